From an optimization exercise on the open Yosys and OpenROAD flow, aimed at small area, a short achievable clock period and few clock cycles; shortcuts taken in it are not production practice.
RTL that was checked went through simulation tests only; none was proved equivalent to the original.
Runs are listed by start time; runs that overlapped did not see each other's results, and the first one shown may already differ from the original design.
Not every run is shown, and edits may drop behaviour that the tests do not exercise.
Function not checked in runs 5, 8 and 10: the RTL went through the layout flow alone.
Power and IR drop assume default switching activity.

File: flow/run.sh
#!/bin/bash
# synth_recipe.tcl (not shown) runs the flow's synth.tcl, then flattens the netlist and writes it again
# the make line also repeats each setting of config.mk as NAME=value (left out here)
make -C /OpenROAD-flow-scripts/flow DESIGN_CONFIG=/design/flow/config.mk WORK_HOME=/design/flow/orfs CLKGATE_MAP_FILE= SYNTH_SCRIPT=/design/flow/synth_recipe.tcl finish
File: flow/config.mk
export PLATFORM = sky130hd
export DESIGN_NAME = mul16_top
export DESIGN_NICKNAME = mul16_top
export VERILOG_FILES = /design/flow/design.v
export SDC_FILE = /design/flow/constraint.sdc
export NUM_CORES = 4
export LEC_CHECK = 0
export CAP_MARGIN = 20
export CORE_MARGIN = 2
export CORE_UTILIZATION = 40
export SLEW_MARGIN = 20
File: flow/constraint.sdc
create_clock -name core_clock -period 6.5 [get_ports {clk}]
set_input_delay 1.3000 -clock core_clock [delete_from_list [all_inputs] [get_ports {clk}]]
set_output_delay 1.3000 -clock core_clock [all_outputs]
set_load 0.01 [all_outputs]
File: flow/design.v
package mul16_pkg;
  localparam int HALF_W = 8;
  localparam int OP_W   = 16;
  localparam int PROD_W = 32;
  localparam int LANES = 4;
  localparam int CLA_GRP = 4;
  localparam int ADR_W = 2;
  typedef enum logic [ADR_W-1:0] {
    REG_OPERANDS = 2'd0,   
    REG_PRODUCT  = 2'd1,
    REG_STATUS   = 2'd2    
  } wb_reg_e;
  typedef enum logic [1:0] {
    ST_IDLE = 2'd0,
    ST_BUSY = 2'd1,
    ST_DONE = 2'd2
  } mul_state_e;
endpackage
`timescale 1ns/1ps
import mul16_pkg::*;
module cla_adder32 (
  input  logic [PROD_W-1:0] a,
  input  logic [PROD_W-1:0] b,
  output logic [PROD_W-1:0] sum
);
  logic [PROD_W-1:0]           p;
  logic [PROD_W-1:0]           g;
  logic [PROD_W/CLA_GRP-1:0]   grp_p;
  logic [PROD_W/CLA_GRP-1:0]   grp_g;
  logic [PROD_W/CLA_GRP-1:0]   grp_c;
  function automatic logic grp_gen(input logic [CLA_GRP-1:0] pv,
                                   input logic [CLA_GRP-1:0] gv);
    logic gen;
    logic term;
    gen = 1'b0;
    for (int m = 0; m < CLA_GRP; m++) begin
      term = gv[m];
      for (int n = m + 1; n < CLA_GRP; n++) begin
        term = term & pv[n];
      end
      gen = gen | term;
    end
    grp_gen = gen;
  endfunction
  function automatic logic [CLA_GRP-1:0] bit_carries(input logic [CLA_GRP-1:0] pv,
                                                     input logic [CLA_GRP-1:0] gv,
                                                     input logic cin);
    logic [CLA_GRP-1:0] cy;
    logic term;
    for (int i = 0; i < CLA_GRP; i++) begin
      cy[i] = cin;
      for (int m = 0; m < i; m++) begin
        cy[i] = cy[i] & pv[m];
      end
      for (int m = 0; m < i; m++) begin
        term = gv[m];
        for (int n = m + 1; n < i; n++) begin
          term = term & pv[n];
        end
        cy[i] = cy[i] | term;
      end
    end
    bit_carries = cy;
  endfunction
  assign p = a ^ b;
  assign g = a & b;
  always_comb begin : p_grp_carry
    logic term;
    grp_c = '0;
    for (int k = 1; k < PROD_W / CLA_GRP; k++) begin
      for (int m = 0; m < k; m++) begin
        term = grp_g[m];
        for (int n = m + 1; n < k; n++) begin
          term = term & grp_p[n];
        end
        grp_c[k] = grp_c[k] | term;
      end
    end
  end
  for (genvar k = 0; k < PROD_W / CLA_GRP; k++) begin : g_grp
    logic [CLA_GRP-1:0] gp;
    logic [CLA_GRP-1:0] gg;
    logic [CLA_GRP-1:0] cy;
    assign gp       = p[k*CLA_GRP +: CLA_GRP];
    assign gg       = g[k*CLA_GRP +: CLA_GRP];
    assign grp_p[k] = &gp;
    assign grp_g[k] = grp_gen(gp, gg);
    assign cy       = bit_carries(gp, gg, grp_c[k]);
    assign sum[k*CLA_GRP +: CLA_GRP] = gp ^ cy;
  end
endmodule
`timescale 1ns/1ps
import mul16_pkg::*;
module mul8_array (
  input  logic                  clk,
  input  logic [HALF_W-1:0]     a,
  input  logic [HALF_W-1:0]     b,
  output logic [2*HALF_W-1:0]   prod
);
  logic [HALF_W-1:0] pp [HALF_W];
  logic [HALF_W-1:0] s  [HALF_W];
  logic [HALF_W-1:0] c  [HALF_W];
  logic [HALF_W-1:0] lo;
  logic [HALF_W-1:0] hi;
  logic [HALF_W-1:0] r;
  for (genvar j = 0; j < HALF_W; j++) begin : g_and
    assign pp[j] = a & {HALF_W{b[j]}};
  end
  assign s[0] = pp[0];
  assign c[0] = '0;
  for (genvar j = 1; j < HALF_W; j++) begin : g_row
    for (genvar i = 0; i < HALF_W; i++) begin : g_cell
      logic s_in;
      if (i == HALF_W - 1) begin : g_edge
        assign s_in = 1'b0;
      end else begin : g_inner
        assign s_in = s[j-1][i+1];
      end
      assign s[j][i] = pp[j][i] ^ s_in ^ c[j-1][i];
      assign c[j][i] = (pp[j][i] & s_in) | (c[j-1][i] & (pp[j][i] ^ s_in));
    end
  end
  for (genvar j = 0; j < HALF_W; j++) begin : g_lo
    assign lo[j] = s[j][0];
  end
  assign r[0] = 1'b0;
  for (genvar k = 0; k < HALF_W - 1; k++) begin : g_ripple
    logic x;
    logic y;
    assign x        = s[HALF_W-1][k+1];
    assign y        = c[HALF_W-1][k];
    assign hi[k]    = x ^ y ^ r[k];
    assign r[k+1]   = (x & y) | (r[k] & (x ^ y));
  end
  assign hi[HALF_W-1] = c[HALF_W-1][HALF_W-1] ^ r[HALF_W-1];
  always_ff @(posedge clk) begin
    prod <= {hi, lo};
  end
endmodule
`timescale 1ns/1ps
import mul16_pkg::*;
module mul16_operand_split (
  input  logic                         clk,
  input  logic                         rst,
  input  logic                         start,
  input  logic [OP_W-1:0]              op_a,
  input  logic [OP_W-1:0]              op_b,
  output logic [LANES-1:0][HALF_W-1:0] lane_a,
  output logic [LANES-1:0][HALF_W-1:0] lane_b,
  output logic                         lane_valid
);
  always_ff @(posedge clk) begin
    if (start) begin
      for (int i = 0; i < LANES; i++) begin
        lane_a[i] <= op_a[(i % 2) * HALF_W +: HALF_W];
        lane_b[i] <= op_b[(i / 2) * HALF_W +: HALF_W];
      end
    end
  end
  always_ff @(posedge clk) begin
    if (rst) begin
      lane_valid <= 1'b0;
    end else begin
      lane_valid <= start;
    end
  end
endmodule
`timescale 1ns/1ps
import mul16_pkg::*;
module mul16_product_combine (
  input  logic                           clk,
  input  logic                           rst,
  input  logic                           lane_valid,
  input  logic [LANES-1:0][2*HALF_W-1:0] lane_prod,
  output logic [PROD_W-1:0]              product,
  output logic                           product_valid
);
  logic [PROD_W-1:0] outer_pair;
  logic [PROD_W-1:0] cross_hl;
  logic [PROD_W-1:0] cross_lh;
  logic [PROD_W-1:0] partial_sum;
  logic [PROD_W-1:0] full_sum;
  logic              prod_stage;
  assign outer_pair = {lane_prod[LANES-1], lane_prod[0]};
  assign cross_hl   = {{HALF_W{1'b0}}, lane_prod[1], {HALF_W{1'b0}}};
  assign cross_lh   = {{HALF_W{1'b0}}, lane_prod[2], {HALF_W{1'b0}}};
  cla_adder32 u_add_hl (
    .a   (outer_pair),
    .b   (cross_hl),
    .sum (partial_sum)
  );
  cla_adder32 u_add_lh (
    .a   (partial_sum),
    .b   (cross_lh),
    .sum (full_sum)
  );
  always_ff @(posedge clk) begin
    if (rst) begin
      prod_stage    <= 1'b0;
      product_valid <= 1'b0;
    end else begin
      prod_stage    <= lane_valid;
      product_valid <= prod_stage;
    end
  end
  always_ff @(posedge clk) begin
    if (prod_stage) begin
      product <= full_sum;
    end
  end
endmodule
`timescale 1ns/1ps
import mul16_pkg::*;
module mul16_wb_regs (
  input  logic              clk,
  input  logic              rst,
  input  logic              wb_cyc,
  input  logic              wb_stb,
  input  logic              wb_we,
  input  logic [ADR_W-1:0]  wb_adr,
  input  logic [PROD_W-1:0] wb_dat_w,
  output logic [PROD_W-1:0] wb_dat_r,
  output logic              wb_ack,
  output logic              start,
  output logic [OP_W-1:0]   op_a,
  output logic [OP_W-1:0]   op_b,
  input  logic [PROD_W-1:0] product,
  input  logic              product_valid
);
  mul16_pkg::mul_state_e state;
  mul16_pkg::wb_reg_e    reg_sel;
  logic              req;
  logic              accept;
  logic [PROD_W-1:0] product_q;
  logic [PROD_W-1:0] rd_data;
  assign req     = wb_cyc & wb_stb & ~wb_ack;
  assign reg_sel = mul16_pkg::wb_reg_e'(wb_adr);
  assign accept = req & wb_we & (reg_sel == REG_OPERANDS) & (state != ST_BUSY);
  always_comb begin
    case (reg_sel)
      REG_OPERANDS: rd_data = {op_b, op_a};
      REG_PRODUCT:  rd_data = product_q;
      REG_STATUS:   rd_data = {{(PROD_W - 2){1'b0}}, state};
      default:      rd_data = '0;
    endcase
  end
  always_ff @(posedge clk) begin
    if (rst) begin
      wb_ack <= 1'b0;
      start  <= 1'b0;
    end else begin
      wb_ack <= req;
      start  <= accept;
    end
  end
  always_ff @(posedge clk) begin
    if (req) begin
      wb_dat_r <= rd_data;
    end
  end
  always_ff @(posedge clk) begin
    if (accept) begin
      op_a <= wb_dat_w[OP_W-1:0];
      op_b <= wb_dat_w[PROD_W-1:OP_W];
    end
  end
  always_ff @(posedge clk) begin
    if (rst) begin
      state     <= ST_IDLE;
      product_q <= '0;
    end else begin
      if (product_valid) begin
        product_q <= product;
      end
      case (state)
        ST_IDLE, ST_DONE: begin
          if (accept) begin
            state <= ST_BUSY;
          end
        end
        ST_BUSY: begin
          if (product_valid) begin
            state <= ST_DONE;
          end
        end
        default: state <= ST_IDLE;
      endcase
    end
  end
endmodule
`timescale 1ns/1ps
import mul16_pkg::*;
module mul16_top (
  input  logic              clk,
  input  logic              rst,
  input  logic              wb_cyc,
  input  logic              wb_stb,
  input  logic              wb_we,
  input  logic [ADR_W-1:0]  wb_adr,
  input  logic [PROD_W-1:0] wb_dat_w,
  output logic [PROD_W-1:0] wb_dat_r,
  output logic              wb_ack
);
  logic                           start;
  logic [OP_W-1:0]                op_a;
  logic [OP_W-1:0]                op_b;
  logic [LANES-1:0][HALF_W-1:0]   lane_a;
  logic [LANES-1:0][HALF_W-1:0]   lane_b;
  logic                           lane_valid;
  logic [LANES-1:0][2*HALF_W-1:0] lane_prod;
  logic [PROD_W-1:0]              product;
  logic                           product_valid;
  mul16_wb_regs u_regs (
    .clk           (clk),
    .rst           (rst),
    .wb_cyc        (wb_cyc),
    .wb_stb        (wb_stb),
    .wb_we         (wb_we),
    .wb_adr        (wb_adr),
    .wb_dat_w      (wb_dat_w),
    .wb_dat_r      (wb_dat_r),
    .wb_ack        (wb_ack),
    .start         (start),
    .op_a          (op_a),
    .op_b          (op_b),
    .product       (product),
    .product_valid (product_valid)
  );
  mul16_operand_split u_split (
    .clk        (clk),
    .rst        (rst),
    .start      (start),
    .op_a       (op_a),
    .op_b       (op_b),
    .lane_a     (lane_a),
    .lane_b     (lane_b),
    .lane_valid (lane_valid)
  );
  for (genvar i = 0; i < LANES; i++) begin : g_lane
    mul8_array u_mul (
      .clk  (clk),
      .a    (lane_a[i]),
      .b    (lane_b[i]),
      .prod (lane_prod[i])
    );
  end
  mul16_product_combine u_combine (
    .clk           (clk),
    .rst           (rst),
    .lane_valid    (lane_valid),
    .lane_prod     (lane_prod),
    .product       (product),
    .product_valid (product_valid)
  );
endmodule
==> impl_metrics.env, run 1 <==
export IMPL_cts_made_buffers=25
export IMPL_grt_pass1_vias=9015
export IMPL_gp_congestion=0.8088
export IMPL_ys_warn_count=8
export IMPL_die_area_um2=38470
export IMPL_ys_ff_latch=231
export IMPL_cts_sinks=231
export IMPL_synthesis_nets=1552
export IMPL_track_usage_pct=16.17
export IMPL_grt_overflow_total=0
export IMPL_synth_edf_count=128
export IMPL_cts_tree="built"
export IMPL_cts_root_buf="clkbuf_16"
export IMPL_power_density_nw_per_um2=212.6
export IMPL_seq_area_frac_synth_pct=40.00
export IMPL_coreArea_um2=36520
export IMPL_antenna_found_initial=2
export IMPL_finalHoldViolations=0
export IMPL_grt_pass1_wl_um=48130
export IMPL_pin_count=72
export IMPL_via_per_inst=4.736
export IMPL_die_y_um=196.1
export IMPL_async_flop_share_pct=0
export IMPL_dpl_hpwl_um=22570
export IMPL_layout_cells_non_filler=1821
export IMPL_critPathMaxFanout=4
export IMPL_setup_viol=0
export IMPL_post_place_cells=1763
export IMPL_area_delta_synth_final_pct=16.82
export IMPL_p_leak_nw=7.180
export IMPL_synthCells=1229
export IMPL_wire_per_inst_um=16.45
export IMPL_yosysTopAreaCell="fa_1"
export IMPL_postRouteAntennaNets=0
export IMPL_tightest_slew_ns=1.098
export IMPL_critical_path_arrival_ns=6.74
export IMPL_start_util_pct=40.43
export IMPL_cp_end_kind="flop"
export IMPL_start_kind="flop"
export IMPL_dr_first_iter_drc_count=360
export IMPL_synthDistinctLibCells=34
export IMPL_status="timing/DRC/antenna clean"
export IMPL_rows=70
export IMPL_layout_nets=1656
export IMPL_portBuffers=71
export IMPL_path_clk_slew_ns=0.06
export IMPL_fin_crit_sh_pct=97.34
export IMPL_finalWirelength_um=29950
export IMPL_power_mw=3.666
export IMPL_die_w_um=196.1
export IMPL_clkLatencyLatePin_ns=0.54
export IMPL_final_core_util_pct=47.23
export IMPL_grt_max_degree=40
export IMPL_drc=0
export IMPL_dr_pass1_iters=7
export IMPL_crit_type="flop to flop"
export IMPL_vias=8625
export IMPL_slew_viol_final=0
export IMPL_slew_headroom_pct=26.80
export IMPL_syn_area_um2=14770
export IMPL_clockBufferDepth=3
export IMPL_synth_ff_type="edfxtp_1"
export IMPL_maxCapViolCount=0
export IMPL_synth_area_leaders="fa_1 (27%), edfxtp_1 (26%), dfxtp_1 (14%), ha_1 (7.1%), and2_1 (6.8%)"
export IMPL_period_needed_ns=6.327
export IMPL_yosysTopAreaCellShare_pct=27.12
export IMPL_crit_required_ns=6.92
export IMPL_htree_levels=1
export IMPL_synth_area_per_cell_um2=12.01
export IMPL_ir_worst_vdd_mv=0.1735
export IMPL_max_freq_mhz=158.1
export IMPL_skew_ns=0.01136
export IMPL_hp_class="flop to flop"
export IMPL_drive_gt1_share_pct=10.36
==> area by class of cell <==
cell class | count | area [um2]
Inverter | 155 | 584.3
Timing Repair Buffer | 125 | 1174
Tap cell | 468 | 585.6
Clock inverter | 13 | 110.1
Sequential cell | 231 | 5907
Clock buffer | 33 | 716.9
Antenna cell | 1 | 2.502
Multi-Input combinational cell | 795 | 8169
Fill cell | 3255 | 19270
==> sequential cells by signal, indices dropped and copies added, names as in the netlist <==
| register | count |
|---|---|
| u_regs.op_b | 16 |
| u_regs.wb_ack | 1 |
| u_regs.wb_dat_r | 32 |
| u_split.lane_a | 16 |
| u_regs.product_q | 32 |
| u_split.lane_valid | 1 |
| u_combine.product | 32 |
| u_regs.start | 1 |
| g_lane.u_mul.prod | 64 |
| u_regs.state | 2 |
| u_combine.prod_stage | 1 |
| u_split.lane_b | 16 |
| u_combine.product_valid | 1 |
| u_regs.op_a | 16 |
==> routing by layer <==
layer	routed length (um)	global-route usage [%]	vias to the layer above	part of all wire [%]
met3	1390	2.304	47	4.6
li1	-	-	4082	-
met5	0	0	-	0
met1	13350	21.75	4358	45
met4	753	4.658	0	2.5
met2	14460	27.36	138	48
==> logic make-up (layout without fill, tap and decap cells) <==
group                    count (synthesis)  in the layout  share of synthesized area, %
adder cells (fa/ha/maj)                284            284                         34.23
AND/OR/NAND/NOR                        375            375                         12.66
multiplexers                            65             65                         4.415
flip-flops                             231            231                         40.00
buffers and inverters                  203            326                         5.355
other                                    0              1                             0
AO/OA/AOI/OAI                           50             50                         2.093
XOR/XNOR                                21             21                         1.246
==> worst max-delay path, stage by stage, from the launching register on <==
cell and delay (ns):
edfxtp_1 0.44, and2_4 0.19, ha_1 0.27, inv_1 0.05
fa_1 0.51, fa_1 0.44, fa_2 0.56, fa_1 0.45
fa_1 0.41, inv_1 0.09, fa_1 0.43, ha_2 0.20
fa_1 0.37, fa_2 0.35, fa_2 0.35, fa_2 0.34
fa_2 0.34, fa_1 0.42
==> cells in the mapped netlist (all sizes together) (16+ instances only) <==
master / count
mux2i: 64
clkbuf: 39
inv: 155
nand2: 109
dfxtp: 103
nor2: 82
and2: 161
edfxtp: 128
a21oi: 22
xnor2: 16
ha: 84
fa: 200
==> repair_timing <==
item                                    CTS  global route
endpoints found under the setup margin    4             8
endpoints found under the hold margin     0             0
cloned                                    0             1
pin swaps                                 3            24
hold buffers                              0             0
setup buffers                             2             7
resized for setup                         3            33
==> placed cells by master (no fill, tap or decap), types with 16 or more instances in the layout <==
master / instances
fa_1: 171
and2_1: 159
inv_1: 153
edfxtp_1: 128
nand2_1: 109
dfxtp_1: 102
ha_1: 82
nor2_1: 81
clkdlybuf4s50_1: 70
mux2i_1: 64
buf_4: 47
fa_2: 29
clkbuf_16: 26
a21oi_1: 20
xnor2_1: 16
==> stage by stage <==
stage                     instance area [um2]  setup TNS [ns]  worst slack (ns)  hold WS (ns)
final                                   17250               0            0.1729        0.4024
after floorplan                         14770               0           0.04260        0.3855
after global routing                    17250        -0.04633          -0.02206        0.4079
after CTS                               17070               0          0.003098        0.4034
after global placement                  16220        -0.02149          -0.01239        0.3861
after detailed placement                16220         -0.1043          -0.05423        0.3887
==> where the power goes <==
part           total, mW  switching [mW]  leakage, nW  internal (mW)
combinational      0.607           0.331         4.75          0.276
clock               1.41           0.592        0.403          0.821
sequential          1.65          0.0267         2.03           1.62
==> worst paths after layout <==
check        depth (start not counted)                  endpoint                    start  slack (ns)
max                                 17  g_lane[0].u_mul.prod[14]        u_split.lane_b[9]        0.17
min                                  0      u_combine.product[3]  g_lane[0].u_mul.prod[3]        0.40
max reg2reg                         17  g_lane[0].u_mul.prod[14]        u_split.lane_b[9]        0.17
min reg2reg                          0      u_combine.product[3]  g_lane[0].u_mul.prod[3]        0.40
Testbench counts, summed over its fixed seeds: cycles 32,000.
==> run 2: changes to the inputs <==
==> flow/design.v (replaced) <==
package mul16_pkg;
  localparam int HALF_W = 8;
  localparam int OP_W   = 16;
  localparam int PROD_W = 32;
  localparam int LANES = 4;
  localparam int CLA_GRP = 4;
  localparam int ADR_W = 2;
  typedef enum logic [ADR_W-1:0] {
    REG_OPERANDS = 2'd0,   
    REG_PRODUCT  = 2'd1,
    REG_STATUS   = 2'd2    
  } wb_reg_e;
  typedef enum logic [1:0] {
    ST_IDLE = 2'd0,
    ST_BUSY = 2'd1,
    ST_DONE = 2'd2
  } mul_state_e;
endpackage
`timescale 1ns/1ps
module mul16_top (
  input  logic        clk,
  input  logic        rst,
  input  logic        wb_cyc,
  input  logic        wb_stb,
  input  logic        wb_we,
  input  logic [1:0]  wb_adr,
  input  logic [31:0] wb_dat_w,
  output logic [31:0] wb_dat_r,
  output logic        wb_ack
);
  logic        req;
  logic        accept;
  logic        busy_q;
  logic        done_q;
  logic [3:0]  ph_q;
  logic        rd_ops_q;
  logic        rd_prod_q;
  logic        rd_stat_q;
  logic [15:0] a;
  logic [15:0] b;
  logic [17:0] a3;
  logic [17:0] a3_in;
  logic [3:0]  nib;
  logic [1:0]  s1_q;
  logic [1:0]  s2_q;
  logic [1:0]  s3_q;
  logic [31:0] acc_q;
  logic [19:0] row_a;
  logic [19:0] row_b;
  logic [19:0] cg0;
  logic [19:0] cp0;
  logic [19:0] mac;
  logic pp1;
  logic pp2;
  logic pp3;
  logic pp4;
  logic pp5;
  logic pp6;
  logic pp7;
  logic pp8;
  logic pp9;
  logic pp10;
  logic pp11;
  logic pp12;
  logic pp13;
  logic pp14;
  logic pp15;
  logic pp16;
  logic pp17;
  logic pp18;
  logic pp19;
  logic pp20;
  logic pp21;
  logic pp22;
  logic pp23;
  logic pp24;
  logic pp25;
  logic pp26;
  logic pp27;
  logic pp28;
  logic pp29;
  logic pp30;
  logic pp31;
  logic pp32;
  logic pp33;
  logic pp34;
  logic pp35;
  logic pp36;
  logic ah37;
  logic ah38;
  logic ah39;
  logic ah40;
  logic ah41;
  logic ah42;
  logic ah43;
  logic ah44;
  logic ah45;
  logic ah46;
  logic ah47;
  logic ah48;
  logic ah49;
  logic ah50;
  logic ah51;
  logic ah52;
  logic hs53;
  logic hc54;
  logic fs55;
  logic fc56;
  logic fs57;
  logic fc58;
  logic fs59;
  logic fc60;
  logic fs61;
  logic fc62;
  logic fs63;
  logic fc64;
  logic fs65;
  logic fc66;
  logic fs67;
  logic fc68;
  logic fs69;
  logic fc70;
  logic fs71;
  logic fc72;
  logic fs73;
  logic fc74;
  logic fs75;
  logic fc76;
  logic fs77;
  logic fc78;
  logic fs79;
  logic fc80;
  logic hs81;
  logic hc82;
  logic hs83;
  logic hc84;
  logic xg1;
  logic xg2;
  logic xp2;
  logic xg3;
  logic xp3;
  logic xg4;
  logic xp4;
  logic xg5;
  logic xp5;
  logic xg6;
  logic xp6;
  logic xg7;
  logic xp7;
  logic xg8;
  logic xp8;
  logic xg9;
  logic xp9;
  logic xg10;
  logic xp10;
  logic xg11;
  logic xp11;
  logic xg12;
  logic xp12;
  logic xg13;
  logic xp13;
  logic xg14;
  logic xp14;
  logic xg15;
  logic xp15;
  logic xg16;
  logic xp16;
  logic xg17;
  logic xp17;
  logic xg18;
  logic xp18;
  logic xg19;
  logic xp19;
  logic xg20;
  logic xg21;
  logic xg22;
  logic xp22;
  logic xg23;
  logic xp23;
  logic xg24;
  logic xp24;
  logic xg25;
  logic xp25;
  logic xg26;
  logic xp26;
  logic xg27;
  logic xp27;
  logic xg28;
  logic xp28;
  logic xg29;
  logic xp29;
  logic xg30;
  logic xp30;
  logic xg31;
  logic xp31;
  logic xg32;
  logic xp32;
  logic xg33;
  logic xp33;
  logic xg34;
  logic xp34;
  logic xg35;
  logic xp35;
  logic xg36;
  logic xp36;
  logic xg37;
  logic xp37;
  logic xg38;
  logic xg39;
  logic xg40;
  logic xg41;
  logic xg42;
  logic xp42;
  logic xg43;
  logic xp43;
  logic xg44;
  logic xp44;
  logic xg45;
  logic xp45;
  logic xg46;
  logic xp46;
  logic xg47;
  logic xp47;
  logic xg48;
  logic xp48;
  logic xg49;
  logic xp49;
  logic xg50;
  logic xp50;
  logic xg51;
  logic xp51;
  logic xg52;
  logic xp52;
  logic xg53;
  logic xp53;
  logic xg54;
  logic xg55;
  logic xg56;
  logic xg57;
  logic xg58;
  logic xg59;
  logic xg60;
  logic xg61;
  logic xg62;
  logic xp62;
  logic xg63;
  logic xp63;
  logic xg64;
  logic xp64;
  logic xg65;
  logic xp65;
  logic xg66;
  logic xg67;
  logic xg68;
  logic xg69;
  assign req    = wb_cyc & wb_stb & ~wb_ack;
  assign accept = req & wb_we & (wb_adr == 2'd0) & ~busy_q;
  always_ff @(posedge clk) begin
    if (rst) begin
      wb_ack <= 1'b0;
      done_q <= 1'b0;
      busy_q <= 1'b0;
      ph_q   <= '0;
    end else begin
      wb_ack <= req;
      if (accept) begin
        done_q <= 1'b1;
        busy_q <= 1'b1;
      end else if (ph_q[3]) begin
        busy_q <= 1'b0;
      end
      ph_q <= {ph_q[2:0], accept};
    end
  end
  assign a3_in = {2'b00, wb_dat_w[15:0]} + {1'b0, wb_dat_w[15:0], 1'b0};
  always_ff @(posedge clk) begin
    if (accept) begin
      a  <= wb_dat_w[15:0];
      b  <= wb_dat_w[31:16];
      a3 <= a3_in;
    end
  end
  always_comb begin
    if (accept) begin
      nib = wb_dat_w[19:16];
    end else if (ph_q[0]) begin
      nib = b[7:4];
    end else if (ph_q[1]) begin
      nib = b[11:8];
    end else begin
      nib = b[15:12];
    end
  end
  always_ff @(posedge clk) begin
    s1_q <= {nib[3:2] == 2'd1, nib[1:0] == 2'd1};
    s2_q <= {nib[3:2] == 2'd2, nib[1:0] == 2'd2};
    s3_q <= {nib[3:2] == 2'd3, nib[1:0] == 2'd3};
  end
  assign pp1 = (s1_q[0] & a[0]) | (s3_q[0] & a3[0]);
  assign pp2 = (s1_q[0] & a[1]) | (s2_q[0] & a[0]) | (s3_q[0] & a3[1]);
  assign pp3 = (s1_q[0] & a[2]) | (s2_q[0] & a[1]) | (s3_q[0] & a3[2]);
  assign pp4 = (s1_q[0] & a[3]) | (s2_q[0] & a[2]) | (s3_q[0] & a3[3]);
  assign pp5 = (s1_q[0] & a[4]) | (s2_q[0] & a[3]) | (s3_q[0] & a3[4]);
  assign pp6 = (s1_q[0] & a[5]) | (s2_q[0] & a[4]) | (s3_q[0] & a3[5]);
  assign pp7 = (s1_q[0] & a[6]) | (s2_q[0] & a[5]) | (s3_q[0] & a3[6]);
  assign pp8 = (s1_q[0] & a[7]) | (s2_q[0] & a[6]) | (s3_q[0] & a3[7]);
  assign pp9 = (s1_q[0] & a[8]) | (s2_q[0] & a[7]) | (s3_q[0] & a3[8]);
  assign pp10 = (s1_q[0] & a[9]) | (s2_q[0] & a[8]) | (s3_q[0] & a3[9]);
  assign pp11 = (s1_q[0] & a[10]) | (s2_q[0] & a[9]) | (s3_q[0] & a3[10]);
  assign pp12 = (s1_q[0] & a[11]) | (s2_q[0] & a[10]) | (s3_q[0] & a3[11]);
  assign pp13 = (s1_q[0] & a[12]) | (s2_q[0] & a[11]) | (s3_q[0] & a3[12]);
  assign pp14 = (s1_q[0] & a[13]) | (s2_q[0] & a[12]) | (s3_q[0] & a3[13]);
  assign pp15 = (s1_q[0] & a[14]) | (s2_q[0] & a[13]) | (s3_q[0] & a3[14]);
  assign pp16 = (s1_q[0] & a[15]) | (s2_q[0] & a[14]) | (s3_q[0] & a3[15]);
  assign pp17 = (s2_q[0] & a[15]) | (s3_q[0] & a3[16]);
  assign pp18 = (s3_q[0] & a3[17]);
  assign pp19 = (s1_q[1] & a[0]) | (s3_q[1] & a3[0]);
  assign pp20 = (s1_q[1] & a[1]) | (s2_q[1] & a[0]) | (s3_q[1] & a3[1]);
  assign pp21 = (s1_q[1] & a[2]) | (s2_q[1] & a[1]) | (s3_q[1] & a3[2]);
  assign pp22 = (s1_q[1] & a[3]) | (s2_q[1] & a[2]) | (s3_q[1] & a3[3]);
  assign pp23 = (s1_q[1] & a[4]) | (s2_q[1] & a[3]) | (s3_q[1] & a3[4]);
  assign pp24 = (s1_q[1] & a[5]) | (s2_q[1] & a[4]) | (s3_q[1] & a3[5]);
  assign pp25 = (s1_q[1] & a[6]) | (s2_q[1] & a[5]) | (s3_q[1] & a3[6]);
  assign pp26 = (s1_q[1] & a[7]) | (s2_q[1] & a[6]) | (s3_q[1] & a3[7]);
  assign pp27 = (s1_q[1] & a[8]) | (s2_q[1] & a[7]) | (s3_q[1] & a3[8]);
  assign pp28 = (s1_q[1] & a[9]) | (s2_q[1] & a[8]) | (s3_q[1] & a3[9]);
  assign pp29 = (s1_q[1] & a[10]) | (s2_q[1] & a[9]) | (s3_q[1] & a3[10]);
  assign pp30 = (s1_q[1] & a[11]) | (s2_q[1] & a[10]) | (s3_q[1] & a3[11]);
  assign pp31 = (s1_q[1] & a[12]) | (s2_q[1] & a[11]) | (s3_q[1] & a3[12]);
  assign pp32 = (s1_q[1] & a[13]) | (s2_q[1] & a[12]) | (s3_q[1] & a3[13]);
  assign pp33 = (s1_q[1] & a[14]) | (s2_q[1] & a[13]) | (s3_q[1] & a3[14]);
  assign pp34 = (s1_q[1] & a[15]) | (s2_q[1] & a[14]) | (s3_q[1] & a3[15]);
  assign pp35 = (s2_q[1] & a[15]) | (s3_q[1] & a3[16]);
  assign pp36 = (s3_q[1] & a3[17]);
  assign ah37 = acc_q[16] & ~ph_q[0];
  assign ah38 = acc_q[17] & ~ph_q[0];
  assign ah39 = acc_q[18] & ~ph_q[0];
  assign ah40 = acc_q[19] & ~ph_q[0];
  assign ah41 = acc_q[20] & ~ph_q[0];
  assign ah42 = acc_q[21] & ~ph_q[0];
  assign ah43 = acc_q[22] & ~ph_q[0];
  assign ah44 = acc_q[23] & ~ph_q[0];
  assign ah45 = acc_q[24] & ~ph_q[0];
  assign ah46 = acc_q[25] & ~ph_q[0];
  assign ah47 = acc_q[26] & ~ph_q[0];
  assign ah48 = acc_q[27] & ~ph_q[0];
  assign ah49 = acc_q[28] & ~ph_q[0];
  assign ah50 = acc_q[29] & ~ph_q[0];
  assign ah51 = acc_q[30] & ~ph_q[0];
  assign ah52 = acc_q[31] & ~ph_q[0];
  assign {hc54, hs53} = {1'b0, pp3} + {1'b0, pp19};
  assign {fc56, fs55} = {1'b0, pp4} + {1'b0, pp20} + {1'b0, ah40};
  assign {fc58, fs57} = {1'b0, pp5} + {1'b0, pp21} + {1'b0, ah41};
  assign {fc60, fs59} = {1'b0, pp6} + {1'b0, pp22} + {1'b0, ah42};
  assign {fc62, fs61} = {1'b0, pp7} + {1'b0, pp23} + {1'b0, ah43};
  assign {fc64, fs63} = {1'b0, pp8} + {1'b0, pp24} + {1'b0, ah44};
  assign {fc66, fs65} = {1'b0, pp9} + {1'b0, pp25} + {1'b0, ah45};
  assign {fc68, fs67} = {1'b0, pp10} + {1'b0, pp26} + {1'b0, ah46};
  assign {fc70, fs69} = {1'b0, pp11} + {1'b0, pp27} + {1'b0, ah47};
  assign {fc72, fs71} = {1'b0, pp12} + {1'b0, pp28} + {1'b0, ah48};
  assign {fc74, fs73} = {1'b0, pp13} + {1'b0, pp29} + {1'b0, ah49};
  assign {fc76, fs75} = {1'b0, pp14} + {1'b0, pp30} + {1'b0, ah50};
  assign {fc78, fs77} = {1'b0, pp15} + {1'b0, pp31} + {1'b0, ah51};
  assign {fc80, fs79} = {1'b0, pp16} + {1'b0, pp32} + {1'b0, ah52};
  assign {hc82, hs81} = {1'b0, pp17} + {1'b0, pp33};
  assign {hc84, hs83} = {1'b0, pp18} + {1'b0, pp34};
  assign row_a = {pp36, pp35, hc82, fc80, fc78, fc76, fc74, fc72, fc70, fc68, fc66, fc64, fc62, fc60, fc58, fc56, hc54, ah39, pp2, pp1};
  assign row_b = {1'b0, hc84, hs83, hs81, fs79, fs77, fs75, fs73, fs71, fs69, fs67, fs65, fs63, fs61, fs59, fs57, fs55, hs53, ah38, ah37};
  assign cg0 = row_a & row_b;
  assign cp0 = row_a ^ row_b;
  assign xg1 = cg0[1] | (cp0[1] & cg0[0]);
  assign xg2 = cg0[2] | (cp0[2] & cg0[1]);
  assign xp2 = cp0[2] & cp0[1];
  assign xg3 = cg0[3] | (cp0[3] & cg0[2]);
  assign xp3 = cp0[3] & cp0[2];
  assign xg4 = cg0[4] | (cp0[4] & cg0[3]);
  assign xp4 = cp0[4] & cp0[3];
  assign xg5 = cg0[5] | (cp0[5] & cg0[4]);
  assign xp5 = cp0[5] & cp0[4];
  assign xg6 = cg0[6] | (cp0[6] & cg0[5]);
  assign xp6 = cp0[6] & cp0[5];
  assign xg7 = cg0[7] | (cp0[7] & cg0[6]);
  assign xp7 = cp0[7] & cp0[6];
  assign xg8 = cg0[8] | (cp0[8] & cg0[7]);
  assign xp8 = cp0[8] & cp0[7];
  assign xg9 = cg0[9] | (cp0[9] & cg0[8]);
  assign xp9 = cp0[9] & cp0[8];
  assign xg10 = cg0[10] | (cp0[10] & cg0[9]);
  assign xp10 = cp0[10] & cp0[9];
  assign xg11 = cg0[11] | (cp0[11] & cg0[10]);
  assign xp11 = cp0[11] & cp0[10];
  assign xg12 = cg0[12] | (cp0[12] & cg0[11]);
  assign xp12 = cp0[12] & cp0[11];
  assign xg13 = cg0[13] | (cp0[13] & cg0[12]);
  assign xp13 = cp0[13] & cp0[12];
  assign xg14 = cg0[14] | (cp0[14] & cg0[13]);
  assign xp14 = cp0[14] & cp0[13];
  assign xg15 = cg0[15] | (cp0[15] & cg0[14]);
  assign xp15 = cp0[15] & cp0[14];
  assign xg16 = cg0[16] | (cp0[16] & cg0[15]);
  assign xp16 = cp0[16] & cp0[15];
  assign xg17 = cg0[17] | (cp0[17] & cg0[16]);
  assign xp17 = cp0[17] & cp0[16];
  assign xg18 = cg0[18] | (cp0[18] & cg0[17]);
  assign xp18 = cp0[18] & cp0[17];
  assign xg19 = cg0[19] | (cp0[19] & cg0[18]);
  assign xp19 = cp0[19] & cp0[18];
  assign xg20 = xg2 | (xp2 & cg0[0]);
  assign xg21 = xg3 | (xp3 & xg1);
  assign xg22 = xg4 | (xp4 & xg2);
  assign xp22 = xp4 & xp2;
  assign xg23 = xg5 | (xp5 & xg3);
  assign xp23 = xp5 & xp3;
  assign xg24 = xg6 | (xp6 & xg4);
  assign xp24 = xp6 & xp4;
  assign xg25 = xg7 | (xp7 & xg5);
  assign xp25 = xp7 & xp5;
  assign xg26 = xg8 | (xp8 & xg6);
  assign xp26 = xp8 & xp6;
  assign xg27 = xg9 | (xp9 & xg7);
  assign xp27 = xp9 & xp7;
  assign xg28 = xg10 | (xp10 & xg8);
  assign xp28 = xp10 & xp8;
  assign xg29 = xg11 | (xp11 & xg9);
  assign xp29 = xp11 & xp9;
  assign xg30 = xg12 | (xp12 & xg10);
  assign xp30 = xp12 & xp10;
  assign xg31 = xg13 | (xp13 & xg11);
  assign xp31 = xp13 & xp11;
  assign xg32 = xg14 | (xp14 & xg12);
  assign xp32 = xp14 & xp12;
  assign xg33 = xg15 | (xp15 & xg13);
  assign xp33 = xp15 & xp13;
  assign xg34 = xg16 | (xp16 & xg14);
  assign xp34 = xp16 & xp14;
  assign xg35 = xg17 | (xp17 & xg15);
  assign xp35 = xp17 & xp15;
  assign xg36 = xg18 | (xp18 & xg16);
  assign xp36 = xp18 & xp16;
  assign xg37 = xg19 | (xp19 & xg17);
  assign xp37 = xp19 & xp17;
  assign xg38 = xg22 | (xp22 & cg0[0]);
  assign xg39 = xg23 | (xp23 & xg1);
  assign xg40 = xg24 | (xp24 & xg20);
  assign xg41 = xg25 | (xp25 & xg21);
  assign xg42 = xg26 | (xp26 & xg22);
  assign xp42 = xp26 & xp22;
  assign xg43 = xg27 | (xp27 & xg23);
  assign xp43 = xp27 & xp23;
  assign xg44 = xg28 | (xp28 & xg24);
  assign xp44 = xp28 & xp24;
  assign xg45 = xg29 | (xp29 & xg25);
  assign xp45 = xp29 & xp25;
  assign xg46 = xg30 | (xp30 & xg26);
  assign xp46 = xp30 & xp26;
  assign xg47 = xg31 | (xp31 & xg27);
  assign xp47 = xp31 & xp27;
  assign xg48 = xg32 | (xp32 & xg28);
  assign xp48 = xp32 & xp28;
  assign xg49 = xg33 | (xp33 & xg29);
  assign xp49 = xp33 & xp29;
  assign xg50 = xg34 | (xp34 & xg30);
  assign xp50 = xp34 & xp30;
  assign xg51 = xg35 | (xp35 & xg31);
  assign xp51 = xp35 & xp31;
  assign xg52 = xg36 | (xp36 & xg32);
  assign xp52 = xp36 & xp32;
  assign xg53 = xg37 | (xp37 & xg33);
  assign xp53 = xp37 & xp33;
  assign xg54 = xg42 | (xp42 & cg0[0]);
  assign xg55 = xg43 | (xp43 & xg1);
  assign xg56 = xg44 | (xp44 & xg20);
  assign xg57 = xg45 | (xp45 & xg21);
  assign xg58 = xg46 | (xp46 & xg38);
  assign xg59 = xg47 | (xp47 & xg39);
  assign xg60 = xg48 | (xp48 & xg40);
  assign xg61 = xg49 | (xp49 & xg41);
  assign xg62 = xg50 | (xp50 & xg42);
  assign xp62 = xp50 & xp42;
  assign xg63 = xg51 | (xp51 & xg43);
  assign xp63 = xp51 & xp43;
  assign xg64 = xg52 | (xp52 & xg44);
  assign xp64 = xp52 & xp44;
  assign xg65 = xg53 | (xp53 & xg45);
  assign xp65 = xp53 & xp45;
  assign xg66 = xg62 | (xp62 & cg0[0]);
  assign xg67 = xg63 | (xp63 & xg1);
  assign xg68 = xg64 | (xp64 & xg20);
  assign xg69 = xg65 | (xp65 & xg21);
  assign mac = cp0 ^ {xg68, xg67, xg66, xg61, xg60, xg59, xg58, xg57, xg56, xg55, xg54, xg41, xg40, xg39, xg38, xg21, xg20, xg1, cg0[0], 1'b0};
  always_ff @(posedge clk) begin
    if (busy_q) begin
      acc_q <= {mac, acc_q[15:4]};
    end
  end
  always_ff @(posedge clk) begin
    rd_ops_q  <= wb_adr == 2'd0;
    rd_prod_q <= (wb_adr == 2'd1) & done_q;
    rd_stat_q <= wb_adr == 2'd2;
  end
  assign wb_dat_r = ({32{rd_ops_q}} & {b, a}) |
                    ({32{rd_prod_q}} & acc_q) |
                    ({32{rd_stat_q}} & {30'd0, done_q & ~busy_q, busy_q});
endmodule
==> flow/flow/run.sh (new file) <==
#!/bin/bash
# The standard layout (standard.sh) with two changes:
#  - ports are buffered with sky130_fd_sc_hd__buf_1 instead of the delay
#    buffer that buffer_ports picks by default;
#  - CTS uses small clock buffers and no dummy loads (the tree feeds ~80 flops).
# All tool output goes to standard_flow.log (and ORFS's own logs under orfs/).
set -euo pipefail
export BUFFER_PORTS_ARGS="-buffer_cell sky130_fd_sc_hd__buf_1"
export CTS_ARGS="-sink_clustering_enable -repair_clock_nets -dont_use_dummy_load -buf_list {sky130_fd_sc_hd__clkbuf_4 sky130_fd_sc_hd__clkbuf_8} -root_buf sky130_fd_sc_hd__clkbuf_8"
bash standard.sh "BUFFER_PORTS_ARGS=$BUFFER_PORTS_ARGS" "CTS_ARGS=$CTS_ARGS" finish > standard_flow.log 2>&1
==> flow/standard.sh (new file) <==
#!/bin/bash
# synth_recipe.tcl (not shown) runs the flow's synth.tcl, then flattens the netlist and writes it again
# the make line also repeats each setting of config.mk as NAME=value (left out here)
make -C /OpenROAD-flow-scripts/flow DESIGN_CONFIG=/design/flow/config.mk WORK_HOME=/design/flow/orfs CLKGATE_MAP_FILE= SYNTH_SCRIPT=/design/flow/synth_recipe.tcl "${@:-finish}"
--- a/flow/config.mk
+++ b/flow/config.mk
@@ -8,4 +8,5 @@
 export CAP_MARGIN = 20
 export CORE_MARGIN = 2
 export CORE_UTILIZATION = 40
+export SETUP_SLACK_MARGIN = 2.0
 export SLEW_MARGIN = 20
removed: flow/run.sh
==> impl_metrics.env, run 2 <==
export IMPL_grt_max_degree=58
export IMPL_clkLatencyLatePin_ns=0.38
export IMPL_ctsHoldBuffers=0
export IMPL_maxCapViolCount=0
export IMPL_fin_crit_sh_pct=51.62
export IMPL_hp_class="flop to flop"
export IMPL_coreArea_um2=14420
export IMPL_power_mw=1.262
export IMPL_status="timing/DRC/antenna clean"
export IMPL_crit_family="compound AO/OA/AOI/OAI gates"
export IMPL_largest_reg_flops=32
export IMPL_cp_slowest_cell="dfxtp_1"
export IMPL_p_leak_nw=2.443
export IMPL_finalWirelength_um=14000
export IMPL_cts_sinks=97
export IMPL_area_delta_synth_final_pct=9.673
export IMPL_ir_worst_vdd_mv=0.08793
export IMPL_via_per_inst=5.702
export IMPL_layout_nets=675
export IMPL_regMostFlops="acc_q"
export IMPL_antennaDiodeCount=0
export IMPL_cpPeakStageDelay_ns=0.71
export IMPL_muxShareOfSynthArea_pct=0.8560
export IMPL_cts_made_buffers=9
export IMPL_final_area_um2=6412
export IMPL_crit_buf_inv=1
export IMPL_dr_pass1_iters=9
export IMPL_vias=4356
export IMPL_synth_common_cells="edfxtp_1 (81), inv_1 (49), ha_1 (39)"
export IMPL_die_area_um2=15600
export IMPL_async_flop_share_pct=0
export IMPL_cts_tree="built"
export IMPL_min_from="acc_q[6]"
export IMPL_final_cell_mix="edfxtp_1 (81), buf_1 (71), inv_1 (49), ha_1 (39)"
export IMPL_grt_pass1_vias=4186
export IMPL_synth_area_per_cell_um2=11.27
export IMPL_postRouteAntennaNets=0
export IMPL_synth_most_common_cell="edfxtp_1"
export IMPL_cts_resized=0
export IMPL_setup_viol=0
export IMPL_htree_levels=3
export IMPL_slew_viol_final=0
export IMPL_path_clk_slew_ns=0.09
export IMPL_layout_commonest_cell="edfxtp_1"
export IMPL_synth_area_leaders="edfxtp_1 (42%), ha_1 (8.3%), dfxtp_1 (5.5%), a222oi_1 (5.3%), fa_1 (5.1%)"
export IMPL_place_area_um2=6286
export IMPL_cp_startpoint="s3_q[0]"
export IMPL_synthCells=519
export IMPL_cts_root_buf="clkbuf_8"
export IMPL_drc=0
export IMPL_ys_warn_count=1
export IMPL_wire_per_inst_um=18.32
export IMPL_clockBufferDepth=2
export IMPL_syn_area_um2=5847
export IMPL_synth_xor_area_share_pct=3.895
export IMPL_hold_slack_ns=0.4618
export IMPL_synth_comb_area_leader="compound AO/OA/AOI/OAI gates"
export IMPL_synth_edf_count=81
export IMPL_postCtsSetupRepairBufs=0
export IMPL_fillers=1372
export IMPL_crit_type="flop to flop"
export IMPL_portBuffers=71
export IMPL_setup_tns_ns=0
export IMPL_crit_required_ns=6.71
export IMPL_synthDistinctLibCells=47
export IMPL_critical_path_arrival_ns=3.56
export IMPL_max_freq_mhz=298.1
export IMPL_antenna_found_initial=0
export IMPL_skew_ns=0.01978
export IMPL_rows=44
export IMPL_ys_ff_latch=97
export IMPL_start_util_pct=40.54
export IMPL_finalHoldViolations=0
export IMPL_yosysTopAreaCellShare_pct=41.60
export IMPL_critPathMaxFanout=18
export IMPL_die_w_um=124.9
export IMPL_dr_first_iter_drc_count=491
export IMPL_rsz0062_at_grt="false"
export IMPL_crit_chain="a222oi_1 -> fa_1 -> inv_1 -> ha_1 -> a2111o_1 -> o211ai_2 -> a21boi_2 -> or4_1 -> o2111ai_1"
export IMPL_cp_end_kind="flop"
export IMPL_largestRegisters="acc_q: 32 flops, a3: 18 flops, b: 16 flops"
export IMPL_seq_area_frac_synth_pct=47.08
export IMPL_die_y_um=124.9
export IMPL_track_usage_pct=17.91
export IMPL_gp_congestion=0.8769
export IMPL_synth_fa_ha_area_share_pct=13.48
export IMPL_pin_count=72
export IMPL_yosysTopAreaCell="edfxtp_1"
export IMPL_grt_overflow_total=0
export IMPL_dpl_hpwl_um=10650
export IMPL_slew_headroom_pct=48.19
export IMPL_drive_gt1_share_pct=3.103
export IMPL_synth_compound_area_share_pct=20.97
export IMPL_synth_simple_area_share_pct=9.202
export IMPL_r2r_start="s3_q[0]"
export IMPL_tightest_slew_ns=0.7761
export IMPL_synthesis_nets=612
export IMPL_grt_pass1_wl_um=22070
export IMPL_start_kind="flop"
export IMPL_period_needed_ns=3.355
export IMPL_synth_ff_type="edfxtp_1"
export IMPL_power_density_nw_per_um2=196.8
## run 2: final cells by class
cell class              instances  area, um2  area share (%)
multi-input cells             352       2838           44.25
flip-flops and latches         97       2755           42.97
repair buffers                 73      281.5           4.390
well taps                     184      230.2           3.590
inverters                      49      183.9           2.868
clock buffers                   9      123.9           1.932
## run 2: cells by family (layout without fill, tap and decap cells)
kind of cell             after synthesis  count (layout)
XOR/XNOR                              26              26
multiplexers                           5               5
adder cells (fa/ha/maj)               54              54
AND/OR/NAND/NOR                      107             107
AO/OA/AOI/OAI                        160             160
buffers and inverters                 70             131
flip-flops                            97              97
## run 2: routing by layer
metal	track usage [%]	up-vias	wire length, um
met1	26.48	2086	6776
met5	0	-	0
met4	5.359	0	143
met3	3.565	11	898
met2	26.74	176	6176
li1	-	2083	-
## run 2: worst paths after layout
kind	endpoint	slack, ns	cells past startpoint
hold / removal	acc_q[2]	0.46	0
hold reg to reg	acc_q[2]	0.46	0
setup reg to reg	acc_q[28]	3.15	9
setup / recovery	acc_q[28]	3.15	9
## run 2: power by group
group	leakage (nW)	switching, mW	internal (mW)
combinational	1.51	0.138	0.105
clock	0.0647	0.186	0.124
sequential	0.863	0.0150	0.694
## run 2: through the flow
step           cells  setup WS, ns  utilization [%]
2_1_floorplan    519         2.936                -
3_3_place_gp     755         3.130            43.58
3_5_place_dp     755         3.002            43.58
4_1_cts          764         2.968            44.44
5_1_grt          764         2.907            44.46
6_report         764         3.145            44.46
Testbench counts for the RTL of run 2, summed over its fixed seeds: cycles 25,600.
==> run 3: changes to the inputs <==
--- a/flow/config.mk
+++ b/flow/config.mk
@@ -8,5 +8,5 @@
 export CAP_MARGIN = 20
 export CORE_MARGIN = 2
 export CORE_UTILIZATION = 40
-export SETUP_SLACK_MARGIN = 2.0
+export SETUP_SLACK_MARGIN = 3.0
 export SLEW_MARGIN = 20
==> impl_metrics.env, run 3 <==
export IMPL_ys_ff_latch=97
export IMPL_pin_count=72
export IMPL_period_needed_ns=3.293
export IMPL_async_flop_share_pct=0
export IMPL_synth_simple_area_share_pct=9.202
export IMPL_largest_reg_flops=32
export IMPL_dr_first_iter_drc_count=325
export IMPL_coreArea_um2=14420
export IMPL_ir_worst_vdd_mv=0.08659
export IMPL_yosysTopAreaCellShare_pct=41.60
export IMPL_synth_area_per_cell_um2=11.27
export IMPL_dpl_hpwl_um=10510
export IMPL_grt_pass1_wl_um=22120
export IMPL_antennaDiodeCount=0
export IMPL_cpPeakStageDelay_ns=0.67
export IMPL_hp_class="flop to flop"
export IMPL_status="timing/DRC/antenna clean"
export IMPL_finalWirelength_um=13590
export IMPL_synthCells=519
export IMPL_cp_slowest_cell="dfxtp_1"
export IMPL_clkLatencyLatePin_ns=0.37
export IMPL_syn_area_um2=5847
export IMPL_maxCapViolCount=0
export IMPL_drc=0
export IMPL_synth_compound_area_share_pct=20.97
export IMPL_p_leak_nw=2.444
export IMPL_final_core_util_pct=44.50
export IMPL_synth_common_cells="edfxtp_1 (81), inv_1 (49), ha_1 (39)"
export IMPL_path_clk_slew_ns=0.09
export IMPL_synth_most_common_cell="edfxtp_1"
export IMPL_cts_sinks=97
export IMPL_start_util_pct=40.54
export IMPL_cp_end_kind="flop"
export IMPL_synth_xor_area_share_pct=3.895
export IMPL_ctsHoldBuffers=0
export IMPL_muxShareOfSynthArea_pct=0.8560
export IMPL_via_per_inst=5.691
export IMPL_crit_buf_inv=1
export IMPL_cts_resized=0
export IMPL_synthesis_nets=612
export IMPL_place_worst_setup_slack_ns=3.096
export IMPL_synth_comb_area_leader="compound AO/OA/AOI/OAI gates"
export IMPL_start_kind="flop"
export IMPL_gp_congestion=0.8696
export IMPL_power_density_nw_per_um2=195.4
export IMPL_synth_edf_count=81
export IMPL_synth_ff_type="edfxtp_1"
export IMPL_skew_ns=0.01660
export IMPL_cts_tree="built"
export IMPL_grt_max_degree=58
export IMPL_cts_root_buf="clkbuf_8"
export IMPL_power_mw=1.254
export IMPL_slew_headroom_pct=52.15
export IMPL_grt_pass1_vias=4238
export IMPL_portBuffers=71
export IMPL_fin_crit_sh_pct=50.67
export IMPL_drive_gt1_share_pct=3.966
export IMPL_crit_required_ns=6.61
export IMPL_final_cell_mix="edfxtp_1 (81), buf_1 (71), inv_1 (49), ha_1 (39)"
export IMPL_setup_tns_ns=0
export IMPL_dr_pass1_iters=10
export IMPL_fillers=1379
export IMPL_regMostFlops="acc_q"
export IMPL_synth_fa_ha_area_share_pct=13.48
export IMPL_yosysTopAreaCell="edfxtp_1"
export IMPL_clockBufferDepth=2
export IMPL_wire_per_inst_um=17.79
export IMPL_rows=44
export IMPL_postRouteAntennaNets=0
export IMPL_setup_viol=0
export IMPL_critPathMaxFanout=16
export IMPL_crit_type="flop to flop"
export IMPL_layout_nets=675
export IMPL_timing_final_ws_setup_ns=3.207
export IMPL_die_area_um2=15600
export IMPL_slew_viol_final=0
export IMPL_ys_warn_count=1
export IMPL_max_freq_mhz=303.6
export IMPL_vias=4348
export IMPL_track_usage_pct=17.82
export IMPL_synth_area_leaders="edfxtp_1 (42%), ha_1 (8.3%), dfxtp_1 (5.5%), a222oi_1 (5.3%), fa_1 (5.1%)"
export IMPL_crit_chain="a222oi_1 -> fa_1 -> inv_1 -> ha_1 -> o21ai_0 -> o21bai_1 -> o22ai_2 -> o21ai_1 -> a211oi_1 -> xor2_1"
export IMPL_cts_made_buffers=9
export IMPL_largestRegisters="acc_q: 32 flops, a3: 18 flops, b: 16 flops"
export IMPL_layout_commonest_cell="edfxtp_1"
export IMPL_postCtsSetupRepairBufs=0
export IMPL_antenna_found_initial=0
export IMPL_seq_area_frac_synth_pct=47.08
export IMPL_r2r_slack_ns=3.21
export IMPL_tightest_slew_ns=0.7178
export IMPL_rsz0062_at_grt="false"
export IMPL_die_w_um=124.9
export IMPL_grt_overflow_total=0
export IMPL_synthDistinctLibCells=47
export IMPL_htree_levels=3
export IMPL_crit_family="compound AO/OA/AOI/OAI gates"
export IMPL_area_delta_synth_final_pct=9.780
export IMPL_die_y_um=124.9
export IMPL_critical_path_arrival_ns=3.40
export IMPL_finalHoldViolations=0
## run 3: power breakdown
part	internal [mW]	switching (mW)	total, mW
logic	0.105	0.138	0.242
registers	0.694	0.0148	0.709
clock network	0.124	0.179	0.303
## run 3: per-layer routing
metal  GRT usage, %  routed length [um]  vias to the layer above
li1               -                   -                     2091
met1          25.65                6511                     2075
met2          27.45                5994                      169
met3          3.909                 905                       13
met4          4.641                 181                        0
met5              0                   0                        -
## run 3: logic make-up (layout without fill, tap and decap cells)
logic type      after synthesis  count (layout)
compound gates              160             160
simple gates                107             107
flops                        97              97
buf+inv                      70             131
fa+ha+maj                    54              54
xor+xnor                     26              26
mux                           5               5
## run 3: area by class of cell
type                       count  area [um2]  share of cell area, %
inverter                      49       183.9                  2.865
tap                          184       230.2                  3.587
clock buffer                   9       123.9                  1.930
multi-input combinational    352        2838                  44.21
timing repair buffer          73       281.5                  4.386
sequential                    97        2761                  43.02
## run 3: final timing paths
path / cells past startpoint / end / start
setup / recovery: 10 / acc_q[31] / s1_q[1]
hold / removal: 0 / acc_q[9] / acc_q[13]
setup reg to reg: 10 / acc_q[31] / s1_q[1]
hold reg to reg: 0 / acc_q[9] / acc_q[13]
## run 3: stage by stage
step,cell area (um2),instances,hold slack [ns]
after global routing,6419,764,0.4777
after floorplan,5854,519,0.4138
final,6419,764,0.4530
after global placement,6286,755,0.4335
after detailed placement,6286,755,0.4389
after CTS,6410,764,0.4614
## run 3: worst reg2reg max path, stage by stage (launching register included)
cell      delay [ns]
dfxtp_1         0.67
a222oi_1        0.23
fa_1            0.53
inv_1           0.04
ha_1            0.34
o21ai_0         0.11
o21bai_1        0.26
o22ai_2         0.17
o21ai_1         0.36
a211oi_1        0.15
xor2_1          0.18
==> run 4: changes to the inputs <==
--- a/flow/config.mk
+++ b/flow/config.mk
@@ -8,5 +8,5 @@
 export CAP_MARGIN = 20
 export CORE_MARGIN = 2
 export CORE_UTILIZATION = 40
-export SETUP_SLACK_MARGIN = 3.0
+export SETUP_SLACK_MARGIN = 3.4
 export SLEW_MARGIN = 20
==> impl_metrics.env, run 4 <==
export IMPL_status="timing/DRC/antenna clean"
export IMPL_synth_common_cells="edfxtp_1 (81), inv_1 (49), ha_1 (39)"
export IMPL_hp_class="flop to flop"
export IMPL_cts_tree="built"
export IMPL_maxCapViolCount=0
export IMPL_critPathMaxFanout=4
export IMPL_clockBufferDepth=2
export IMPL_dpl_hpwl_um=10530
export IMPL_antenna_found_initial=0
export IMPL_cpPeakStageDelay_ns=0.50
export IMPL_grt_pass1_wl_um=22110
export IMPL_dr_first_iter_drc_count=471
export IMPL_setup_tns_ns=0
export IMPL_yosysTopAreaCellShare_pct=41.60
export IMPL_regMostFlops="acc_q"
export IMPL_die_area_um2=15600
export IMPL_crit_chain="a222oi_1 -> fa_1 -> inv_2 -> ha_4 -> a2111o_1 -> o211ai_2 -> a21boi_2 -> a221oi_2 -> xnor2_1"
export IMPL_htree_levels=3
export IMPL_via_per_inst=5.663
export IMPL_antennaDiodeCount=0
export IMPL_drc=0
export IMPL_final_cell_mix="edfxtp_1 (81), buf_1 (70), inv_1 (47), nor2_1 (33), a22o_1 (32)"
export IMPL_crit_type="flop to flop"
export IMPL_start_kind="flop"
export IMPL_synth_area_leaders="edfxtp_1 (42%), ha_1 (8.3%), dfxtp_1 (5.5%), a222oi_1 (5.3%), fa_1 (5.1%)"
export IMPL_die_y_um=124.9
export IMPL_track_usage_pct=17.85
export IMPL_portBuffers=71
export IMPL_coreArea_um2=14420
export IMPL_syn_area_um2=5847
export IMPL_synthDistinctLibCells=47
export IMPL_ys_warn_count=1
export IMPL_grt_overflow_total=0
export IMPL_finalHoldViolations=0
export IMPL_fillers=1379
export IMPL_synth_edf_count=81
export IMPL_cts_sinks=97
export IMPL_power_density_nw_per_um2=191.9
export IMPL_seq_area_frac_synth_pct=47.08
export IMPL_synth_ff_type="edfxtp_1"
export IMPL_largest_reg_flops=32
export IMPL_rows=44
export IMPL_slew_viol_final=0
export IMPL_async_flop_share_pct=0
export IMPL_synth_most_common_cell="edfxtp_1"
export IMPL_synthesis_nets=612
export IMPL_ir_worst_vdd_mv=0.08660
export IMPL_die_w_um=124.9
export IMPL_grt_max_degree=58
export IMPL_skew_ns=0.02701
export IMPL_path_clk_slew_ns=0.08
export IMPL_max_freq_mhz=314.5
export IMPL_synthCells=519
export IMPL_largestRegisters="acc_q: 32 flops, a3: 18 flops, b: 16 flops"
export IMPL_critical_path_arrival_ns=3.29
export IMPL_period_needed_ns=3.180
export IMPL_wire_per_inst_um=18.05
export IMPL_cp_slowest_cell="fa_1"
export IMPL_layout_nets=695
export IMPL_setup_viol=0
export IMPL_pin_count=72
export IMPL_crit_required_ns=6.61
export IMPL_final_core_util_pct=46.56
export IMPL_area_delta_synth_final_pct=14.85
export IMPL_rsz0062_at_grt="true"
export IMPL_clkLatencyLatePin_ns=0.38
export IMPL_dr_pass1_iters=9
export IMPL_cts_root_buf="clkbuf_8"
export IMPL_postRouteAntennaNets=0
export IMPL_p_leak_nw=2.541
export IMPL_place_worst_setup_slack_ns=3.033
export IMPL_layout_commonest_cell="edfxtp_1"
export IMPL_yosysTopAreaCell="edfxtp_1"
export IMPL_fin_crit_sh_pct=48.92
export IMPL_cp_end_kind="flop"
export IMPL_grt_pass1_vias=4188
export IMPL_drive_gt1_share_pct=11.33
export IMPL_cts_made_buffers=9
export IMPL_ys_ff_latch=97
export IMPL_tightest_slew_ns=0.7166
export IMPL_slew_headroom_pct=52.23
export IMPL_vias=4440
export IMPL_ctsHoldBuffers=0
export IMPL_hold_slack_ns=0.4491
export IMPL_start_util_pct=40.54
export IMPL_synth_area_per_cell_um2=11.27
export IMPL_timing_final_ws_setup_ns=3.320
export IMPL_finalWirelength_um=14150
export IMPL_gp_congestion=0.8579
==> run 4: cell counts after synthesis <==
No cell type changed its count.
==> run 4: critical path: cells and delay by family, from the launching register on <==
kind            cells  cell delay, ns
fa+ha+maj           2            0.70
buf+inv             1            0.08
flops               1            0.45
xor+xnor            1            0.13
compound gates      5            1.56
==> run 4: metal layers <==
metal	wire, um	vias up	track usage (%)
met5	0	-	0
met4	244	0	5.752
met3	869	18	3.952
met2	6230	164	26.58
met1	6808	2130	26.03
li1	-	2128	-
==> run 4: power by group <==
group	internal, mW	total, mW	switching (mW)
Combinational	0.123	0.272	0.150
Sequential	0.693	0.708	0.0141
Clock	0.124	0.309	0.185
Total	0.941	1.29	0.348
==> run 4: path summary, 6_finish.rpt <==
kind | startpoint | endpoint | slack [ns] | cells past startpoint
max | a[2] | acc_q[30] | 3.32 | 9
min | ph_q[2] | ph_q[3] | 0.45 | 1
max reg2reg | a[2] | acc_q[30] | 3.32 | 9
min reg2reg | ph_q[2] | ph_q[3] | 0.45 | 1
==> run 4: logic make-up (layout without fill, tap and decap cells) <==
kind of cell / count (synthesis) / after routing / synth area share, %
AOI/OAI and AO/OA: 160 / 160 / 20.97
xor gates and xnor gates: 26 / 26 / 3.895
adders and majority gates: 54 / 54 / 13.48
buffers and inverters: 70 / 151 / 4.515
DFF: 97 / 97 / 47.08
muxes: 5 / 5 / 0.8560
and+or+nand+nor: 107 / 107 / 9.202
==> run 4: what timing repair did <==
| item | in CTS | in global routing |
|---|---|---|
| pin swaps | 8 | 36 |
| setup buffers | 9 | 11 |
| endpoints found under the setup margin | 40 | 11 |
| gates cloned | 0 | 0 |
| gates resized for setup | 12 | 25 |
==> run 4: stage by stage <==
step / cells / instance area, um2 / power, mW
2_1_floorplan: 519 / 5856 / 0.9003
5_1_grt: 784 / 6715 / 1.353
3_3_place_gp: 755 / 6286 / 0.9566
3_5_place_dp: 755 / 6286 / 0.9631
4_1_cts: 773 / 6510 / 1.273
6_report: 784 / 6715 / 1.289
==> run 4: final cells by class <==
cell class / count / area, um2 / share of cell area [%]
multi-input combinational: 352 / 2975 / 44.31
sequential: 97 / 2769 / 41.23
timing repair buffer: 93 / 432.9 / 6.447
tap: 184 / 230.2 / 3.428
inverter: 49 / 183.9 / 2.739
clock buffer: 9 / 123.9 / 1.845
==> run 5: changes to the inputs <==
--- a/flow/design.v
+++ b/flow/design.v
@@ -47,8 +47,6 @@
   logic [31:0] acc_q;
   logic [19:0] row_a;
   logic [19:0] row_b;
-  logic [19:0] cg0;
-  logic [19:0] cp0;
   logic [19:0] mac;
   logic pp1;
   logic pp2;
@@ -134,125 +132,6 @@
   logic hc82;
   logic hs83;
   logic hc84;
-  logic xg1;
-  logic xg2;
-  logic xp2;
-  logic xg3;
-  logic xp3;
-  logic xg4;
-  logic xp4;
-  logic xg5;
-  logic xp5;
-  logic xg6;
-  logic xp6;
-  logic xg7;
-  logic xp7;
-  logic xg8;
-  logic xp8;
-  logic xg9;
-  logic xp9;
-  logic xg10;
-  logic xp10;
-  logic xg11;
-  logic xp11;
-  logic xg12;
-  logic xp12;
-  logic xg13;
-  logic xp13;
-  logic xg14;
-  logic xp14;
-  logic xg15;
-  logic xp15;
-  logic xg16;
-  logic xp16;
-  logic xg17;
-  logic xp17;
-  logic xg18;
-  logic xp18;
-  logic xg19;
-  logic xp19;
-  logic xg20;
-  logic xg21;
-  logic xg22;
-  logic xp22;
-  logic xg23;
-  logic xp23;
-  logic xg24;
-  logic xp24;
-  logic xg25;
-  logic xp25;
-  logic xg26;
-  logic xp26;
-  logic xg27;
-  logic xp27;
-  logic xg28;
-  logic xp28;
-  logic xg29;
-  logic xp29;
-  logic xg30;
-  logic xp30;
-  logic xg31;
-  logic xp31;
-  logic xg32;
-  logic xp32;
-  logic xg33;
-  logic xp33;
-  logic xg34;
-  logic xp34;
-  logic xg35;
-  logic xp35;
-  logic xg36;
-  logic xp36;
-  logic xg37;
-  logic xp37;
-  logic xg38;
-  logic xg39;
-  logic xg40;
-  logic xg41;
-  logic xg42;
-  logic xp42;
-  logic xg43;
-  logic xp43;
-  logic xg44;
-  logic xp44;
-  logic xg45;
-  logic xp45;
-  logic xg46;
-  logic xp46;
-  logic xg47;
-  logic xp47;
-  logic xg48;
-  logic xp48;
-  logic xg49;
-  logic xp49;
-  logic xg50;
-  logic xp50;
-  logic xg51;
-  logic xp51;
-  logic xg52;
-  logic xp52;
-  logic xg53;
-  logic xp53;
-  logic xg54;
-  logic xg55;
-  logic xg56;
-  logic xg57;
-  logic xg58;
-  logic xg59;
-  logic xg60;
-  logic xg61;
-  logic xg62;
-  logic xp62;
-  logic xg63;
-  logic xp63;
-  logic xg64;
-  logic xp64;
-  logic xg65;
-  logic xp65;
-  logic xg66;
-  logic xg67;
-  logic xg68;
-  logic xg69;
   assign req    = wb_cyc & wb_stb & ~wb_ack;
   assign accept = req & wb_we & (wb_adr == 2'd0) & ~busy_q;
   always_ff @(posedge clk) begin
@@ -366,128 +245,7 @@
   assign {hc84, hs83} = {1'b0, pp18} + {1'b0, pp34};
   assign row_a = {pp36, pp35, hc82, fc80, fc78, fc76, fc74, fc72, fc70, fc68, fc66, fc64, fc62, fc60, fc58, fc56, hc54, ah39, pp2, pp1};
   assign row_b = {1'b0, hc84, hs83, hs81, fs79, fs77, fs75, fs73, fs71, fs69, fs67, fs65, fs63, fs61, fs59, fs57, fs55, hs53, ah38, ah37};
-  assign cg0 = row_a & row_b;
-  assign cp0 = row_a ^ row_b;
-  assign xg1 = cg0[1] | (cp0[1] & cg0[0]);
-  assign xg2 = cg0[2] | (cp0[2] & cg0[1]);
-  assign xp2 = cp0[2] & cp0[1];
-  assign xg3 = cg0[3] | (cp0[3] & cg0[2]);
-  assign xp3 = cp0[3] & cp0[2];
-  assign xg4 = cg0[4] | (cp0[4] & cg0[3]);
-  assign xp4 = cp0[4] & cp0[3];
-  assign xg5 = cg0[5] | (cp0[5] & cg0[4]);
-  assign xp5 = cp0[5] & cp0[4];
-  assign xg6 = cg0[6] | (cp0[6] & cg0[5]);
-  assign xp6 = cp0[6] & cp0[5];
-  assign xg7 = cg0[7] | (cp0[7] & cg0[6]);
-  assign xp7 = cp0[7] & cp0[6];
-  assign xg8 = cg0[8] | (cp0[8] & cg0[7]);
-  assign xp8 = cp0[8] & cp0[7];
-  assign xg9 = cg0[9] | (cp0[9] & cg0[8]);
-  assign xp9 = cp0[9] & cp0[8];
-  assign xg10 = cg0[10] | (cp0[10] & cg0[9]);
-  assign xp10 = cp0[10] & cp0[9];
-  assign xg11 = cg0[11] | (cp0[11] & cg0[10]);
-  assign xp11 = cp0[11] & cp0[10];
-  assign xg12 = cg0[12] | (cp0[12] & cg0[11]);
-  assign xp12 = cp0[12] & cp0[11];
-  assign xg13 = cg0[13] | (cp0[13] & cg0[12]);
-  assign xp13 = cp0[13] & cp0[12];
-  assign xg14 = cg0[14] | (cp0[14] & cg0[13]);
-  assign xp14 = cp0[14] & cp0[13];
-  assign xg15 = cg0[15] | (cp0[15] & cg0[14]);
-  assign xp15 = cp0[15] & cp0[14];
-  assign xg16 = cg0[16] | (cp0[16] & cg0[15]);
-  assign xp16 = cp0[16] & cp0[15];
-  assign xg17 = cg0[17] | (cp0[17] & cg0[16]);
-  assign xp17 = cp0[17] & cp0[16];
-  assign xg18 = cg0[18] | (cp0[18] & cg0[17]);
-  assign xp18 = cp0[18] & cp0[17];
-  assign xg19 = cg0[19] | (cp0[19] & cg0[18]);
-  assign xp19 = cp0[19] & cp0[18];
-  assign xg20 = xg2 | (xp2 & cg0[0]);
-  assign xg21 = xg3 | (xp3 & xg1);
-  assign xg22 = xg4 | (xp4 & xg2);
-  assign xp22 = xp4 & xp2;
-  assign xg23 = xg5 | (xp5 & xg3);
-  assign xp23 = xp5 & xp3;
-  assign xg24 = xg6 | (xp6 & xg4);
-  assign xp24 = xp6 & xp4;
-  assign xg25 = xg7 | (xp7 & xg5);
-  assign xp25 = xp7 & xp5;
-  assign xg26 = xg8 | (xp8 & xg6);
-  assign xp26 = xp8 & xp6;
-  assign xg27 = xg9 | (xp9 & xg7);
-  assign xp27 = xp9 & xp7;
-  assign xg28 = xg10 | (xp10 & xg8);
-  assign xp28 = xp10 & xp8;
-  assign xg29 = xg11 | (xp11 & xg9);
-  assign xp29 = xp11 & xp9;
-  assign xg30 = xg12 | (xp12 & xg10);
-  assign xp30 = xp12 & xp10;
-  assign xg31 = xg13 | (xp13 & xg11);
-  assign xp31 = xp13 & xp11;
-  assign xg32 = xg14 | (xp14 & xg12);
-  assign xp32 = xp14 & xp12;
-  assign xg33 = xg15 | (xp15 & xg13);
-  assign xp33 = xp15 & xp13;
-  assign xg34 = xg16 | (xp16 & xg14);
-  assign xp34 = xp16 & xp14;
-  assign xg35 = xg17 | (xp17 & xg15);
-  assign xp35 = xp17 & xp15;
-  assign xg36 = xg18 | (xp18 & xg16);
-  assign xp36 = xp18 & xp16;
-  assign xg37 = xg19 | (xp19 & xg17);
-  assign xp37 = xp19 & xp17;
-  assign xg38 = xg22 | (xp22 & cg0[0]);
-  assign xg39 = xg23 | (xp23 & xg1);
-  assign xg40 = xg24 | (xp24 & xg20);
-  assign xg41 = xg25 | (xp25 & xg21);
-  assign xg42 = xg26 | (xp26 & xg22);
-  assign xp42 = xp26 & xp22;
-  assign xg43 = xg27 | (xp27 & xg23);
-  assign xp43 = xp27 & xp23;
-  assign xg44 = xg28 | (xp28 & xg24);
-  assign xp44 = xp28 & xp24;
-  assign xg45 = xg29 | (xp29 & xg25);
-  assign xp45 = xp29 & xp25;
-  assign xg46 = xg30 | (xp30 & xg26);
-  assign xp46 = xp30 & xp26;
-  assign xg47 = xg31 | (xp31 & xg27);
-  assign xp47 = xp31 & xp27;
-  assign xg48 = xg32 | (xp32 & xg28);
-  assign xp48 = xp32 & xp28;
-  assign xg49 = xg33 | (xp33 & xg29);
-  assign xp49 = xp33 & xp29;
-  assign xg50 = xg34 | (xp34 & xg30);
-  assign xp50 = xp34 & xp30;
-  assign xg51 = xg35 | (xp35 & xg31);
-  assign xp51 = xp35 & xp31;
-  assign xg52 = xg36 | (xp36 & xg32);
-  assign xp52 = xp36 & xp32;
-  assign xg53 = xg37 | (xp37 & xg33);
-  assign xp53 = xp37 & xp33;
-  assign xg54 = xg42 | (xp42 & cg0[0]);
-  assign xg55 = xg43 | (xp43 & xg1);
-  assign xg56 = xg44 | (xp44 & xg20);
-  assign xg57 = xg45 | (xp45 & xg21);
-  assign xg58 = xg46 | (xp46 & xg38);
-  assign xg59 = xg47 | (xp47 & xg39);
-  assign xg60 = xg48 | (xp48 & xg40);
-  assign xg61 = xg49 | (xp49 & xg41);
-  assign xg62 = xg50 | (xp50 & xg42);
-  assign xp62 = xp50 & xp42;
-  assign xg63 = xg51 | (xp51 & xg43);
-  assign xp63 = xp51 & xp43;
-  assign xg64 = xg52 | (xp52 & xg44);
-  assign xp64 = xp52 & xp44;
-  assign xg65 = xg53 | (xp53 & xg45);
-  assign xp65 = xp53 & xp45;
-  assign xg66 = xg62 | (xp62 & cg0[0]);
-  assign xg67 = xg63 | (xp63 & xg1);
-  assign xg68 = xg64 | (xp64 & xg20);
-  assign xg69 = xg65 | (xp65 & xg21);
-  assign mac = cp0 ^ {xg68, xg67, xg66, xg61, xg60, xg59, xg58, xg57, xg56, xg55, xg54, xg41, xg40, xg39, xg38, xg21, xg20, xg1, cg0[0], 1'b0};
+  assign mac = row_a + row_b;
   always_ff @(posedge clk) begin
     if (busy_q) begin
       acc_q <= {mac, acc_q[15:4]};
--- a/flow/config.mk
+++ b/flow/config.mk
@@ -8,5 +8,5 @@
 export CAP_MARGIN = 20
 export CORE_MARGIN = 2
 export CORE_UTILIZATION = 40
-export SETUP_SLACK_MARGIN = 3.4
+export SETUP_SLACK_MARGIN = 2.0
 export SLEW_MARGIN = 20
==> impl_metrics.env, run 5 <==
export IMPL_p_sw_share_pct=28.10
export IMPL_status="timing/DRC/antenna clean"
export IMPL_synth_ff_type="edfxtp_1"
export IMPL_grt_max_degree=54
export IMPL_power_frac_clock_pct=25.0
export IMPL_cp_startpoint="s1_q[0]"
export IMPL_path_clk_slew_ns=0.09
export IMPL_syn_area_um2=6013
export IMPL_start_util_pct=41.22
export IMPL_htree_levels=3
export IMPL_skew_ns=0.03147
export IMPL_area_delta_synth_final_pct=9.467
export IMPL_grt_overflow_total=0
export IMPL_crit_type="flop to flop"
export IMPL_muxShareOfSynthArea_pct=1.332
export IMPL_antennaDiodeCount=0
export IMPL_ys_warn_count=1
export IMPL_cts_tree="built"
export IMPL_synth_edf_count=81
export IMPL_portBuffers=71
export IMPL_die_w_um=126.6
export IMPL_yosysTopAreaCellShare_pct=40.45
export IMPL_drive_gt1_share_pct=3.642
export IMPL_slew_viol_final=0
export IMPL_fin_crit_sh_pct=51.65
export IMPL_finalWirelength_um=15520
export IMPL_synth_comb_area_leader="compound AO/OA/AOI/OAI gates"
export IMPL_die_area_um2=16030
export IMPL_slew_headroom_pct=44.66
export IMPL_internal_power_uw=923.3
export IMPL_synth_most_common_cell="edfxtp_1"
export IMPL_largest_reg_flops=32
export IMPL_r2r_cells=9
export IMPL_synthCells=542
export IMPL_synth_xor_area_share_pct=3.641
export IMPL_regMostFlops="acc_q"
export IMPL_setup_tns_ns=0
export IMPL_crit_buf_inv=1
export IMPL_cts_sinks=97
export IMPL_layout_nets=699
export IMPL_crit_chain="a222oi_1 -> fa_1 -> inv_1 -> ha_1 -> nand4_1 -> a211oi_1 -> o21ai_1 -> and4_4 -> a311o_1"
export IMPL_postCtsSetupRepairBufs=0
export IMPL_cts_root_buf="clkbuf_8"
export IMPL_synth_area_leaders="edfxtp_1 (40%), ha_1 (8.1%), dfxtp_1 (5.3%), a222oi_1 (5.2%), fa_1 (5.0%)"
export IMPL_crit_family="compound AO/OA/AOI/OAI gates"
export IMPL_postRouteAntennaNets=0
export IMPL_grt_pass1_vias=4554
export IMPL_layout_cells_non_filler=788
export IMPL_critical_path_arrival_ns=3.46
export IMPL_synthDistinctLibCells=60
export IMPL_clkLatencyLatePin_ns=0.38
export IMPL_track_usage_pct=19.76
export IMPL_post_place_cells=779
export IMPL_gp_congestion=0.8521
export IMPL_synth_compound_area_share_pct=21.70
export IMPL_synth_area_per_cell_um2=11.09
export IMPL_vias=4658
export IMPL_max_freq_mhz=297.8
export IMPL_crit_end="acc_q[28]"
export IMPL_largestRegisters="acc_q: 32 flops, a3: 17 flops"
export IMPL_yosysTopAreaCell="edfxtp_1"
export IMPL_cpPeakStageDelay_ns=0.69
export IMPL_cp_slowest_cell="dfxtp_1"
export IMPL_r2r_start="s1_q[0]"
export IMPL_crit_required_ns=6.61
export IMPL_fillers=1387
export IMPL_start_kind="flop"
export IMPL_synth_fa_ha_area_share_pct=13.11
export IMPL_cp_end_kind="flop"
export IMPL_seqPwrFrac_pct=54.9
export IMPL_drc=0
export IMPL_clockBufferDepth=2
export IMPL_wire_per_inst_um=19.70
export IMPL_dr_pass1_iters=10
export IMPL_pin_count=72
export IMPL_cts_made_buffers=9
export IMPL_maxCapViolCount=0
export IMPL_synth_simple_area_share_pct=10.01
export IMPL_power_density_nw_per_um2=195.1
export IMPL_final_cell_mix="edfxtp_1 (81), buf_1 (71), inv_1 (48), ha_1 (39), a22o_1 (32)"
export IMPL_ir_worst_vdd_mv=0.08291
export IMPL_async_flop_share_pct=0
export IMPL_r2r_slack_ns=3.14
export IMPL_synthesis_nets=635
export IMPL_critPathMaxFanout=16
export IMPL_comb_power_share_pct=20.1
export IMPL_tightest_slew_ns=0.8290
export IMPL_power_switching_uw=360.9
export IMPL_die_y_um=126.6
export IMPL_cts_resized=0
export IMPL_r2r_end="acc_q[28]"
export IMPL_antenna_found_initial=0
export IMPL_ys_ff_latch=97
export IMPL_hp_class="flop to flop"
export IMPL_rsz0062_at_grt="false"
export IMPL_dr_first_iter_drc_count=500
export IMPL_setup_viol=0
export IMPL_coreArea_um2=14590
export IMPL_seq_area_frac_synth_pct=45.78
export IMPL_period_needed_ns=3.357
export IMPL_synth_common_cells="edfxtp_1 (81), inv_1 (48), ha_1 (39)"
export IMPL_dpl_hpwl_um=11690
export IMPL_grt_pass1_wl_um=24690
export IMPL_finalHoldViolations=0
export IMPL_ctsHoldBuffers=0
export IMPL_via_per_inst=5.911
export IMPL_rows=44
export IMPL_p_leak_nw=2.488
export IMPL_crit_cells=9
export IMPL_layout_commonest_cell="edfxtp_1"
-- run 5: power groups by stage --
stage / combinational [mW] / sequential, mW / clock (mW)
2_1_floorplan: 0.193 / 0.713 / 0
3_3_place_gp: 0.254 / 0.718 / 0
3_5_place_dp: 0.257 / 0.718 / 0
4_1_cts: 0.259 / 0.704 / 0.330
5_1_grt: 0.293 / 0.706 / 0.352
6_report: 0.259 / 0.705 / 0.321
-- run 5: stage by stage --
stage	setup WS (ns)	power [mW]	instance area, um2	utilization, %	hold WS [ns]
floorplan	2.922	0.9058	6013	-	0.4138
global placement	3.152	0.9719	6459	44.27	0.4351
detailed placement	3.126	0.9760	6459	44.27	0.4317
CTS	3.214	1.293	6583	45.12	0.4532
global route	2.923	1.351	6583	45.12	0.4664
finish	3.143	1.284	6583	45.12	0.4461
-- run 5: worst min path at each step --
stage,slack (ns),depth (start not counted),from,to
finish,0.45,1,ph_q[2],ph_q[3]
global route,0.47,1,ph_q[2],ph_q[3]
CTS,0.45,1,ph_q[2],ph_q[3]
detailed placement,0.43,1,ph_q[2],ph_q[3]
global placement,0.44,1,ph_q[2],ph_q[3]
floorplan,0.41,1,ph_q[2],ph_q[3]
-- run 5: routing by layer --
layer | up-vias | global-route usage [%] | part of all wire, %
li1 | 2207 | - | -
met1 | 2247 | 26.70 | 44
met2 | 179 | 32.37 | 47
met3 | 25 | 3.669 | 6.2
met4 | 0 | 6.206 | 2.0
met5 | - | 0 | 0
-- run 5: layout make-up --
cell class | count | area (um2) | share of cell area [%]
clock buffers | 9 | 123.9 | 1.882
flip-flops and latches | 97 | 2753 | 41.82
inverters | 48 | 180.2 | 2.737
multi-input cells | 375 | 2999 | 45.56
repair buffers | 75 | 296.5 | 4.505
well taps | 184 | 230.2 | 3.497
-- run 5: cells by family after synthesis --
logic type | count (synthesis)
xor gates and xnor gates | 25
adders and majority gates | 54
and+or+nand+nor | 115
DFF | 97
muxes | 8
AOI/OAI and AO/OA | 173
buffers and inverters | 70
==> run 6: changes to the inputs <==
==> flow/design.v: back to that of run 2 <==
--- a/flow/config.mk
+++ b/flow/config.mk
@@ -7,6 +7,6 @@
 export LEC_CHECK = 0
 export CAP_MARGIN = 20
 export CORE_MARGIN = 2
-export CORE_UTILIZATION = 40
+export CORE_UTILIZATION = 60
 export SETUP_SLACK_MARGIN = 2.0
 export SLEW_MARGIN = 20
==> impl_metrics.env, run 6 <==
export IMPL_clockBufferDepth=2
export IMPL_portBuffers=71
export IMPL_cts_sinks=97
export IMPL_hp_class="flop to flop"
export IMPL_vias=4357
export IMPL_maxCapViolCount=0
export IMPL_largest_reg_flops=32
export IMPL_wire_per_inst_um=18.40
export IMPL_dpl_hpwl_um=9928
export IMPL_gp_congestion=0.9036
export IMPL_synth_edf_count=81
export IMPL_start_kind="flop"
export IMPL_ys_warn_count=1
export IMPL_cts_resized=0
export IMPL_via_per_inst=6.094
export IMPL_layout_commonest_cell="edfxtp_1"
export IMPL_maxUsedRoutingLayer="met4"
export IMPL_comb_power_share_pct=19.5
export IMPL_yosysTopAreaCellShare_pct=41.60
export IMPL_rows=36
export IMPL_max_freq_mhz=289.3
export IMPL_cts_made_buffers=9
export IMPL_crit_required_ns=6.60
export IMPL_slew_viol_final=0
export IMPL_coreArea_um2=9594
export IMPL_path_clk_slew_ns=0.09
export IMPL_htree_levels=3
export IMPL_dr_first_iter_drc_count=408
export IMPL_ctsHoldBuffers=0
export IMPL_drive_gt1_share_pct=3.093
export IMPL_min_from="acc_q[10]"
export IMPL_grt_overflow_total=0
export IMPL_timing_final_ws_setup_ns=3.043
export IMPL_drc=0
export IMPL_clkLatencyLatePin_ns=0.38
export IMPL_place_worst_setup_slack_ns=2.863
export IMPL_wl_met3_um=761
export IMPL_postCtsSetupRepairBufs=0
export IMPL_finalWirelength_um=13160
export IMPL_power_density_nw_per_um2=197.7
export IMPL_power_switching_uw=334.6
export IMPL_met2_length_um=6292
export IMPL_r2r_start="s3_q[1]"
export IMPL_status="timing/DRC/antenna clean"
export IMPL_internal_power_uw=922.7
export IMPL_ir_worst_vdd_mv=0.09395
export IMPL_setup_tns_ns=0
export IMPL_start_util_pct=60.94
export IMPL_seqPwrFrac_pct=56.1
export IMPL_die_w_um=102.7
export IMPL_cts_root_buf="clkbuf_8"
export IMPL_ys_ff_latch=97
export IMPL_synthesis_nets=612
export IMPL_pin_count=72
export IMPL_cts_tree="built"
export IMPL_skew_ns=0.02733
export IMPL_rsz0062_at_grt="false"
export IMPL_largestRegisters="acc_q: 32 flops, a3: 18 flops, b: 16 flops"
export IMPL_regMostFlops="acc_q"
export IMPL_area_delta_synth_final_pct=8.795
export IMPL_antennaDiodeCount=0
export IMPL_period_needed_ns=3.457
export IMPL_finalHoldViolations=0
export IMPL_grt_max_degree=58
export IMPL_die_y_um=102.7
export IMPL_critical_path_arrival_ns=3.56
export IMPL_async_flop_share_pct=0
export IMPL_fin_crit_sh_pct=53.18
export IMPL_yosysTopAreaCell="edfxtp_1"
export IMPL_p_sw_share_pct=26.61
export IMPL_die_area_um2=10550
export IMPL_track_usage_pct=25.80
export IMPL_postRouteAntennaNets=0
export IMPL_synth_area_per_cell_um2=11.27
export IMPL_syn_area_um2=5847
export IMPL_grt_pass1_vias=4086
export IMPL_p_leak_nw=2.452
export IMPL_synthCells=519
export IMPL_final_cell_mix="edfxtp_1 (81), buf_1 (71), inv_1 (49), ha_1 (39)"
export IMPL_grt_pass1_wl_um=20400
export IMPL_power_frac_clock_pct=24.4
export IMPL_final_core_util_pct=66.30
export IMPL_antenna_found_initial=0
export IMPL_layout_nets=677
export IMPL_seq_area_frac_synth_pct=47.08
export IMPL_cp_end_kind="flop"
export IMPL_m1WireLength_um=5767
export IMPL_cp_startpoint="s3_q[1]"
export IMPL_slew_headroom_pct=48.52
export IMPL_synth_area_leaders="edfxtp_1 (42%), ha_1 (8.3%), dfxtp_1 (5.5%), a222oi_1 (5.3%), fa_1 (5.1%)"
export IMPL_synth_most_common_cell="edfxtp_1"
export IMPL_critPathMaxFanout=18
export IMPL_fillers=803
export IMPL_final_area_um2=6361
export IMPL_setup_viol=0
export IMPL_synth_ff_type="edfxtp_1"
export IMPL_place_area_um2=6237
export IMPL_synthDistinctLibCells=47
export IMPL_crit_type="flop to flop"
export IMPL_synth_common_cells="edfxtp_1 (81), inv_1 (49), ha_1 (39)"
export IMPL_dr_pass1_iters=7
export IMPL_tightest_slew_ns=0.7711
[run 6: cell count changes after synthesis, moves of 4 or more]
cell / previous run / this run
a211oi_1: 9 / 5
nand2_1: 31 / 20
nand2b_1: 15 / 20
nand3_1: 6 / 1
nor2_1: 21 / 34
o21a_1: 6 / 10
o21ai_0: 20 / 13
o21ai_1: 7 / 3
[run 6: area by class of cell]
type	instances	area (um2)	share of cell area, %
timing repair buffer	75	296.5	4.662
sequential	97	2753	43.27
multi-input combinational	352	2838	44.61
inverter	49	183.9	2.891
tap	133	166.4	2.616
clock buffer	9	123.9	1.947
[run 6: path summary, 6_finish.rpt]
kind	endpoint	slack, ns	depth (start not counted)
setup reg to reg	acc_q[28]	3.04	10
setup / recovery	acc_q[28]	3.04	10
hold reg to reg	acc_q[6]	0.46	0
hold / removal	acc_q[6]	0.46	0
[run 6: stage by stage]
stage	std cells	hold WS [ns]	power, mW
3_3_place_gp	706	0.4287	0.9562
3_5_place_dp	706	0.4338	0.9616
4_1_cts	715	0.4540	1.261
5_1_grt	715	0.4659	1.311
6_report	715	0.4589	1.257
2_1_floorplan	519	0.4138	0.9000
[run 6: worst max-delay path: stages (launching register included)]
cell	delay (ns)
dfxtp_1	0.82
a222oi_1	0.27
fa_1	0.54
inv_1	0.04
ha_1	0.41
and3_1	0.26
and4_1	0.22
o211ai_2	0.11
a21boi_2	0.24
or4_1	0.14
o2111ai_1	0.11
[run 6: layer usage]
layer	track usage [%]	vias to the layer above
met1	34.98	2063
met5	0	-
met4	11.18	0
li1	-	2095
met2	41.78	170
met3	3.525	29
[run 6: kinds of logic after synthesis]
group | count (synthesis) | share of synthesized area, %
AO/OA/AOI/OAI | 160 | 20.97
flip-flops | 97 | 47.08
AND/OR/NAND/NOR | 107 | 9.202
adder cells (fa/ha/maj) | 54 | 13.48
XOR/XNOR | 26 | 3.895
multiplexers | 5 | 0.8560
buffers and inverters | 70 | 4.515
[run 6: power by group through the flow]
stage	clock network (mW)	registers, mW	logic (mW)
after global routing	0.328	0.707	0.276
final	0.307	0.706	0.245
after detailed placement	0	0.720	0.242
after global placement	0	0.719	0.237
after floorplan	0	0.714	0.186
after CTS	0.311	0.706	0.244
Testbench counts for the RTL of run 6, summed over its fixed seeds: cycles 25,600.
==> run 7: changes to the inputs <==
==> flow/flow/run.sh (replaced) <==
#!/bin/bash
# The standard layout (standard.sh) with these changes:
#  - ports are buffered with sky130_fd_sc_hd__buf_1 instead of the delay
#    buffer that buffer_ports picks by default;
#  - CTS uses small clock buffers, larger sink clusters and no dummy loads
#    (the tree feeds ~100 flops);
#  - after global routing, gates off the critical paths are downsized
#    (RECOVER_POWER), which also trims cell area.
# All tool output goes to standard_flow.log (and ORFS's own logs under orfs/).
set -euo pipefail
export BUFFER_PORTS_ARGS="-buffer_cell sky130_fd_sc_hd__buf_1"
export CTS_ARGS="-sink_clustering_enable -repair_clock_nets -dont_use_dummy_load -sink_clustering_size 25 -sink_clustering_max_diameter 60 -buf_list {sky130_fd_sc_hd__clkbuf_4 sky130_fd_sc_hd__clkbuf_8} -root_buf sky130_fd_sc_hd__clkbuf_8"
export RECOVER_POWER=100
bash standard.sh "BUFFER_PORTS_ARGS=$BUFFER_PORTS_ARGS" "CTS_ARGS=$CTS_ARGS" "RECOVER_POWER=$RECOVER_POWER" finish > standard_flow.log 2>&1
--- a/flow/config.mk
+++ b/flow/config.mk
@@ -7,6 +7,6 @@
 export LEC_CHECK = 0
 export CAP_MARGIN = 20
 export CORE_MARGIN = 2
-export CORE_UTILIZATION = 60
+export CORE_UTILIZATION = 40
 export SETUP_SLACK_MARGIN = 2.0
 export SLEW_MARGIN = 20
==> impl_metrics.env, run 7 <==
export IMPL_place_area_um2=6286
export IMPL_crit_required_ns=5.20
export IMPL_r2r_slack_ns=2.90
export IMPL_grt_busiest_layer="met2"
export IMPL_synthCells=519
export IMPL_skew_ns=0.01888
export IMPL_ctsHoldBuffers=0
export IMPL_setup_viol=0
export IMPL_async_flop_share_pct=0
export IMPL_cpPeakStageDelay_ns=1.37
export IMPL_crit_family="buffers and inverters"
export IMPL_cts_sinks=97
export IMPL_slew_headroom_pct=-27.22
export IMPL_synth_common_cells="edfxtp_1 (81), inv_1 (49), ha_1 (39)"
export IMPL_ir_worst_vdd_mv=0.08820
export IMPL_yosysTopAreaCell="edfxtp_1"
export IMPL_largestRegisters="acc_q: 32 flops, a3: 18 flops, b: 16 flops"
export IMPL_start_kind="flop"
export IMPL_power_mw=1.261
export IMPL_hp_class="flop to flop"
export IMPL_grt_pass1_vias=4186
export IMPL_cts_resized=0
export IMPL_ys_ff_latch=97
export IMPL_critPathMaxFanout=35
export IMPL_r2r_cells=9
export IMPL_die_w_um=124.9
export IMPL_drive_gt1_share_pct=2.069
export IMPL_synth_ff_type="edfxtp_1"
export IMPL_cts_made_buffers=9
export IMPL_final_core_util_pct=44.27
export IMPL_synth_most_common_cell="edfxtp_1"
export IMPL_max_freq_mhz=256.4
export IMPL_syn_area_um2=5847
export IMPL_portBuffers=71
export IMPL_clkLatencyLatePin_ns=0.38
export IMPL_die_area_um2=15600
export IMPL_antennaDiodeCount=0
export IMPL_synthesis_nets=612
export IMPL_use_met3_pct=3.565
export IMPL_whs_path_depth=0
export IMPL_coreArea_um2=14420
export IMPL_gp_congestion=0.8769
export IMPL_rows=44
export IMPL_synth_edf_count=81
export IMPL_antenna_found_initial=0
export IMPL_crit_chain="clkbuf_1 -> o21ai_0 -> buf_1"
export IMPL_vias=4344
export IMPL_regMostFlops="acc_q"
export IMPL_cts_root_buf="clkbuf_8"
export IMPL_layout_commonest_cell="edfxtp_1"
export IMPL_grt_max_degree=58
export IMPL_timing_final_ws_setup_ns=2.600
export IMPL_period_needed_ns=3.900
export IMPL_grt_overflow_total=0
export IMPL_place_worst_setup_slack_ns=3.002
export IMPL_cts_tree="built"
export IMPL_dr_first_iter_drc_count=481
export IMPL_p_leak_nw=2.424
export IMPL_setup_tns_ns=0
export IMPL_area_delta_synth_final_pct=9.223
export IMPL_yosysTopAreaCellShare_pct=41.60
export IMPL_crit_type="flop to primary output"
export IMPL_post_place_cells=755
export IMPL_met1_usage_pct=26.48
export IMPL_final_area_um2=6386
export IMPL_cp_end_kind="primary output"
export IMPL_path_clk_slew_ns=0.09
export IMPL_crit_cells=3
export IMPL_clockBufferDepth=2
export IMPL_slew_viol_final=36
export IMPL_htree_levels=3
export IMPL_fin_crit_sh_pct=60.00
export IMPL_fillers=1379
export IMPL_ys_warn_count=1
export IMPL_pin_count=72
export IMPL_dpl_hpwl_um=10650
export IMPL_finalHoldViolations=0
export IMPL_synthDistinctLibCells=47
export IMPL_layout_nets=675
export IMPL_tightest_slew_ns=1.908
export IMPL_postCtsSetupRepairBufs=0
export IMPL_cp_slowest_cell="clkbuf_1"
export IMPL_maxCapViolCount=1
export IMPL_crit_buf_inv=2
export IMPL_synth_area_per_cell_um2=11.27
export IMPL_start_util_pct=40.54
export IMPL_postRouteAntennaNets=0
export IMPL_finalWirelength_um=14000
export IMPL_via_per_inst=5.686
export IMPL_final_cell_mix="edfxtp_1 (81), buf_1 (69), inv_1 (49), ha_1 (39)"
export IMPL_drc=0
export IMPL_critical_path_arrival_ns=2.60
export IMPL_dr_pass1_iters=7
export IMPL_status="complete, but fails checks"
export IMPL_grt_use_met2_pct=26.74
export IMPL_largest_reg_flops=32
export IMPL_wire_per_inst_um=18.32
export IMPL_grt_pass1_wl_um=22070
export IMPL_failed_checks="max-capacitance violations, max-slew violations"
export IMPL_power_density_nw_per_um2=197.5
export IMPL_die_y_um=124.9
export IMPL_track_usage_pct=17.91
export IMPL_synth_area_leaders="edfxtp_1 (42%), ha_1 (8.3%), dfxtp_1 (5.5%), a222oi_1 (5.3%), fa_1 (5.1%)"
export IMPL_hold_slack_ns=0.4617
export IMPL_rsz0062_at_grt="false"
export IMPL_layout_cells_non_filler=764
export IMPL_seq_area_frac_synth_pct=47.08
==> run 7: cell counts after synthesis <==
No cell type changed its count.
==> run 7: path summary, 6_finish.rpt <==
check	startpoint	endpoint
worst min-delay path	acc_q[6]	acc_q[2]
worst max-delay path	busy_q	wb_dat_r[1]
worst min register to register	acc_q[6]	acc_q[2]
worst max register to register	s3_q[0]	acc_q[30]
==> run 7: power by group <==
group / internal (mW) / total, mW / switching, mW
Clock: 0.124 / 0.312 / 0.188
Combinational: 0.104 / 0.240 / 0.136
Sequential: 0.694 / 0.709 / 0.0149
Total: 0.922 / 1.26 / 0.339
==> run 7: area by class of cell <==
cell class | instances | area [um2] | share of cell area [%]
sequential | 97 | 2754 | 43.12
clock buffer | 9 | 123.9 | 1.940
inverter | 49 | 183.9 | 2.880
timing repair buffer | 73 | 277.8 | 4.350
multi-input combinational | 352 | 2816 | 44.10
tap | 184 | 230.2 | 3.605
==> run 7: metal layers <==
metal	share of wire, %	vias up
li1	-	2084
met1	48	2066
met2	44	183
met3	6.3	11
met4	1.0	0
met5	0	-
==> run 7: logic make-up (layout without fill, tap and decap cells) <==
family	count (synthesis)	count (layout)	synth area share (%)
AOI/OAI and AO/OA	160	160	20.97
and+or+nand+nor	107	107	9.202
DFF	97	97	47.08
buffers and inverters	70	131	4.515
adders and majority gates	54	54	13.48
xor gates and xnor gates	26	26	3.895
muxes	5	5	0.8560
==> run 8: changes to the inputs <==
--- a/flow/design.v
+++ b/flow/design.v
@@ -348,22 +348,38 @@
   assign ah50 = acc_q[29] & ~ph_q[0];
   assign ah51 = acc_q[30] & ~ph_q[0];
   assign ah52 = acc_q[31] & ~ph_q[0];
-  assign {hc54, hs53} = {1'b0, pp3} + {1'b0, pp19};
-  assign {fc56, fs55} = {1'b0, pp4} + {1'b0, pp20} + {1'b0, ah40};
-  assign {fc58, fs57} = {1'b0, pp5} + {1'b0, pp21} + {1'b0, ah41};
-  assign {fc60, fs59} = {1'b0, pp6} + {1'b0, pp22} + {1'b0, ah42};
-  assign {fc62, fs61} = {1'b0, pp7} + {1'b0, pp23} + {1'b0, ah43};
-  assign {fc64, fs63} = {1'b0, pp8} + {1'b0, pp24} + {1'b0, ah44};
-  assign {fc66, fs65} = {1'b0, pp9} + {1'b0, pp25} + {1'b0, ah45};
-  assign {fc68, fs67} = {1'b0, pp10} + {1'b0, pp26} + {1'b0, ah46};
-  assign {fc70, fs69} = {1'b0, pp11} + {1'b0, pp27} + {1'b0, ah47};
-  assign {fc72, fs71} = {1'b0, pp12} + {1'b0, pp28} + {1'b0, ah48};
-  assign {fc74, fs73} = {1'b0, pp13} + {1'b0, pp29} + {1'b0, ah49};
-  assign {fc76, fs75} = {1'b0, pp14} + {1'b0, pp30} + {1'b0, ah50};
-  assign {fc78, fs77} = {1'b0, pp15} + {1'b0, pp31} + {1'b0, ah51};
-  assign {fc80, fs79} = {1'b0, pp16} + {1'b0, pp32} + {1'b0, ah52};
-  assign {hc82, hs81} = {1'b0, pp17} + {1'b0, pp33};
-  assign {hc84, hs83} = {1'b0, pp18} + {1'b0, pp34};
+  assign hs53 = pp3 ^ pp19;
+  assign hc54 = pp3 & pp19;
+  assign fs55 = pp4 ^ pp20 ^ ah40;
+  assign fc56 = (pp4 & pp20) | (ah40 & (pp4 ^ pp20));
+  assign fs57 = pp5 ^ pp21 ^ ah41;
+  assign fc58 = (pp5 & pp21) | (ah41 & (pp5 ^ pp21));
+  assign fs59 = pp6 ^ pp22 ^ ah42;
+  assign fc60 = (pp6 & pp22) | (ah42 & (pp6 ^ pp22));
+  assign fs61 = pp7 ^ pp23 ^ ah43;
+  assign fc62 = (pp7 & pp23) | (ah43 & (pp7 ^ pp23));
+  assign fs63 = pp8 ^ pp24 ^ ah44;
+  assign fc64 = (pp8 & pp24) | (ah44 & (pp8 ^ pp24));
+  assign fs65 = pp9 ^ pp25 ^ ah45;
+  assign fc66 = (pp9 & pp25) | (ah45 & (pp9 ^ pp25));
+  assign fs67 = pp10 ^ pp26 ^ ah46;
+  assign fc68 = (pp10 & pp26) | (ah46 & (pp10 ^ pp26));
+  assign fs69 = pp11 ^ pp27 ^ ah47;
+  assign fc70 = (pp11 & pp27) | (ah47 & (pp11 ^ pp27));
+  assign fs71 = pp12 ^ pp28 ^ ah48;
+  assign fc72 = (pp12 & pp28) | (ah48 & (pp12 ^ pp28));
+  assign fs73 = pp13 ^ pp29 ^ ah49;
+  assign fc74 = (pp13 & pp29) | (ah49 & (pp13 ^ pp29));
+  assign fs75 = pp14 ^ pp30 ^ ah50;
+  assign fc76 = (pp14 & pp30) | (ah50 & (pp14 ^ pp30));
+  assign fs77 = pp15 ^ pp31 ^ ah51;
+  assign fc78 = (pp15 & pp31) | (ah51 & (pp15 ^ pp31));
+  assign fs79 = pp16 ^ pp32 ^ ah52;
+  assign fc80 = (pp16 & pp32) | (ah52 & (pp16 ^ pp32));
+  assign hs81 = pp17 ^ pp33;
+  assign hc82 = pp17 & pp33;
+  assign hs83 = pp18 ^ pp34;
+  assign hc84 = pp18 & pp34;
   assign row_a = {pp36, pp35, hc82, fc80, fc78, fc76, fc74, fc72, fc70, fc68, fc66, fc64, fc62, fc60, fc58, fc56, hc54, ah39, pp2, pp1};
   assign row_b = {1'b0, hc84, hs83, hs81, fs79, fs77, fs75, fs73, fs71, fs69, fs67, fs65, fs63, fs61, fs59, fs57, fs55, hs53, ah38, ah37};
   assign cg0 = row_a & row_b;
==> flow/flow/run.sh (replaced) <==
#!/bin/bash
# The standard layout (standard.sh) with two changes:
#  - ports are buffered with sky130_fd_sc_hd__buf_1 instead of the delay
#    buffer that buffer_ports picks by default;
#  - CTS uses small clock buffers and no dummy loads (the tree feeds ~80 flops).
# All tool output goes to standard_flow.log (and ORFS's own logs under orfs/).
set -euo pipefail
export BUFFER_PORTS_ARGS="-buffer_cell sky130_fd_sc_hd__buf_1"
export CTS_ARGS="-sink_clustering_enable -repair_clock_nets -dont_use_dummy_load -buf_list {sky130_fd_sc_hd__clkbuf_4 sky130_fd_sc_hd__clkbuf_8} -root_buf sky130_fd_sc_hd__clkbuf_8"
bash standard.sh "BUFFER_PORTS_ARGS=$BUFFER_PORTS_ARGS" "CTS_ARGS=$CTS_ARGS" finish > standard_flow.log 2>&1
==> impl_metrics.env, run 8 <==
export IMPL_tightest_slew_ns=0.7439
export IMPL_regMostFlops="acc_q"
export IMPL_synth_common_cells="edfxtp_1 (81), inv_1 (45), ha_1 (39)"
export IMPL_r2r_end="acc_q[31]"
export IMPL_path_clk_slew_ns=0.08
export IMPL_seqPwrFrac_pct=56.3
export IMPL_die_w_um=124.0
export IMPL_r2r_slack_ns=2.73
export IMPL_ir_worst_vdd_mv=0.1060
export IMPL_seq_area_frac_synth_pct=47.77
export IMPL_synthesis_nets=584
export IMPL_critPathMaxFanout=18
export IMPL_maxCapViolCount=0
export IMPL_coreArea_um2=13990
export IMPL_synth_ff_type="edfxtp_1"
export IMPL_crit_type="flop to flop"
export IMPL_cp_startpoint="s3_q[0]"
export IMPL_setup_viol=0
export IMPL_vias=4191
export IMPL_status="timing/DRC/antenna clean"
export IMPL_cts_tree="built"
export IMPL_rsz0062_at_grt="false"
export IMPL_dr_pass1_iters=8
export IMPL_synth_most_common_cell="edfxtp_1"
export IMPL_critical_path_arrival_ns=3.87
export IMPL_pin_count=72
export IMPL_r2r_start="s3_q[0]"
export IMPL_ys_warn_count=1
export IMPL_largestRegisters="acc_q: 32 flops, a3: 18 flops, b: 16 flops"
export IMPL_ctsHoldBuffers=0
export IMPL_clkLatencyLatePin_ns=0.38
export IMPL_setup_tns_ns=0
export IMPL_clockBufferDepth=2
export IMPL_grt_max_degree=58
export IMPL_synthCells=491
export IMPL_track_usage_pct=18.39
export IMPL_syn_area_um2=5762
export IMPL_power_density_nw_per_um2=197.6
export IMPL_final_cell_mix="edfxtp_1 (81), buf_1 (71), inv_1 (45), ha_1 (39), a22o_1 (32)"
export IMPL_p_leak_nw=2.464
export IMPL_cts_made_buffers=9
export IMPL_grt_overflow_total=0
export IMPL_period_needed_ns=3.769
export IMPL_final_area_um2=6346
export IMPL_layout_commonest_cell="edfxtp_1"
export IMPL_r2r_cells=11
export IMPL_portBuffers=71
export IMPL_finalHoldViolations=0
export IMPL_cp_end_kind="flop"
export IMPL_grt_pass1_vias=4040
export IMPL_synth_area_leaders="edfxtp_1 (42%), ha_1 (8.5%), dfxtp_1 (5.6%), a222oi_1 (5.4%), fa_1 (5.2%)"
export IMPL_async_flop_share_pct=0
export IMPL_cts_sinks=97
export IMPL_dpl_hpwl_um=10480
export IMPL_start_util_pct=41.19
export IMPL_crit_required_ns=6.60
export IMPL_synth_edf_count=81
export IMPL_drc=0
export IMPL_crit_end="acc_q[31]"
export IMPL_synth_area_per_cell_um2=11.73
export IMPL_postRouteAntennaNets=0
export IMPL_ys_ff_latch=97
export IMPL_antennaDiodeCount=0
export IMPL_grt_pass1_wl_um=21070
export IMPL_drive_gt1_share_pct=4.309
export IMPL_dr_first_iter_drc_count=487
export IMPL_die_area_um2=15380
export IMPL_postCtsSetupRepairBufs=0
export IMPL_p_sw_share_pct=26.33
export IMPL_place_area_um2=6222
export IMPL_largest_reg_flops=32
export IMPL_die_y_um=124.0
export IMPL_area_delta_synth_final_pct=10.14
export IMPL_rows=43
export IMPL_cts_root_buf="clkbuf_8"
export IMPL_comb_power_share_pct=18.9
export IMPL_fin_crit_sh_pct=57.99
export IMPL_synthDistinctLibCells=49
export IMPL_htree_levels=3
export IMPL_power_frac_clock_pct=24.8
export IMPL_yosysTopAreaCell="edfxtp_1"
export IMPL_wire_per_inst_um=18.53
export IMPL_start_kind="flop"
export IMPL_power_mw=1.254
export IMPL_hp_class="flop to flop"
export IMPL_via_per_inst=5.687
export IMPL_skew_ns=0.03154
export IMPL_layout_nets=652
export IMPL_gp_congestion=0.8704
export IMPL_antenna_found_initial=0
export IMPL_slew_headroom_pct=50.34
export IMPL_slew_viol_final=0
export IMPL_internal_power_uw=923.6
export IMPL_cts_resized=0
export IMPL_yosysTopAreaCellShare_pct=42.21
export IMPL_final_core_util_pct=45.37
export IMPL_max_freq_mhz=265.3
export IMPL_finalWirelength_um=13650
export IMPL_power_switching_uw=330.1
## run 8: changes by cell type in the layout (fill, tap and decap cells not counted), moves of 4 or more
| cell | before | now |
|---|---|---|
| a21o_1 | 6 | 10 |
| nand2_1 | 20 | 10 |
| o21ai_0 | 16 | 7 |
| nor2_1 | 33 | 27 |
| a21oi_1 | 33 | 28 |
| o211ai_1 | 5 | 1 |
| inv_1 | 49 | 45 |
| nand3_1 | 1 | 5 |
## run 8: kinds of logic (layout without fill, tap and decap cells)
group / after synthesis / after routing / synth area share, %
mux: 5 / 5 / 0.8687
compound gates: 152 / 152 / 20.93
xor+xnor: 28 / 28 / 4.256
buf+inv: 63 / 129 / 4.126
simple gates: 92 / 92 / 8.360
flops: 97 / 97 / 47.77
fa+ha+maj: 54 / 54 / 13.68
## run 8: stage by stage
step	hold WS, ns	instances	setup WS (ns)
6_report	0.4440	737	2.731
4_1_cts	0.4510	737	2.793
2_1_floorplan	0.4138	491	2.936
3_5_place_dp	0.4305	728	2.844
5_1_grt	0.4596	737	2.556
3_3_place_gp	0.4194	728	2.900
## run 8: cell type report
cell class              count  area [um2]
repair buffers             75       296.5
well taps                 180       225.2
fillers                  1333        7642
flip-flops and latches     97        2753
inverters                  45       168.9
multi-input cells         331        2779
clock buffers               9       123.9
## run 8: critical path: stages (launching register included)
cell,delay (ns)
dfxtp_1,0.70
a222oi_1,0.24
fa_1,0.57
inv_1,0.04
ha_1,0.34
and3_1,0.23
a2111oi_4,0.48
nand2_2,0.10
a221oi_2,0.39
o21ai_1,0.13
a21oi_1,0.19
xor2_1,0.09
## run 8: worst min-delay path by stage
stage,startpoint,cells after the start,endpoint
after floorplan,ph_q[2],1,ph_q[3]
after global placement,ph_q[2],1,ph_q[3]
after detailed placement,ph_q[2],1,ph_q[3]
after CTS,ph_q[2],1,ph_q[3]
after global routing,ph_q[2],1,ph_q[3]
final,ph_q[2],1,ph_q[3]
## run 8: routing by layer
layer  share of wire (%)  global-route usage [%]  wire, um
met5                   0                       0         0
met4                0.81                   6.812       111
met3                 6.4                   3.297       873
met2                  46                   28.91      6236
met1                  47                   25.45      6431
## run 8: power groups by stage
| stage | clock (mW) | combinational [mW] | sequential, mW |
|---|---|---|---|
| after global routing | 0.344 | 0.267 | 0.707 |
| final | 0.311 | 0.237 | 0.706 |
| after detailed placement | 0 | 0.236 | 0.719 |
| after global placement | 0 | 0.232 | 0.719 |
| after CTS | 0.326 | 0.237 | 0.705 |
| after floorplan | 0 | 0.181 | 0.714 |
==> run 9: changes to the inputs <==
==> flow/design.v: back to that of run 2 <==
--- a/flow/config.mk
+++ b/flow/config.mk
@@ -8,5 +8,6 @@
 export CAP_MARGIN = 20
 export CORE_MARGIN = 2
 export CORE_UTILIZATION = 40
+export GPL_TIMING_DRIVEN = 1
 export SETUP_SLACK_MARGIN = 2.0
 export SLEW_MARGIN = 20
==> impl_metrics.env, run 9 <==
export IMPL_critical_path_arrival_ns=3.56
export IMPL_grt_pass1_vias=4186
export IMPL_r2r_start="s3_q[0]"
export IMPL_synth_comb_area_leader="compound AO/OA/AOI/OAI gates"
export IMPL_muxShareOfSynthArea_pct=0.8560
export IMPL_yosysTopAreaCell="edfxtp_1"
export IMPL_period_needed_ns=3.355
export IMPL_portBuffers=71
export IMPL_max_freq_mhz=298.1
export IMPL_whs_path_depth=0
export IMPL_path_clk_slew_ns=0.09
export IMPL_internal_power_uw=922.9
export IMPL_setup_tns_ns=0
export IMPL_synth_ff_type="edfxtp_1"
export IMPL_synth_most_common_cell="edfxtp_1"
export IMPL_antenna_found_initial=0
export IMPL_area_delta_synth_final_pct=9.673
export IMPL_finalWirelength_um=14000
export IMPL_drive_gt1_share_pct=3.103
export IMPL_rows=44
export IMPL_comb_power_share_pct=19.2
export IMPL_synthCells=519
export IMPL_setup_viol=0
export IMPL_seq_area_frac_synth_pct=47.08
export IMPL_hold_end="acc_q[2]"
export IMPL_postRouteAntennaNets=0
export IMPL_maxCapViolCount=0
export IMPL_min_from="acc_q[6]"
export IMPL_coreArea_um2=14420
export IMPL_power_frac_clock_pct=24.6
export IMPL_tightest_slew_ns=0.7761
export IMPL_synthesis_nets=612
export IMPL_cts_resized=0
export IMPL_synth_area_per_cell_um2=11.27
export IMPL_clockBufferDepth=2
export IMPL_cpPeakStageDelay_ns=0.71
export IMPL_grt_overflow_total=0
export IMPL_fin_crit_sh_pct=51.62
export IMPL_synth_simple_area_share_pct=9.202
export IMPL_track_usage_pct=17.91
export IMPL_p_leak_nw=2.443
export IMPL_hp_class="flop to flop"
export IMPL_crit_family="compound AO/OA/AOI/OAI gates"
export IMPL_critPathMaxFanout=18
export IMPL_r2r_cells=9
export IMPL_wire_per_inst_um=18.32
export IMPL_p_sw_share_pct=26.87
export IMPL_die_area_um2=15600
export IMPL_r2r_slack_ns=3.15
export IMPL_r2r_end="acc_q[28]"
export IMPL_vias=4356
export IMPL_ys_ff_latch=97
export IMPL_rsz0062_at_grt="false"
export IMPL_synth_compound_area_share_pct=20.97
export IMPL_die_y_um=124.9
export IMPL_crit_chain="a222oi_1 -> fa_1 -> inv_1 -> ha_1 -> a2111o_1 -> o211ai_2 -> a21boi_2 -> or4_1 -> o2111ai_1"
export IMPL_gp_congestion=0.8769
export IMPL_synth_area_leaders="edfxtp_1 (42%), ha_1 (8.3%), dfxtp_1 (5.5%), a222oi_1 (5.3%), fa_1 (5.1%)"
export IMPL_cp_end_kind="flop"
export IMPL_crit_type="flop to flop"
export IMPL_ctsHoldBuffers=0
export IMPL_status="timing/DRC/antenna clean"
export IMPL_syn_area_um2=5847
export IMPL_synth_fa_ha_area_share_pct=13.48
export IMPL_cts_sinks=97
export IMPL_power_switching_uw=339.1
export IMPL_via_per_inst=5.702
export IMPL_largestRegisters="acc_q: 32 flops, a3: 18 flops, b: 16 flops"
export IMPL_synth_xor_area_share_pct=3.895
export IMPL_fillers=1372
export IMPL_power_density_nw_per_um2=196.8
export IMPL_dr_first_iter_drc_count=491
export IMPL_final_cell_mix="edfxtp_1 (81), buf_1 (71), inv_1 (49), ha_1 (39)"
export IMPL_cts_tree="built"
export IMPL_dpl_hpwl_um=10650
export IMPL_skew_ns=0.01978
export IMPL_synth_common_cells="edfxtp_1 (81), inv_1 (49), ha_1 (39)"
export IMPL_htree_levels=3
export IMPL_async_flop_share_pct=0
export IMPL_drc=0
export IMPL_grt_max_degree=58
export IMPL_start_util_pct=40.54
export IMPL_synth_edf_count=81
export IMPL_pin_count=72
export IMPL_crit_required_ns=6.71
export IMPL_timing_final_ws_setup_ns=3.145
export IMPL_finalHoldViolations=0
export IMPL_yosysTopAreaCellShare_pct=41.60
export IMPL_slew_headroom_pct=48.19
export IMPL_ys_warn_count=1
export IMPL_seqPwrFrac_pct=56.2
export IMPL_postCtsSetupRepairBufs=0
export IMPL_cp_slowest_cell="dfxtp_1"
export IMPL_regMostFlops="acc_q"
export IMPL_layout_commonest_cell="edfxtp_1"
export IMPL_largest_reg_flops=32
export IMPL_place_worst_setup_slack_ns=3.002
export IMPL_crit_buf_inv=1
export IMPL_antennaDiodeCount=0
export IMPL_dr_pass1_iters=9
export IMPL_ir_worst_vdd_mv=0.08793
export IMPL_cts_root_buf="clkbuf_8"
export IMPL_cts_made_buffers=9
export IMPL_start_kind="flop"
export IMPL_clkLatencyLatePin_ns=0.38
export IMPL_synthDistinctLibCells=47
export IMPL_layout_nets=675
export IMPL_grt_pass1_wl_um=22070
export IMPL_die_w_um=124.9
export IMPL_slew_viol_final=0
-- run 9: cell count changes in the layout (fill, tap and decap cells not counted), moves of 5 or more --
cell | before | now
a21oi_1 | 28 | 33
o21ai_0 | 7 | 13
nand2_1 | 10 | 20
nor2_1 | 27 | 33
-- run 9: kinds of logic (layout without fill, tap and decap cells) --
logic type      after synthesis  in the layout
fa+ha+maj                    54             54
buf+inv                      70            131
flops                        97             97
mux                           5              5
simple gates                107            107
compound gates              160            160
xor+xnor                     26             26
-- run 9: layer usage --
| metal | vias to the layer above | GRT usage [%] | share of wire [%] | wire [um] |
|---|---|---|---|---|
| li1 | 2083 | - | - | - |
| met1 | 2086 | 26.48 | 48 | 6776 |
| met2 | 176 | 26.74 | 44 | 6176 |
| met3 | 11 | 3.565 | 6.4 | 898 |
| met4 | 0 | 5.359 | 1.0 | 143 |
| met5 | - | 0 | 0 | 0 |
-- run 9: cell type report --
type	instances	area (um2)	share of cell area [%]
multi-input cells	352	2838	44.25
repair buffers	73	281.5	4.390
flip-flops and latches	97	2755	42.97
inverters	49	183.9	2.868
clock buffers	9	123.9	1.932
well taps	184	230.2	3.590
-- run 9: worst max-delay path by stage --
stage          slack [ns]        start          end  cells past startpoint
2_1_floorplan        2.94    wb_adr[1]      s2_q[0]                      5
3_3_place_gp         3.13  wb_dat_w[1]       a3[15]                     10
3_5_place_dp         3.00  wb_dat_w[1]       a3[15]                     10
4_1_cts              2.97     rd_ops_q  wb_dat_r[1]                      3
5_1_grt              2.91      s3_q[0]    acc_q[28]                      9
6_report             3.15      s3_q[0]    acc_q[28]                      9
-- run 9: through the flow --
step                util (%)  total power, mW  instance area (um2)  hold slack [ns]  std cells
floorplan                  -           0.9000                 5849           0.4138        519
global placement       43.58           0.9557                 6286           0.4324        755
detailed placement     43.58           0.9623                 6286           0.4438        755
CTS                    44.44            1.269                 6410           0.4657        764
global route           44.46            1.330                 6412           0.4788        764
finish                 44.46            1.262                 6412           0.4618        764
-- run 9: power groups by stage --
stage | clock, mW | sequential (mW) | combinational, mW
6_report | 0.311 | 0.709 | 0.243
2_1_floorplan | 0 | 0.714 | 0.186
5_1_grt | 0.346 | 0.710 | 0.274
3_3_place_gp | 0 | 0.722 | 0.234
4_1_cts | 0.318 | 0.708 | 0.242
3_5_place_dp | 0 | 0.722 | 0.240
Testbench counts for the RTL of run 9, summed over its fixed seeds: cycles 25,600.
==> run 10: changes to the inputs <==
--- a/flow/design.v
+++ b/flow/design.v
@@ -47,8 +47,6 @@
   logic [31:0] acc_q;
   logic [19:0] row_a;
   logic [19:0] row_b;
-  logic [19:0] cg0;
-  logic [19:0] cp0;
   logic [19:0] mac;
   logic pp1;
   logic pp2;
@@ -134,125 +132,6 @@
   logic hc82;
   logic hs83;
   logic hc84;
-  logic xg1;
-  logic xg2;
-  logic xp2;
-  logic xg3;
-  logic xp3;
-  logic xg4;
-  logic xp4;
-  logic xg5;
-  logic xp5;
-  logic xg6;
-  logic xp6;
-  logic xg7;
-  logic xp7;
-  logic xg8;
-  logic xp8;
-  logic xg9;
-  logic xp9;
-  logic xg10;
-  logic xp10;
-  logic xg11;
-  logic xp11;
-  logic xg12;
-  logic xp12;
-  logic xg13;
-  logic xp13;
-  logic xg14;
-  logic xp14;
-  logic xg15;
-  logic xp15;
-  logic xg16;
-  logic xp16;
-  logic xg17;
-  logic xp17;
-  logic xg18;
-  logic xp18;
-  logic xg19;
-  logic xp19;
-  logic xg20;
-  logic xg21;
-  logic xg22;
-  logic xp22;
-  logic xg23;
-  logic xp23;
-  logic xg24;
-  logic xp24;
-  logic xg25;
-  logic xp25;
-  logic xg26;
-  logic xp26;
-  logic xg27;
-  logic xp27;
-  logic xg28;
-  logic xp28;
-  logic xg29;
-  logic xp29;
-  logic xg30;
-  logic xp30;
-  logic xg31;
-  logic xp31;
-  logic xg32;
-  logic xp32;
-  logic xg33;
-  logic xp33;
-  logic xg34;
-  logic xp34;
-  logic xg35;
-  logic xp35;
-  logic xg36;
-  logic xp36;
-  logic xg37;
-  logic xp37;
-  logic xg38;
-  logic xg39;
-  logic xg40;
-  logic xg41;
-  logic xg42;
-  logic xp42;
-  logic xg43;
-  logic xp43;
-  logic xg44;
-  logic xp44;
-  logic xg45;
-  logic xp45;
-  logic xg46;
-  logic xp46;
-  logic xg47;
-  logic xp47;
-  logic xg48;
-  logic xp48;
-  logic xg49;
-  logic xp49;
-  logic xg50;
-  logic xp50;
-  logic xg51;
-  logic xp51;
-  logic xg52;
-  logic xp52;
-  logic xg53;
-  logic xp53;
-  logic xg54;
-  logic xg55;
-  logic xg56;
-  logic xg57;
-  logic xg58;
-  logic xg59;
-  logic xg60;
-  logic xg61;
-  logic xg62;
-  logic xp62;
-  logic xg63;
-  logic xp63;
-  logic xg64;
-  logic xp64;
-  logic xg65;
-  logic xp65;
-  logic xg66;
-  logic xg67;
-  logic xg68;
-  logic xg69;
   assign req    = wb_cyc & wb_stb & ~wb_ack;
   assign accept = req & wb_we & (wb_adr == 2'd0) & ~busy_q;
   always_ff @(posedge clk) begin
@@ -366,128 +245,130 @@
   assign {hc84, hs83} = {1'b0, pp18} + {1'b0, pp34};
   assign row_a = {pp36, pp35, hc82, fc80, fc78, fc76, fc74, fc72, fc70, fc68, fc66, fc64, fc62, fc60, fc58, fc56, hc54, ah39, pp2, pp1};
   assign row_b = {1'b0, hc84, hs83, hs81, fs79, fs77, fs75, fs73, fs71, fs69, fs67, fs65, fs63, fs61, fs59, fs57, fs55, hs53, ah38, ah37};
+  logic [19:0] cg0, cp0;
   assign cg0 = row_a & row_b;
   assign cp0 = row_a ^ row_b;
+  logic xg1, xp1;
   assign xg1 = cg0[1] | (cp0[1] & cg0[0]);
-  assign xg2 = cg0[2] | (cp0[2] & cg0[1]);
-  assign xp2 = cp0[2] & cp0[1];
-  assign xg3 = cg0[3] | (cp0[3] & cg0[2]);
-  assign xp3 = cp0[3] & cp0[2];
-  assign xg4 = cg0[4] | (cp0[4] & cg0[3]);
-  assign xp4 = cp0[4] & cp0[3];
-  assign xg5 = cg0[5] | (cp0[5] & cg0[4]);
-  assign xp5 = cp0[5] & cp0[4];
-  assign xg6 = cg0[6] | (cp0[6] & cg0[5]);
-  assign xp6 = cp0[6] & cp0[5];
-  assign xg7 = cg0[7] | (cp0[7] & cg0[6]);
-  assign xp7 = cp0[7] & cp0[6];
-  assign xg8 = cg0[8] | (cp0[8] & cg0[7]);
-  assign xp8 = cp0[8] & cp0[7];
-  assign xg9 = cg0[9] | (cp0[9] & cg0[8]);
-  assign xp9 = cp0[9] & cp0[8];
-  assign xg10 = cg0[10] | (cp0[10] & cg0[9]);
-  assign xp10 = cp0[10] & cp0[9];
-  assign xg11 = cg0[11] | (cp0[11] & cg0[10]);
-  assign xp11 = cp0[11] & cp0[10];
-  assign xg12 = cg0[12] | (cp0[12] & cg0[11]);
-  assign xp12 = cp0[12] & cp0[11];
-  assign xg13 = cg0[13] | (cp0[13] & cg0[12]);
-  assign xp13 = cp0[13] & cp0[12];
-  assign xg14 = cg0[14] | (cp0[14] & cg0[13]);
-  assign xp14 = cp0[14] & cp0[13];
-  assign xg15 = cg0[15] | (cp0[15] & cg0[14]);
-  assign xp15 = cp0[15] & cp0[14];
-  assign xg16 = cg0[16] | (cp0[16] & cg0[15]);
-  assign xp16 = cp0[16] & cp0[15];
-  assign xg17 = cg0[17] | (cp0[17] & cg0[16]);
-  assign xp17 = cp0[17] & cp0[16];
-  assign xg18 = cg0[18] | (cp0[18] & cg0[17]);
-  assign xp18 = cp0[18] & cp0[17];
-  assign xg19 = cg0[19] | (cp0[19] & cg0[18]);
-  assign xp19 = cp0[19] & cp0[18];
-  assign xg20 = xg2 | (xp2 & cg0[0]);
-  assign xg21 = xg3 | (xp3 & xg1);
-  assign xg22 = xg4 | (xp4 & xg2);
-  assign xp22 = xp4 & xp2;
-  assign xg23 = xg5 | (xp5 & xg3);
-  assign xp23 = xp5 & xp3;
-  assign xg24 = xg6 | (xp6 & xg4);
-  assign xp24 = xp6 & xp4;
-  assign xg25 = xg7 | (xp7 & xg5);
-  assign xp25 = xp7 & xp5;
-  assign xg26 = xg8 | (xp8 & xg6);
-  assign xp26 = xp8 & xp6;
-  assign xg27 = xg9 | (xp9 & xg7);
-  assign xp27 = xp9 & xp7;
-  assign xg28 = xg10 | (xp10 & xg8);
-  assign xp28 = xp10 & xp8;
-  assign xg29 = xg11 | (xp11 & xg9);
-  assign xp29 = xp11 & xp9;
-  assign xg30 = xg12 | (xp12 & xg10);
-  assign xp30 = xp12 & xp10;
-  assign xg31 = xg13 | (xp13 & xg11);
-  assign xp31 = xp13 & xp11;
-  assign xg32 = xg14 | (xp14 & xg12);
-  assign xp32 = xp14 & xp12;
-  assign xg33 = xg15 | (xp15 & xg13);
-  assign xp33 = xp15 & xp13;
-  assign xg34 = xg16 | (xp16 & xg14);
-  assign xp34 = xp16 & xp14;
-  assign xg35 = xg17 | (xp17 & xg15);
-  assign xp35 = xp17 & xp15;
-  assign xg36 = xg18 | (xp18 & xg16);
-  assign xp36 = xp18 & xp16;
-  assign xg37 = xg19 | (xp19 & xg17);
-  assign xp37 = xp19 & xp17;
-  assign xg38 = xg22 | (xp22 & cg0[0]);
-  assign xg39 = xg23 | (xp23 & xg1);
-  assign xg40 = xg24 | (xp24 & xg20);
-  assign xg41 = xg25 | (xp25 & xg21);
-  assign xg42 = xg26 | (xp26 & xg22);
-  assign xp42 = xp26 & xp22;
-  assign xg43 = xg27 | (xp27 & xg23);
-  assign xp43 = xp27 & xp23;
-  assign xg44 = xg28 | (xp28 & xg24);
-  assign xp44 = xp28 & xp24;
-  assign xg45 = xg29 | (xp29 & xg25);
-  assign xp45 = xp29 & xp25;
-  assign xg46 = xg30 | (xp30 & xg26);
-  assign xp46 = xp30 & xp26;
-  assign xg47 = xg31 | (xp31 & xg27);
-  assign xp47 = xp31 & xp27;
-  assign xg48 = xg32 | (xp32 & xg28);
-  assign xp48 = xp32 & xp28;
-  assign xg49 = xg33 | (xp33 & xg29);
-  assign xp49 = xp33 & xp29;
-  assign xg50 = xg34 | (xp34 & xg30);
-  assign xp50 = xp34 & xp30;
-  assign xg51 = xg35 | (xp35 & xg31);
-  assign xp51 = xp35 & xp31;
-  assign xg52 = xg36 | (xp36 & xg32);
-  assign xp52 = xp36 & xp32;
-  assign xg53 = xg37 | (xp37 & xg33);
-  assign xp53 = xp37 & xp33;
-  assign xg54 = xg42 | (xp42 & cg0[0]);
-  assign xg55 = xg43 | (xp43 & xg1);
-  assign xg56 = xg44 | (xp44 & xg20);
-  assign xg57 = xg45 | (xp45 & xg21);
-  assign xg58 = xg46 | (xp46 & xg38);
-  assign xg59 = xg47 | (xp47 & xg39);
-  assign xg60 = xg48 | (xp48 & xg40);
-  assign xg61 = xg49 | (xp49 & xg41);
-  assign xg62 = xg50 | (xp50 & xg42);
-  assign xp62 = xp50 & xp42;
-  assign xg63 = xg51 | (xp51 & xg43);
-  assign xp63 = xp51 & xp43;
-  assign xg64 = xg52 | (xp52 & xg44);
-  assign xp64 = xp52 & xp44;
-  assign xg65 = xg53 | (xp53 & xg45);
-  assign xp65 = xp53 & xp45;
-  assign xg66 = xg62 | (xp62 & cg0[0]);
-  assign xg67 = xg63 | (xp63 & xg1);
-  assign xg68 = xg64 | (xp64 & xg20);
-  assign xg69 = xg65 | (xp65 & xg21);
-  assign mac = cp0 ^ {xg68, xg67, xg66, xg61, xg60, xg59, xg58, xg57, xg56, xg55, xg54, xg41, xg40, xg39, xg38, xg21, xg20, xg1, cg0[0], 1'b0};
+  assign xp1 = cp0[1] & cp0[0];
+  logic xg2, xp2;
+  assign xg2 = cg0[3] | (cp0[3] & cg0[2]);
+  assign xp2 = cp0[3] & cp0[2];
+  logic xg3, xp3;
+  assign xg3 = cg0[5] | (cp0[5] & cg0[4]);
+  assign xp3 = cp0[5] & cp0[4];
+  logic xg4, xp4;
+  assign xg4 = cg0[7] | (cp0[7] & cg0[6]);
+  assign xp4 = cp0[7] & cp0[6];
+  logic xg5, xp5;
+  assign xg5 = cg0[9] | (cp0[9] & cg0[8]);
+  assign xp5 = cp0[9] & cp0[8];
+  logic xg6, xp6;
+  assign xg6 = cg0[11] | (cp0[11] & cg0[10]);
+  assign xp6 = cp0[11] & cp0[10];
+  logic xg7, xp7;
+  assign xg7 = cg0[13] | (cp0[13] & cg0[12]);
+  assign xp7 = cp0[13] & cp0[12];
+  logic xg8, xp8;
+  assign xg8 = cg0[15] | (cp0[15] & cg0[14]);
+  assign xp8 = cp0[15] & cp0[14];
+  logic xg9, xp9;
+  assign xg9 = cg0[17] | (cp0[17] & cg0[16]);
+  assign xp9 = cp0[17] & cp0[16];
+  logic xg10, xp10;
+  assign xg10 = cg0[19] | (cp0[19] & cg0[18]);
+  assign xp10 = cp0[19] & cp0[18];
+  logic xg11, xp11;
+  assign xg11 = cg0[2] | (cp0[2] & xg1);
+  assign xp11 = cp0[2] & xp1;
+  logic xg12, xp12;
+  assign xg12 = xg2 | (xp2 & xg1);
+  assign xp12 = xp2 & xp1;
+  logic xg13, xp13;
+  assign xg13 = cg0[6] | (cp0[6] & xg3);
+  assign xp13 = cp0[6] & xp3;
+  logic xg14, xp14;
+  assign xg14 = xg4 | (xp4 & xg3);
+  assign xp14 = xp4 & xp3;
+  logic xg15, xp15;
+  assign xg15 = cg0[10] | (cp0[10] & xg5);
+  assign xp15 = cp0[10] & xp5;
+  logic xg16, xp16;
+  assign xg16 = xg6 | (xp6 & xg5);
+  assign xp16 = xp6 & xp5;
+  logic xg17, xp17;
+  assign xg17 = cg0[14] | (cp0[14] & xg7);
+  assign xp17 = cp0[14] & xp7;
+  logic xg18, xp18;
+  assign xg18 = xg8 | (xp8 & xg7);
+  assign xp18 = xp8 & xp7;
+  logic xg19, xp19;
+  assign xg19 = cg0[18] | (cp0[18] & xg9);
+  assign xp19 = cp0[18] & xp9;
+  logic xg20, xp20;
+  assign xg20 = xg10 | (xp10 & xg9);
+  assign xp20 = xp10 & xp9;
+  logic xg21, xp21;
+  assign xg21 = cg0[4] | (cp0[4] & xg12);
+  assign xp21 = cp0[4] & xp12;
+  logic xg22, xp22;
+  assign xg22 = xg3 | (xp3 & xg12);
+  assign xp22 = xp3 & xp12;
+  logic xg23, xp23;
+  assign xg23 = xg13 | (xp13 & xg12);
+  assign xp23 = xp13 & xp12;
+  logic xg24, xp24;
+  assign xg24 = xg14 | (xp14 & xg12);
+  assign xp24 = xp14 & xp12;
+  logic xg25, xp25;
+  assign xg25 = cg0[12] | (cp0[12] & xg16);
+  assign xp25 = cp0[12] & xp16;
+  logic xg26, xp26;
+  assign xg26 = xg7 | (xp7 & xg16);
+  assign xp26 = xp7 & xp16;
+  logic xg27, xp27;
+  assign xg27 = xg17 | (xp17 & xg16);
+  assign xp27 = xp17 & xp16;
+  logic xg28, xp28;
+  assign xg28 = xg18 | (xp18 & xg16);
+  assign xp28 = xp18 & xp16;
+  logic xg29, xp29;
+  assign xg29 = cg0[8] | (cp0[8] & xg24);
+  assign xp29 = cp0[8] & xp24;
+  logic xg30, xp30;
+  assign xg30 = xg5 | (xp5 & xg24);
+  assign xp30 = xp5 & xp24;
+  logic xg31, xp31;
+  assign xg31 = xg15 | (xp15 & xg24);
+  assign xp31 = xp15 & xp24;
+  logic xg32, xp32;
+  assign xg32 = xg16 | (xp16 & xg24);
+  assign xp32 = xp16 & xp24;
+  logic xg33, xp33;
+  assign xg33 = xg25 | (xp25 & xg24);
+  assign xp33 = xp25 & xp24;
+  logic xg34, xp34;
+  assign xg34 = xg26 | (xp26 & xg24);
+  assign xp34 = xp26 & xp24;
+  logic xg35, xp35;
+  assign xg35 = xg27 | (xp27 & xg24);
+  assign xp35 = xp27 & xp24;
+  logic xg36, xp36;
+  assign xg36 = xg28 | (xp28 & xg24);
+  assign xp36 = xp28 & xp24;
+  logic xg37, xp37;
+  assign xg37 = cg0[16] | (cp0[16] & xg36);
+  assign xp37 = cp0[16] & xp36;
+  logic xg38, xp38;
+  assign xg38 = xg9 | (xp9 & xg36);
+  assign xp38 = xp9 & xp36;
+  logic xg39, xp39;
+  assign xg39 = xg19 | (xp19 & xg36);
+  assign xp39 = xp19 & xp36;
+  logic xg40, xp40;
+  assign xg40 = xg20 | (xp20 & xg36);
+  assign xp40 = xp20 & xp36;
+  assign mac = cp0 ^ {xg39, xg38, xg37, xg36, xg35, xg34, xg33, xg32, xg31, xg30, xg29, xg24, xg23, xg22, xg21, xg12, xg11, xg1, cg0[0], 1'b0};
   always_ff @(posedge clk) begin
     if (busy_q) begin
       acc_q <= {mac, acc_q[15:4]};
--- a/flow/config.mk
+++ b/flow/config.mk
@@ -8,6 +8,5 @@
 export CAP_MARGIN = 20
 export CORE_MARGIN = 2
 export CORE_UTILIZATION = 40
-export GPL_TIMING_DRIVEN = 1
 export SETUP_SLACK_MARGIN = 2.0
 export SLEW_MARGIN = 20
==> impl_metrics.env, run 10 <==
export IMPL_grt_overflow_total=0
export IMPL_cpMostUsedCell="fa_1"
export IMPL_coreArea_um2=13930
export IMPL_antenna_found_initial=0
export IMPL_portBuffers=71
export IMPL_layout_nets=651
export IMPL_synth_common_cells="edfxtp_1 (81), inv_1 (47), ha_1 (38)"
export IMPL_clkLatencyLatePin_ns=0.39
export IMPL_crit_buf_inv=1
export IMPL_max_freq_mhz=263.5
export IMPL_hp_class="flop to flop"
export IMPL_fillers=1296
export IMPL_regMostFlops="acc_q"
export IMPL_postRouteAntennaNets=0
export IMPL_grt_max_degree=58
export IMPL_finalHoldViolations=0
export IMPL_drive_gt1_share_pct=3.978
export IMPL_path_clk_slew_ns=0.09
export IMPL_vias=4224
export IMPL_status="timing/DRC/antenna clean"
export IMPL_slew_viol_final=0
export IMPL_ctsHoldBuffers=0
export IMPL_period_needed_ns=3.795
export IMPL_htree_levels=3
export IMPL_critPathMaxFanout=18
export IMPL_grt_pass1_wl_um=21630
export IMPL_p_leak_nw=2.420
export IMPL_critical_path_arrival_ns=3.89
export IMPL_pin_count=72
export IMPL_synthCells=488
export IMPL_internal_power_uw=916.3
export IMPL_grt_pass1_vias=4099
export IMPL_cts_made_buffers=9
export IMPL_largestRegisters="acc_q: 32 flops, a3: 18 flops, b: 16 flops"
export IMPL_synth_edf_count=81
export IMPL_antennaDiodeCount=0
export IMPL_rows=43
export IMPL_synth_area_per_cell_um2=11.78
export IMPL_die_y_um=123.9
export IMPL_start_util_pct=41.24
export IMPL_hold_slack_ns=0.4532
export IMPL_p_sw_share_pct=26.74
export IMPL_fin_crit_sh_pct=58.39
export IMPL_slew_headroom_pct=49.04
export IMPL_seq_area_frac_synth_pct=47.90
export IMPL_final_cell_mix="edfxtp_1 (81), buf_1 (71), inv_1 (47), ha_1 (38), a22o_1 (32)"
export IMPL_setup_viol=0
export IMPL_synth_most_common_cell="edfxtp_1"
export IMPL_skew_ns=0.03597
export IMPL_use_met3_pct=4.853
export IMPL_synthesis_nets=584
export IMPL_rsz0062_at_grt="false"
export IMPL_yosysTopAreaCell="edfxtp_1"
export IMPL_cts_tree="built"
export IMPL_ys_ff_latch=97
export IMPL_via_per_inst=5.763
export IMPL_largest_reg_flops=32
export IMPL_finalWirelength_um=14080
export IMPL_async_flop_share_pct=0
export IMPL_postCtsSetupRepairBufs=0
export IMPL_ir_worst_vdd_mv=0.1053
export IMPL_drc=0
export IMPL_crit_required_ns=6.60
export IMPL_crit_type="flop to flop"
export IMPL_power_switching_uw=334.4
export IMPL_crit_chain="a222oi_1 -> fa_1 -> inv_1 -> ha_1 -> o211ai_2 -> o211a_1 -> or3_4 -> nand2_1 -> a21oi_1 -> o21bai_1 -> fa_1"
export IMPL_met1_usage_pct=26.48
export IMPL_cts_sinks=97
export IMPL_ys_warn_count=1
export IMPL_syn_area_um2=5747
export IMPL_power_frac_clock_pct=25.0
export IMPL_synth_ff_type="edfxtp_1"
export IMPL_area_delta_synth_final_pct=10.08
export IMPL_power_density_nw_per_um2=197.7
export IMPL_die_area_um2=15340
export IMPL_cts_root_buf="clkbuf_8"
export IMPL_seqPwrFrac_pct=56.4
export IMPL_synthDistinctLibCells=52
export IMPL_setup_tns_ns=0
export IMPL_track_usage_pct=19.07
export IMPL_cpPeakStageDelay_ns=0.70
export IMPL_yosysTopAreaCellShare_pct=42.33
export IMPL_cts_resized=0
export IMPL_synth_area_leaders="edfxtp_1 (42%), ha_1 (8.3%), fa_1 (6.6%), dfxtp_1 (5.6%), a222oi_1 (5.4%)"
export IMPL_gp_congestion=0.8808
export IMPL_layout_commonest_cell="edfxtp_1"
export IMPL_cp_slowest_cell="dfxtp_1"
export IMPL_crit_family="adder cells"
export IMPL_wire_per_inst_um=19.21
export IMPL_clockBufferDepth=2
export IMPL_maxCapViolCount=0
export IMPL_comb_power_share_pct=18.6
export IMPL_dr_pass1_iters=10
export IMPL_cp_end_kind="flop"
export IMPL_dpl_hpwl_um=10570
export IMPL_tightest_slew_ns=0.7633
export IMPL_start_kind="flop"
export IMPL_dr_first_iter_drc_count=369
export IMPL_grt_busiest_layer="met2"
export IMPL_die_w_um=123.9
export IMPL_grt_use_met2_pct=30.22
==> run 10: cell count changes in the layout (fill, tap and decap cells not counted), sizes merged, moves of 4 or more <==
cell / before / now
nand2: 20 / 15
nor3: 5 / 9
nand3: 1 / 8
o21a: 10 / 5
nor2: 34 / 27
nand2b: 20 / 15
o21ai: 16 / 10
fa: 15 / 19
a21oi: 33 / 26
==> run 10: area by class of cell <==
class	instances	area (um2)	share of cell area (%)
Multi-Input combinational cell	325	2751	43.49
Sequential cell	97	2753	43.51
Inverter	47	176.4	2.789
Timing Repair Buffer	75	296.5	4.687
Clock buffer	9	123.9	1.958
Tap cell	180	225.2	3.560
==> run 10: power by group through the flow <==
stage	clock, mW	combinational (mW)	sequential [mW]
2_1_floorplan	0	0.171	0.714
3_3_place_gp	0	0.225	0.718
3_5_place_dp	0	0.231	0.719
4_1_cts	0.324	0.233	0.705
5_1_grt	0.348	0.260	0.707
6_report	0.313	0.232	0.705
==> run 10: routing by layer <==
| layer | share of wire (%) | wire [um] |
|---|---|---|
| met1 | 47 | 6637 |
| met3 | 6.9 | 974 |
| met5 | 0 | 0 |
| met4 | 0.75 | 106 |
| met2 | 45 | 6366 |
==> run 10: cells by family (layout without fill, tap and decap cells) <==
| kind of cell | Yosys count | in the layout | synth area share, % |
|---|---|---|---|
| multiplexers | 4 | 4 | 0.6967 |
| adder cells (fa/ha/maj) | 57 | 57 | 14.89 |
| AO/OA/AOI/OAI | 136 | 136 | 19.12 |
| XOR/XNOR | 23 | 23 | 3.505 |
| buffers and inverters | 66 | 131 | 4.354 |
| flip-flops | 97 | 97 | 47.90 |
| AND/OR/NAND/NOR | 105 | 105 | 9.536 |
==> run 10: metrics by stage <==
| step | cells | utilization [%] | area, um2 | total power, mW | setup slack, ns |
|---|---|---|---|---|---|
| 6_report | 733 | 45.40 | 6326 | 1.251 | 2.705 |
| 5_1_grt | 733 | 45.40 | 6326 | 1.314 | 2.527 |
| 4_1_cts | 733 | 45.40 | 6326 | 1.262 | 2.759 |
| 3_5_place_dp | 724 | 44.51 | 6202 | 0.9497 | 2.813 |
| 3_3_place_gp | 724 | 44.51 | 6202 | 0.9432 | 2.915 |
| 2_1_floorplan | 488 | - | 5749 | 0.8848 | 2.936 |
==> run 10: final timing paths <==
kind,startpoint,endpoint,slack (ns),cells past startpoint
max,s3_q[0],acc_q[28],2.70,11
min,ph_q[2],ph_q[3],0.45,1
max reg2reg,s3_q[0],acc_q[28],2.70,11
min reg2reg,ph_q[2],ph_q[3],0.45,1
==> run 10: worst reg2reg max path, stage by stage, from the launching register on <==
cell and delay (ns):
dfxtp_1 0.70, a222oi_1 0.24, fa_1 0.58, inv_1 0.04, ha_1 0.33, o211ai_2 0.11
o211a_1 0.23, or3_4 0.40, nand2_1 0.14, a21oi_1 0.11, o21bai_1 0.19, fa_1 0.44
==> run 11: changes to the inputs <==
==> flow/design.v: back to that of run 2 <==
--- a/flow/config.mk
+++ b/flow/config.mk
@@ -8,5 +8,6 @@
 export CAP_MARGIN = 20
 export CORE_MARGIN = 2
 export CORE_UTILIZATION = 40
-export SETUP_SLACK_MARGIN = 2.0
+export SETUP_SLACK_MARGIN = 3.8
 export SLEW_MARGIN = 20
+export TNS_END_PERCENT = 10
==> impl_metrics.env, run 11 <==
export IMPL_grt_overflow_total=0
export IMPL_vias=4414
export IMPL_cts_sinks=97
export IMPL_start_util_pct=40.54
export IMPL_pin_count=72
export IMPL_min_from="ph_q[2]"
export IMPL_antenna_found_initial=0
export IMPL_rsz0062_at_grt="true"
export IMPL_largest_reg_flops=32
export IMPL_syn_area_um2=5847
export IMPL_synth_edf_count=81
export IMPL_final_area_um2=6690
export IMPL_synth_area_per_cell_um2=11.27
export IMPL_die_w_um=124.9
export IMPL_yosysTopAreaCellShare_pct=41.60
export IMPL_tightest_slew_ns=0.7437
export IMPL_finalWirelength_um=14080
export IMPL_crit_chain="buf_6 -> a222oi_1 -> fa_1 -> inv_2 -> ha_4 -> o21a_1 -> o21a_1 -> o22ai_4 -> o21ai_4 -> a211oi_2 -> xor2_1"
export IMPL_r2r_start="a[2]"
export IMPL_postRouteAntennaNets=0
export IMPL_yosysTopAreaCell="edfxtp_1"
export IMPL_drc=0
export IMPL_critical_path_arrival_ns=3.29
export IMPL_crit_type="flop to flop"
export IMPL_setup_tns_ns=0
export IMPL_cp_slowest_cell="fa_1"
export IMPL_seq_area_frac_synth_pct=47.08
export IMPL_path_clk_slew_ns=0.10
export IMPL_ys_warn_count=1
export IMPL_dr_pass1_iters=8
export IMPL_synth_ff_type="edfxtp_1"
export IMPL_start_kind="flop"
export IMPL_setup_viol=0
export IMPL_ir_worst_vdd_mv=0.1260
export IMPL_layout_commonest_cell="edfxtp_1"
export IMPL_max_freq_mhz=314.2
export IMPL_place_area_um2=6337
export IMPL_htree_levels=3
export IMPL_synth_common_cells="edfxtp_1 (81), inv_1 (49), ha_1 (39)"
export IMPL_cts_made_buffers=9
export IMPL_power_density_nw_per_um2=191.4
export IMPL_finalHoldViolations=0
export IMPL_grt_max_degree=58
export IMPL_ys_ff_latch=97
export IMPL_dr_first_iter_drc_count=385
export IMPL_period_needed_ns=3.182
export IMPL_largestRegisters="acc_q: 32 flops, a3: 18 flops, b: 16 flops"
export IMPL_cpPeakStageDelay_ns=0.50
export IMPL_wire_per_inst_um=18.14
export IMPL_skew_ns=0.02858
export IMPL_layout_nets=687
export IMPL_track_usage_pct=17.97
export IMPL_p_leak_nw=2.500
export IMPL_die_area_um2=15600
export IMPL_cts_tree="built"
export IMPL_clkLatencyLatePin_ns=0.38
export IMPL_portBuffers=71
export IMPL_cp_end_kind="flop"
export IMPL_ctsHoldBuffers=0
export IMPL_clockBufferDepth=2
export IMPL_fin_crit_sh_pct=48.96
export IMPL_via_per_inst=5.688
export IMPL_maxCapViolCount=0
export IMPL_synth_area_leaders="edfxtp_1 (42%), ha_1 (8.3%), dfxtp_1 (5.5%), a222oi_1 (5.3%), fa_1 (5.1%)"
export IMPL_rows=44
export IMPL_coreArea_um2=14420
export IMPL_status="timing/DRC/antenna clean"
export IMPL_grt_pass1_wl_um=22050
export IMPL_crit_required_ns=6.61
export IMPL_hp_class="flop to flop"
export IMPL_die_y_um=124.9
export IMPL_crit_buf_inv=2
export IMPL_regMostFlops="acc_q"
export IMPL_synth_most_common_cell="edfxtp_1"
export IMPL_critPathMaxFanout=4
export IMPL_area_delta_synth_final_pct=14.42
export IMPL_antennaDiodeCount=0
export IMPL_slew_viol_final=0
export IMPL_cts_root_buf="clkbuf_8"
export IMPL_dpl_hpwl_um=10370
export IMPL_grt_pass1_vias=4182
export IMPL_gp_congestion=0.8823
export IMPL_crit_family="compound AO/OA/AOI/OAI gates"
export IMPL_synthDistinctLibCells=47
export IMPL_synthesis_nets=612
export IMPL_cpMostUsedCell="o21a_1"
export IMPL_synthCells=519
export IMPL_async_flop_share_pct=0
export IMPL_drive_gt1_share_pct=10.14
export IMPL_fillers=1376
export IMPL_slew_headroom_pct=50.42
export IMPL_final_cell_mix="edfxtp_1 (81), buf_1 (71), inv_1 (45), nor2_1 (32), a22o_1 (32)"
export IMPL_cp_startpoint="a[2]"
## run 11: cell count changes in the layout (fill, tap and decap cells not counted), sizes merged, moves of 4 or more
cell	before	now
nor2	27	34
nand2	15	20
nor3	9	5
nand3	8	1
a21oi	26	33
o21a	5	10
buf	75	85
o21ai	10	16
fa	19	15
nand2b	15	20
## run 11: cell families (layout without fill, tap and decap cells)
group,after synthesis,count (layout),share of synthesized area [%]
AOI/OAI and AO/OA,160,160,20.97
xor gates and xnor gates,26,26,3.895
adders and majority gates,54,54,13.48
buffers and inverters,70,143,4.515
DFF,97,97,47.08
muxes,5,5,0.8560
and+or+nand+nor,107,107,9.202
## run 11: final timing paths
| check | endpoint | cells after the start | slack (ns) |
|---|---|---|---|
| max | acc_q[31] | 11 | 3.32 |
| min reg2reg | ph_q[3] | 1 | 0.47 |
| min | ph_q[3] | 1 | 0.47 |
| max reg2reg | acc_q[31] | 11 | 3.32 |
## run 11: where the power goes
part | leakage (nW) | internal (mW) | switching (mW)
Combinational | 1.57 | 0.120 | 0.147
Sequential | 0.867 | 0.693 | 0.0145
Clock | 0.0647 | 0.124 | 0.182
## run 11: timing repair
item                                    in CTS  in global routing
endpoints found under the setup margin      57                 59
setup buffers                                7                  5
gates resized for setup                     16                 17
pin swaps                                   10                 23
## run 11: layout make-up
type | count | area, um2 | area share, %
Multi-Input combinational cell | 352 | 2999 | 44.83
Timing Repair Buffer | 85 | 379.1 | 5.667
Tap cell | 184 | 230.2 | 3.441
Clock buffer | 9 | 123.9 | 1.852
Inverter | 49 | 183.9 | 2.749
Sequential cell | 97 | 2774 | 41.46
## run 11: per-layer routing
layer	share of wire (%)	global-route usage, %
met1	48	25.33
met5	0	0
met2	43	27.16
met4	2.0	5.556
met3	7.0	4.940
## run 11: through the flow
step	util, %	total power, mW	setup slack, ns	instances	hold WS [ns]
after floorplan	-	0.9034	3.459	519	0.4138
after global placement	43.94	0.9613	3.169	755	0.4304
after detailed placement	43.94	0.9646	3.088	755	0.4387
after CTS	45.45	1.276	3.353	771	0.4670
after global routing	46.38	1.350	3.176	776	0.4799
final	46.38	1.280	3.318	776	0.4653
Testbench counts for the RTL of run 11, summed over its fixed seeds: cycles 25,600.
==> run 12: changes to the inputs <==
--- a/flow/config.mk
+++ b/flow/config.mk
@@ -8,6 +8,6 @@
 export CAP_MARGIN = 20
 export CORE_MARGIN = 2
 export CORE_UTILIZATION = 40
-export SETUP_SLACK_MARGIN = 3.8
+export SETUP_SLACK_MARGIN = 3.6
 export SLEW_MARGIN = 20
-export TNS_END_PERCENT = 10
+export TNS_END_PERCENT = 20
==> impl_metrics.env, run 12 <==
export IMPL_layout_nets=699
export IMPL_rows=44
export IMPL_power_switching_uw=356.8
export IMPL_p_sw_share_pct=27.43
export IMPL_finalHoldViolations=0
export IMPL_vias=4466
export IMPL_yosysTopAreaCellShare_pct=41.60
export IMPL_critPathMaxFanout=4
export IMPL_antennaDiodeCount=0
export IMPL_drive_gt1_share_pct=12.75
export IMPL_via_per_inst=5.668
export IMPL_status="timing/DRC/antenna clean"
export IMPL_final_core_util_pct=47.11
export IMPL_finalWirelength_um=14520
export IMPL_internal_power_uw=943.9
export IMPL_synth_most_common_cell="edfxtp_1"
export IMPL_synth_area_per_cell_um2=11.27
export IMPL_layout_commonest_cell="edfxtp_1"
export IMPL_start_util_pct=40.54
export IMPL_portBuffers=71
export IMPL_cts_sinks=97
export IMPL_whs_path_depth=1
export IMPL_setup_viol=0
export IMPL_final_cell_mix="edfxtp_1 (81), buf_1 (71), inv_1 (45), nor2_1 (33), a22o_1 (32)"
export IMPL_largest_reg_flops=32
export IMPL_skew_ns=0.02683
export IMPL_crit_required_ns=6.62
export IMPL_die_y_um=124.9
export IMPL_r2r_end="acc_q[31]"
export IMPL_place_area_um2=6345
export IMPL_seq_area_frac_synth_pct=47.08
export IMPL_cts_tree="built"
export IMPL_cp_end_kind="flop"
export IMPL_period_needed_ns=3.151
export IMPL_syn_area_um2=5847
export IMPL_grt_overflow_total=0
export IMPL_layout_cells_non_filler=788
export IMPL_dr_first_iter_drc_count=508
export IMPL_synthDistinctLibCells=47
export IMPL_synth_ff_type="edfxtp_1"
export IMPL_crit_type="flop to flop"
export IMPL_start_kind="flop"
export IMPL_ys_ff_latch=97
export IMPL_synth_area_leaders="edfxtp_1 (42%), ha_1 (8.3%), dfxtp_1 (5.5%), a222oi_1 (5.3%), fa_1 (5.1%)"
export IMPL_postRouteAntennaNets=0
export IMPL_ys_warn_count=1
export IMPL_setup_tns_ns=0
export IMPL_clkLatencyLatePin_ns=0.39
export IMPL_grt_max_degree=58
export IMPL_max_freq_mhz=317.4
export IMPL_yosysTopAreaCell="edfxtp_1"
export IMPL_die_w_um=124.9
export IMPL_r2r_cells=11
export IMPL_largestRegisters="acc_q: 32 flops, a3: 18 flops, b: 16 flops"
export IMPL_post_place_cells=757
export IMPL_hold_end="ph_q[3]"
export IMPL_r2r_slack_ns=3.35
export IMPL_antenna_found_initial=0
export IMPL_coreArea_um2=14420
export IMPL_cts_root_buf="clkbuf_8"
export IMPL_maxCapViolCount=0
export IMPL_clockBufferDepth=2
export IMPL_die_area_um2=15600
export IMPL_ir_worst_vdd_mv=0.09271
export IMPL_regMostFlops="acc_q"
export IMPL_tightest_slew_ns=0.7710
export IMPL_final_area_um2=6795
export IMPL_synth_common_cells="edfxtp_1 (81), inv_1 (49), ha_1 (39)"
export IMPL_power_frac_clock_pct=24.2
export IMPL_hp_class="flop to flop"
export IMPL_pin_count=72
export IMPL_seqPwrFrac_pct=54.1
export IMPL_dpl_hpwl_um=10430
export IMPL_track_usage_pct=18.65
export IMPL_gp_congestion=0.8810
export IMPL_comb_power_share_pct=21.8
export IMPL_synthesis_nets=612
export IMPL_wire_per_inst_um=18.43
export IMPL_slew_headroom_pct=48.60
export IMPL_async_flop_share_pct=0
export IMPL_synth_edf_count=81
export IMPL_grt_pass1_wl_um=22800
export IMPL_p_leak_nw=2.561
export IMPL_slew_viol_final=0
export IMPL_fin_crit_sh_pct=48.48
export IMPL_dr_pass1_iters=8
export IMPL_critical_path_arrival_ns=3.27
export IMPL_power_density_nw_per_um2=191.4
export IMPL_synthCells=519
export IMPL_area_delta_synth_final_pct=16.22
export IMPL_r2r_start="a[2]"
export IMPL_rsz0062_at_grt="true"
export IMPL_cts_made_buffers=9
export IMPL_drc=0
export IMPL_grt_pass1_vias=4143
export IMPL_path_clk_slew_ns=0.10
export IMPL_min_from="ph_q[2]"
export IMPL_ctsHoldBuffers=0
export IMPL_htree_levels=3
run 12: changes by cell type in the layout (fill, tap and decap cells not counted), sizes merged:
cell	previous run	this run
buf	85	97
run 12: cell families (layout without fill, tap and decap cells):
| group | after synthesis | in the layout | share of synthesized area [%] |
|---|---|---|---|
| compound gates | 160 | 160 | 20.97 |
| simple gates | 107 | 107 | 9.202 |
| flops | 97 | 97 | 47.08 |
| buf+inv | 70 | 155 | 4.515 |
| fa+ha+maj | 54 | 54 | 13.48 |
| xor+xnor | 26 | 26 | 3.895 |
| mux | 5 | 5 | 0.8560 |
run 12: metal layers:
metal / track usage [%] / wire length [um]
met5: 0 / 0
met4: 5.686 / 176
met3: 4.296 / 958
met2: 27.16 / 6352
met1: 27.72 / 7032
run 12: critical path, stage by stage (launching register included):
cell and delay [ns]:
edfxtp_1 0.44, buf_6 0.16, a222oi_1 0.43, fa_1 0.50, inv_2 0.08, ha_4 0.20, o21a_1 0.19, o21a_1 0.21
o22ai_4 0.24, o21ai_4 0.10, a211oi_2 0.26, xor2_1 0.09
run 12: through the flow:
stage          power [mW]  hold slack [ns]  setup slack, ns
2_1_floorplan      0.9032           0.4138            3.459
3_3_place_gp       0.9625           0.4289            3.167
3_5_place_dp       0.9669           0.4389            3.100
4_1_cts             1.291           0.4579            3.360
5_1_grt             1.365           0.4638            3.238
6_report            1.301           0.4566            3.349
run 12: worst max path at each step:
stage,slack [ns],start,depth (start not counted),to
2_1_floorplan,3.46,wb_dat_w[0],9,a3[13]
3_3_place_gp,3.17,wb_dat_w[1],10,a3[15]
3_5_place_dp,3.10,wb_dat_w[1],10,a3[15]
4_1_cts,3.36,a[2],11,acc_q[23]
5_1_grt,3.24,s2_q[1],11,acc_q[28]
6_report,3.35,a[2],11,acc_q[31]
run 12: cell type report:
class                   instances  area, um2
repair buffers                 97      462.9
fillers                      1351       7629
clock buffers                   9      123.9
flip-flops and latches         97       2771
inverters                      49      183.9
well taps                     184      230.2
multi-input cells             352       3023
run 12: timing repair:
action | in CTS | in global routing
setup buffers | 14 | 8
pin swaps | 18 | 27
resized for setup | 16 | 24
setup endpoints to repair | 15 | 22
run 12: power by group through the flow:
stage / Combinational [mW] / Sequential [mW] / Clock [mW]
5_1_grt: 0.316 / 0.704 / 0.345
3_3_place_gp: 0.244 / 0.718 / 0
3_5_place_dp: 0.248 / 0.719 / 0
6_report: 0.283 / 0.703 / 0.314
4_1_cts: 0.261 / 0.704 / 0.325
2_1_floorplan: 0.190 / 0.714 / 0
==> run 13: changes to the inputs <==
--- a/flow/config.mk
+++ b/flow/config.mk
@@ -8,6 +8,6 @@
 export CAP_MARGIN = 20
 export CORE_MARGIN = 2
 export CORE_UTILIZATION = 40
-export SETUP_SLACK_MARGIN = 3.6
+export SETUP_SLACK_MARGIN = 3.4
 export SLEW_MARGIN = 20
 export TNS_END_PERCENT = 20
==> impl_metrics.env, run 13 <==
export IMPL_status="timing/DRC/antenna clean"
export IMPL_period_needed_ns=3.116
export IMPL_skew_ns=0.01804
export IMPL_regMostFlops="acc_q"
export IMPL_slew_headroom_pct=51.75
export IMPL_layout_nets=697
export IMPL_syn_area_um2=5847
export IMPL_postRouteAntennaNets=0
export IMPL_track_usage_pct=18.08
export IMPL_path_clk_slew_ns=0.09
export IMPL_cpPeakStageDelay_ns=0.48
export IMPL_synthDistinctLibCells=47
export IMPL_htree_levels=3
export IMPL_antenna_found_initial=0
export IMPL_die_y_um=124.9
export IMPL_critPathMaxFanout=4
export IMPL_wire_per_inst_um=17.91
export IMPL_p_leak_nw=2.550
export IMPL_layout_commonest_cell="edfxtp_1"
export IMPL_synthesis_nets=612
export IMPL_antennaDiodeCount=0
export IMPL_slew_viol_final=0
export IMPL_power_density_nw_per_um2=191.2
export IMPL_async_flop_share_pct=0
export IMPL_crit_required_ns=6.61
export IMPL_internal_power_uw=934.3
export IMPL_start_util_pct=40.54
export IMPL_synth_ff_type="edfxtp_1"
export IMPL_start_kind="flop"
export IMPL_grt_max_degree=58
export IMPL_crit_chain="buf_4 -> a222oi_1 -> fa_1 -> inv_1 -> ha_1 -> a211o_1 -> o22ai_2 -> o21ai_2 -> a211oi_1 -> xor2_1"
export IMPL_p_sw_share_pct=26.67
export IMPL_timing_final_ws_setup_ns=3.384
export IMPL_clockBufferDepth=2
export IMPL_portBuffers=71
export IMPL_clkLatencyLatePin_ns=0.38
export IMPL_grt_overflow_total=0
export IMPL_setup_tns_ns=0
export IMPL_layout_cells_non_filler=786
export IMPL_cp_end_kind="flop"
export IMPL_largestRegisters="acc_q: 32 flops, a3: 18 flops, b: 16 flops"
export IMPL_grt_pass1_wl_um=22460
export IMPL_fillers=1354
export IMPL_pin_count=72
export IMPL_crit_family="compound AO/OA/AOI/OAI gates"
export IMPL_power_frac_clock_pct=23.9
export IMPL_crit_buf_inv=2
export IMPL_seqPwrFrac_pct=55.6
export IMPL_synth_area_leaders="edfxtp_1 (42%), ha_1 (8.3%), dfxtp_1 (5.5%), a222oi_1 (5.3%), fa_1 (5.1%)"
export IMPL_cts_tree="built"
export IMPL_final_cell_mix="edfxtp_1 (81), buf_1 (71), inv_1 (47), ha_1 (35), nor2_1 (33)"
export IMPL_synthCells=519
export IMPL_hp_class="flop to flop"
export IMPL_gp_congestion=0.8696
export IMPL_die_area_um2=15600
export IMPL_setup_viol=0
export IMPL_grt_pass1_vias=4317
export IMPL_coreArea_um2=14420
export IMPL_die_w_um=124.9
export IMPL_vias=4496
export IMPL_via_per_inst=5.720
export IMPL_place_worst_setup_slack_ns=3.096
export IMPL_crit_type="flop to flop"
export IMPL_largest_reg_flops=32
export IMPL_dr_pass1_iters=9
export IMPL_min_from="acc_q[13]"
export IMPL_synth_area_per_cell_um2=11.27
export IMPL_drc=0
export IMPL_synth_edf_count=81
export IMPL_synth_most_common_cell="edfxtp_1"
export IMPL_ctsHoldBuffers=0
export IMPL_dr_first_iter_drc_count=406
export IMPL_ys_warn_count=1
export IMPL_hold_slack_ns=0.4547
export IMPL_cp_slowest_cell="fa_1"
export IMPL_maxCapViolCount=0
export IMPL_cts_made_buffers=9
export IMPL_cts_sinks=97
export IMPL_comb_power_share_pct=20.5
export IMPL_power_switching_uw=339.8
export IMPL_cp_startpoint="a[3]"
export IMPL_critical_path_arrival_ns=3.23
export IMPL_ys_ff_latch=97
export IMPL_rsz0062_at_grt="true"
export IMPL_dpl_hpwl_um=10510
export IMPL_post_place_cells=755
export IMPL_cts_root_buf="clkbuf_8"
export IMPL_finalWirelength_um=14080
export IMPL_final_core_util_pct=46.19
export IMPL_yosysTopAreaCell="edfxtp_1"
export IMPL_r2r_start="a[3]"
export IMPL_tightest_slew_ns=0.7238
export IMPL_drive_gt1_share_pct=9.635
export IMPL_ir_worst_vdd_mv=0.08786
export IMPL_yosysTopAreaCellShare_pct=41.60
export IMPL_seq_area_frac_synth_pct=47.08
export IMPL_finalHoldViolations=0
export IMPL_area_delta_synth_final_pct=13.95
export IMPL_rows=44
export IMPL_fin_crit_sh_pct=47.93
export IMPL_synth_common_cells="edfxtp_1 (81), inv_1 (49), ha_1 (39)"
export IMPL_max_freq_mhz=321.0
==> run 13: cell count changes in the layout (fill, tap and decap cells not counted), sizes merged <==
cell  previous run  this run
buf             97        95
==> run 13: logic make-up after synthesis <==
| logic type | synth area share, % |
|---|---|
| AO/OA/AOI/OAI | 20.97 |
| AND/OR/NAND/NOR | 9.202 |
| flip-flops | 47.08 |
| buffers and inverters | 4.515 |
| adder cells (fa/ha/maj) | 13.48 |
| XOR/XNOR | 3.895 |
| multiplexers | 0.8560 |
==> run 13: worst reg2reg max path: cells and delay by family, from the launching register on <==
| kind | cells | cell delay [ns] |
|---|---|---|
| flip-flops | 1 | 0.46 |
| adder cells (fa/ha/maj) | 2 | 0.75 |
| AO/OA/AOI/OAI | 5 | 1.31 |
| XOR/XNOR | 1 | 0.10 |
| buffers and inverters | 2 | 0.24 |
==> run 13: power groups by stage <==
stage / Sequential [mW] / Combinational [mW] / Clock [mW]
final: 0.708 / 0.261 / 0.305
after global routing: 0.709 / 0.293 / 0.344
after CTS: 0.708 / 0.247 / 0.317
after detailed placement: 0.722 / 0.240 / 0
after global placement: 0.722 / 0.234 / 0
after floorplan: 0.713 / 0.187 / 0
==> run 13: through the flow <==
step | power [mW] | area, um2
after floorplan | 0.9002 | 5854
after global placement | 0.9557 | 6286
after detailed placement | 0.9622 | 6286
after CTS | 1.272 | 6520
after global routing | 1.346 | 6663
final | 1.274 | 6663
==> run 13: final timing paths <==
check,endpoint,slack [ns],depth (start not counted)
worst max register to register,acc_q[31],3.38,10
worst max-delay path,acc_q[31],3.38,10
worst min register to register,acc_q[9],0.45,0
worst min-delay path,acc_q[9],0.45,0
==> run 13: area by class of cell <==
| type | count | area [um2] | area share (%) |
|---|---|---|---|
| flip-flops and latches | 97 | 2766 | 41.52 |
| inverters | 49 | 183.9 | 2.761 |
| clock buffers | 9 | 123.9 | 1.859 |
| repair buffers | 95 | 450.4 | 6.761 |
| multi-input cells | 352 | 2908 | 43.64 |
| well taps | 184 | 230.2 | 3.455 |
==> run 13: layer usage <==
| metal | track usage (%) | part of all wire [%] | vias up |
|---|---|---|---|
| met5 | 0 | 0 | - |
| met4 | 5.752 | 2.0 | 0 |
| met3 | 3.995 | 7.1 | 17 |
| met1 | 25.87 | 47 | 2135 |
| li1 | - | - | 2141 |
| met2 | 27.52 | 44 | 203 |
==> run 13: repair_timing <==
item | CTS | global route
setup buffers | 11 | 11
gates cloned | 0 | 0
setup endpoints to repair | 40 | 14
hold endpoints to repair | 0 | 0
pin swaps | 11 | 16
resized for setup | 11 | 14
==> run 14: changes to the inputs <==
==> flow/flow/run.sh (replaced) <==
#!/bin/bash
# The standard layout (standard.sh) with two changes:
#  - ports are buffered with sky130_fd_sc_hd__buf_1 instead of the delay
#    buffer that buffer_ports picks by default;
#  - CTS uses small clock buffers, larger sink clusters and no dummy loads
#    (the tree feeds ~100 flops).
# All tool output goes to standard_flow.log (and ORFS's own logs under orfs/).
set -euo pipefail
export BUFFER_PORTS_ARGS="-buffer_cell sky130_fd_sc_hd__buf_1"
export CTS_ARGS="-sink_clustering_enable -repair_clock_nets -dont_use_dummy_load -sink_clustering_size 30 -sink_clustering_max_diameter 80 -buf_list {sky130_fd_sc_hd__clkbuf_4 sky130_fd_sc_hd__clkbuf_8} -root_buf sky130_fd_sc_hd__clkbuf_8"
bash standard.sh "BUFFER_PORTS_ARGS=$BUFFER_PORTS_ARGS" "CTS_ARGS=$CTS_ARGS" finish > standard_flow.log 2>&1
==> impl_metrics.env, run 14 <==
export IMPL_slew_headroom_pct=51.75
export IMPL_hold_end="acc_q[9]"
export IMPL_die_w_um=124.9
export IMPL_final_core_util_pct=46.19
export IMPL_grt_overflow_total=0
export IMPL_period_needed_ns=3.116
export IMPL_hold_slack_ns=0.4547
export IMPL_async_flop_share_pct=0
export IMPL_r2r_cells=10
export IMPL_clockBufferDepth=2
export IMPL_layout_commonest_cell="edfxtp_1"
export IMPL_r2r_start="a[3]"
export IMPL_track_usage_pct=18.08
export IMPL_dr_pass1_iters=9
export IMPL_final_cell_mix="edfxtp_1 (81), buf_1 (71), inv_1 (47), ha_1 (35), nor2_1 (33)"
export IMPL_postRouteAntennaNets=0
export IMPL_finalHoldViolations=0
export IMPL_r2r_slack_ns=3.38
export IMPL_via_per_inst=5.720
export IMPL_r2r_end="acc_q[31]"
export IMPL_yosysTopAreaCell="edfxtp_1"
export IMPL_ir_worst_vdd_mv=0.08786
export IMPL_clkLatencyLatePin_ns=0.38
export IMPL_cts_made_buffers=9
export IMPL_skew_ns=0.01804
export IMPL_crit_required_ns=6.61
export IMPL_cts_sinks=97
export IMPL_wire_per_inst_um=17.91
export IMPL_dpl_hpwl_um=10510
export IMPL_tightest_slew_ns=0.7238
export IMPL_critPathMaxFanout=4
export IMPL_synthCells=519
export IMPL_start_util_pct=40.54
export IMPL_synth_ff_type="edfxtp_1"
export IMPL_gp_congestion=0.8696
export IMPL_layout_cells_non_filler=786
export IMPL_cts_tree="built"
export IMPL_place_area_um2=6286
export IMPL_final_area_um2=6663
export IMPL_dr_first_iter_drc_count=406
export IMPL_synthesis_nets=612
export IMPL_drc=0
export IMPL_max_freq_mhz=321.0
export IMPL_rows=44
export IMPL_area_delta_synth_final_pct=13.95
export IMPL_finalWirelength_um=14080
export IMPL_synth_most_common_cell="edfxtp_1"
export IMPL_die_y_um=124.9
export IMPL_status="timing/DRC/antenna clean"
export IMPL_synth_edf_count=81
export IMPL_cts_root_buf="clkbuf_8"
export IMPL_ctsHoldBuffers=0
export IMPL_antenna_found_initial=0
export IMPL_layout_nets=697
export IMPL_cp_end_kind="flop"
export IMPL_start_kind="flop"
export IMPL_largest_reg_flops=32
export IMPL_maxCapViolCount=0
export IMPL_setup_viol=0
export IMPL_portBuffers=71
export IMPL_vias=4496
export IMPL_syn_area_um2=5847
export IMPL_htree_levels=3
export IMPL_grt_max_degree=58
export IMPL_hp_class="flop to flop"
export IMPL_timing_final_ws_setup_ns=3.384
export IMPL_synth_common_cells="edfxtp_1 (81), inv_1 (49), ha_1 (39)"
export IMPL_power_density_nw_per_um2=191.2
export IMPL_post_place_cells=755
export IMPL_crit_type="flop to flop"
export IMPL_setup_tns_ns=0
export IMPL_pin_count=72
export IMPL_ys_warn_count=1
export IMPL_antennaDiodeCount=0
export IMPL_seq_area_frac_synth_pct=47.08
export IMPL_die_area_um2=15600
export IMPL_fin_crit_sh_pct=47.93
export IMPL_coreArea_um2=14420
export IMPL_rsz0062_at_grt="true"
export IMPL_synth_area_per_cell_um2=11.27
export IMPL_synthDistinctLibCells=47
export IMPL_min_from="acc_q[13]"
export IMPL_whs_path_depth=0
export IMPL_regMostFlops="acc_q"
export IMPL_critical_path_arrival_ns=3.23
export IMPL_synth_area_leaders="edfxtp_1 (42%), ha_1 (8.3%), dfxtp_1 (5.5%), a222oi_1 (5.3%), fa_1 (5.1%)"
export IMPL_path_clk_slew_ns=0.09
export IMPL_yosysTopAreaCellShare_pct=41.60
export IMPL_slew_viol_final=0
export IMPL_power_mw=1.274
export IMPL_grt_pass1_wl_um=22460
export IMPL_ys_ff_latch=97
export IMPL_p_leak_nw=2.550
export IMPL_largestRegisters="acc_q: 32 flops, a3: 18 flops, b: 16 flops"
export IMPL_grt_pass1_vias=4317
export IMPL_place_worst_setup_slack_ns=3.096
export IMPL_drive_gt1_share_pct=9.635
==> run 14: per-layer routing <==
layer	vias up	wire, um	part of all wire [%]	GRT usage, %
met5	-	0	0	0
met1	2135	6628	47	25.87
met3	17	998	7.1	3.995
met4	0	285	2.0	5.752
met2	203	6166	44	27.52
li1	2141	-	-	-
==> run 14: worst max-delay path by stage <==
stage                 from        end  cells after the start
3_5_place_dp   wb_dat_w[1]     a3[15]                     10
2_1_floorplan      s3_q[0]  acc_q[28]                     13
3_3_place_gp   wb_dat_w[1]     a3[15]                     10
4_1_cts               a[2]  acc_q[28]                      9
6_report              a[3]  acc_q[31]                     10
5_1_grt               a[3]  acc_q[31]                     10
==> run 14: final cells by class <==
| cell class | count | area [um2] |
|---|---|---|
| clock buffer | 9 | 123.9 |
| fill | 1354 | 7761 |
| inverter | 49 | 183.9 |
| multi-input combinational | 352 | 2908 |
| sequential | 97 | 2766 |
| tap | 184 | 230.2 |
| timing repair buffer | 95 | 450.4 |
==> run 14: power by group <==
group	switching, mW	total [mW]	leakage [nW]	internal [mW]
sequential	0.0145	0.708	0.866	0.694
clock	0.181	0.305	0.0647	0.124
combinational	0.145	0.261	1.62	0.116
total	0.340	1.27	2.55	0.934
==> run 14: timing repair <==
item,in CTS,in global routing
resized for setup,11,14
setup buffers,11,11
setup endpoints to repair,40,14
pin swaps,11,16
==> run 14: worst max-delay path, cell delays in order (launching register included) <==
cell and delay (ns):
edfxtp_1 0.46, buf_4 0.18, a222oi_1 0.40, fa_1 0.48, inv_1 0.06, ha_1 0.27
a211o_1 0.33, o22ai_2 0.19, o21ai_2 0.13, a211oi_1 0.26, xor2_1 0.10
==> run 14: cells by family after synthesis <==
family / Yosys count / synth area share, %
AOI/OAI and AO/OA: 160 / 20.97
xor gates and xnor gates: 26 / 3.895
adders and majority gates: 54 / 13.48
buffers and inverters: 70 / 4.515
DFF: 97 / 47.08
muxes: 5 / 0.8560
and+or+nand+nor: 107 / 9.202
==> run 15: changes to the inputs <==
==> flow/flow/run.sh (replaced) <==
#!/bin/bash
# The standard layout (standard.sh) with two changes:
#  - ports are buffered with sky130_fd_sc_hd__buf_1 instead of the delay
#    buffer that buffer_ports picks by default;
#  - CTS uses small clock buffers and no dummy loads (the tree feeds ~80 flops).
# All tool output goes to standard_flow.log (and ORFS's own logs under orfs/).
set -euo pipefail
export BUFFER_PORTS_ARGS="-buffer_cell sky130_fd_sc_hd__buf_1"
export CTS_ARGS="-sink_clustering_enable -repair_clock_nets -dont_use_dummy_load -buf_list {sky130_fd_sc_hd__clkbuf_4 sky130_fd_sc_hd__clkbuf_8} -root_buf sky130_fd_sc_hd__clkbuf_8"
bash standard.sh "BUFFER_PORTS_ARGS=$BUFFER_PORTS_ARGS" "CTS_ARGS=$CTS_ARGS" finish > standard_flow.log 2>&1
--- a/flow/config.mk
+++ b/flow/config.mk
@@ -8,6 +8,7 @@
 export CAP_MARGIN = 20
 export CORE_MARGIN = 2
 export CORE_UTILIZATION = 40
+export PLACE_DENSITY = 0.75
 export SETUP_SLACK_MARGIN = 3.4
 export SLEW_MARGIN = 20
 export TNS_END_PERCENT = 20
==> impl_metrics.env, run 15 <==
export IMPL_setup_viol=0
export IMPL_ctsHoldBuffers=0
export IMPL_status="timing/DRC/antenna clean"
export IMPL_clockBufferDepth=2
export IMPL_timing_final_ws_setup_ns=3.348
export IMPL_portBuffers=71
export IMPL_cts_made_buffers=9
export IMPL_place_worst_setup_slack_ns=2.984
export IMPL_pin_count=72
export IMPL_htree_levels=3
export IMPL_synth_most_common_cell="edfxtp_1"
export IMPL_rsz0062_at_grt="true"
export IMPL_tightest_slew_ns=0.9118
export IMPL_crit_chain="a222oi_1 -> fa_1 -> inv_2 -> ha_4 -> a2111o_1 -> o211ai_2 -> a21boi_2 -> or4_1 -> o2111ai_2"
export IMPL_area_delta_synth_final_pct=13.22
export IMPL_crit_family="compound AO/OA/AOI/OAI gates"
export IMPL_ys_ff_latch=97
export IMPL_m1WireLength_um=5606
export IMPL_critPathMaxFanout=5
export IMPL_synthCells=519
export IMPL_period_needed_ns=3.152
export IMPL_register_area_um2=2764
export IMPL_setup_tns_ns=0
export IMPL_synth_area_leaders="edfxtp_1 (42%), ha_1 (8.3%), dfxtp_1 (5.5%), a222oi_1 (5.3%), fa_1 (5.1%)"
export IMPL_fin_crit_sh_pct=48.49
export IMPL_die_w_um=124.9
export IMPL_synth_fa_ha_area_share_pct=13.48
export IMPL_grt_pass1_vias=4530
export IMPL_rows=44
export IMPL_grt_pass1_wl_um=22660
export IMPL_maxUsedRoutingLayer="met4"
export IMPL_start_util_pct=40.54
export IMPL_hold_slack_ns=0.4425
export IMPL_antenna_found_initial=0
export IMPL_vias=4609
export IMPL_wl_met3_um=996
export IMPL_synthDistinctLibCells=47
export IMPL_dr_pass1_iters=10
export IMPL_yosysTopAreaCellShare_pct=41.60
export IMPL_layout_nets=687
export IMPL_via_per_inst=5.939
export IMPL_drc=0
export IMPL_cts_root_buf="clkbuf_8"
export IMPL_crit_buf_inv=1
export IMPL_skew_ns=0.01537
export IMPL_track_usage_pct=18.25
export IMPL_antennaDiodeCount=0
export IMPL_finalHoldViolations=0
export IMPL_largestRegisters="acc_q: 32 flops, a3: 18 flops, b: 16 flops"
export IMPL_critical_path_arrival_ns=3.37
export IMPL_max_freq_mhz=317.3
export IMPL_die_y_um=124.9
export IMPL_cp_end_kind="flop"
export IMPL_synth_ff_type="edfxtp_1"
export IMPL_power_mw=1.288
export IMPL_synth_xor_area_share_pct=3.895
export IMPL_synth_edf_count=81
export IMPL_dpl_hpwl_um=10450
export IMPL_layout_cells_non_filler=776
export IMPL_largest_reg_flops=32
export IMPL_wire_per_inst_um=18.20
export IMPL_final_cell_mix="edfxtp_1 (81), buf_1 (71), inv_1 (48), nor2_1 (33), ha_1 (33)"
export IMPL_path_clk_slew_ns=0.09
export IMPL_slew_headroom_pct=39.13
export IMPL_synth_compound_area_share_pct=20.97
export IMPL_layout_commonest_cell="edfxtp_1"
export IMPL_ir_worst_vdd_mv=0.1101
export IMPL_seq_area_frac_synth_pct=47.08
export IMPL_hp_class="flop to flop"
export IMPL_post_place_cells=757
export IMPL_synth_common_cells="edfxtp_1 (81), inv_1 (49), ha_1 (39)"
export IMPL_grt_max_degree=58
export IMPL_grt_overflow_total=0
export IMPL_yosysTopAreaCell="edfxtp_1"
export IMPL_syn_area_um2=5847
export IMPL_multi_input_area_um2=2943
export IMPL_muxShareOfSynthArea_pct=0.8560
export IMPL_cts_sinks=97
export IMPL_synth_comb_area_leader="compound AO/OA/AOI/OAI gates"
export IMPL_postRouteAntennaNets=0
export IMPL_crit_type="flop to flop"
export IMPL_gp_congestion=0.9157
export IMPL_maxCapViolCount=0
export IMPL_die_area_um2=15600
export IMPL_p_leak_nw=2.506
export IMPL_regMostFlops="acc_q"
export IMPL_async_flop_share_pct=0
export IMPL_synthesis_nets=612
export IMPL_r2r_cells=9
export IMPL_fillers=1359
export IMPL_crit_required_ns=6.72
export IMPL_finalWirelength_um=14120
export IMPL_cp_slowest_cell="fa_1"
export IMPL_crit_cells=9
export IMPL_synth_area_per_cell_um2=11.27
export IMPL_met2_length_um=7148
export IMPL_power_density_nw_per_um2=194.6
export IMPL_cpPeakStageDelay_ns=0.49
export IMPL_final_core_util_pct=45.90
export IMPL_whs_path_depth=0
export IMPL_start_kind="flop"
export IMPL_drive_gt1_share_pct=8.953
export IMPL_final_area_um2=6620
export IMPL_ys_warn_count=1
export IMPL_dr_first_iter_drc_count=592
export IMPL_synth_simple_area_share_pct=9.202
export IMPL_place_area_um2=6301
export IMPL_clkLatencyLatePin_ns=0.38
export IMPL_cts_tree="built"
export IMPL_coreArea_um2=14420
export IMPL_slew_viol_final=0
-- run 15: cell counts after synthesis --
No cell type changed its count.
-- run 15: worst paths after layout --
kind | from | to | slack [ns]
max | a[2] | acc_q[28] | 3.35
min | acc_q[10] | acc_q[6] | 0.44
max reg2reg | a[2] | acc_q[28] | 3.35
min reg2reg | acc_q[10] | acc_q[6] | 0.44
-- run 15: logic make-up after synthesis --
family / count (synthesis)
adder cells (fa/ha/maj): 54
AO/OA/AOI/OAI: 160
buffers and inverters: 70
AND/OR/NAND/NOR: 107
flip-flops: 97
XOR/XNOR: 26
multiplexers: 5
-- run 15: where the power goes --
part	switching, mW	leakage [nW]	internal [mW]
registers	0.0126	0.865	0.694
logic	0.150	1.58	0.118
clock network	0.190	0.0647	0.124
total	0.353	2.51	0.935
-- run 15: routing by layer --
layer / track usage (%) / up-vias
met2: 31.79 / 222
met3: 3.565 / 40
met4: 8.105 / 0
met5: 0 / -
met1: 22.00 / 2240
li1: - / 2107
-- run 15: final cells by class --
| class | instances | share of cell area (%) |
|---|---|---|
| Clock buffer | 9 | 1.871 |
| Inverter | 49 | 2.778 |
| Multi-Input combinational cell | 352 | 44.45 |
| Sequential cell | 97 | 41.75 |
| Tap cell | 184 | 3.478 |
| Timing Repair Buffer | 85 | 5.670 |
-- run 15: timing repair --
action | in CTS | in global routing
pin swaps | 6 | 16
resized for setup | 9 | 22
gates cloned | 0 | 0
setup buffers | 1 | 9
endpoints found under the setup margin | 9 | 16
==> run 16: changes to the inputs <==
--- a/flow/config.mk
+++ b/flow/config.mk
@@ -7,8 +7,7 @@
 export LEC_CHECK = 0
 export CAP_MARGIN = 20
 export CORE_MARGIN = 2
-export CORE_UTILIZATION = 40
-export PLACE_DENSITY = 0.75
+export CORE_UTILIZATION = 50
 export SETUP_SLACK_MARGIN = 3.4
 export SLEW_MARGIN = 20
 export TNS_END_PERCENT = 20
==> impl_metrics.env, run 16 <==
export IMPL_status="timing/DRC/antenna clean"
export IMPL_ys_warn_count=1
export IMPL_synth_comb_area_leader="compound AO/OA/AOI/OAI gates"
export IMPL_die_w_um=112.1
export IMPL_cts_made_buffers=9
export IMPL_track_usage_pct=22.92
export IMPL_rows=39
export IMPL_crit_type="flop to flop"
export IMPL_largestRegisters="acc_q: 32 flops, a3: 18 flops, b: 16 flops"
export IMPL_dr_pass1_iters=13
export IMPL_cts_tree="built"
export IMPL_grt_max_degree=58
export IMPL_cts_sinks=97
export IMPL_final_core_util_pct=58.14
export IMPL_finalWirelength_um=14220
export IMPL_critPathMaxFanout=4
export IMPL_layout_nets=694
export IMPL_muxShareOfSynthArea_pct=0.8560
export IMPL_start_util_pct=51.21
export IMPL_crit_family="compound AO/OA/AOI/OAI gates"
export IMPL_synth_most_common_cell="edfxtp_1"
export IMPL_die_area_um2=12570
export IMPL_synth_area_per_cell_um2=11.27
export IMPL_drive_gt1_share_pct=10.68
export IMPL_synth_xor_area_share_pct=3.895
export IMPL_yosysTopAreaCellShare_pct=41.60
export IMPL_async_flop_share_pct=0
export IMPL_grt_overflow_total=0
export IMPL_period_needed_ns=3.167
export IMPL_p_leak_nw=2.535
export IMPL_die_y_um=112.1
export IMPL_dpl_hpwl_um=10160
export IMPL_final_cell_mix="edfxtp_1 (81), buf_1 (71), inv_1 (46), nor2_1 (33)"
export IMPL_path_clk_slew_ns=0.10
export IMPL_min_from="ph_q[2]"
export IMPL_regMostFlops="acc_q"
export IMPL_slew_viol_final=0
export IMPL_place_worst_setup_slack_ns=3.016
export IMPL_fin_crit_sh_pct=48.72
export IMPL_fillers=1041
export IMPL_setup_tns_ns=0
export IMPL_r2r_end="acc_q[28]"
export IMPL_multi_input_area_um2=2964
export IMPL_synthesis_nets=612
export IMPL_grt_pass1_wl_um=22600
export IMPL_timing_final_ws_setup_ns=3.333
export IMPL_synth_common_cells="edfxtp_1 (81), inv_1 (49), ha_1 (39)"
export IMPL_maxCapViolCount=0
export IMPL_power_density_nw_per_um2=194.1
export IMPL_layout_commonest_cell="edfxtp_1"
export IMPL_hp_class="flop to flop"
export IMPL_wire_per_inst_um=19.16
export IMPL_postRouteAntennaNets=0
export IMPL_cts_root_buf="clkbuf_8"
export IMPL_antennaDiodeCount=0
export IMPL_r2r_cells=10
export IMPL_critical_path_arrival_ns=3.36
export IMPL_drc=0
export IMPL_yosysTopAreaCell="edfxtp_1"
export IMPL_seq_area_frac_synth_pct=47.08
export IMPL_cp_slowest_cell="a222oi_1"
export IMPL_final_area_um2=6639
export IMPL_area_delta_synth_final_pct=13.55
export IMPL_crit_chain="a222oi_1 -> fa_1 -> inv_2 -> ha_4 -> o211ai_1 -> a21oi_2 -> o211ai_2 -> a21boi_2 -> or4_4 -> o2111ai_2"
export IMPL_synthDistinctLibCells=47
export IMPL_synthCells=519
export IMPL_cpPeakStageDelay_ns=0.51
export IMPL_setup_viol=0
export IMPL_max_freq_mhz=315.8
export IMPL_register_area_um2=2764
export IMPL_synth_fa_ha_area_share_pct=13.48
export IMPL_synth_ff_type="edfxtp_1"
export IMPL_start_kind="flop"
export IMPL_hold_end="ph_q[3]"
export IMPL_largest_reg_flops=32
export IMPL_synth_simple_area_share_pct=9.202
export IMPL_synth_edf_count=81
export IMPL_whs_path_depth=1
export IMPL_post_place_cells=716
export IMPL_tightest_slew_ns=0.7452
export IMPL_via_per_inst=6.059
export IMPL_clockBufferDepth=2
export IMPL_slew_headroom_pct=50.32
export IMPL_vias=4496
export IMPL_ys_ff_latch=97
export IMPL_synth_compound_area_share_pct=20.97
export IMPL_rsz0062_at_grt="true"
export IMPL_coreArea_um2=11420
export IMPL_cp_end_kind="flop"
export IMPL_dr_first_iter_drc_count=512
export IMPL_pin_count=72
export IMPL_grt_pass1_vias=4417
export IMPL_antenna_found_initial=0
export IMPL_crit_required_ns=6.70
export IMPL_ir_worst_vdd_mv=0.09691
export IMPL_r2r_start="a[3]"
export IMPL_crit_buf_inv=1
export IMPL_gp_congestion=0.8775
export IMPL_synth_area_leaders="edfxtp_1 (42%), ha_1 (8.3%), dfxtp_1 (5.5%), a222oi_1 (5.3%), fa_1 (5.1%)"
export IMPL_skew_ns=0.02236
export IMPL_clkLatencyLatePin_ns=0.37
export IMPL_htree_levels=3
export IMPL_place_area_um2=6250
export IMPL_layout_cells_non_filler=742
export IMPL_finalHoldViolations=0
export IMPL_syn_area_um2=5847
export IMPL_portBuffers=71
export IMPL_r2r_slack_ns=3.33
run 16: cell counts after synthesis:
Identical to the previous run, type by type.
run 16: what timing repair did:
action                     in CTS  in global routing
setup endpoints to repair      10                 15
hold buffers                    0                  0
gates resized for setup        13                 20
setup buffers                   9                  8
pin swaps                      10                 26
run 16: routing by layer:
layer,track usage [%],wire (um)
met2,38.03,6966
met3,3.402,804
met1,30.92,6159
met4,8.130,288
met5,0,0
run 16: final cells by class:
cell class                 instances  area share, %
sequential                        97          41.63
inverter                          49          2.770
multi-input combinational        352          44.65
clock buffer                       9          1.866
timing repair buffer              92          6.389
tap                              143          2.695
run 16: logic make-up after synthesis:
family / count (synthesis)
AO/OA/AOI/OAI: 160
AND/OR/NAND/NOR: 107
flip-flops: 97
buffers and inverters: 70
adder cells (fa/ha/maj): 54
XOR/XNOR: 26
multiplexers: 5
run 16: worst reg2reg max path, delay by kind of cell, from the launching register on:
kind	cells	cell delay (ns)
AND/OR/NAND/NOR	1	0.43
buffers and inverters	1	0.08
adder cells (fa/ha/maj)	2	0.71
AO/OA/AOI/OAI	6	1.33
flip-flops	1	0.47
run 16: stage by stage:
stage / hold slack (ns) / total power [mW]
after global routing: 0.4663 / 1.354
after CTS: 0.4513 / 1.282
final: 0.4461 / 1.289
after floorplan: 0.4138 / 0.9002
after detailed placement: 0.4275 / 0.9635
after global placement: 0.4199 / 0.9580
run 16: power breakdown:
group	internal [mW]	switching, mW	total, mW
Clock	0.125	0.190	0.315
Combinational	0.119	0.150	0.269
Sequential	0.693	0.0116	0.705
run 16: worst max path at each step:
stage                endpoint  depth (start not counted)        start
floorplan           acc_q[28]                         13      s3_q[0]
global placement       a3[15]                         10  wb_dat_w[1]
detailed placement     a3[15]                         10  wb_dat_w[1]
CTS                 acc_q[28]                          9         a[5]
global route        acc_q[28]                         10         a[3]
finish              acc_q[28]                         10         a[3]
==> run 17: changes to the inputs <==
--- a/flow/config.mk
+++ b/flow/config.mk
@@ -7,7 +7,7 @@
 export LEC_CHECK = 0
 export CAP_MARGIN = 20
 export CORE_MARGIN = 2
-export CORE_UTILIZATION = 50
+export CORE_UTILIZATION = 40
 export SETUP_SLACK_MARGIN = 3.4
 export SLEW_MARGIN = 20
-export TNS_END_PERCENT = 20
+export TNS_END_PERCENT = 5
==> impl_metrics.env, run 17 <==
export IMPL_synth_simple_area_share_pct=9.202
export IMPL_ys_warn_count=1
export IMPL_hold_slack_ns=0.4531
export IMPL_synth_area_per_cell_um2=11.27
export IMPL_muxShareOfSynthArea_pct=0.8560
export IMPL_critical_path_arrival_ns=3.41
export IMPL_cts_tree="built"
export IMPL_ys_ff_latch=97
export IMPL_slew_headroom_pct=52.21
export IMPL_r2r_end="acc_q[23]"
export IMPL_antennaDiodeCount=0
export IMPL_tightest_slew_ns=0.7169
export IMPL_async_flop_share_pct=0
export IMPL_seqPwrFrac_pct=56.3
export IMPL_skew_ns=0.01825
export IMPL_internal_power_uw=925.0
export IMPL_finalWirelength_um=13770
export IMPL_crit_required_ns=6.73
export IMPL_path_clk_slew_ns=0.09
export IMPL_drive_gt1_share_pct=6.577
export IMPL_timing_final_ws_setup_ns=3.320
export IMPL_yosysTopAreaCellShare_pct=41.60
export IMPL_setup_viol=0
export IMPL_power_frac_clock_pct=24.1
export IMPL_critPathMaxFanout=4
export IMPL_drc=0
export IMPL_maxCapViolCount=0
export IMPL_regMostFlops="acc_q"
export IMPL_cts_made_buffers=9
export IMPL_period_needed_ns=3.180
export IMPL_die_y_um=124.9
export IMPL_cp_slowest_cell="a222oi_1"
export IMPL_crit_cells=10
export IMPL_start_util_pct=40.54
export IMPL_seq_area_frac_synth_pct=47.08
export IMPL_synthCells=519
export IMPL_slew_viol_final=0
export IMPL_layout_cells_non_filler=777
export IMPL_layout_commonest_cell="edfxtp_1"
export IMPL_area_delta_synth_final_pct=11.56
export IMPL_htree_levels=3
export IMPL_coreArea_um2=14420
export IMPL_power_density_nw_per_um2=192.9
export IMPL_crit_chain="a222oi_1 -> fa_1 -> inv_1 -> ha_1 -> o21ai_0 -> o21bai_1 -> o22ai_2 -> o21a_1 -> or4_1 -> nand4_1"
export IMPL_cts_sinks=97
export IMPL_die_area_um2=15600
export IMPL_clockBufferDepth=2
export IMPL_rows=44
export IMPL_crit_family="compound AO/OA/AOI/OAI gates"
export IMPL_synth_compound_area_share_pct=20.97
export IMPL_synthesis_nets=612
export IMPL_synth_edf_count=81
export IMPL_p_leak_nw=2.510
export IMPL_vias=4408
export IMPL_clkLatencyLatePin_ns=0.37
export IMPL_hp_class="flop to flop"
export IMPL_synth_xor_area_share_pct=3.895
export IMPL_wire_per_inst_um=17.72
export IMPL_cp_startpoint="a[3]"
export IMPL_p_sw_share_pct=26.47
export IMPL_grt_max_degree=58
export IMPL_ir_worst_vdd_mv=0.08656
export IMPL_synth_comb_area_leader="compound AO/OA/AOI/OAI gates"
export IMPL_crit_buf_inv=1
export IMPL_largestRegisters="acc_q: 32 flops, a3: 18 flops, b: 16 flops"
export IMPL_final_core_util_pct=45.22
export IMPL_synth_most_common_cell="edfxtp_1"
export IMPL_pin_count=72
export IMPL_max_freq_mhz=314.4
export IMPL_power_switching_uw=333.0
export IMPL_die_w_um=124.9
export IMPL_via_per_inst=5.673
export IMPL_final_cell_mix="edfxtp_1 (81), buf_1 (71), inv_1 (49), ha_1 (39)"
export IMPL_r2r_slack_ns=3.32
export IMPL_grt_overflow_total=0
export IMPL_final_area_um2=6523
export IMPL_crit_type="flop to flop"
export IMPL_rsz0062_at_grt="true"
export IMPL_largest_reg_flops=32
export IMPL_setup_tns_ns=0
export IMPL_status="timing/DRC/antenna clean"
export IMPL_syn_area_um2=5847
export IMPL_postRouteAntennaNets=0
export IMPL_grt_pass1_wl_um=22230
export IMPL_dr_pass1_iters=7
export IMPL_r2r_cells=10
export IMPL_portBuffers=71
export IMPL_place_area_um2=6286
export IMPL_start_kind="flop"
export IMPL_cp_end_kind="flop"
export IMPL_dpl_hpwl_um=10510
export IMPL_cts_root_buf="clkbuf_8"
export IMPL_track_usage_pct=17.92
export IMPL_fin_crit_sh_pct=48.93
export IMPL_cpPeakStageDelay_ns=0.53
export IMPL_antenna_found_initial=0
export IMPL_r2r_start="a[3]"
export IMPL_crit_end="acc_q[23]"
export IMPL_fillers=1375
export IMPL_synth_fa_ha_area_share_pct=13.48
export IMPL_synth_ff_type="edfxtp_1"
export IMPL_grt_pass1_vias=4265
export IMPL_synthDistinctLibCells=47
export IMPL_comb_power_share_pct=19.6
export IMPL_layout_nets=688
export IMPL_finalHoldViolations=0
export IMPL_place_worst_setup_slack_ns=3.096
export IMPL_dr_first_iter_drc_count=369
export IMPL_power_mw=1.258
export IMPL_synth_area_leaders="edfxtp_1 (42%), ha_1 (8.3%), dfxtp_1 (5.5%), a222oi_1 (5.3%), fa_1 (5.1%)"
export IMPL_post_place_cells=755
export IMPL_synth_common_cells="edfxtp_1 (81), inv_1 (49), ha_1 (39)"
export IMPL_yosysTopAreaCell="edfxtp_1"
export IMPL_ctsHoldBuffers=0
export IMPL_gp_congestion=0.8696
run 17: cell counts after synthesis:
No cell type changed its count.
run 17: cells by family (layout without fill, tap and decap cells):
group / Yosys count / in the layout
compound gates: 160 / 160
xor+xnor: 26 / 26
fa+ha+maj: 54 / 54
buf+inv: 70 / 144
flops: 97 / 97
mux: 5 / 5
simple gates: 107 / 107
run 17: repair_timing:
| action | in CTS | in global routing |
|---|---|---|
| setup buffers | 4 | 9 |
| endpoints found under the setup margin | 40 | 15 |
| resized for setup | 10 | 0 |
| pin swaps | 5 | 5 |
run 17: worst reg2reg max path, cell delays in order (launching register included):
cell      delay [ns]
edfxtp_1        0.46
a222oi_1        0.53
fa_1            0.48
inv_1           0.07
ha_1            0.19
o21ai_0         0.11
o21bai_1        0.28
o22ai_2         0.17
o21a_1          0.25
or4_1           0.41
nand4_1         0.10
run 17: worst min-delay path by stage:
| stage | start | to | slack (ns) | depth (start not counted) |
|---|---|---|---|---|
| 2_1_floorplan | ph_q[2] | ph_q[3] | 0.41 | 1 |
| 3_3_place_gp | acc_q[9] | acc_q[5] | 0.43 | 0 |
| 3_5_place_dp | acc_q[13] | acc_q[9] | 0.44 | 0 |
| 4_1_cts | ph_q[2] | ph_q[3] | 0.46 | 1 |
| 5_1_grt | acc_q[13] | acc_q[9] | 0.48 | 0 |
| 6_report | acc_q[13] | acc_q[9] | 0.45 | 0 |
run 17: layer usage:
metal / global-route usage [%] / vias up / wire, um
li1: - / 2113 / -
met3: 3.909 / 14 / 1012
met4: 4.641 / 0 / 178
met5: 0 / - / 0
met2: 27.74 / 197 / 6088
met1: 25.71 / 2084 / 6490
run 17: cell type report:
class,count,area (um2),share of cell area [%]
multi-input cells,352,2841,43.56
flip-flops and latches,97,2764,42.37
repair buffers,86,379.1,5.812
well taps,184,230.2,3.530
inverters,49,183.9,2.820
clock buffers,9,123.9,1.899
run 17: power groups by stage:
| stage | Sequential (mW) | Clock (mW) | Combinational, mW |
|---|---|---|---|
| 6_report | 0.709 | 0.303 | 0.246 |
| 2_1_floorplan | 0.713 | 0 | 0.187 |
| 3_5_place_dp | 0.722 | 0 | 0.240 |
| 4_1_cts | 0.708 | 0.317 | 0.244 |
| 3_3_place_gp | 0.722 | 0 | 0.234 |
| 5_1_grt | 0.710 | 0.343 | 0.278 |
==> run 18: changes to the inputs <==
--- a/flow/config.mk
+++ b/flow/config.mk
@@ -8,6 +8,6 @@
 export CAP_MARGIN = 20
 export CORE_MARGIN = 2
 export CORE_UTILIZATION = 40
-export SETUP_SLACK_MARGIN = 3.4
+export SETUP_SLACK_MARGIN = 3.8
 export SLEW_MARGIN = 20
 export TNS_END_PERCENT = 5
==> impl_metrics.env, run 18 <==
export IMPL_drive_gt1_share_pct=11.46
export IMPL_die_area_um2=15600
export IMPL_cp_end_kind="flop"
export IMPL_multi_input_area_um2=2973
export IMPL_final_cell_mix="edfxtp_1 (81), buf_1 (71), inv_1 (46)"
export IMPL_power_density_nw_per_um2=190.1
export IMPL_post_place_cells=755
export IMPL_dr_first_iter_drc_count=470
export IMPL_min_from="ph_q[2]"
export IMPL_synth_ff_type="edfxtp_1"
export IMPL_die_y_um=124.9
export IMPL_via_per_inst=5.616
export IMPL_wire_per_inst_um=17.82
export IMPL_synth_edf_count=81
export IMPL_largest_reg_flops=32
export IMPL_dpl_hpwl_um=10300
export IMPL_synth_area_leaders="edfxtp_1 (42%), ha_1 (8.3%), dfxtp_1 (5.5%), a222oi_1 (5.3%), fa_1 (5.1%)"
export IMPL_final_core_util_pct=46.76
export IMPL_comb_power_share_pct=20.8
export IMPL_antenna_found_initial=0
export IMPL_antennaDiodeCount=0
export IMPL_max_freq_mhz=316.2
export IMPL_status="timing/DRC/antenna clean"
export IMPL_grt_pass1_vias=4078
export IMPL_r2r_slack_ns=3.34
export IMPL_power_frac_clock_pct=24.1
export IMPL_synthesis_nets=612
export IMPL_r2r_start="a[2]"
export IMPL_p_leak_nw=2.550
export IMPL_largestRegisters="acc_q: 32 flops, a3: 18 flops, b: 16 flops"
export IMPL_synth_area_per_cell_um2=11.27
export IMPL_cts_made_buffers=9
export IMPL_synthCells=519
export IMPL_vias=4414
export IMPL_setup_viol=0
export IMPL_die_w_um=124.9
export IMPL_final_area_um2=6745
export IMPL_layout_commonest_cell="edfxtp_1"
export IMPL_ys_ff_latch=97
export IMPL_gp_congestion=0.8128
export IMPL_track_usage_pct=17.54
export IMPL_crit_chain="buf_6 -> buf_4 -> a222oi_1 -> inv_1 -> ha_1 -> ha_1 -> o21ai_0 -> o21bai_2 -> o22ai_4 -> o21a_1 -> or4_1 -> nand4_1"
export IMPL_cp_slowest_cell="edfxtp_1"
export IMPL_place_area_um2=6334
export IMPL_r2r_end="acc_q[23]"
export IMPL_drc=0
export IMPL_grt_max_degree=57
export IMPL_internal_power_uw=936.2
export IMPL_cpMostUsedCell="ha_1"
export IMPL_seq_area_frac_synth_pct=47.08
export IMPL_setup_tns_ns=0
export IMPL_syn_area_um2=5847
export IMPL_whs_path_depth=1
export IMPL_fin_crit_sh_pct=48.65
export IMPL_postRouteAntennaNets=0
export IMPL_path_clk_slew_ns=0.09
export IMPL_cts_tree="built"
export IMPL_async_flop_share_pct=0
export IMPL_p_sw_share_pct=26.98
export IMPL_yosysTopAreaCell="edfxtp_1"
export IMPL_finalWirelength_um=14000
export IMPL_layout_cells_non_filler=786
export IMPL_cts_root_buf="clkbuf_8"
export IMPL_hold_end="ph_q[3]"
export IMPL_cpPeakStageDelay_ns=0.44
export IMPL_clockBufferDepth=2
export IMPL_critPathMaxFanout=4
export IMPL_seqPwrFrac_pct=55.1
export IMPL_rsz0062_at_grt="true"
export IMPL_synth_most_common_cell="edfxtp_1"
export IMPL_portBuffers=71
export IMPL_hp_class="flop to flop"
export IMPL_regMostFlops="acc_q"
export IMPL_yosysTopAreaCellShare_pct=41.60
export IMPL_register_area_um2=2776
export IMPL_finalHoldViolations=0
export IMPL_r2r_cells=12
export IMPL_layout_nets=697
export IMPL_crit_required_ns=6.74
export IMPL_ir_worst_vdd_mv=0.09182
export IMPL_htree_levels=3
export IMPL_skew_ns=0.03344
export IMPL_tightest_slew_ns=0.7099
export IMPL_ys_warn_count=1
export IMPL_synth_common_cells="edfxtp_1 (81), inv_1 (49), ha_1 (39)"
export IMPL_slew_headroom_pct=52.67
export IMPL_synthDistinctLibCells=47
export IMPL_grt_pass1_wl_um=21610
export IMPL_start_util_pct=40.54
export IMPL_start_kind="flop"
export IMPL_critical_path_arrival_ns=3.40
export IMPL_dr_pass1_iters=7
export IMPL_slew_viol_final=0
export IMPL_area_delta_synth_final_pct=15.36
export IMPL_power_switching_uw=345.9
export IMPL_grt_overflow_total=0
export IMPL_hold_slack_ns=0.4579
export IMPL_period_needed_ns=3.162
export IMPL_coreArea_um2=14420
export IMPL_fillers=1359
export IMPL_cts_sinks=97
export IMPL_pin_count=72
export IMPL_rows=44
export IMPL_crit_type="flop to flop"
export IMPL_maxCapViolCount=0
export IMPL_clkLatencyLatePin_ns=0.39
## run 18: cell counts after synthesis
No cell type changed its count.
## run 18: cells by family after synthesis
logic type      share of synthesized area, %
xor+xnor                               3.895
compound gates                         20.97
mux                                   0.8560
buf+inv                                4.515
flops                                  47.08
fa+ha+maj                              13.48
simple gates                           9.202
## run 18: routing by layer
metal	wire length (um)	vias to the layer above	share of wire (%)	track usage [%]
met2	6019	174	43	25.33
met5	0	-	0	0
met3	935	26	6.7	4.038
met1	6575	2080	47	25.12
met4	475	0	3.4	8.039
li1	-	2134	-	-
## run 18: layout make-up
cell class                 count  share of cell area, %
clock buffer                   9                  1.836
inverter                      49                  2.727
multi-input combinational    352                  44.07
sequential                    97                  41.16
tap                          184                  3.413
timing repair buffer          95                  6.789
## run 18: worst max-delay path, delay by kind of cell (launching register included)
| family | cells | cell delay [ns] |
|---|---|---|
| buffers and inverters | 3 | 0.35 |
| AOI/OAI and AO/OA | 5 | 1.07 |
| and+or+nand+nor | 2 | 0.51 |
| DFF | 1 | 0.44 |
| adders and majority gates | 2 | 0.66 |
## run 18: through the flow
stage	setup slack (ns)	power, mW
after floorplan	3.459	0.9033
after global placement	3.178	0.9606
after detailed placement	3.114	0.9649
after CTS	3.383	1.275
after global routing	3.232	1.347
final	3.338	1.282
## run 18: worst max path at each step
stage | slack, ns | cells past startpoint | to | start
6_report | 3.34 | 12 | acc_q[23] | a[2]
3_5_place_dp | 3.11 | 10 | a3[13] | wb_dat_w[1]
4_1_cts | 3.38 | 9 | acc_q[28] | a[2]
3_3_place_gp | 3.18 | 10 | a3[15] | wb_dat_w[1]
2_1_floorplan | 3.46 | 9 | a3[13] | wb_dat_w[0]
5_1_grt | 3.23 | 11 | acc_q[31] | a[2]
## run 18: repair_timing
item | 4_1_cts | 5_1_grt
pin swaps | 12 | 22
setup buffers | 13 | 9
hold buffers | 0 | 0
endpoints found under the hold margin | 0 | 0
gates resized for setup | 18 | 17
endpoints found under the setup margin | 57 | 44
## run 18: power groups by stage
stage          logic [mW]  clock network, mW  registers, mW
2_1_floorplan       0.190                  0          0.714
6_report            0.267              0.308          0.707
5_1_grt             0.300              0.340          0.708
3_3_place_gp        0.239                  0          0.721
4_1_cts             0.250              0.319          0.706
3_5_place_dp        0.243                  0          0.722
==> run 19: changes to the inputs <==
--- a/flow/config.mk
+++ b/flow/config.mk
@@ -8,6 +8,6 @@
 export CAP_MARGIN = 20
 export CORE_MARGIN = 2
 export CORE_UTILIZATION = 40
-export SETUP_SLACK_MARGIN = 3.8
+export SETUP_SLACK_MARGIN = 3.6
 export SLEW_MARGIN = 20
 export TNS_END_PERCENT = 5
==> impl_metrics.env, run 19 <==
export IMPL_status="timing/DRC/antenna clean"
export IMPL_ys_ff_latch=97
export IMPL_area_delta_synth_final_pct=12.50
export IMPL_start_kind="flop"
export IMPL_layout_commonest_cell="edfxtp_1"
export IMPL_power_density_nw_per_um2=194.3
export IMPL_ctsHoldBuffers=0
export IMPL_dr_first_iter_drc_count=410
export IMPL_regMostFlops="acc_q"
export IMPL_final_area_um2=6578
export IMPL_final_cell_mix="edfxtp_1 (81), buf_1 (71), inv_1 (46), ha_1 (35), nor2_1 (33)"
export IMPL_via_per_inst=5.628
export IMPL_finalHoldViolations=0
export IMPL_fin_crit_sh_pct=48.64
export IMPL_yosysTopAreaCell="edfxtp_1"
export IMPL_rows=44
export IMPL_synth_edf_count=81
export IMPL_antennaDiodeCount=0
export IMPL_layout_nets=682
export IMPL_critical_path_arrival_ns=3.37
export IMPL_syn_area_um2=5847
export IMPL_place_area_um2=6334
export IMPL_synthesis_nets=612
export IMPL_synth_fa_ha_area_share_pct=13.48
export IMPL_die_y_um=124.9
export IMPL_hp_class="flop to flop"
export IMPL_place_worst_setup_slack_ns=3.058
export IMPL_yosysTopAreaCellShare_pct=41.60
export IMPL_cts_sinks=97
export IMPL_ir_worst_vdd_mv=0.1253
export IMPL_finalWirelength_um=14030
export IMPL_postRouteAntennaNets=0
export IMPL_synthDistinctLibCells=47
export IMPL_synth_simple_area_share_pct=9.202
export IMPL_setup_tns_ns=0
export IMPL_synthCells=519
export IMPL_coreArea_um2=14420
export IMPL_grt_pass1_vias=4160
export IMPL_crit_chain="a222oi_1 -> fa_1 -> inv_2 -> ha_4 -> a2111o_1 -> o211ai_2 -> a21boi_2 -> or4_4 -> o2111ai_2"
export IMPL_portBuffers=71
export IMPL_cts_root_buf="clkbuf_8"
export IMPL_drc=0
export IMPL_power_frac_clock_pct=24.3
export IMPL_setup_viol=0
export IMPL_skew_ns=0.01872
export IMPL_synth_compound_area_share_pct=20.97
export IMPL_clockBufferDepth=2
export IMPL_synth_area_leaders="edfxtp_1 (42%), ha_1 (8.3%), dfxtp_1 (5.5%), a222oi_1 (5.3%), fa_1 (5.1%)"
export IMPL_synth_common_cells="edfxtp_1 (81), inv_1 (49), ha_1 (39)"
export IMPL_antenna_found_initial=0
export IMPL_r2r_start="a[2]"
export IMPL_p_leak_nw=2.476
export IMPL_seqPwrFrac_pct=55.1
export IMPL_cts_tree="built"
export IMPL_async_flop_share_pct=0
export IMPL_drive_gt1_share_pct=8.007
export IMPL_dr_pass1_iters=6
export IMPL_p_sw_share_pct=26.98
export IMPL_muxShareOfSynthArea_pct=0.8560
export IMPL_wire_per_inst_um=18.20
export IMPL_rsz0062_at_grt="true"
export IMPL_grt_max_degree=58
export IMPL_grt_pass1_wl_um=22170
export IMPL_cp_end_kind="flop"
export IMPL_cp_startpoint="a[2]"
export IMPL_slew_headroom_pct=49.34
export IMPL_htree_levels=3
export IMPL_layout_cells_non_filler=771
export IMPL_track_usage_pct=17.94
export IMPL_timing_final_ws_setup_ns=3.339
export IMPL_start_util_pct=40.54
export IMPL_die_area_um2=15600
export IMPL_seq_area_frac_synth_pct=47.08
export IMPL_cpPeakStageDelay_ns=0.50
export IMPL_synth_most_common_cell="edfxtp_1"
export IMPL_tightest_slew_ns=0.7599
export IMPL_post_place_cells=756
export IMPL_ys_warn_count=1
export IMPL_die_w_um=124.9
export IMPL_largest_reg_flops=32
export IMPL_synth_comb_area_leader="compound AO/OA/AOI/OAI gates"
export IMPL_crit_required_ns=6.71
export IMPL_r2r_slack_ns=3.34
export IMPL_power_switching_uw=344.9
export IMPL_critPathMaxFanout=5
export IMPL_internal_power_uw=933.5
export IMPL_path_clk_slew_ns=0.08
export IMPL_slew_viol_final=0
export IMPL_maxCapViolCount=0
export IMPL_period_needed_ns=3.161
export IMPL_dpl_hpwl_um=10420
export IMPL_pin_count=72
export IMPL_cp_slowest_cell="fa_1"
export IMPL_gp_congestion=0.8533
export IMPL_vias=4339
export IMPL_grt_overflow_total=0
export IMPL_comb_power_share_pct=20.6
export IMPL_clkLatencyLatePin_ns=0.37
export IMPL_crit_type="flop to flop"
export IMPL_cts_made_buffers=9
export IMPL_largestRegisters="acc_q: 32 flops, a3: 18 flops, b: 16 flops"
export IMPL_synth_ff_type="edfxtp_1"
export IMPL_fillers=1366
export IMPL_synth_area_per_cell_um2=11.27
export IMPL_synth_xor_area_share_pct=3.895
export IMPL_min_from="acc_q[5]"
export IMPL_max_freq_mhz=316.3
## run 19: cell counts after synthesis
No cell type changed its count.
## run 19: final timing paths
check              end  cells after the start
max reg2reg  acc_q[28]                      9
min           acc_q[1]                      0
min reg2reg   acc_q[1]                      0
max          acc_q[28]                      9
## run 19: critical path, delay by kind of cell (launching register included)
kind,cells,cell delay [ns]
flops,1,0.44
simple gates,1,0.42
fa+ha+maj,2,0.71
buf+inv,1,0.08
compound gates,5,1.36
## run 19: cells by family (layout without fill, tap and decap cells)
family                   after synthesis  after routing
multiplexers                           5              5
adder cells (fa/ha/maj)               54             54
XOR/XNOR                              26             26
AO/OA/AOI/OAI                        160            160
AND/OR/NAND/NOR                      107            107
flip-flops                            97             97
buffers and inverters                 70            138
## run 19: power by group through the flow
stage | clock [mW] | sequential (mW) | combinational [mW]
2_1_floorplan | 0 | 0.714 | 0.190
3_3_place_gp | 0 | 0.719 | 0.244
3_5_place_dp | 0 | 0.719 | 0.247
4_1_cts | 0.319 | 0.705 | 0.250
5_1_grt | 0.341 | 0.706 | 0.295
6_report | 0.310 | 0.705 | 0.263
## run 19: what timing repair did
item	in CTS	in global routing
cloned	0	0
setup buffers	3	3
pin swaps	4	11
endpoints found under the setup margin	50	23
resized for setup	10	11
## run 19: metrics by stage
stage / utilization [%] / power (mW) / hold WS, ns
global placement: 43.91 / 0.9624 / 0.4347
detailed placement: 43.91 / 0.9662 / 0.4403
floorplan: - / 0.9031 / 0.4138
finish: 45.60 / 1.278 / 0.4604
CTS: 45.05 / 1.274 / 0.4620
global route: 45.60 / 1.342 / 0.4769
## run 19: area by class of cell
class / instances / area (um2) / area share [%]
Multi-Input combinational cell: 352 / 2940 / 44.70
Sequential cell: 97 / 2765 / 42.04
Timing Repair Buffer: 80 / 334.1 / 5.079
Tap cell: 184 / 230.2 / 3.500
Inverter: 49 / 183.9 / 2.796
Clock buffer: 9 / 123.9 / 1.883
## run 19: metal layers
| layer | vias up | GRT usage, % | routed length, um |
|---|---|---|---|
| li1 | 2100 | - | - |
| met1 | 2068 | 26.40 | 6831 |
| met2 | 158 | 27.13 | 6156 |
| met3 | 13 | 4.296 | 899 |
| met4 | 0 | 3.791 | 145 |
| met5 | - | 0 | 0 |
==> run 20: changes to the inputs <==
--- a/flow/config.mk
+++ b/flow/config.mk
@@ -6,6 +6,7 @@
 export NUM_CORES = 4
 export LEC_CHECK = 0
 export CAP_MARGIN = 20
+export CELL_PAD_IN_SITES_DETAIL_PLACEMENT = 1
 export CORE_MARGIN = 2
 export CORE_UTILIZATION = 40
 export SETUP_SLACK_MARGIN = 3.6
==> impl_metrics.env, run 20 <==
export IMPL_status="timing/DRC/antenna clean"
export IMPL_cts_sinks=97
export IMPL_final_cell_mix="edfxtp_1 (81), buf_1 (71), inv_1 (45), nor2_1 (33)"
export IMPL_cp_end_kind="flop"
export IMPL_wire_per_inst_um=20.52
export IMPL_start_kind="flop"
export IMPL_cts_made_buffers=9
export IMPL_synthCells=519
export IMPL_p_leak_nw=2.587
export IMPL_dpl_hpwl_um=11560
export IMPL_cpPeakStageDelay_ns=0.49
export IMPL_largestRegisters="acc_q: 32 flops, a3: 18 flops, b: 16 flops"
export IMPL_dr_pass1_iters=9
export IMPL_antenna_found_initial=0
export IMPL_critPathMaxFanout=4
export IMPL_via_per_inst=5.777
export IMPL_post_place_cells=756
export IMPL_cpMostUsedCell="o21a_1"
export IMPL_slew_viol_final=0
export IMPL_seq_area_frac_synth_pct=47.08
export IMPL_setup_viol=0
export IMPL_vias=4570
export IMPL_die_w_um=124.9
export IMPL_yosysTopAreaCellShare_pct=41.60
export IMPL_grt_overflow_total=0
export IMPL_skew_ns=0.01989
export IMPL_portBuffers=71
export IMPL_antennaDiodeCount=0
export IMPL_crit_type="flop to flop"
export IMPL_cts_root_buf="clkbuf_8"
export IMPL_ys_warn_count=1
export IMPL_use_met3_pct=4.510
export IMPL_grt_pass1_vias=4550
export IMPL_ctsHoldBuffers=0
export IMPL_dr_first_iter_drc_count=393
export IMPL_synth_ff_type="edfxtp_1"
export IMPL_cp_slowest_cell="fa_1"
export IMPL_regMostFlops="acc_q"
export IMPL_synth_area_per_cell_um2=11.27
export IMPL_fin_crit_sh_pct=50.49
export IMPL_rows=44
export IMPL_grt_pass1_wl_um=24980
export IMPL_area_delta_synth_final_pct=16.71
export IMPL_power_density_nw_per_um2=192.7
export IMPL_finalHoldViolations=0
export IMPL_crit_chain="buf_4 -> a222oi_1 -> fa_1 -> inv_2 -> ha_4 -> buf_4 -> o21a_1 -> o21a_1 -> o22ai_4 -> o21a_1 -> or4_1 -> nand4_1"
export IMPL_clkLatencyLatePin_ns=0.38
export IMPL_max_freq_mhz=304.7
export IMPL_synthDistinctLibCells=47
export IMPL_critical_path_arrival_ns=3.38
export IMPL_die_y_um=124.9
export IMPL_syn_area_um2=5847
export IMPL_drc=0
export IMPL_gp_congestion=0.8533
export IMPL_setup_tns_ns=0
export IMPL_hp_class="flop to flop"
export IMPL_async_flop_share_pct=0
export IMPL_coreArea_um2=14420
export IMPL_grt_busiest_layer="met2"
export IMPL_path_clk_slew_ns=0.08
export IMPL_period_needed_ns=3.282
export IMPL_die_area_um2=15600
export IMPL_finalWirelength_um=16230
export IMPL_largest_reg_flops=32
export IMPL_layout_commonest_cell="edfxtp_1"
export IMPL_yosysTopAreaCell="edfxtp_1"
export IMPL_fillers=1577
export IMPL_crit_required_ns=6.60
export IMPL_pin_count=72
export IMPL_layout_nets=702
export IMPL_track_usage_pct=20.29
export IMPL_r2r_slack_ns=3.22
export IMPL_tightest_slew_ns=0.7570
export IMPL_ir_worst_vdd_mv=0.1261
export IMPL_rsz0062_at_grt="true"
export IMPL_maxCapViolCount=0
export IMPL_grt_use_met2_pct=32.92
export IMPL_drive_gt1_share_pct=13.01
export IMPL_postRouteAntennaNets=0
export IMPL_start_util_pct=40.54
export IMPL_htree_levels=3
export IMPL_synth_common_cells="edfxtp_1 (81), inv_1 (49), ha_1 (39)"
export IMPL_synthesis_nets=612
export IMPL_met1_usage_pct=28.01
export IMPL_synth_area_leaders="edfxtp_1 (42%), ha_1 (8.3%), dfxtp_1 (5.5%), a222oi_1 (5.3%), fa_1 (5.1%)"
export IMPL_cts_tree="built"
export IMPL_clockBufferDepth=2
export IMPL_layout_cells_non_filler=791
export IMPL_ys_ff_latch=97
export IMPL_grt_max_degree=58
export IMPL_slew_headroom_pct=49.53
export IMPL_synth_most_common_cell="edfxtp_1"
export IMPL_synth_edf_count=81
-- run 20: cell types whose count changed in the layout (fill, tap and decap cells not counted), sizes merged --
| cell | before | now |
|---|---|---|
| buf | 80 | 100 |
-- run 20: worst max-delay path: cells and delay by family, from the launching register on --
family	cells	cell delay, ns
fa+ha+maj	2	0.69
simple gates	2	0.24
buf+inv	3	0.39
flops	1	0.41
compound gates	5	1.28
-- run 20: area by class of cell --
| class | instances | area, um2 | share of cell area, % |
|---|---|---|---|
| clock buffers | 9 | 123.9 | 1.815 |
| flip-flops and latches | 97 | 2763 | 40.48 |
| multi-input cells | 352 | 3028 | 44.37 |
| repair buffers | 100 | 495.5 | 7.261 |
| well taps | 184 | 230.2 | 3.374 |
| inverters | 49 | 183.9 | 2.695 |
-- run 20: kinds of logic (layout without fill, tap and decap cells) --
logic type	count (synthesis)	count (layout)	synth area share [%]
fa+ha+maj	54	54	13.48
compound gates	160	160	20.97
simple gates	107	107	9.202
flops	97	97	47.08
mux	5	5	0.8560
xor+xnor	26	26	3.895
buf+inv	70	158	4.515
-- run 20: report_power, final --
part / switching [mW] / internal [mW] / leakage, nW / total (mW)
Combinational: 0.170 / 0.130 / 1.66 / 0.300
Clock: 0.185 / 0.124 / 0.0647 / 0.309
Sequential: 0.0115 / 0.694 / 0.865 / 0.705
Total: 0.367 / 0.948 / 2.59 / 1.31
-- run 20: path summary, 6_finish.rpt --
kind                from        end  depth (start not counted)
hold / removal    done_q  rd_prod_q                          2
setup / recovery    a[2]  acc_q[23]                         12
hold reg to reg   done_q  rd_prod_q                          2
setup reg to reg    a[2]  acc_q[23]                         12
-- run 20: per-layer routing --
layer | vias up | part of all wire [%]
met5 | - | 0
met4 | 0 | 0.91
met3 | 11 | 5.9
met2 | 154 | 47
met1 | 2268 | 46
li1 | 2137 | -
-- run 20: repair_timing --
action | CTS | global route
setup buffers | 15 | 11
gates resized for setup | 28 | 11
pin swaps | 18 | 21
endpoints found under the hold margin | 0 | 0
endpoints found under the setup margin | 52 | 57
-- run 20: per-stage QoR --
| stage | utilization, % | power (mW) | worst slack, ns | hold slack [ns] | area (um2) |
|---|---|---|---|---|---|
| 3_3_place_gp | 43.91 | 0.9624 | 3.151 | 0.4347 | 6334 |
| 3_5_place_dp | 43.91 | 0.9736 | 3.049 | 0.4378 | 6334 |
| 6_report | 47.31 | 1.315 | 3.218 | 0.4600 | 6824 |
| 2_1_floorplan | - | 0.9031 | 3.459 | 0.4138 | 5909 |
| 5_1_grt | 47.31 | 1.377 | 3.140 | 0.4806 | 6824 |
| 4_1_cts | 46.30 | 1.305 | 3.354 | 0.4624 | 6678 |
==> run 21: changes to the inputs <==
--- a/flow/config.mk
+++ b/flow/config.mk
@@ -6,9 +6,8 @@
 export NUM_CORES = 4
 export LEC_CHECK = 0
 export CAP_MARGIN = 20
-export CELL_PAD_IN_SITES_DETAIL_PLACEMENT = 1
 export CORE_MARGIN = 2
 export CORE_UTILIZATION = 40
-export SETUP_SLACK_MARGIN = 3.6
+export SETUP_SLACK_MARGIN = 3.7
 export SLEW_MARGIN = 20
 export TNS_END_PERCENT = 5
==> impl_metrics.env, run 21 <==
export IMPL_status="timing/DRC/antenna clean"
export IMPL_synth_fa_ha_area_share_pct=13.48
export IMPL_muxShareOfSynthArea_pct=0.8560
export IMPL_setup_viol=0
export IMPL_cts_root_buf="clkbuf_8"
export IMPL_pin_count=72
export IMPL_setup_tns_ns=0
export IMPL_antenna_found_initial=0
export IMPL_hold_slack_ns=0.4579
export IMPL_layout_nets=696
export IMPL_synth_most_common_cell="edfxtp_1"
export IMPL_die_w_um=124.9
export IMPL_synth_compound_area_share_pct=20.97
export IMPL_drc=0
export IMPL_grt_pass1_wl_um=21610
export IMPL_ys_ff_latch=97
export IMPL_portBuffers=71
export IMPL_cts_tree="built"
export IMPL_coreArea_um2=14420
export IMPL_start_kind="flop"
export IMPL_dr_first_iter_drc_count=466
export IMPL_critical_path_arrival_ns=3.39
export IMPL_track_usage_pct=17.54
export IMPL_drive_gt1_share_pct=11.31
export IMPL_wire_per_inst_um=17.74
export IMPL_rsz0062_at_grt="true"
export IMPL_synth_ff_type="edfxtp_1"
export IMPL_clkLatencyLatePin_ns=0.38
export IMPL_period_needed_ns=3.159
export IMPL_critPathMaxFanout=4
export IMPL_p_leak_nw=2.543
export IMPL_synthCells=519
export IMPL_power_frac_clock_pct=24.1
export IMPL_finalHoldViolations=0
export IMPL_postRouteAntennaNets=0
export IMPL_power_switching_uw=344.1
export IMPL_fillers=1359
export IMPL_synth_comb_area_leader="compound AO/OA/AOI/OAI gates"
export IMPL_synthesis_nets=612
export IMPL_clockBufferDepth=2
export IMPL_synth_xor_area_share_pct=3.895
export IMPL_ir_worst_vdd_mv=0.09171
export IMPL_p_sw_share_pct=26.90
export IMPL_skew_ns=0.03262
export IMPL_crit_type="flop to flop"
export IMPL_path_clk_slew_ns=0.09
export IMPL_register_area_um2=2776
export IMPL_max_freq_mhz=316.6
export IMPL_comb_power_share_pct=20.7
export IMPL_synth_simple_area_share_pct=9.202
export IMPL_seqPwrFrac_pct=55.2
export IMPL_synth_common_cells="edfxtp_1 (81), inv_1 (49), ha_1 (39)"
export IMPL_htree_levels=3
export IMPL_power_density_nw_per_um2=190.0
export IMPL_die_area_um2=15600
export IMPL_yosysTopAreaCellShare_pct=41.60
export IMPL_grt_max_degree=57
export IMPL_ctsHoldBuffers=0
export IMPL_via_per_inst=5.601
export IMPL_seq_area_frac_synth_pct=47.08
export IMPL_fin_crit_sh_pct=48.60
export IMPL_gp_congestion=0.8128
export IMPL_area_delta_synth_final_pct=15.11
export IMPL_tightest_slew_ns=0.7142
export IMPL_async_flop_share_pct=0
export IMPL_grt_overflow_total=0
export IMPL_synth_edf_count=81
export IMPL_largestRegisters="acc_q: 32 flops, a3: 18 flops, b: 16 flops"
export IMPL_rows=44
export IMPL_vias=4397
export IMPL_grt_pass1_vias=4078
export IMPL_multi_input_area_um2=2973
export IMPL_crit_required_ns=6.74
export IMPL_antennaDiodeCount=0
export IMPL_syn_area_um2=5847
export IMPL_synthDistinctLibCells=47
export IMPL_synth_area_per_cell_um2=11.27
export IMPL_cts_made_buffers=9
export IMPL_synth_area_leaders="edfxtp_1 (42%), ha_1 (8.3%), dfxtp_1 (5.5%), a222oi_1 (5.3%), fa_1 (5.1%)"
export IMPL_yosysTopAreaCell="edfxtp_1"
export IMPL_largest_reg_flops=32
export IMPL_slew_headroom_pct=52.39
export IMPL_regMostFlops="acc_q"
export IMPL_ys_warn_count=1
export IMPL_layout_commonest_cell="edfxtp_1"
export IMPL_cts_sinks=97
export IMPL_dpl_hpwl_um=10300
export IMPL_dr_pass1_iters=8
export IMPL_final_cell_mix="edfxtp_1 (81), buf_1 (71), inv_1 (46)"
export IMPL_hp_class="flop to flop"
export IMPL_cp_end_kind="flop"
export IMPL_slew_viol_final=0
export IMPL_maxCapViolCount=0
export IMPL_start_util_pct=40.54
export IMPL_die_y_um=124.9
export IMPL_internal_power_uw=934.9
export IMPL_finalWirelength_um=13930
run 21: cell counts after synthesis:
No cell type changed its count.
run 21: routing by layer:
metal / routed length (um) / global-route usage, % / vias to the layer above
met5: 0 / 0 / -
met4: 483 / 8.039 / 0
met3: 875 / 4.038 / 26
met2: 5959 / 25.33 / 180
met1: 6607 / 25.12 / 2058
li1: - / - / 2133
run 21: path summary, 6_finish.rpt:
path / from / to / slack [ns] / cells after the start
worst min register to register: ph_q[2] / ph_q[3] / 0.46 / 1
worst max register to register: a[2] / acc_q[23] / 3.34 / 12
worst min-delay path: ph_q[2] / ph_q[3] / 0.46 / 1
worst max-delay path: a[2] / acc_q[23] / 3.34 / 12
run 21: area by class of cell:
type                    instances  share of cell area, %
multi-input cells             352                  44.17
flip-flops and latches         97                  41.25
repair buffers                 94                  6.581
well taps                     184                  3.421
inverters                      49                  2.733
clock buffers                   9                  1.840
run 21: per-stage QoR:
stage	total power, mW	util [%]	instance area (um2)	setup slack (ns)	cells
6_report	1.279	46.66	6730	3.341	785
5_1_grt	1.345	46.66	6730	3.232	785
4_1_cts	1.275	45.74	6598	3.383	777
3_5_place_dp	0.9649	43.91	6334	3.114	755
3_3_place_gp	0.9606	43.91	6334	3.178	755
2_1_floorplan	0.9033	-	5917	3.459	519
run 21: critical path, stage by stage, from the launching register on:
cell,delay [ns]
edfxtp_1,0.42
buf_4,0.16
buf_4,0.13
a222oi_1,0.33
inv_1,0.08
ha_1,0.31
ha_1,0.35
o21ai_0,0.15
o21bai_2,0.22
o22ai_4,0.13
o21a_1,0.24
or4_1,0.41
nand4_1,0.10
run 21: cell families after synthesis:
group / count (synthesis)
AO/OA/AOI/OAI: 160
AND/OR/NAND/NOR: 107
flip-flops: 97
buffers and inverters: 70
adder cells (fa/ha/maj): 54
XOR/XNOR: 26
multiplexers: 5
run 21: power groups by stage:
stage / Sequential (mW) / Combinational [mW] / Clock (mW)
floorplan: 0.714 / 0.190 / 0
global placement: 0.721 / 0.239 / 0
detailed placement: 0.722 / 0.243 / 0
CTS: 0.706 / 0.250 / 0.319
global route: 0.708 / 0.298 / 0.340
finish: 0.707 / 0.265 / 0.308
run 21: repair_timing:
| item | in CTS | in global routing |
|---|---|---|
| setup endpoints to repair | 54 | 32 |
| pin swaps | 12 | 22 |
| resized for setup | 17 | 16 |
| endpoints found under the hold margin | 0 | 0 |
| setup buffers | 13 | 8 |
| cloned | 0 | 0 |

re-timing with driven ports:
The results above use ideal ports. As a check the final layouts listed here were re-extracted and re-timed, cells and wires unchanged.
Step 1 assumes that a clkbuf_16 drives the clock port and a buf_2 every other input.
Step 2 moves the port delays by t, midway between the first and last clock arrival at a register: inputs arrive t later, outputs are due t later. That takes back most of the time a late clock gives input paths.
a / b / c = no drivers / after step 1 / after step 2; a / b = the first two.
| run | shift t [ns] | slack for setup (ns) | latest minus earliest clock arrival (ns) | worst slew at a driven data input, ns | cell pins on the clock port's net |
|---|---|---|---|---|---|
| run 1 | 0.583 | 0.173 / 0.173 / 0.173 | 0.012 / 0.012 | 0.05 | 1 |
| run 2 | 0.397 | 3.145 / 3.145 / 2.983 | 0.034 / 0.034 | 0.04 | 1 |
| run 3 | 0.398 | 3.207 / 3.207 / 3.066 | 0.017 / 0.017 | 0.04 | 1 |
| run 4 | 0.402 | 3.320 / 3.320 / 3.060 | 0.027 / 0.027 | 0.04 | 1 |
| run 5 | 0.404 | 3.143 / 3.143 / 3.143 | 0.031 / 0.032 | 0.03 | 1 |
| run 6 | 0.393 | 3.043 / 3.043 / 2.830 | 0.027 / 0.027 | 0.05 | 1 |
| run 7 | 0.398 | 2.600 / 2.566 / 2.898 | 0.034 / 0.034 | 0.04 | 1 |
| run 8 | 0.395 | 2.731 / 2.731 / 2.731 | 0.034 / 0.034 | 0.04 | 1 |
| run 9 | 0.397 | 3.145 / 3.145 / 2.983 | 0.034 / 0.034 | 0.04 | 1 |
| run 10 | 0.406 | 2.705 / 2.705 / 2.705 | 0.036 / 0.036 | 0.04 | 1 |
| run 11 | 0.406 | 3.318 / 3.318 / 3.075 | 0.032 / 0.031 | 0.04 | 1 |
| run 12 | 0.415 | 3.349 / 3.349 / 3.103 | 0.027 / 0.028 | 0.04 | 1 |
| run 13 | 0.399 | 3.384 / 3.384 / 3.066 | 0.018 / 0.018 | 0.04 | 1 |
| run 14 | 0.399 | 3.384 / 3.384 / 3.066 | 0.018 / 0.018 | 0.04 | 1 |
| run 15 | 0.408 | 3.348 / 3.348 / 3.003 | 0.015 / 0.015 | 0.04 | 1 |
| run 16 | 0.391 | 3.333 / 3.333 / 3.034 | 0.023 / 0.023 | 0.03 | 1 |
| run 17 | 0.398 | 3.320 / 3.320 / 3.042 | 0.018 / 0.018 | 0.04 | 1 |
| run 18 | 0.405 | 3.338 / 3.338 / 3.124 | 0.034 / 0.034 | 0.04 | 1 |
| run 19 | 0.399 | 3.339 / 3.339 / 3.072 | 0.023 / 0.023 | 0.04 | 1 |
| run 20 | 0.406 | 3.218 / 3.218 / 3.078 | 0.019 / 0.020 | 0.04 | 1 |
| run 21 | 0.405 | 3.341 / 3.341 / 3.123 | 0.033 / 0.033 | 0.04 | 1 |
The setup slack of run 15, which loses most, moves by 0.000 ns with the drivers and by -0.345 ns with both steps.
